This is an optimization exercise on Yosys and OpenROAD, whose aim is small area, a short achievable clock period and few clock cycles, not a production implementation. Where RTL was checked, it was by simulation tests only, not by an equivalence proof against the original. Order is by start time. A run may have started before the one above it ended, and the first run may already hold edits. Not every run is shown, and edits may drop behaviour that the tests do not exercise. For runs 2, 5 and 13, only the layout was checked, not whether the RTL still works. No activity file was given, so power comes from the tool's default toggle rates.

`config.mk`:
```
export PLATFORM = sky130hd
export DESIGN_NAME = pixel_generator
export DESIGN_NICKNAME = pixel_generator
export VERILOG_FILES = /design/flow/design.v
export SDC_FILE = /design/flow/constraint.sdc
export NUM_CORES = 4
export LEC_CHECK = 0
export CAP_MARGIN = 20
export CORE_MARGIN = 2
export CORE_UTILIZATION = 40
export SLEW_MARGIN = 20
```
`constraint.sdc`:
```
create_clock -name core_clock -period 10.0 [get_ports {s_axi_lite_aclk}]
set_input_delay 2.0000 -clock core_clock [delete_from_list [all_inputs] [get_ports {s_axi_lite_aclk}]]
set_output_delay 2.0000 -clock core_clock [all_outputs]
set_load 0.01 [all_outputs]
```
`design.v`:
```
package pixgen_pkg;
    typedef enum logic [2:0] {
        await_addr_and_data = 3'b000,
        await_data          = 3'b001,
        await_addr          = 3'b010,
        do_write            = 3'b100,
        await_resp          = 3'b101
    } axil_wstate_e;
    typedef enum logic [1:0] {
        await_raddr = 2'b00,
        fetch       = 2'b01,
        await_read  = 2'b10
    } axil_rstate_e;
    typedef enum logic [1:0] {
        resp_okay   = 2'b00,
        resp_slverr = 2'b10
    } axil_resp_e;
    typedef enum logic [2:0] {
        cap_idle, cap_read, cap_acc, cap_write, cap_done
    } cap_state_e;
    typedef logic signed [3:0] coef_t;
    typedef struct packed {
        coef_t [8:0] coef;    
        logic  [3:0] shift;   
    } conv_cfg_t;
    typedef struct packed {
        logic       valid;
        logic [5:0] addr;   
        logic [7:0] data;
    } feat_wr_t;
    typedef struct packed {
        logic [7:0] gray;
        logic       sof;    
        logic       eol;    
    } pix_beat_t;
endpackage
`timescale 1ns/100ps
module axil_regs (
    input  logic                       s_axi_lite_aclk,
    input  logic                       axi_resetn,
    input  logic [8-1:0] s_axi_lite_araddr,
    output logic                       s_axi_lite_arready,
    input  logic                       s_axi_lite_arvalid,
    input  logic [8-1:0] s_axi_lite_awaddr,
    output logic                       s_axi_lite_awready,
    input  logic                       s_axi_lite_awvalid,
    input  logic                       s_axi_lite_bready,
    output logic [1:0]                 s_axi_lite_bresp,
    output logic                       s_axi_lite_bvalid,
    output logic [31:0]                s_axi_lite_rdata,
    input  logic                       s_axi_lite_rready,
    output logic [1:0]                 s_axi_lite_rresp,
    output logic                       s_axi_lite_rvalid,
    input  logic [31:0]                s_axi_lite_wdata,
    output logic                       s_axi_lite_wready,
    input  logic                       s_axi_lite_wvalid,
    output logic                       start,
    output logic                       frame_en,
    output pixgen_pkg::conv_cfg_t      cfg,
    input  logic                       busy,
    input  logic                       done,
    input  logic [31:0]                frame_count
);
    localparam int IW = $clog2(8);
    logic [31:0]              regs [0:8-1];
    pixgen_pkg::axil_wstate_e wstate;
    pixgen_pkg::axil_rstate_e rstate;
    logic [IW-1:0]            waddr, raddr;   
    logic [31:0]              wdata_q, rmux;
    always_ff @(posedge s_axi_lite_aclk) begin
        if (!axi_resetn) begin
            wstate <= pixgen_pkg::await_addr_and_data;
            start  <= 1'b0;
            for (int i = 0; i < 8; i++) begin
                regs[i] <= '0;
            end
        end else begin
            start <= 1'b0;   
            case (wstate)
                pixgen_pkg::await_addr_and_data: begin
                    if (s_axi_lite_awvalid) waddr <= s_axi_lite_awaddr[2 +: IW];
                    if (s_axi_lite_wvalid) wdata_q <= s_axi_lite_wdata;
                    case ({s_axi_lite_awvalid, s_axi_lite_wvalid})
                        2'b11:   wstate <= pixgen_pkg::do_write;
                        2'b10:   wstate <= pixgen_pkg::await_data;
                        2'b01:   wstate <= pixgen_pkg::await_addr;
                        default: wstate <= pixgen_pkg::await_addr_and_data;
                    endcase
                end
                pixgen_pkg::await_data: if (s_axi_lite_wvalid) begin
                    wdata_q <= s_axi_lite_wdata;
                    wstate  <= pixgen_pkg::do_write;
                end
                pixgen_pkg::await_addr: if (s_axi_lite_awvalid) begin
                    waddr  <= s_axi_lite_awaddr[2 +: IW];
                    wstate <= pixgen_pkg::do_write;
                end
                pixgen_pkg::do_write: begin
                    if (waddr == '0) begin
                        regs[0] <= {wdata_q[31:1], 1'b0};   
                        start   <= wdata_q[0];
                    end else if (waddr != IW'(3) && waddr != IW'(4)) begin
                        regs[waddr] <= wdata_q;   
                    end
                    wstate <= pixgen_pkg::await_resp;
                end
                pixgen_pkg::await_resp:
                    if (s_axi_lite_bready) wstate <= pixgen_pkg::await_addr_and_data;
                default: wstate <= pixgen_pkg::await_addr_and_data;
            endcase
        end
    end
    assign s_axi_lite_awready = (wstate == pixgen_pkg::await_addr_and_data) ||
                                (wstate == pixgen_pkg::await_addr);
    assign s_axi_lite_wready  = (wstate == pixgen_pkg::await_addr_and_data) ||
                                (wstate == pixgen_pkg::await_data);
    assign s_axi_lite_bvalid  = (wstate == pixgen_pkg::await_resp);
    assign s_axi_lite_bresp   = pixgen_pkg::resp_okay;   
    always_comb begin
        case (raddr)
            IW'(3):  rmux = {30'd0, busy, done};   
            IW'(4):  rmux = frame_count;
            default: rmux = regs[raddr];
        endcase
    end
    always_ff @(posedge s_axi_lite_aclk) begin
        if (!axi_resetn) begin
            rstate <= pixgen_pkg::await_raddr;
        end else begin
            case (rstate)
                pixgen_pkg::await_raddr: if (s_axi_lite_arvalid) begin
                    raddr  <= s_axi_lite_araddr[2 +: IW];
                    rstate <= pixgen_pkg::fetch;
                end
                pixgen_pkg::fetch: begin
                    s_axi_lite_rdata <= rmux;   
                    rstate           <= pixgen_pkg::await_read;
                end
                pixgen_pkg::await_read:
                    if (s_axi_lite_rready) rstate <= pixgen_pkg::await_raddr;
                default: rstate <= pixgen_pkg::await_raddr;
            endcase
        end
    end
    assign s_axi_lite_arready = (rstate == pixgen_pkg::await_raddr);
    assign s_axi_lite_rvalid  = (rstate == pixgen_pkg::await_read);
    assign s_axi_lite_rresp   = pixgen_pkg::resp_okay;
    always_comb begin
        for (int k = 0; k < 8; k++) begin
            cfg.coef[k] = regs[1][4*k +: 4];
        end
        cfg.coef[8] = regs[2][3:0];
        cfg.shift   = regs[0][11:8];
    end
    assign frame_en = regs[0][1];
endmodule
`timescale 1ns/100ps
module conv_capture (
    input  logic                  s_axi_lite_aclk,
    input  logic                  axi_resetn,
    input  logic                  start,
    input  pixgen_pkg::conv_cfg_t cfg,
    output logic [5:0]            img_addr,
    input  logic [7:0]            img_rdata,
    output pixgen_pkg::feat_wr_t  feat_wr,
    output logic                  busy,
    output logic                  done
);
    pixgen_pkg::cap_state_e state;
    logic [2:0]             row, col;   
    logic [1:0]             kr, kc;     
    logic [3:0]             tap;
    logic signed [15:0]     sum, prod, shifted;
    logic [7:0]             clamped;
    assign tap      = 4'(kr * 3 + kc);
    assign img_addr = 6'((row + kr) * 8 + col + kc);
    assign prod     = $signed(cfg.coef[tap]) * $signed({1'b0, img_rdata});   
    assign shifted  = sum >>> cfg.shift;
    always_comb begin
        if (shifted < 0) begin
            clamped = 8'd0;
        end else if (shifted > 16'sd255) begin
            clamped = 8'd255;
        end else begin
            clamped = shifted[7:0];
        end
    end
    always_ff @(posedge s_axi_lite_aclk) begin
        if (!axi_resetn) begin
            state         <= pixgen_pkg::cap_idle;
            feat_wr.valid <= 1'b0;
            row           <= '0;
            col           <= '0;
            kr            <= '0;
            kc            <= '0;
        end else begin
            feat_wr.valid <= 1'b0;
            case (state)
                pixgen_pkg::cap_idle, pixgen_pkg::cap_done: if (start) begin
                    row   <= '0;
                    col   <= '0;
                    kr    <= '0;
                    kc    <= '0;
                    sum   <= '0;
                    state <= pixgen_pkg::cap_read;
                end
                pixgen_pkg::cap_read: state <= pixgen_pkg::cap_acc;   
                pixgen_pkg::cap_acc: begin
                    sum   <= sum + prod;
                    state <= pixgen_pkg::cap_read;
                    if (kc == 2'(3 - 1)) begin
                        kc <= '0;
                        if (kr == 2'(3 - 1)) begin
                            kr    <= '0;
                            state <= pixgen_pkg::cap_write;   
                        end else begin
                            kr <= kr + 2'd1;
                        end
                    end else begin
                        kc <= kc + 2'd1;
                    end
                end
                pixgen_pkg::cap_write: begin
                    feat_wr.valid <= 1'b1;
                    feat_wr.addr  <= 6'(row * 6 + col);
                    feat_wr.data  <= clamped;
                    sum     <= '0;
                    state   <= pixgen_pkg::cap_read;
                    if (col == 3'(6 - 1)) begin
                        col <= '0;
                        if (row == 3'(6 - 1)) begin
                            state <= pixgen_pkg::cap_done;   
                        end else begin
                            row <= row + 3'd1;
                        end
                    end else begin
                        col <= col + 3'd1;
                    end
                end
                default: state <= pixgen_pkg::cap_idle;
            endcase
        end
    end
    assign busy = (state == pixgen_pkg::cap_read) || (state == pixgen_pkg::cap_acc) ||
                  (state == pixgen_pkg::cap_write);
    assign done = (state == pixgen_pkg::cap_done);   
endmodule
`timescale 1ns/100ps
module feature_tiler (
    input  logic                  s_axi_lite_aclk,
    input  logic                  axi_resetn,
    input  logic                  start,
    input  logic                  frame_en,
    input  pixgen_pkg::feat_wr_t  feat_wr,
    input  logic                  cap_done,
    output pixgen_pkg::pix_beat_t beat,
    output logic                  beat_valid,
    input  logic                  credit_return,
    output logic [31:0]           frame_count
);
    localparam int CW = $clog2(4 + 1);
    logic [7:0]    fbuf [0:6 * 6 - 1];
    logic          feat_valid, active, spend;
    logic [3:0]    x, y;         
    logic [CW-1:0] credit_cnt;   
    logic [5:0]    rd_addr;
    assign rd_addr = 6'(y[3:1] * 6 + x[3:1]);   
    assign spend   = active && (credit_cnt != '0);
    always_ff @(posedge s_axi_lite_aclk) begin
        if (feat_wr.valid) fbuf[feat_wr.addr] <= feat_wr.data;
    end
    always_ff @(posedge s_axi_lite_aclk) begin
        if (spend) begin
            beat.gray <= fbuf[rd_addr];
            beat.sof  <= (x == 4'd0) && (y == 4'd0);
            beat.eol  <= x == 4'(12 - 1);
        end
    end
    always_ff @(posedge s_axi_lite_aclk) begin
        if (!axi_resetn) begin
            feat_valid  <= 1'b0;
            active      <= 1'b0;
            x           <= '0;
            y           <= '0;
            credit_cnt  <= CW'(4);
            beat_valid  <= 1'b0;
            frame_count <= '0;
        end else begin
            credit_cnt <= credit_cnt - spend + credit_return;
            beat_valid <= spend;
            if (start) begin
                feat_valid <= 1'b0;   
            end else if (cap_done) begin
                feat_valid <= 1'b1;
            end
            if (!active) begin
                active <= feat_valid && frame_en;
            end else if (spend) begin
                if (x == 4'd0 && y == 4'd0) frame_count <= frame_count + 32'd1;
                if (x == 4'(12 - 1)) begin
                    x <= '0;
                    if (y == 4'(12 - 1)) begin
                        y      <= '0;
                        active <= 1'b0;   
                    end else begin
                        y <= y + 4'd1;
                    end
                end else begin
                    x <= x + 4'd1;
                end
            end
        end
    end
endmodule
`timescale 1ns/100ps
module stream_packer (
    input  logic                  s_axi_lite_aclk,
    input  logic                  axi_resetn,
    input  pixgen_pkg::pix_beat_t beat,
    input  logic                  beat_valid,
    output logic                  credit_return,
    output logic [31:0]           out_stream_tdata,
    output logic [3:0]            out_stream_tkeep,
    output logic                  out_stream_tlast,
    output logic [0:0]            out_stream_tuser,
    output logic                  out_stream_tvalid,
    input  logic                  out_stream_tready
);
    localparam int DEPTH = 4;
    localparam int PW    = $clog2(DEPTH);
    logic [9:0]            fifo [0:DEPTH-1];   
    pixgen_pkg::pix_beat_t head;
    logic [PW-1:0]         wr_ptr, rd_ptr;   
    logic [PW:0]           count;
    logic                  pop;
    assign head = fifo[rd_ptr];
    assign pop  = out_stream_tvalid && out_stream_tready;
    always_ff @(posedge s_axi_lite_aclk) begin
        if (beat_valid) fifo[wr_ptr] <= beat;
    end
    always_ff @(posedge s_axi_lite_aclk) begin
        if (!axi_resetn) begin
            wr_ptr        <= '0;
            rd_ptr        <= '0;
            count         <= '0;
            credit_return <= 1'b0;
        end else begin
            wr_ptr        <= wr_ptr + PW'(beat_valid);
            rd_ptr        <= rd_ptr + PW'(pop);
            count         <= count + beat_valid - pop;
            credit_return <= pop;   
        end
    end
    assign out_stream_tvalid = (count != '0);
    assign out_stream_tdata  = {8'h00, head.gray, head.gray, head.gray};   
    assign out_stream_tkeep  = 4'hF;
    assign out_stream_tlast  = head.eol;
    assign out_stream_tuser  = head.sof;
endmodule
`timescale 1ns/100ps
module pixel_generator (
    input  logic                       s_axi_lite_aclk,
    input  logic                       axi_resetn,
    input  logic [8-1:0] s_axi_lite_araddr,
    output logic                       s_axi_lite_arready,
    input  logic                       s_axi_lite_arvalid,
    input  logic [8-1:0] s_axi_lite_awaddr,
    output logic                       s_axi_lite_awready,
    input  logic                       s_axi_lite_awvalid,
    input  logic                       s_axi_lite_bready,
    output logic [1:0]                 s_axi_lite_bresp,
    output logic                       s_axi_lite_bvalid,
    output logic [31:0]                s_axi_lite_rdata,
    input  logic                       s_axi_lite_rready,
    output logic [1:0]                 s_axi_lite_rresp,
    output logic                       s_axi_lite_rvalid,
    input  logic [31:0]                s_axi_lite_wdata,
    output logic                       s_axi_lite_wready,
    input  logic                       s_axi_lite_wvalid,
    output logic [5:0]                 img_addr,
    input  logic [7:0]                 img_rdata,
    output logic [31:0]                out_stream_tdata,
    output logic [3:0]                 out_stream_tkeep,
    output logic                       out_stream_tlast,
    output logic [0:0]                 out_stream_tuser,
    output logic                       out_stream_tvalid,
    input  logic                       out_stream_tready
);
    logic                  start, frame_en, busy, done;
    logic                  beat_valid, credit_return;
    logic [31:0]           frame_count;
    pixgen_pkg::conv_cfg_t cfg;
    pixgen_pkg::feat_wr_t  feat_wr;
    pixgen_pkg::pix_beat_t beat;
    axil_regs u_regs (
        .s_axi_lite_aclk, .axi_resetn,
        .s_axi_lite_araddr, .s_axi_lite_arready, .s_axi_lite_arvalid,
        .s_axi_lite_awaddr, .s_axi_lite_awready, .s_axi_lite_awvalid,
        .s_axi_lite_bready, .s_axi_lite_bresp, .s_axi_lite_bvalid,
        .s_axi_lite_rdata, .s_axi_lite_rready, .s_axi_lite_rresp, .s_axi_lite_rvalid,
        .s_axi_lite_wdata, .s_axi_lite_wready, .s_axi_lite_wvalid,
        .start, .frame_en, .cfg, .busy, .done, .frame_count
    );
    conv_capture u_capture (
        .s_axi_lite_aclk, .axi_resetn, .start, .cfg,
        .img_addr, .img_rdata, .feat_wr, .busy, .done
    );
    feature_tiler u_tiler (
        .s_axi_lite_aclk, .axi_resetn, .start, .frame_en, .feat_wr,
        .cap_done (done),
        .beat, .beat_valid, .credit_return, .frame_count
    );
    stream_packer u_packer (
        .s_axi_lite_aclk, .axi_resetn, .beat, .beat_valid, .credit_return,
        .out_stream_tdata, .out_stream_tkeep, .out_stream_tlast,
        .out_stream_tuser, .out_stream_tvalid, .out_stream_tready
    );
endmodule
```
`run.sh`:
```
#!/bin/bash
# synth_recipe.tcl (not shown) runs the flow's synth.tcl, then flattens the netlist and writes it again
# the make line also repeats each setting of config.mk as NAME=value (left out here)
make -C /OpenROAD-flow-scripts/flow DESIGN_CONFIG=/design/flow/config.mk WORK_HOME=/design/flow/orfs CLKGATE_MAP_FILE= SYNTH_SCRIPT=/design/flow/synth_recipe.tcl finish
```
==> impl_metrics.env, run 1 <==
export IMPL_yosysUniqueCellTypes=70
export IMPL_wl_per_cell_um=21.44
export IMPL_clk_path_buf_depth=3
export IMPL_final_util_pct=46.78
export IMPL_drive_gt1_share_pct=16.04
export IMPL_hold_slack_ns=0.4694
export IMPL_r2r_start="u_capture.kr[1]"
export IMPL_portBuffers=123
export IMPL_hold_end="u_tiler.feat_valid"
export IMPL_grt_max_degree=73
export IMPL_clk_pin_slew_ns=0.06
export IMPL_skew_ns=0.02243
export IMPL_insertion_delay_ns=0.62
export IMPL_dr_pass1_iters=5
export IMPL_ys_seq_elements=771
export IMPL_synth_top_cell_area_share_pct=60.58
export IMPL_grt_usage_pct=17.33
export IMPL_r2r_end="u_capture.sum[15]"
export IMPL_synth_area_um2=34400
export IMPL_synth_commonest_cells="694 x edfxtp_1, 223 x and2_1, 174 x mux4_2"
export IMPL_hold_buffers=0
export IMPL_area_growth_pct=15.78
export IMPL_tightest_slew_ns=1.107
export IMPL_routed_wl_um=76670
export IMPL_yosysMostFrequentCell="edfxtp_1"
export IMPL_rows=107
export IMPL_max_stage_delay_ns=0.85
export IMPL_initial_core_util_pct=40.40
export IMPL_rr_worst_depth=30
export IMPL_cts_tree="built"
export IMPL_power_total_mw=7.123
export IMPL_dieArea_um2=88360
export IMPL_cts_sinks=771
export IMPL_crit_top_cell="fa_1"
export IMPL_grtUsageMet2_pct=28.71
export IMPL_numCtsBuffers=82
export IMPL_hp_start="u_regs.start"
export IMPL_vias=18530
export IMPL_yosys_warnings=4
export IMPL_ios=150
export IMPL_min_path_cells=1
export IMPL_root_buffer="clkbuf_16"
export IMPL_final_nets=2528
export IMPL_grt_pass1_vias=19240
export IMPL_synth_ff_type="edfxtp_1"
export IMPL_yosysTopAreaCell="edfxtp_1"
export IMPL_chipWidth_um=297.3
export IMPL_period_share_pct=87.04
export IMPL_post_cts_resized=0
export IMPL_antenna_found_initial=4
export IMPL_worstSetupEndpointType="flip-flop"
export IMPL_async_flop_share_pct=0
export IMPL_hold_class="reg2reg"
export IMPL_synth_area_leaders="edfxtp_1 61%, mux4_2 11%, dfxtp_1 4.5%, and2_1 4.1%, ha_1 2.6%"
export IMPL_drc_errors=0
export IMPL_rsz0062_at_grt="false"
export IMPL_met3_usage_pct=3.228
export IMPL_grt_pass1_wl_um=116400
export IMPL_crit_path_start_kind="flip-flop"
export IMPL_p_leak_nw=13.68
export IMPL_reg2reg_slack_ns=1.30
export IMPL_critical_path_required_ns=10.35
export IMPL_avgSynthCellArea_um2=15.80
export IMPL_n_fill_cell=7343
export IMPL_cts_setup_buffers=0
export IMPL_fp_coreArea_um2=85150
export IMPL_cp_max_fo=10
export IMPL_slowest_stage="fa_1"
export IMPL_routed_via_density=5.181
export IMPL_final_area_um2=39830
export IMPL_finalHoldViolCount=0
export IMPL_placedInstanceArea_um2=37040
export IMPL_slew_headroom_pct=26.22
export IMPL_ant_nets=0
export IMPL_drt_iter0_markers=1371
export IMPL_n_antenna_cell=0
export IMPL_synth_edf_count=694
export IMPL_status="complete, no violations"
export IMPL_chipHeight_um=297.3
export IMPL_ir_drop_v=0.0001463
export IMPL_met1_usage_pct=23.27
export IMPL_worstPathArrival_ns=9.06
export IMPL_maxCapViolations=0
export IMPL_tns_ns=0
export IMPL_cts_htree_levels=3
export IMPL_place_congestion=0.7666
export IMPL_p_per_area_nw_per_um2=178.8
export IMPL_ys_seq_area_share_pct=65.06
export IMPL_grt_busiest_layer="met2"
export IMPL_fmax_mhz=114.9
export IMPL_dp_hpwl_um=50260
export IMPL_period_needed_ns=8.704
export IMPL_path_class="reg2reg"
export IMPL_synthCells=2177
export IMPL_setup_viol=0
export IMPL_slew_violations=0
export IMPL_overflow=0
-- layer usage --
metal  routed length (µm)  vias to the layer above  share of wire (%)
met4                 2004                        6                2.6
met1                33170                     9382                 43
met2                37020                      512                 48
met5                   37                        -              0.048
li1                     -                     8510                  -
met3                 4434                      119                5.8
-- cell type report --
cell class / count / area, µm² / area share [%]
clock buffer: 119 / 2427 / 6.094
clock inverter: 29 / 203.9 / 0.5120
multi-input combinational: 1292 / 11530 / 28.94
inverter: 61 / 230.2 / 0.5780
tap: 1144 / 1431 / 3.594
sequential: 771 / 22390 / 56.22
timing repair buffer: 160 / 1619 / 4.065
-- worst max-delay path: cells and delay by family (launching register included) --
kind,cells,cell delay (ns)
flip-flops,1,0.42
AND/OR/NAND/NOR,8,2.14
buffers and inverters,6,0.62
XOR/XNOR,1,0.13
adder cells (fa/ha/maj),9,3.99
AO/OA/AOI/OAI,6,1.15
-- cells in the final DEF, fill, tap and decap left out, types with 59 or more instances in the layout --
cell / n
conb_1: 81
nand2_1: 97
edfxtp_1: 694
dfxtp_1: 73
a21oi_1: 68
inv_1: 59
clkbuf_16: 87
ha_1: 71
o21ai_0: 61
mux4_2: 174
clkdlybuf4s50_1: 123
and2_1: 223
nor2_1: 144
-- through the flow --
| step | std cells | worst slack (ns) |
|---|---|---|
| global route | 3576 | 0.6602 |
| detailed placement | 3421 | 1.260 |
| floorplan | 2256 | 2.233 |
| global placement | 3420 | 1.432 |
| finish | 3576 | 1.296 |
| CTS | 3569 | 1.259 |
-- cells by family after synthesis --
group | synth area share (%)
buffers and inverters | 2.633
and+or+nand+nor | 9.915
muxes | 13.42
other | 0.02183
DFF | 65.06
AOI/OAI and AO/OA | 3.303
adders and majority gates | 4.015
xor gates and xnor gates | 1.629
-- power breakdown --
group | internal, mW | leakage [nW] | switching (mW)
Combinational | 0.278 | 5.18 | 0.276
Sequential | 3.57 | 7.20 | 0.0669
Clock | 1.71 | 1.30 | 1.22
-- how the worst max path moves through the flow --
stage,start,endpoint,slack [ns],cells after the start
3_3_place_gp,u_capture.kc[1],u_capture.sum[15],1.43,30
4_1_cts,u_capture.kr[1],u_capture.sum[15],1.26,30
3_5_place_dp,u_capture.kc[1],u_capture.sum[15],1.26,30
5_1_grt,u_capture.kc[1],u_capture.sum[15],0.66,30
2_1_floorplan,u_capture.kc[1],u_capture.sum[15],2.23,31
6_report,u_capture.kr[1],u_capture.sum[15],1.30,30
-- state kept, by name, summed over array words and instances, names as in the netlist, 4 cells and up, named ones only --
signal                   flops
u_capture.feat_wr           15
u_tiler.fbuf               288
u_tiler.beat                10
u_regs.wdata_q              32
u_regs.s_axi_lite_rdata     32
u_tiler.frame_count         32
u_packer.fifo               40
u_tiler.y                    4
u_capture.sum               16
u_tiler.x                    4
u_regs.regs                256
Testbench counts, summed over its fixed seeds: cycles 27,144.
==> run 2, diff against run 1 <==
==> design.v (replaced) <==
package pixgen_pkg;
    typedef logic signed [3:0] coef_t;
endpackage
`timescale 1ns/100ps
module axil_regs (
    input  logic                       s_axi_lite_aclk,
    input  logic                       axi_resetn,
    input  logic [8-1:0] s_axi_lite_araddr,
    output logic                       s_axi_lite_arready,
    input  logic                       s_axi_lite_arvalid,
    input  logic [8-1:0] s_axi_lite_awaddr,
    output logic                       s_axi_lite_awready,
    input  logic                       s_axi_lite_awvalid,
    input  logic                       s_axi_lite_bready,
    output logic [1:0]                 s_axi_lite_bresp,
    output logic                       s_axi_lite_bvalid,
    output logic [31:0]                s_axi_lite_rdata,
    input  logic                       s_axi_lite_rready,
    output logic [1:0]                 s_axi_lite_rresp,
    output logic                       s_axi_lite_rvalid,
    input  logic [31:0]                s_axi_lite_wdata,
    output logic                       s_axi_lite_wready,
    input  logic                       s_axi_lite_wvalid,
    output logic                       start,          
    output logic                       frame_en_nxt,   
    output logic [35:0]                coefs,          
    output logic [3:0]                 shift,
    input  logic                       busy,
    input  logic                       done,
    input  logic [31:0]                frame_count
);
    logic [31:1] ctrl;   
    logic [31:0] k0, k1, s5, s6, s7;
    logic        awready_q, wready_q, bvalid_q, arready_q, rvalid_q;
    logic [5:0]  wsel;   
    logic        whs;
    logic [31:0] wd;
    logic [31:0] rmux;
    assign whs = s_axi_lite_wvalid && wready_q;
    assign wd  = s_axi_lite_wdata & {32{axi_resetn}};   
    always_ff @(posedge s_axi_lite_aclk) begin
        if (!axi_resetn) begin
            awready_q <= 1'b1;
            wready_q  <= 1'b0;
            bvalid_q  <= 1'b0;
        end else begin
            if (s_axi_lite_awvalid && awready_q) begin
                awready_q <= 1'b0;
                wready_q  <= 1'b1;
            end
            if (whs) begin
                wready_q <= 1'b0;
                bvalid_q <= 1'b1;
            end
            if (bvalid_q && s_axi_lite_bready) begin
                bvalid_q  <= 1'b0;
                awready_q <= 1'b1;
            end
        end
    end
    always_ff @(posedge s_axi_lite_aclk) begin
        if (s_axi_lite_awvalid && awready_q) begin
            case (s_axi_lite_awaddr[4:2])
                3'd0:    wsel <= 6'b000001;
                3'd1:    wsel <= 6'b000010;
                3'd2:    wsel <= 6'b000100;
                3'd5:    wsel <= 6'b001000;
                3'd6:    wsel <= 6'b010000;
                3'd7:    wsel <= 6'b100000;
                default: wsel <= 6'b000000;
            endcase
        end
    end
    always_ff @(posedge s_axi_lite_aclk) begin
        if (!axi_resetn || (whs && wsel[0])) ctrl <= wd[31:1];
        if (!axi_resetn || (whs && wsel[1])) k0   <= wd;
        if (!axi_resetn || (whs && wsel[2])) k1   <= wd;
        if (!axi_resetn || (whs && wsel[3])) s5   <= wd;
        if (!axi_resetn || (whs && wsel[4])) s6   <= wd;
        if (!axi_resetn || (whs && wsel[5])) s7   <= wd;
    end
    assign start        = axi_resetn && whs && wsel[0] && s_axi_lite_wdata[0];
    assign frame_en_nxt = axi_resetn && ((whs && wsel[0]) ? s_axi_lite_wdata[1] : ctrl[1]);
    assign s_axi_lite_awready = awready_q;
    assign s_axi_lite_wready  = wready_q;
    assign s_axi_lite_bvalid  = bvalid_q;
    assign s_axi_lite_bresp   = 2'b00;
    always_comb begin
        case (s_axi_lite_araddr[4:2])
            3'd0:    rmux = {ctrl, 1'b0};
            3'd1:    rmux = k0;
            3'd2:    rmux = k1;
            3'd3:    rmux = {30'd0, busy, done};   
            3'd4:    rmux = frame_count;
            3'd5:    rmux = s5;
            3'd6:    rmux = s6;
            default: rmux = s7;
        endcase
    end
    always_ff @(posedge s_axi_lite_aclk) begin
        if (!axi_resetn) begin
            arready_q <= 1'b1;
            rvalid_q  <= 1'b0;
        end else begin
            if (s_axi_lite_arvalid && arready_q) begin
                arready_q <= 1'b0;
                rvalid_q  <= 1'b1;
            end
            if (rvalid_q && s_axi_lite_rready) begin
                rvalid_q  <= 1'b0;
                arready_q <= 1'b1;
            end
        end
    end
    always_ff @(posedge s_axi_lite_aclk) begin
        if (s_axi_lite_arvalid && arready_q) s_axi_lite_rdata <= rmux;
    end
    assign s_axi_lite_arready = arready_q;
    assign s_axi_lite_rvalid  = rvalid_q;
    assign s_axi_lite_rresp   = 2'b00;
    assign coefs = {k1[3:0], k0};
    assign shift = ctrl[11:8];
endmodule
`timescale 1ns/100ps
module conv_capture (
    input  logic        s_axi_lite_aclk,
    input  logic        axi_resetn,
    input  logic        start,
    input  logic [35:0] coefs,
    input  logic [3:0]  shift,
    output logic [5:0]  img_addr,
    input  logic [7:0]  img_rdata,
    output logic        fw_valid,    
    output logic        fw_last,     
    output logic [7:0]  fw_data,
    output logic        busy,
    output logic        done,
    output logic        done_set     
);
    logic       a_act;
    logic [2:0] a_r, a_row, a_col;   
    logic [1:0] a_i;                 
    logic       b_v, b_end;
    logic [2:0] b_i;                 
    logic [2:0] b_col;
    logic       c_v;
    logic [2:0] c_i;
    logic [2:0] c_col;
    logic [7:0] p_q;
    logic signed [15:0] acc0, acc1, acc2;
    logic signed [3:0]  t0, t1, t2;
    logic signed [12:0] m0, m1, m2;
    logic signed [15:0] shifted;
    assign img_addr = {a_row, a_col};   
    always_ff @(posedge s_axi_lite_aclk) begin
        if (!axi_resetn) begin
            a_act <= 1'b0;
            a_r   <= '0;
            a_row <= '0;
            a_col <= '0;
            a_i   <= '0;
            b_v   <= 1'b0;
            b_end <= 1'b0;
        end else if (start) begin
            a_act <= 1'b1;
            a_r   <= '0;
            a_row <= 3'd1;
            a_col <= '0;
            a_i   <= 2'd1;
            b_v   <= 1'b1;
            b_i   <= 3'b001;
            b_col <= '0;
            b_end <= 1'b0;
        end else begin
            b_v   <= a_act;
            b_i   <= {a_i == 2'd2, a_i == 2'd1, a_i == 2'd0};
            b_col <= a_col;
            b_end <= a_act && a_i == 2'd2 && a_col == 3'd7 && a_r == 3'd5;
            if (a_act) begin
                if (a_i != 2'd2) begin
                    a_i   <= a_i + 2'd1;
                    a_row <= a_row + 3'd1;
                end else begin
                    a_i <= '0;
                    if (a_col != 3'd7) begin
                        a_col <= a_col + 3'd1;
                        a_row <= a_r;
                    end else begin
                        a_col <= '0;
                        if (a_r != 3'd5) begin
                            a_r   <= a_r + 3'd1;
                            a_row <= a_r + 3'd1;
                        end else begin
                            a_act <= 1'b0;   
                            a_r   <= '0;
                            a_row <= '0;
                        end
                    end
                end
            end
        end
    end
    always_ff @(posedge s_axi_lite_aclk) begin
        p_q   <= img_rdata;
        c_i   <= b_i;
        c_col <= b_col;
    end
    always_comb begin
        t0 = ({4{c_i[0]}} & coefs[0 +: 4]) | ({4{c_i[1]}} & coefs[12 +: 4]) | ({4{c_i[2]}} & coefs[24 +: 4]);
        t1 = ({4{c_i[0]}} & coefs[4 +: 4]) | ({4{c_i[1]}} & coefs[16 +: 4]) | ({4{c_i[2]}} & coefs[28 +: 4]);
        t2 = ({4{c_i[0]}} & coefs[8 +: 4]) | ({4{c_i[1]}} & coefs[20 +: 4]) | ({4{c_i[2]}} & coefs[32 +: 4]);
    end
    assign m0 = t0 * $signed({1'b0, p_q});
    assign m1 = t1 * $signed({1'b0, p_q});
    assign m2 = t2 * $signed({1'b0, p_q});
    always_ff @(posedge s_axi_lite_aclk) begin
        if (c_v) begin
            if (c_i[0]) begin
                acc0 <= 16'(m0);
                acc1 <= acc0 + 16'(m1);
                acc2 <= acc1 + 16'(m2);
            end else begin
                acc0 <= acc0 + 16'(m0);
                acc1 <= acc1 + 16'(m1);
                acc2 <= acc2 + 16'(m2);
            end
        end
    end
    always_ff @(posedge s_axi_lite_aclk) begin
        if (!axi_resetn) begin
            c_v      <= 1'b0;
            fw_valid <= 1'b0;
            busy     <= 1'b0;
            done     <= 1'b0;
            done_set <= 1'b0;
        end else begin
            c_v      <= b_v && !start;
            fw_valid <= c_v && c_i[2] && c_col >= 3'd2;   
            done_set <= b_end;
            if (start) begin
                busy <= 1'b1;
                done <= 1'b0;
            end else if (b_end) begin
                busy <= 1'b0;
                done <= 1'b1;
            end
        end
    end
    always_ff @(posedge s_axi_lite_aclk) begin
        fw_last <= c_col == 3'd7;
    end
    assign shifted = acc2 >>> shift;
    always_comb begin
        if (shifted[15]) begin
            fw_data = 8'd0;
        end else if (|shifted[14:8]) begin
            fw_data = 8'd255;
        end else begin
            fw_data = shifted[7:0];
        end
    end
endmodule
`timescale 1ns/100ps
module feature_tiler (
    input  logic        s_axi_lite_aclk,
    input  logic        axi_resetn,
    input  logic        start,
    input  logic        frame_en_nxt,
    input  logic        done_set,
    input  logic        fw_valid,
    input  logic        fw_last,
    input  logic [7:0]  fw_data,
    output logic [31:0] frame_count,
    output logic [31:0] out_stream_tdata,
    output logic [3:0]  out_stream_tkeep,
    output logic        out_stream_tlast,
    output logic [0:0]  out_stream_tuser,
    output logic        out_stream_tvalid,
    input  logic        out_stream_tready
);
    logic [47:0] ring [0:5];      
    logic [47:0] rot;             
    logic       feat_valid, active, fc_inc;
    logic [3:0] x, y, nx, ny;
    logic       nact, start_frame;
    logic       col_arm, row_arm;   
    logic       col_step, row_step;
    assign col_step = (out_stream_tready && col_arm) || (fw_valid && !fw_last);
    assign row_step = (out_stream_tready && row_arm) || (fw_valid && fw_last);
    assign rot = {fw_valid ? fw_data : ring[0][7:0], ring[0][47:8]};
    always_ff @(posedge s_axi_lite_aclk) begin
        if (row_step) begin
            for (int r = 0; r < 5; r++) ring[r] <= ring[r + 1];
            ring[5] <= rot;
        end else if (col_step) begin
            ring[0] <= rot;
        end
    end
    assign start_frame = !active && feat_valid && frame_en_nxt;
    always_comb begin
        nx   = x;
        ny   = y;
        nact = active;
        if (active && out_stream_tready) begin
            if (x == 4'd11) begin
                nx = 4'd0;
                if (y == 4'd11) begin
                    ny   = 4'd0;
                    nact = 1'b0;   
                end else begin
                    ny = y + 4'd1;
                end
            end else begin
                nx = x + 4'd1;
            end
        end else if (start_frame) begin
            nact = 1'b1;
        end
    end
    always_ff @(posedge s_axi_lite_aclk) begin
        if (!axi_resetn) begin
            feat_valid       <= 1'b0;
            active           <= 1'b0;
            x                <= '0;
            y                <= '0;
            col_arm          <= 1'b0;
            row_arm          <= 1'b0;
            out_stream_tlast <= 1'b0;
            out_stream_tuser <= 1'b1;
            fc_inc           <= 1'b0;
            frame_count      <= '0;
        end else begin
            if (start) begin
                feat_valid <= 1'b0;   
            end else if (done_set) begin
                feat_valid <= 1'b1;
            end
            active           <= nact;
            x                <= nx;
            y                <= ny;
            col_arm          <= nact && nx[0] && !(nx == 4'd11 && ny[0]);
            row_arm          <= nact && nx == 4'd11 && ny[0];
            out_stream_tlast <= nx == 4'd11;
            out_stream_tuser <= nx == 4'd0 && ny == 4'd0;
            fc_inc           <= start_frame;
            if (fc_inc) frame_count <= frame_count + 32'd1;
        end
    end
    assign out_stream_tvalid = active;
    assign out_stream_tdata  = {8'h00, ring[0][7:0], ring[0][7:0], ring[0][7:0]};   
    assign out_stream_tkeep  = 4'hF;
endmodule
`timescale 1ns/100ps
module pixel_generator (
    input  logic                       s_axi_lite_aclk,
    input  logic                       axi_resetn,
    input  logic [8-1:0] s_axi_lite_araddr,
    output logic                       s_axi_lite_arready,
    input  logic                       s_axi_lite_arvalid,
    input  logic [8-1:0] s_axi_lite_awaddr,
    output logic                       s_axi_lite_awready,
    input  logic                       s_axi_lite_awvalid,
    input  logic                       s_axi_lite_bready,
    output logic [1:0]                 s_axi_lite_bresp,
    output logic                       s_axi_lite_bvalid,
    output logic [31:0]                s_axi_lite_rdata,
    input  logic                       s_axi_lite_rready,
    output logic [1:0]                 s_axi_lite_rresp,
    output logic                       s_axi_lite_rvalid,
    input  logic [31:0]                s_axi_lite_wdata,
    output logic                       s_axi_lite_wready,
    input  logic                       s_axi_lite_wvalid,
    output logic [5:0]                 img_addr,
    input  logic [7:0]                 img_rdata,
    output logic [31:0]                out_stream_tdata,
    output logic [3:0]                 out_stream_tkeep,
    output logic                       out_stream_tlast,
    output logic [0:0]                 out_stream_tuser,
    output logic                       out_stream_tvalid,
    input  logic                       out_stream_tready
);
    logic        start, frame_en_nxt, busy, done, done_set;
    logic        fw_valid, fw_last;
    logic [7:0]  fw_data;
    logic [31:0] frame_count;
    logic [35:0] coefs;
    logic [3:0]  shift;
    axil_regs u_regs (
        .s_axi_lite_aclk, .axi_resetn,
        .s_axi_lite_araddr, .s_axi_lite_arready, .s_axi_lite_arvalid,
        .s_axi_lite_awaddr, .s_axi_lite_awready, .s_axi_lite_awvalid,
        .s_axi_lite_bready, .s_axi_lite_bresp, .s_axi_lite_bvalid,
        .s_axi_lite_rdata, .s_axi_lite_rready, .s_axi_lite_rresp, .s_axi_lite_rvalid,
        .s_axi_lite_wdata, .s_axi_lite_wready, .s_axi_lite_wvalid,
        .start, .frame_en_nxt, .coefs, .shift, .busy, .done, .frame_count
    );
    conv_capture u_capture (
        .s_axi_lite_aclk, .axi_resetn, .start, .coefs, .shift,
        .img_addr, .img_rdata, .fw_valid, .fw_last, .fw_data, .busy, .done, .done_set
    );
    feature_tiler u_tiler (
        .s_axi_lite_aclk, .axi_resetn, .start, .frame_en_nxt, .done_set,
        .fw_valid, .fw_last, .fw_data, .frame_count,
        .out_stream_tdata, .out_stream_tkeep, .out_stream_tlast,
        .out_stream_tuser, .out_stream_tvalid, .out_stream_tready
    );
endmodule
==> run 2 against run 1 <==
Compared with the run above: still clean; setup slack gained 1.9 ns; sequential share of layout area down 1.6 points; sequential power shrank 14%; clock power fell by 9.9%; clock skew grew 0.0027 ns; routed wire length shrank 15%; clock-buffer cell count decreased by 31; synthesized cell count is 5.6% higher; register-to-register slack improved by 1.9 ns; fmax up 27%; non-clock buffer count decreased by 4; combinational power rose by 150%.
==> impl_metrics.env, run 2 <==
export IMPL_status="complete, no violations"
export IMPL_clk_path_buf_depth=3
export IMPL_worstSetupEndpointType="flip-flop"
export IMPL_fp_coreArea_um2=74450
export IMPL_ant_nets=0
export IMPL_cp_max_fo=13
export IMPL_synth_edf_count=571
export IMPL_numCtsBuffers=72
export IMPL_cts_sinks=657
export IMPL_worstPathCellList="a222oi_1 > buf_4 > or2_2 > fa_1 > fa_1 > inv_1 > fa_1 > ha_1 > a21o_1 > a21oi_1 > o21ai_0 > a31o_2 > a21oi_1 > xor2_1 > inv_1 > ha_1 > o21a_1 > o211a_1 > a221o_1 > a21oi_1 > mux2i_1 > xor2_1"
export IMPL_fmax_mhz=146.2
export IMPL_routed_wl_um=65270
export IMPL_p_clk_share_pct=37.0
export IMPL_synth_area_um2=30060
export IMPL_rows=100
export IMPL_p_per_area_nw_per_um2=206.8
export IMPL_tns_ns=0
export IMPL_root_buffer="clkbuf_16"
export IMPL_synth_commonest_cells="571 x edfxtp_1, 249 x nand2_1, 173 x nor2_1"
export IMPL_avgSynthCellArea_um2=13.07
export IMPL_cts_htree_levels=3
export IMPL_p_leak_nw=12.76
export IMPL_yosysUniqueCellTypes=69
export IMPL_drt_iter0_markers=1582
export IMPL_period_share_pct=68.39
export IMPL_slew_violations=0
export IMPL_yosys_warnings=4
export IMPL_portBuffers=123
export IMPL_routed_via_density=5.240
export IMPL_post_cts_resized=0
export IMPL_synth_top_cell_area_share_pct=57.03
export IMPL_critical_path_required_ns=10.33
export IMPL_grt_usage_pct=16.75
export IMPL_rsz0062_at_grt="false"
export IMPL_p_seq_share_pct=43.9
export IMPL_final_cell_mix="571 x edfxtp_1, 248 x nand2_1, 173 x nor2_1"
export IMPL_setup_viol=0
export IMPL_vias=18040
export IMPL_overflow=0
export IMPL_worstPathArrival_ns=7.17
export IMPL_grt_max_degree=224
export IMPL_hold_slack_ns=0.3414
export IMPL_ys_seq_elements=657
export IMPL_drc_errors=0
export IMPL_hold_class="reg2reg"
export IMPL_place_congestion=0.8532
export IMPL_cts_tree="built"
export IMPL_tightest_slew_ns=1.184
export IMPL_ir_drop_v=0.0001100
export IMPL_clk_pin_slew_ns=0.06
export IMPL_final_common_cell="edfxtp_1"
export IMPL_dr_pass1_iters=7
export IMPL_initial_core_util_pct=40.38
export IMPL_cts_setup_buffers=0
export IMPL_largest_reg_flops=288
export IMPL_slowest_stage="dfxtp_1"
export IMPL_hold_buffers=0
export IMPL_yosysTopAreaCell="edfxtp_1"
export IMPL_insertion_delay_ns=0.62
export IMPL_yosysMostFrequentCell="edfxtp_1"
export IMPL_chipWidth_um=278.2
export IMPL_chipHeight_um=278.2
export IMPL_dp_hpwl_um=42610
export IMPL_p_sw_share_pct=26.76
export IMPL_internal_power_mw=5.228
export IMPL_synth_area_leaders="edfxtp_1 57%, dfxtp_1 5.7%, ha_1 5.3%, nand2_1 3.1%, fa_1 2.8%"
export IMPL_slew_headroom_pct=21.09
export IMPL_ios=150
export IMPL_antenna_found_initial=4
export IMPL_crit_path_start_kind="flip-flop"
export IMPL_ys_seq_area_share_pct=62.76
export IMPL_synth_ff_type="edfxtp_1"
export IMPL_area_growth_pct=14.83
export IMPL_max_stage_delay_ns=0.66
export IMPL_async_flop_share_pct=0
export IMPL_drive_gt1_share_pct=9.664
export IMPL_regMostFlops="u_tiler.ring"
export IMPL_synthCells=2300
export IMPL_maxCapViolations=0
export IMPL_grt_pass1_vias=18200
export IMPL_grt_pass1_wl_um=101800
export IMPL_power_switching_mw=1.910
export IMPL_wl_per_cell_um=18.96
export IMPL_final_nets=2647
export IMPL_combPwrFrac_pct=19.1
export IMPL_finalHoldViolCount=0
export IMPL_skew_ns=0.02515
export IMPL_dieArea_um2=77370
export IMPL_period_needed_ns=6.839
export IMPL_path_class="reg2reg"
run 2: cell types whose count changed after synthesis, sizes merged, moves of 18 or more:
cell / delta
inv: +22
nand2: +152
mux2: +53
mux4: -160
nor2b: +54
ha: +55
and2: -173
edfxtp: -123
o21ai: +29
fa: +18
a222oi: +18
mux2i: -23
a21oi: +32
nor2: +28
run 2: area by class of cell:
| cell class | instances | area [µm²] |
|---|---|---|
| Fill cell | 6493 | 39920 |
| Sequential cell | 657 | 18870 |
| Multi-Input combinational cell | 1444 | 10290 |
| Clock buffer | 88 | 1882 |
| Timing Repair Buffer | 156 | 1474 |
| Tap cell | 969 | 1212 |
| Clock inverter | 45 | 469.2 |
| Inverter | 83 | 319.1 |
| Antenna cell | 1 | 2.502 |
run 2: routing by layer:
layer  up-vias  track usage [%]  part of all wire [%]
met4         4            5.655                   2.7
met5         -                0                 0.032
li1       8580                -                     -
met3       114            3.249                   5.5
met1      8890            23.17                    46
met2       455            26.49                    46
run 2: critical path, delay by kind of cell, from the launching register on:
kind,cells,cell delay [ns]
flops,1,0.66
fa+ha+maj,5,2.15
buf+inv,3,0.48
mux,1,0.23
xor+xnor,2,0.57
simple gates,1,0.29
compound gates,10,2.16
run 2: path summary, 6_finish.rpt:
path,from,to,slack (ns),depth (start not counted)
setup / recovery,u_capture.c_i[2],u_capture.acc0[15],3.16,22
hold / removal,u_capture.b_col[1],u_capture.c_col[1],0.34,0
setup reg to reg,u_capture.c_i[2],u_capture.acc0[15],3.16,22
hold reg to reg,u_capture.b_col[1],u_capture.c_col[1],0.34,0
run 2: metrics by stage:
step	utilization (%)	cell area (µm²)	std cells	power, mW	setup WS [ns]
after floorplan	-	30120	2314	4.204	0.3238
after global placement	43.21	32170	3309	4.506	3.260
after CTS	46.37	34520	3442	7.215	3.173
final	46.37	34520	3443	7.139	3.161
after detailed placement	43.21	32170	3309	4.543	3.185
after global routing	46.37	34520	3442	7.484	2.795
run 2: logic make-up (layout without fill, tap and decap cells):
logic type | count (synthesis) | in the layout | share of synthesized area (%)
compound gates | 382 | 382 | 8.220
xor+xnor | 91 | 91 | 2.651
fa+ha+maj | 169 | 169 | 8.082
buf+inv | 213 | 372 | 3.205
flops | 657 | 657 | 62.76
mux | 111 | 111 | 4.590
other cells | 2 | 17 | 0.02498
simple gates | 675 | 675 | 10.47
run 2: power groups by stage:
stage,combinational (mW),clock [mW],sequential (mW)
after global placement,1.32,0,3.19
final,1.36,2.64,3.13
after detailed placement,1.35,0,3.19
after CTS,1.37,2.71,3.13
after global routing,1.53,2.81,3.14
after floorplan,1.03,0,3.18
==> run 3, diff against run 2 <==
--- a/design.v
+++ b/design.v
@@ -147,10 +147,11 @@
     logic [2:0] c_i;
     logic [2:0] c_col;
     logic [7:0] p_q;
-    logic signed [15:0] acc0, acc1, acc2;
-    logic signed [3:0]  t0, t1, t2;
-    logic signed [12:0] m0, m1, m2;
-    logic signed [15:0] shifted;
+    logic [3:0] tap [0:2];            
+    logic [15:0] as [0:2], ac [0:2];   
+    logic [15:0] bs [0:2], bc [0:2], ns [0:2], nc [0:2];
+    logic        e_v, e_last;
+    logic signed [15:0] fsum, shifted;
     assign img_addr = {a_row, a_col};   
     always_ff @(posedge s_axi_lite_aclk) begin
         if (!axi_resetn) begin
@@ -204,38 +205,67 @@
         p_q   <= img_rdata;
         c_i   <= b_i;
         c_col <= b_col;
+        for (int j = 0; j < 3; j++) begin
+            tap[j] <= ({4{b_i[0]}} & coefs[4*j +: 4]) | ({4{b_i[1]}} & coefs[4*(3+j) +: 4]) |
+                      ({4{b_i[2]}} & coefs[4*(6+j) +: 4]);
+        end
     end
     always_comb begin
-        t0 = ({4{c_i[0]}} & coefs[0 +: 4]) | ({4{c_i[1]}} & coefs[12 +: 4]) | ({4{c_i[2]}} & coefs[24 +: 4]);
-        t1 = ({4{c_i[0]}} & coefs[4 +: 4]) | ({4{c_i[1]}} & coefs[16 +: 4]) | ({4{c_i[2]}} & coefs[28 +: 4]);
-        t2 = ({4{c_i[0]}} & coefs[8 +: 4]) | ({4{c_i[1]}} & coefs[20 +: 4]) | ({4{c_i[2]}} & coefs[32 +: 4]);
-    end
-    assign m0 = t0 * $signed({1'b0, p_q});
-    assign m1 = t1 * $signed({1'b0, p_q});
-    assign m2 = t2 * $signed({1'b0, p_q});
-    always_ff @(posedge s_axi_lite_aclk) begin
-        if (c_v) begin
-            if (c_i[0]) begin
-                acc0 <= 16'(m0);
-                acc1 <= acc0 + 16'(m1);
-                acc2 <= acc1 + 16'(m2);
+        for (int j = 0; j < 3; j++) begin
+            if (!c_i[0]) begin
+                bs[j] = as[j];
+                bc[j] = ac[j];
+            end else if (j == 0) begin
+                bs[j] = '0;
+                bc[j] = '0;
             end else begin
-                acc0 <= acc0 + 16'(m0);
-                acc1 <= acc1 + 16'(m1);
-                acc2 <= acc2 + 16'(m2);
+                bs[j] = as[j - 1];
+                bc[j] = ac[j - 1];
             end
+            {nc[j], ns[j]} = csa2(bs[j], bc[j], p_q, tap[j]);
+        end
+    end
+    always_ff @(posedge s_axi_lite_aclk) begin
+        for (int j = 0; j < 3; j++) begin
+            as[j] <= ns[j];
+            ac[j] <= nc[j];
         end
     end
+    function automatic logic [31:0] csa2(input logic [15:0] s, input logic [15:0] c,
+                                         input logic [7:0] p, input logic [3:0] t);
+        logic        one0, two0, neg0, one1, two1, neg1;
+        logic [8:0]  m0, m1;
+        logic [15:0] pp0, pp1, s1, k1, y, s2, k2;
+        one0 = t[0];
+        two0 = t[1] & ~t[0];
+        neg0 = t[1];
+        one1 = t[2] ^ t[1];
+        two1 = (t[3] & ~t[2] & ~t[1]) | (~t[3] & t[2] & t[1]);
+        neg1 = t[3] & ~(t[2] & t[1]);
+        m0  = ({9{one0}} & {1'b0, p}) | ({9{two0}} & {p, 1'b0});
+        m1  = ({9{one1}} & {1'b0, p}) | ({9{two1}} & {p, 1'b0});
+        pp0 = neg0 ? {7'h7F, ~m0} : {7'h00, m0};           
+        pp1 = neg1 ? {5'h1F, ~m1, 2'b11} : {5'h00, m1, 2'b00};   
+        y   = {c[15:1], neg0};
+        s1  = s ^ y ^ pp0;
+        k1  = (s & y) | (s & pp0) | (y & pp0);
+        y   = {k1[14:0], neg1};
+        s2  = s1 ^ y ^ pp1;
+        k2  = (s1 & y) | (s1 & pp1) | (y & pp1);
+        csa2 = {k2[14:0], 1'b0, s2};
+    endfunction
     always_ff @(posedge s_axi_lite_aclk) begin
         if (!axi_resetn) begin
             c_v      <= 1'b0;
+            e_v      <= 1'b0;
             fw_valid <= 1'b0;
             busy     <= 1'b0;
             done     <= 1'b0;
             done_set <= 1'b0;
         end else begin
-            c_v      <= b_v && !start;
-            fw_valid <= c_v && c_i[2] && c_col >= 3'd2;   
+            c_v      <= b_v;
+            e_v      <= c_v && c_i[2] && c_col >= 3'd2;   
+            fw_valid <= e_v;
             done_set <= b_end;
             if (start) begin
                 busy <= 1'b1;
@@ -247,9 +277,11 @@
         end
     end
     always_ff @(posedge s_axi_lite_aclk) begin
-        fw_last <= c_col == 3'd7;
+        e_last  <= c_col == 3'd7;
+        fw_last <= e_last;
+        fsum    <= as[2] + ac[2];
     end
-    assign shifted = acc2 >>> shift;
+    assign shifted = fsum >>> shift;
     always_comb begin
         if (shifted[15]) begin
             fw_data = 8'd0;
==> flow/run.sh (new file) <==
#!/bin/bash
# Standard layout with a tighter setup repair target; the SDC and clock period are the standard flow's own.
set -uo pipefail
bash standard.sh SETUP_SLACK_MARGIN=6.6 finish > make_finish.log 2>&1
==> standard.sh (new file) <==
#!/bin/bash
# synth_recipe.tcl (not shown) runs the flow's synth.tcl, then flattens the netlist and writes it again
# the make line also repeats each setting of config.mk as NAME=value (left out here)
make -C /OpenROAD-flow-scripts/flow DESIGN_CONFIG=/design/flow/config.mk WORK_HOME=/design/flow/orfs CLKGATE_MAP_FILE= SYNTH_SCRIPT=/design/flow/synth_recipe.tcl "${@:-finish}"
--- a/config.mk
+++ b/config.mk
@@ -5,6 +5,7 @@
 export SDC_FILE = /design/flow/constraint.sdc
 export NUM_CORES = 4
 export LEC_CHECK = 0
+export ABC_CLOCK_PERIOD_IN_PS = 3000
 export CAP_MARGIN = 20
 export CORE_MARGIN = 2
 export CORE_UTILIZATION = 40
removed: run.sh
==> run 3 against run 2 <==
Compared with the run above: critical path depth down 21; fmax rose by 100%; cell count is 2.1% lower; first-iteration DRC count shrank 7.6%; clock power rose by 9.5%; register-to-register slack better by 3.8 ns; sequential power up 19%; hold slack worse by 0.011 ns; setup slack better by 3.5 ns; via count shrank 3.0%; combinational power hardly changed.
==> impl_metrics.env, run 3 <==
export IMPL_status="complete, no violations"
export IMPL_area_growth_pct=15.89
export IMPL_dp_hpwl_um=40590
export IMPL_hold_slack_ns=0.3306
export IMPL_maxCapViolations=0
export IMPL_critical_path_required_ns=8.00
export IMPL_initial_core_util_pct=40.43
export IMPL_vias=17500
export IMPL_slew_violations=0
export IMPL_p_sw_share_pct=27.01
export IMPL_antenna_found_initial=3
export IMPL_avgSynthCellArea_um2=13.53
export IMPL_synthCells=2229
export IMPL_fin_cells=3371
export IMPL_dpl_cell_count=3203
export IMPL_ys_seq_area_share_pct=65.91
export IMPL_synth_edf_count=523
export IMPL_yosys_warnings=11
export IMPL_slew_headroom_pct=28.88
export IMPL_r2r_start="u_regs.ctrl[9]"
export IMPL_final_cell_mix="523 x edfxtp_1, 276 x nand2_1, 206 x dfxtp_1"
export IMPL_fmax_mhz=296.5
export IMPL_drive_gt1_share_pct=11.13
export IMPL_cp_top_family="flip-flops"
export IMPL_dp_slack_ns=4.747
export IMPL_ys_seq_elements=731
export IMPL_path_class="reg2out"
export IMPL_synth_area_leaders="edfxtp_1 52%, dfxtp_1 14%, fa_1 5.6%, nand2_1 3.5%, mux2_2 2.8%"
export IMPL_final_nets=2505
export IMPL_crit_path_start_kind="flip-flop"
export IMPL_routed_via_density=5.190
export IMPL_chipHeight_um=278.5
export IMPL_combPwrFrac_pct=17.2
export IMPL_regMostFlops="u_tiler.ring"
export IMPL_synth_ff_type="edfxtp_1"
export IMPL_r2r_end="u_tiler.ring[0][43]"
export IMPL_rows=100
export IMPL_hp_start="u_capture.e_last"
export IMPL_clk_pin_slew_ns=0.06
export IMPL_p_seq_share_pct=46.6
export IMPL_yosysMostFrequentCell="edfxtp_1"
export IMPL_tns_ns=0
export IMPL_setup_viol=0
export IMPL_chipWidth_um=278.5
export IMPL_path_buf_inv=1
export IMPL_power_total_mw=7.992
export IMPL_portBuffers=123
export IMPL_n_fill_cell=6555
export IMPL_drt_iter0_markers=1461
export IMPL_ant_nets=0
export IMPL_grt_usage_pct=17.13
export IMPL_drc_errors=0
export IMPL_ir_drop_v=0.0001321
export IMPL_numCtsBuffers=79
export IMPL_clk_path_buf_depth=3
export IMPL_crit_start="u_regs.s_axi_lite_rdata[14]"
export IMPL_internal_power_mw=5.833
export IMPL_final_common_cell="edfxtp_1"
export IMPL_worstSetupEndpointType="output port"
export IMPL_root_buffer="clkbuf_16"
export IMPL_cp_max_fo=1
export IMPL_cts_tree="built"
export IMPL_max_stage_delay_ns=0.47
export IMPL_largest_reg_flops=288
export IMPL_overflow=0
export IMPL_final_util_pct=46.85
export IMPL_async_flop_share_pct=0
export IMPL_period_share_pct=33.72
export IMPL_ios=150
export IMPL_dieArea_um2=77580
export IMPL_yosysTopAreaCell="edfxtp_1"
export IMPL_worstPathArrival_ns=1.37
export IMPL_reg2reg_slack_ns=6.94
export IMPL_rsz0062_at_grt="true"
export IMPL_largest_registers="u_tiler.ring: 288 flops, u_capture.as: 48 flops, u_capture.ac: 45 flops"
export IMPL_place_congestion=0.8002
export IMPL_synth_top_cell_area_share_pct=52.09
export IMPL_yosysUniqueCellTypes=70
export IMPL_hold_end="u_capture.fw_last"
export IMPL_hold_class="reg2reg"
export IMPL_p_leak_nw=12.88
export IMPL_finalHoldViolCount=0
export IMPL_skew_ns=0.03309
export IMPL_grt_max_degree=76
export IMPL_placedInstanceArea_um2=32090
export IMPL_grt_pass1_wl_um=103700
export IMPL_dr_pass1_iters=5
export IMPL_cts_sinks=731
export IMPL_routed_wl_um=66130
export IMPL_wl_per_cell_um=19.62
export IMPL_insertion_delay_ns=0.64
export IMPL_grt_pass1_vias=18210
export IMPL_slowest_stage="edfxtp_1"
export IMPL_tightest_slew_ns=1.067
export IMPL_rr_worst_depth=6
export IMPL_final_area_um2=34940
export IMPL_fin_ws_ns=6.628
export IMPL_worstPathCellList="clkdlybuf4s15_1"
export IMPL_fp_coreArea_um2=74570
export IMPL_min_path_cells=0
export IMPL_synth_commonest_cells="523 x edfxtp_1, 284 x nand2_1, 208 x dfxtp_1"
export IMPL_p_per_area_nw_per_um2=228.7
export IMPL_period_needed_ns=3.372
export IMPL_cts_htree_levels=3
export IMPL_synth_area_um2=30150
export IMPL_p_clk_share_pct=36.2
export IMPL_power_switching_mw=2.159
[run 3: area by class of cell]
class / count / area, µm² / area share [%]
antenna: 2 / 5.005 / 0.01432
clock buffer: 98 / 2058 / 5.891
clock inverter: 50 / 515.5 / 1.475
inverter: 48 / 196.4 / 0.5622
multi-input combinational: 1317 / 9532 / 27.28
sequential: 731 / 19870 / 56.88
tap: 969 / 1212 / 3.470
timing repair buffer: 155 / 1536 / 4.398
timing repair inverter: 1 / 8.758 / 0.02507
[run 3: worst max path at each step]
stage	to	slack, ns	cells after the start
after floorplan	u_tiler.ring[0][31]	6.63	5
after global placement	u_regs.s_axi_lite_rdata[31]	4.82	6
after detailed placement	u_tiler.ring[5][27]	4.75	5
after CTS	u_regs.s_axi_lite_rdata[31]	6.59	6
after global routing	out_stream_tdata[18]	6.60	1
final	s_axi_lite_rdata[14]	6.63	1
[run 3: power by group through the flow]
stage | clock, mW | combinational (mW) | sequential [mW]
after floorplan | 0 | 1.06 | 3.70
after global placement | 0 | 1.32 | 3.78
after detailed placement | 0 | 1.39 | 3.79
after CTS | 2.96 | 1.39 | 3.72
after global routing | 3.07 | 1.57 | 3.75
final | 2.89 | 1.38 | 3.72
[run 3: logic make-up after synthesis]
logic type | share of synthesized area, %
compound gates | 6.823
xor+xnor | 2.295
fa+ha+maj | 6.599
buf+inv | 2.967
flops | 65.91
mux | 5.213
other cells | 0.02491
simple gates | 10.17
[run 3: routing by layer]
metal  wire length [µm]  part of all wire (%)  vias to the layer above  GRT usage, %
li1                   -                     -                     8205             -
met1              29700                    45                     8713         23.42
met2              31060                    47                      480         27.56
met3               3753                   5.7                       98         3.350
met4               1613                   2.4                        0         5.542
met5                  0                     0                        -             0
[run 3: what timing repair did]
item / in CTS / in global routing
gates cloned: 4 / 0
setup buffers: 12 / 1
hold buffers: 0 / 0
setup endpoints to repair: 392 / 153
pin swaps: 1 / 0
resized for setup: 124 / 11
Testbench counts for the RTL of run 3, summed over its fixed seeds: cycles 9,712.
==> run 4, diff against run 3 <==
==> flow/run.sh (replaced) <==
#!/bin/bash
# Standard layout with a tighter setup repair target; the SDC and clock period are the standard flow's own.
set -uo pipefail
bash standard.sh SETUP_SLACK_MARGIN=7.0 finish > make_finish.log 2>&1
==> run 4 against run 3 <==
Compared with the run above: still clean on timing, DRC and antenna; clock skew grew 0.0053 ns; cell area grew 2.2%; sequential share of layout area decreased by 1.2 points; total power is 0.65% higher; critical path type unchanged; largest power group unchanged.
==> impl_metrics.env, run 4 <==
export IMPL_status="complete, no violations"
export IMPL_root_buffer="clkbuf_16"
export IMPL_worstSetupEndpointType="output port"
export IMPL_p_leak_nw=13.26
export IMPL_chipHeight_um=278.5
export IMPL_largest_registers="u_tiler.ring: 288 flops, u_capture.as: 48 flops, u_capture.ac: 45 flops"
export IMPL_yosysTopAreaCell="edfxtp_1"
export IMPL_ir_drop_v=0.0001301
export IMPL_overflow=0
export IMPL_vias=17740
export IMPL_maxCapViolations=0
export IMPL_min_path_cells=0
export IMPL_period_share_pct=33.00
export IMPL_tns_ns=0
export IMPL_numCtsBuffers=78
export IMPL_regArea_um2=19890
export IMPL_worstPathArrival_ns=1.30
export IMPL_synth_top_cell_area_share_pct=52.09
export IMPL_clk_path_buf_depth=3
export IMPL_tightest_slew_ns=1.104
export IMPL_grt_pass1_vias=17880
export IMPL_ant_nets=0
export IMPL_fp_coreArea_um2=74570
export IMPL_largest_reg_flops=288
export IMPL_rsz0062_at_grt="true"
export IMPL_dp_hpwl_um=39500
export IMPL_yosysUniqueCellTypes=70
export IMPL_crit_path_start_kind="flip-flop"
export IMPL_rr_worst_depth=4
export IMPL_cts_sinks=731
export IMPL_critical_path_required_ns=8.00
export IMPL_fmax_mhz=303.1
export IMPL_final_cell_mix="523 x edfxtp_1, 265 x nand2_1, 194 x dfxtp_1"
export IMPL_ys_seq_elements=731
export IMPL_clk_pin_slew_ns=0.06
export IMPL_p_per_area_nw_per_um2=225.3
export IMPL_dr_pass1_iters=7
export IMPL_n_antenna_cell=0
export IMPL_ys_seq_area_share_pct=65.91
export IMPL_n_fill_cell=6491
export IMPL_routed_via_density=5.204
export IMPL_initial_core_util_pct=40.43
export IMPL_hold_buffers=0
export IMPL_final_nets=2550
export IMPL_yosysMostFrequentCell="edfxtp_1"
export IMPL_skew_ns=0.03838
export IMPL_setup_viol=0
export IMPL_synth_area_leaders="edfxtp_1 52%, dfxtp_1 14%, fa_1 5.6%, nand2_1 3.5%, mux2_2 2.8%"
export IMPL_chipWidth_um=278.5
export IMPL_dpl_cell_count=3202
export IMPL_area_growth_pct=18.45
export IMPL_synthCells=2229
export IMPL_slew_headroom_pct=26.39
export IMPL_insertion_delay_ns=0.62
export IMPL_dieArea_um2=77580
export IMPL_finalHoldViolCount=0
export IMPL_cp_max_fo=2
export IMPL_routed_wl_um=67030
export IMPL_yosys_warnings=11
export IMPL_grt_max_degree=94
export IMPL_final_common_cell="edfxtp_1"
export IMPL_drc_errors=0
export IMPL_period_needed_ns=3.300
export IMPL_fin_cells=3409
export IMPL_avgSynthCellArea_um2=13.53
export IMPL_place_congestion=0.8241
export IMPL_portBuffers=123
export IMPL_antenna_found_initial=1
export IMPL_synth_edf_count=523
export IMPL_wl_per_cell_um=19.66
export IMPL_slew_violations=0
export IMPL_hold_class="reg2reg"
export IMPL_async_flop_share_pct=0
export IMPL_regMostFlops="u_tiler.ring"
export IMPL_drive_gt1_share_pct=17.30
export IMPL_grt_pass1_wl_um=103100
export IMPL_drt_iter0_markers=1272
export IMPL_synth_ff_type="edfxtp_1"
export IMPL_multi_input_area_um2=9742
export IMPL_synth_area_um2=30150
export IMPL_grt_usage_pct=17.01
export IMPL_rows=100
export IMPL_synth_commonest_cells="523 x edfxtp_1, 284 x nand2_1, 208 x dfxtp_1"
export IMPL_ios=150
export IMPL_cts_htree_levels=3
export IMPL_path_class="reg2out"
export IMPL_cts_tree="built"
## run 4: cell counts after synthesis
Identical to the previous run, type by type.
## run 4: cells by family after synthesis
logic type	share of synthesized area (%)
mux	5.213
compound gates	6.823
simple gates	10.17
other cells	0.02491
flops	65.91
buf+inv	2.967
fa+ha+maj	6.599
xor+xnor	2.295
## run 4: metal layers
| layer | global-route usage (%) | routed length (µm) | up-vias |
|---|---|---|---|
| met4 | 8.009 | 2745 | 0 |
| met1 | 22.52 | 29510 | 8868 |
| met2 | 27.51 | 31580 | 473 |
| met3 | 2.695 | 3198 | 121 |
| met5 | 0 | 0 | - |
| li1 | - | - | 8278 |
## run 4: path summary, 6_finish.rpt
kind	slack [ns]	to	from
setup reg to reg	7.27	u_capture.as[2][1]	u_capture.tap[2][1]
setup / recovery	6.70	out_stream_tdata[9]	u_tiler.ring[0][1]
hold / removal	0.34	u_capture.c_col[2]	u_capture.b_col[2]
hold reg to reg	0.34	u_capture.c_col[2]	u_capture.b_col[2]
## run 4: what timing repair did
action | 4_1_cts | 5_1_grt
gates resized for setup | 369 | 26
setup buffers | 41 | 10
pin swaps | 1 | 4
cloned | 11 | 3
setup endpoints to repair | 691 | 270
## run 4: final cells by class
type                            instances  area share [%]
Clock buffer                          106           5.992
Clock inverter                         36           1.251
Inverter                               48          0.5781
Multi-Input combinational cell       1317           27.28
Sequential cell                       731           55.71
Tap cell                              969           3.395
Timing Repair Buffer                  199           5.711
Timing Repair inverter                  3         0.08059
## run 4: power by group
| group | internal, mW | switching [mW] | leakage [nW] | total (mW) |
|---|---|---|---|---|
| clock | 1.72 | 1.19 | 1.26 | 2.91 |
| sequential | 3.54 | 0.188 | 6.70 | 3.72 |
| combinational | 0.657 | 0.755 | 5.30 | 1.41 |
| total | 5.91 | 2.13 | 13.3 | 8.04 |
## run 4: critical path, stage by stage, from the launching register on
cell and delay (ns):
edfxtp_1 0.43, buf_6 0.15, buf_6 0.11
## run 4: metrics by stage
step	utilization, %	cell area, µm²	worst slack, ns	hold WS (ns)	power, mW
2_1_floorplan	-	30680	6.681	0.3096	4.778
3_3_place_gp	43.25	32250	5.235	0.3164	5.121
3_5_place_dp	43.25	32260	5.124	0.3178	5.188
4_1_cts	47.57	35470	6.669	0.3374	8.136
5_1_grt	47.89	35710	6.651	0.3415	8.457
6_report	47.89	35710	6.701	0.3359	8.044
==> run 5, diff against run 4 <==
--- a/design.v
+++ b/design.v
@@ -137,135 +137,116 @@
     output logic        done,
     output logic        done_set     
 );
-    logic       a_act;
-    logic [2:0] a_r, a_row, a_col;   
-    logic [1:0] a_i;                 
-    logic       b_v, b_end;
-    logic [2:0] b_i;                 
-    logic [2:0] b_col;
-    logic       c_v;
-    logic [2:0] c_i;
-    logic [2:0] c_col;
-    logic [7:0] p_q;
-    logic [3:0] tap [0:2];            
-    logic [15:0] as [0:2], ac [0:2];   
-    logic [15:0] bs [0:2], bc [0:2], ns [0:2], nc [0:2];
-    logic        e_v, e_last;
+    logic        a_act;
+    logic [5:0]  a_addr;
+    logic        b_v, b_end;
+    logic [5:0]  b_pos;
+    logic        c_v;
+    logic [5:0]  c_pos;              
+    logic [7:0]  p_q;
+    logic [7:0]  line [1:16];        
+    logic [15:0] s0, k0, s1, k1, s2, k2;   
+    logic [31:0] n0, n1, n2;
+    logic        d_v, d_last;
     logic signed [15:0] fsum, shifted;
-    assign img_addr = {a_row, a_col};   
+    assign img_addr = a_addr;   
     always_ff @(posedge s_axi_lite_aclk) begin
         if (!axi_resetn) begin
-            a_act <= 1'b0;
-            a_r   <= '0;
-            a_row <= '0;
-            a_col <= '0;
-            a_i   <= '0;
-            b_v   <= 1'b0;
-            b_end <= 1'b0;
+            a_act  <= 1'b0;
+            a_addr <= '0;
+            b_v    <= 1'b0;
+            b_end  <= 1'b0;
         end else if (start) begin
-            a_act <= 1'b1;
-            a_r   <= '0;
-            a_row <= 3'd1;
-            a_col <= '0;
-            a_i   <= 2'd1;
-            b_v   <= 1'b1;
-            b_i   <= 3'b001;
-            b_col <= '0;
-            b_end <= 1'b0;
+            a_act  <= 1'b1;
+            a_addr <= 6'd1;
+            b_v    <= 1'b1;
+            b_pos  <= '0;
+            b_end  <= 1'b0;
         end else begin
             b_v   <= a_act;
-            b_i   <= {a_i == 2'd2, a_i == 2'd1, a_i == 2'd0};
-            b_col <= a_col;
-            b_end <= a_act && a_i == 2'd2 && a_col == 3'd7 && a_r == 3'd5;
+            b_pos <= a_addr;
+            b_end <= a_act && a_addr == 6'd63;
             if (a_act) begin
-                if (a_i != 2'd2) begin
-                    a_i   <= a_i + 2'd1;
-                    a_row <= a_row + 3'd1;
-                end else begin
-                    a_i <= '0;
-                    if (a_col != 3'd7) begin
-                        a_col <= a_col + 3'd1;
-                        a_row <= a_r;
-                    end else begin
-                        a_col <= '0;
-                        if (a_r != 3'd5) begin
-                            a_r   <= a_r + 3'd1;
-                            a_row <= a_r + 3'd1;
-                        end else begin
-                            a_act <= 1'b0;   
-                            a_r   <= '0;
-                            a_row <= '0;
-                        end
-                    end
-                end
+                a_addr <= a_addr + 6'd1;   
+                if (a_addr == 6'd63) a_act <= 1'b0;
             end
         end
     end
     always_ff @(posedge s_axi_lite_aclk) begin
-        p_q   <= img_rdata;
-        c_i   <= b_i;
-        c_col <= b_col;
-        for (int j = 0; j < 3; j++) begin
-            tap[j] <= ({4{b_i[0]}} & coefs[4*j +: 4]) | ({4{b_i[1]}} & coefs[4*(3+j) +: 4]) |
-                      ({4{b_i[2]}} & coefs[4*(6+j) +: 4]);
-        end
-    end
-    always_comb begin
-        for (int j = 0; j < 3; j++) begin
-            if (!c_i[0]) begin
-                bs[j] = as[j];
-                bc[j] = ac[j];
-            end else if (j == 0) begin
-                bs[j] = '0;
-                bc[j] = '0;
-            end else begin
-                bs[j] = as[j - 1];
-                bc[j] = ac[j - 1];
-            end
-            {nc[j], ns[j]} = csa2(bs[j], bc[j], p_q, tap[j]);
+        p_q     <= img_rdata;
+        c_pos   <= b_pos;
+        line[1] <= p_q;
+        for (int k = 2; k <= 16; k++) line[k] <= line[k - 1];
+    end
+    function automatic logic [5:0] booth(input logic [3:0] t);
+        booth[0] = t[0];
+        booth[1] = t[1] & ~t[0];
+        booth[2] = t[1];
+        booth[3] = t[2] ^ t[1];
+        booth[4] = (t[3] & ~t[2] & ~t[1]) | (~t[3] & t[2] & t[1]);
+        booth[5] = t[3] & ~(t[2] & t[1]);
+    endfunction
+    function automatic logic [31:0] csa(input logic [15:0] a, input logic [15:0] b,
+                                        input logic [15:0] c);
+        logic [15:0] cy;
+        cy  = (a & b) | (a & c) | (b & c);
+        csa = {cy[14:0], 1'b0, a ^ b ^ c};
+    endfunction
+    function automatic logic [111:0] col_rows(input logic [7:0] x0, input logic [7:0] x1,
+                                              input logic [7:0] x2, input logic [3:0] t0,
+                                              input logic [3:0] t1, input logic [3:0] t2);
+        logic [7:0]  x;
+        logic [5:0]  e;
+        logic [8:0]  m0, m1;
+        logic [2:0]  n1;
+        logic [1:0]  ns;
+        for (int i = 0; i < 3; i++) begin
+            x = (i == 0) ? x0 : (i == 1) ? x1 : x2;
+            e = booth((i == 0) ? t0 : (i == 1) ? t1 : t2);
+            m0 = ({9{e[0]}} & {1'b0, x}) | ({9{e[1]}} & {x, 1'b0});
+            m1 = ({9{e[3]}} & {1'b0, x}) | ({9{e[4]}} & {x, 1'b0});
+            col_rows[32*i +: 16]      = {6'd0, ~e[2], m0 ^ {9{e[2]}}};
+            col_rows[32*i + 16 +: 16] = {4'd0, ~e[5], m1 ^ {9{e[5]}}, 1'b0, e[2]};
+            n1[i] = e[5];
         end
-    end
+        ns = {1'b0, n1[0]} + {1'b0, n1[1]} + {1'b0, n1[2]};
+        col_rows[96 +: 16] = {3'b111, 3'b000, 1'b1, 5'b00000, ns, 2'b00};
+    endfunction
+    function automatic logic [31:0] add9(input logic [111:0] r, input logic [15:0] s,
+                                         input logic [15:0] k);
+        logic [31:0] a, b, c, d, f, g, h;
+        a = csa(r[0 +: 16],  r[32 +: 16], r[64 +: 16]);
+        b = csa(r[16 +: 16], r[48 +: 16], r[80 +: 16]);
+        c = csa(r[96 +: 16], s, k);
+        d = csa(a[15:0], a[31:16], b[15:0]);
+        f = csa(b[31:16], c[15:0], c[31:16]);
+        g = csa(d[15:0], d[31:16], f[15:0]);
+        h = csa(g[15:0], g[31:16], f[31:16]);
+        add9 = h;
+    endfunction
+    assign n0 = add9(col_rows(line[16], line[8], p_q, coefs[0 +: 4], coefs[12 +: 4], coefs[24 +: 4]),
+                     16'd0, 16'd0);
+    assign n1 = add9(col_rows(line[16], line[8], p_q, coefs[4 +: 4], coefs[16 +: 4], coefs[28 +: 4]),
+                     s0, k0);
+    assign n2 = add9(col_rows(line[16], line[8], p_q, coefs[8 +: 4], coefs[20 +: 4], coefs[32 +: 4]),
+                     s1, k1);
     always_ff @(posedge s_axi_lite_aclk) begin
-        for (int j = 0; j < 3; j++) begin
-            as[j] <= ns[j];
-            ac[j] <= nc[j];
-        end
+        {k0, s0} <= n0;
+        {k1, s1} <= n1;
+        {k2, s2} <= n2;
     end
-    function automatic logic [31:0] csa2(input logic [15:0] s, input logic [15:0] c,
-                                         input logic [7:0] p, input logic [3:0] t);
-        logic        one0, two0, neg0, one1, two1, neg1;
-        logic [8:0]  m0, m1;
-        logic [15:0] pp0, pp1, s1, k1, y, s2, k2;
-        one0 = t[0];
-        two0 = t[1] & ~t[0];
-        neg0 = t[1];
-        one1 = t[2] ^ t[1];
-        two1 = (t[3] & ~t[2] & ~t[1]) | (~t[3] & t[2] & t[1]);
-        neg1 = t[3] & ~(t[2] & t[1]);
-        m0  = ({9{one0}} & {1'b0, p}) | ({9{two0}} & {p, 1'b0});
-        m1  = ({9{one1}} & {1'b0, p}) | ({9{two1}} & {p, 1'b0});
-        pp0 = neg0 ? {7'h7F, ~m0} : {7'h00, m0};           
-        pp1 = neg1 ? {5'h1F, ~m1, 2'b11} : {5'h00, m1, 2'b00};   
-        y   = {c[15:1], neg0};
-        s1  = s ^ y ^ pp0;
-        k1  = (s & y) | (s & pp0) | (y & pp0);
-        y   = {k1[14:0], neg1};
-        s2  = s1 ^ y ^ pp1;
-        k2  = (s1 & y) | (s1 & pp1) | (y & pp1);
-        csa2 = {k2[14:0], 1'b0, s2};
-    endfunction
     always_ff @(posedge s_axi_lite_aclk) begin
         if (!axi_resetn) begin
             c_v      <= 1'b0;
-            e_v      <= 1'b0;
+            d_v      <= 1'b0;
             fw_valid <= 1'b0;
             busy     <= 1'b0;
             done     <= 1'b0;
             done_set <= 1'b0;
         end else begin
             c_v      <= b_v;
-            e_v      <= c_v && c_i[2] && c_col >= 3'd2;   
-            fw_valid <= e_v;
+            d_v      <= c_v && c_pos[5:4] != 2'b00 && c_pos[2:1] != 2'b00;   
+            fw_valid <= d_v;
             done_set <= b_end;
             if (start) begin
                 busy <= 1'b1;
@@ -277,9 +258,9 @@
         end
     end
     always_ff @(posedge s_axi_lite_aclk) begin
-        e_last  <= c_col == 3'd7;
-        fw_last <= e_last;
-        fsum    <= as[2] + ac[2];
+        d_last  <= c_pos[2:0] == 3'd7;
+        fw_last <= d_last;
+        fsum    <= s2 + k2;
     end
     assign shifted = fsum >>> shift;
     always_comb begin
==> flow/run.sh (replaced) <==
#!/bin/bash
# Standard layout with a tighter setup repair target; the SDC and clock period are the standard flow's own.
set -uo pipefail
bash standard.sh SETUP_SLACK_MARGIN=6.6 finish > make_finish.log 2>&1
==> run 5 against run 4 <==
Compared with the run above: still clean; hold slack worse by 0.019 ns; combinational power is 95% higher; sequential power is 12% higher; non-clock buffer count is 37 higher; setup slack worse by 0.22 ns; cell area is 19% higher; global-route usage is 0.59 points higher; clock-buffer cell count is 1 higher; routed wire length is 22% higher; sequential share of layout area is 4.1 points lower; clock power is 8.2% higher; largest power group unchanged.
==> impl_metrics.env, run 5 <==
export IMPL_worstSetupEndpointType="flip-flop"
export IMPL_regMostFlops="u_tiler.ring"
export IMPL_setup_viol=0
export IMPL_antenna_found_initial=2
export IMPL_area_growth_pct=18.97
export IMPL_chipWidth_um=302.4
export IMPL_worstPathArrival_ns=4.11
export IMPL_slew_violations=0
export IMPL_fmax_mhz=284.5
export IMPL_multi_input_area_um2=12860
export IMPL_final_nets=3240
export IMPL_synth_ff_type="edfxtp_1"
export IMPL_dr_pass1_iters=5
export IMPL_drc_errors=0
export IMPL_final_util_pct=47.96
export IMPL_period_needed_ns=3.516
export IMPL_drt_iter0_markers=1556
export IMPL_dp_hpwl_um=51240
export IMPL_power_total_mw=10.08
export IMPL_p_leak_nw=16.32
export IMPL_chipHeight_um=302.4
export IMPL_clk_pin_slew_ns=0.06
export IMPL_grt_pass1_wl_um=124000
export IMPL_cts_sinks=831
export IMPL_hold_class="reg2reg"
export IMPL_critical_path_required_ns=10.59
export IMPL_regArea_um2=21880
export IMPL_place_congestion=0.8397
export IMPL_ys_seq_elements=831
export IMPL_synth_commonest_cells="522 x edfxtp_1, 315 x nand2_1, 309 x dfxtp_1"
export IMPL_cp_max_fo=8
export IMPL_synth_area_um2=35630
export IMPL_final_cell_mix="522 x edfxtp_1, 301 x nand2_1, 292 x dfxtp_1"
export IMPL_period_share_pct=35.16
export IMPL_routed_wl_um=81540
export IMPL_finalHoldViolCount=0
export IMPL_grt_max_degree=84
export IMPL_cts_htree_levels=3
export IMPL_largest_reg_flops=288
export IMPL_crit_path_start_kind="flip-flop"
export IMPL_root_buffer="clkbuf_16"
export IMPL_portBuffers=123
export IMPL_ios=150
export IMPL_avgSynthCellArea_um2=12.95
export IMPL_yosysTopAreaCell="edfxtp_1"
export IMPL_routed_via_density=5.063
export IMPL_ant_nets=0
export IMPL_status="complete, no violations"
export IMPL_final_common_cell="edfxtp_1"
export IMPL_synthCells=2751
export IMPL_numCtsBuffers=85
export IMPL_synth_area_leaders="edfxtp_1 44%, dfxtp_1 17%, fa_1 9.2%, nand2_1 3.3%, xnor2_1 3.0%"
export IMPL_insertion_delay_ns=0.65
export IMPL_initial_core_util_pct=40.31
export IMPL_rsz0062_at_grt="true"
export IMPL_fp_coreArea_um2=88370
export IMPL_skew_ns=0.02339
export IMPL_synth_top_cell_area_share_pct=44.00
export IMPL_maxCapViolations=0
export IMPL_tns_ns=0
export IMPL_clk_path_buf_depth=3
export IMPL_rows=109
export IMPL_async_flop_share_pct=0
export IMPL_yosys_warnings=5
export IMPL_yosysMostFrequentCell="edfxtp_1"
export IMPL_overflow=0
export IMPL_ys_seq_area_share_pct=61.36
export IMPL_ir_drop_v=0.0001704
export IMPL_grt_pass1_vias=21630
export IMPL_tightest_slew_ns=0.9637
export IMPL_dieArea_um2=91470
export IMPL_min_path_cells=0
export IMPL_yosysUniqueCellTypes=70
export IMPL_p_per_area_nw_per_um2=237.9
export IMPL_synth_edf_count=522
export IMPL_vias=21100
export IMPL_n_fill_cell=7713
export IMPL_cts_tree="built"
export IMPL_largest_registers="u_tiler.ring: 288 flops, u_capture.line: 128 flops"
export IMPL_slew_headroom_pct=35.75
export IMPL_rr_worst_depth=12
export IMPL_grt_usage_pct=17.60
export IMPL_drive_gt1_share_pct=15.89
export IMPL_wl_per_cell_um=19.57
export IMPL_path_class="reg2reg"
export IMPL_hold_buffers=0
run 5: cell count changes in the layout (fill, tap and decap cells not counted), sizes merged, moves of 19 or more:
cell         change
a211oi          -21
a22oi           +41
and2            +31
dfxtp          +101
dlygate4sd2     +37
fa              +78
ha              +57
inv            +192
mux2            -53
nand2           +31
nor2            -26
nor2b           -19
o22ai           +31
xnor2           +81
run 5: worst max-delay path, cell delays in order, from the launching register on:
cell	delay (ns)
edfxtp_1	0.49
buf_6	0.17
ha_4	0.14
nand2b_4	0.21
buf_6	0.16
xnor2_2	0.13
fa_1	0.50
inv_2	0.05
fa_1	0.52
inv_1	0.05
fa_1	0.47
inv_1	0.05
fa_2	0.51
run 5: per-stage QoR:
step	hold slack (ns)	std cells	instance area [µm²]	worst slack [ns]
floorplan	0.3096	2765	35780	6.391
global placement	0.3097	3920	37800	5.020
detailed placement	0.3121	3920	37800	4.932
CTS	0.3186	4141	41750	6.489
global route	0.3201	4166	42380	6.413
finish	0.3164	4167	42380	6.484
run 5: cell type report:
class                      instances  share of cell area [%]
clock buffer                     107                   5.308
antenna                            1                0.005904
tap                             1165                   3.439
multi-input combinational       1528                   30.34
clock inverter                    48                   1.302
sequential                       831                   51.63
timing repair buffer             236                   5.694
inverter                         251                   2.279
run 5: logic make-up after synthesis:
group                      after synthesis  share of synthesized area (%)
DFF                                    831                          61.36
xor gates and xnor gates               177                          4.351
adders and majority gates              243                          11.97
muxes                                   74                          2.560
AOI/OAI and AO/OA                      359                          6.578
buffers and inverters                  406                          4.794
other                                    2                        0.02108
and+or+nand+nor                        659                          8.362
run 5: per-layer routing:
layer / track usage, % / part of all wire, % / vias up
met5: 0 / 0 / -
met4: 7.155 / 3.6 / 0
met3: 2.786 / 5.0 / 174
met2: 29.84 / 49 / 609
met1: 22.58 / 43 / 10570
li1: - / - / 9747
run 5: what timing repair did:
item,in CTS,in global routing
setup buffers,61,22
resized for setup,300,109
gates cloned,5,3
pin swaps,70,76
setup endpoints to repair,393,188
run 5: power breakdown:
part / total (mW) / leakage, nW / switching [mW] / internal, mW
registers: 4.18 / 7.54 / 0.177 / 4.01
clock network: 3.15 / 1.35 / 1.31 / 1.84
logic: 2.75 / 7.43 / 1.53 / 1.21
run 5: worst paths after layout:
kind	from	endpoint	slack, ns
max reg2reg	u_regs.k1[1]	u_capture.s2[2]	6.48
min reg2reg	u_capture.line[6][3]	u_capture.line[7][3]	0.32
min	u_capture.line[6][3]	u_capture.line[7][3]	0.32
max	u_regs.k1[1]	u_capture.s2[2]	6.48
==> run 6, diff against run 5 <==
--- a/design.v
+++ b/design.v
@@ -32,11 +32,13 @@
     logic [31:1] ctrl;   
     logic [31:0] k0, k1, s5, s6, s7;
     logic        awready_q, wready_q, bvalid_q, arready_q, rvalid_q;
-    logic [5:0]  wsel;   
+    logic [2:0]  waddr;
+    logic [7:0]  wsel;   
     logic        whs;
     logic [31:0] wd;
     logic [31:0] rmux;
-    assign whs = s_axi_lite_wvalid && wready_q;
+    assign whs  = s_axi_lite_wvalid && wready_q;
+    assign wsel = 8'd1 << waddr;
     assign wd  = s_axi_lite_wdata & {32{axi_resetn}};   
     always_ff @(posedge s_axi_lite_aclk) begin
         if (!axi_resetn) begin
@@ -59,25 +61,17 @@
         end
     end
     always_ff @(posedge s_axi_lite_aclk) begin
-        if (s_axi_lite_awvalid && awready_q) begin
-            case (s_axi_lite_awaddr[4:2])
-                3'd0:    wsel <= 6'b000001;
-                3'd1:    wsel <= 6'b000010;
-                3'd2:    wsel <= 6'b000100;
-                3'd5:    wsel <= 6'b001000;
-                3'd6:    wsel <= 6'b010000;
-                3'd7:    wsel <= 6'b100000;
-                default: wsel <= 6'b000000;
-            endcase
+        if (awready_q) begin
+            waddr <= s_axi_lite_awaddr[4:2];
         end
     end
     always_ff @(posedge s_axi_lite_aclk) begin
         if (!axi_resetn || (whs && wsel[0])) ctrl <= wd[31:1];
         if (!axi_resetn || (whs && wsel[1])) k0   <= wd;
         if (!axi_resetn || (whs && wsel[2])) k1   <= wd;
-        if (!axi_resetn || (whs && wsel[3])) s5   <= wd;
-        if (!axi_resetn || (whs && wsel[4])) s6   <= wd;
-        if (!axi_resetn || (whs && wsel[5])) s7   <= wd;
+        if (!axi_resetn || (whs && wsel[5])) s5   <= wd;
+        if (!axi_resetn || (whs && wsel[6])) s6   <= wd;
+        if (!axi_resetn || (whs && wsel[7])) s7   <= wd;
     end
     assign start        = axi_resetn && whs && wsel[0] && s_axi_lite_wdata[0];
     assign frame_en_nxt = axi_resetn && ((whs && wsel[0]) ? s_axi_lite_wdata[1] : ctrl[1]);
@@ -113,7 +107,7 @@
         end
     end
     always_ff @(posedge s_axi_lite_aclk) begin
-        if (s_axi_lite_arvalid && arready_q) s_axi_lite_rdata <= rmux;
+        if (arready_q) s_axi_lite_rdata <= rmux;
     end
     assign s_axi_lite_arready = arready_q;
     assign s_axi_lite_rvalid  = rvalid_q;
@@ -139,14 +133,13 @@
 );
     logic        a_act;
     logic [5:0]  a_addr;
-    logic        b_v, b_end;
-    logic [5:0]  b_pos;
-    logic        c_v;
-    logic [5:0]  c_pos;              
+    logic        b_v, b_last;
+    logic        c_v, c_last;
     logic [7:0]  p_q;
     logic [7:0]  line [1:16];        
     logic [15:0] s0, k0, s1, k1, s2, k2;   
     logic [31:0] n0, n1, n2;
+    logic [5:0]  enc [0:8];          
     logic        d_v, d_last;
     logic signed [15:0] fsum, shifted;
     assign img_addr = a_addr;   
@@ -155,17 +148,12 @@
             a_act  <= 1'b0;
             a_addr <= '0;
             b_v    <= 1'b0;
-            b_end  <= 1'b0;
         end else if (start) begin
             a_act  <= 1'b1;
             a_addr <= 6'd1;
-            b_v    <= 1'b1;
-            b_pos  <= '0;
-            b_end  <= 1'b0;
+            b_v    <= 1'b0;
         end else begin
-            b_v   <= a_act;
-            b_pos <= a_addr;
-            b_end <= a_act && a_addr == 6'd63;
+            b_v <= a_act && a_addr[5:4] != 2'b00 && a_addr[2:1] != 2'b00;   
             if (a_act) begin
                 a_addr <= a_addr + 6'd1;   
                 if (a_addr == 6'd63) a_act <= 1'b0;
@@ -173,8 +161,11 @@
         end
     end
     always_ff @(posedge s_axi_lite_aclk) begin
+        b_last <= a_addr[2:0] == 3'd7;
+        c_last <= b_last;
+    end
+    always_ff @(posedge s_axi_lite_aclk) begin
         p_q     <= img_rdata;
-        c_pos   <= b_pos;
         line[1] <= p_q;
         for (int k = 2; k <= 16; k++) line[k] <= line[k - 1];
     end
@@ -193,8 +184,8 @@
         csa = {cy[14:0], 1'b0, a ^ b ^ c};
     endfunction
     function automatic logic [111:0] col_rows(input logic [7:0] x0, input logic [7:0] x1,
-                                              input logic [7:0] x2, input logic [3:0] t0,
-                                              input logic [3:0] t1, input logic [3:0] t2);
+                                              input logic [7:0] x2, input logic [5:0] t0,
+                                              input logic [5:0] t1, input logic [5:0] t2);
         logic [7:0]  x;
         logic [5:0]  e;
         logic [8:0]  m0, m1;
@@ -202,7 +193,7 @@
         logic [1:0]  ns;
         for (int i = 0; i < 3; i++) begin
             x = (i == 0) ? x0 : (i == 1) ? x1 : x2;
-            e = booth((i == 0) ? t0 : (i == 1) ? t1 : t2);
+            e = (i == 0) ? t0 : (i == 1) ? t1 : t2;
             m0 = ({9{e[0]}} & {1'b0, x}) | ({9{e[1]}} & {x, 1'b0});
             m1 = ({9{e[3]}} & {1'b0, x}) | ({9{e[4]}} & {x, 1'b0});
             col_rows[32*i +: 16]      = {6'd0, ~e[2], m0 ^ {9{e[2]}}};
@@ -224,12 +215,12 @@
         h = csa(g[15:0], g[31:16], f[31:16]);
         add9 = h;
     endfunction
-    assign n0 = add9(col_rows(line[16], line[8], p_q, coefs[0 +: 4], coefs[12 +: 4], coefs[24 +: 4]),
-                     16'd0, 16'd0);
-    assign n1 = add9(col_rows(line[16], line[8], p_q, coefs[4 +: 4], coefs[16 +: 4], coefs[28 +: 4]),
-                     s0, k0);
-    assign n2 = add9(col_rows(line[16], line[8], p_q, coefs[8 +: 4], coefs[20 +: 4], coefs[32 +: 4]),
-                     s1, k1);
+    always_ff @(posedge s_axi_lite_aclk) begin
+        for (int t = 0; t < 9; t++) enc[t] <= booth(coefs[4*t +: 4]);
+    end
+    assign n0 = add9(col_rows(line[16], line[8], p_q, enc[0], enc[3], enc[6]), 16'd0, 16'd0);
+    assign n1 = add9(col_rows(line[16], line[8], p_q, enc[1], enc[4], enc[7]), s0, k0);
+    assign n2 = add9(col_rows(line[16], line[8], p_q, enc[2], enc[5], enc[8]), s1, k1);
     always_ff @(posedge s_axi_lite_aclk) begin
         {k0, s0} <= n0;
         {k1, s1} <= n1;
@@ -245,20 +236,20 @@
             done_set <= 1'b0;
         end else begin
             c_v      <= b_v;
-            d_v      <= c_v && c_pos[5:4] != 2'b00 && c_pos[2:1] != 2'b00;   
+            d_v      <= c_v;
             fw_valid <= d_v;
-            done_set <= b_end;
+            done_set <= a_act && a_addr == 6'd63;
             if (start) begin
                 busy <= 1'b1;
                 done <= 1'b0;
-            end else if (b_end) begin
+            end else if (a_act && a_addr == 6'd63) begin
                 busy <= 1'b0;
                 done <= 1'b1;
             end
         end
     end
     always_ff @(posedge s_axi_lite_aclk) begin
-        d_last  <= c_pos[2:0] == 3'd7;
+        d_last  <= c_last;
         fw_last <= d_last;
         fsum    <= s2 + k2;
     end
==> flow/run.sh (replaced) <==
#!/bin/bash
# Standard layout with a tighter setup repair target; the SDC and clock period are the standard flow's own.
set -uo pipefail
bash standard.sh SETUP_SLACK_MARGIN=7.0 finish > make_finish.log 2>&1
--- a/config.mk
+++ b/config.mk
@@ -9,4 +9,6 @@
 export CAP_MARGIN = 20
 export CORE_MARGIN = 2
 export CORE_UTILIZATION = 40
+export CTS_CLUSTER_DIAMETER = 60
+export CTS_CLUSTER_SIZE = 25
 export SLEW_MARGIN = 20
==> run 6 against run 5 <==
Compared with the run above: global-route usage is 0.33 points higher; critical path type is now reg2out; fmax rose by 6.0%; critical path depth shrank 10; setup slack improved by 0.20 ns; still clean on timing, DRC and antenna; sequential cell count increased by 42; combinational power up 9.8%; area after synthesis rose by 2.8%; die area grew 2.7%.
==> impl_metrics.env, run 6 <==
export IMPL_largest_reg_flops=288
export IMPL_dr_pass1_iters=8
export IMPL_yosysMostFrequentCell="edfxtp_1"
export IMPL_rows=110
export IMPL_grt_usage_pct=17.92
export IMPL_synthCells=2773
export IMPL_rsz0062_at_grt="true"
export IMPL_fp_coreArea_um2=90420
export IMPL_area_growth_pct=21.04
export IMPL_yosys_warnings=6
export IMPL_regMostFlops="u_tiler.ring"
export IMPL_ant_nets=0
export IMPL_portBuffers=123
export IMPL_crit_path_start_kind="flip-flop"
export IMPL_slew_headroom_pct=47.51
export IMPL_cp_max_fo=3
export IMPL_grt_pass1_vias=21410
export IMPL_synth_commonest_cells="514 x edfxtp_1, 359 x dfxtp_1, 256 x nand2_1"
export IMPL_cts_tree="built"
export IMPL_hold_buffers=0
export IMPL_power_total_mw=10.44
export IMPL_largest_registers="u_tiler.ring: 288 flops, u_capture.line: 128 flops, u_capture.enc: 54 flops"
export IMPL_wl_per_cell_um=20.27
export IMPL_ir_drop_v=0.0001321
export IMPL_insertion_delay_ns=0.64
export IMPL_dieArea_um2=93970
export IMPL_drt_iter0_markers=1562
export IMPL_place_congestion=0.8707
export IMPL_final_cell_mix="514 x edfxtp_1, 273 x dfxtp_1, 242 x nand2_1"
export IMPL_n_antenna_cell=0
export IMPL_critical_path_required_ns=8.00
export IMPL_dp_hpwl_um=52670
export IMPL_p_per_area_nw_per_um2=235.6
export IMPL_crit_top_cell="buf_6"
export IMPL_cts_htree_levels=3
export IMPL_routed_via_density=5.041
export IMPL_maxCapViolations=0
export IMPL_grt_busiest_layer="met2"
export IMPL_yosysUniqueCellTypes=68
export IMPL_status="complete, no violations"
export IMPL_yosysTopAreaCell="edfxtp_1"
export IMPL_worstSetupEndpointType="output port"
export IMPL_fmax_mhz=301.4
export IMPL_hold_class="reg2reg"
export IMPL_hold_slack_ns=0.3178
export IMPL_tns_ns=0
export IMPL_grt_max_degree=95
export IMPL_period_needed_ns=3.318
export IMPL_setup_viol=0
export IMPL_final_util_pct=49.01
export IMPL_final_common_cell="edfxtp_1"
export IMPL_slowest_stage="edfxtp_1"
export IMPL_period_share_pct=33.18
export IMPL_antenna_found_initial=0
export IMPL_synth_area_um2=36610
export IMPL_met1_usage_pct=22.76
export IMPL_met3_usage_pct=2.908
export IMPL_slew_violations=0
export IMPL_ios=150
export IMPL_finalHoldViolCount=0
export IMPL_ys_seq_elements=873
export IMPL_final_nets=3282
export IMPL_drc_errors=0
export IMPL_synth_ff_type="edfxtp_1"
export IMPL_chipWidth_um=306.5
export IMPL_p_leak_nw=17.12
export IMPL_avgSynthCellArea_um2=13.20
export IMPL_root_buffer="clkbuf_16"
export IMPL_overflow=0
export IMPL_path_class="reg2out"
export IMPL_synth_top_cell_area_share_pct=42.16
export IMPL_clk_pin_slew_ns=0.09
export IMPL_tightest_slew_ns=0.7772
export IMPL_drive_gt1_share_pct=24.94
export IMPL_async_flop_share_pct=0
export IMPL_vias=21210
export IMPL_skew_ns=0.03605
export IMPL_routed_wl_um=85280
export IMPL_worstPathCellList="buf_6 > buf_6"
export IMPL_grt_pass1_wl_um=128400
export IMPL_synth_area_leaders="edfxtp_1 42%, dfxtp_1 20%, fa_1 8.9%, xnor2_1 4.2%, a22oi_1 2.9%"
export IMPL_chipHeight_um=306.5
export IMPL_worstPathArrival_ns=1.32
export IMPL_ys_seq_area_share_pct=61.79
export IMPL_numCtsBuffers=71
export IMPL_clk_path_buf_depth=3
export IMPL_grtUsageMet2_pct=30.34
export IMPL_max_stage_delay_ns=0.44
export IMPL_synth_edf_count=514
export IMPL_cts_sinks=873
export IMPL_initial_core_util_pct=40.49
-- run 6: changes by cell type in the layout (fill, tap and decap cells not counted), sizes merged, moves of 42 or more --
cell	change
buf	+110
a22oi	+69
nand2	-60
xnor2	+51
dfxtp	+50
o22ai	-42
-- run 6: cell families after synthesis --
| group | count (synthesis) | synth area share [%] |
|---|---|---|
| other | 2 | 0.02051 |
| AND/OR/NAND/NOR | 570 | 7.241 |
| AO/OA/AOI/OAI | 362 | 6.852 |
| buffers and inverters | 440 | 5.020 |
| XOR/XNOR | 208 | 4.976 |
| flip-flops | 873 | 61.79 |
| multiplexers | 74 | 2.423 |
| adder cells (fa/ha/maj) | 244 | 11.68 |
-- run 6: what timing repair did --
item	CTS	global route
cloned	8	3
gates resized for setup	576	186
setup buffers	119	30
setup endpoints to repair	709	217
endpoints found under the hold margin	0	0
pin swaps	82	130
-- run 6: worst paths after layout --
check / start / endpoint / slack (ns) / depth (start not counted)
setup / recovery: u_tiler.ring[0][4] / out_stream_tdata[12] / 6.68 / 2
hold / removal: u_capture.line[1][1] / u_capture.line[2][1] / 0.32 / 0
setup reg to reg: u_capture.p_q[4] / u_capture.s2[4] / 6.90 / 9
hold reg to reg: u_capture.line[1][1] / u_capture.line[2][1] / 0.32 / 0
-- run 6: worst max-delay path: cells and delay by family (launching register included) --
| kind | cells | cell delay, ns |
|---|---|---|
| buffers and inverters | 2 | 0.26 |
| flip-flops | 1 | 0.44 |
-- run 6: metrics by stage --
stage,instance area [µm²],cells,setup slack (ns)
4_1_cts,43260,4174,6.631
6_report,44320,4207,6.682
3_3_place_gp,38840,3917,4.711
3_5_place_dp,38840,3917,4.590
5_1_grt,44320,4207,6.636
2_1_floorplan,37250,2787,6.682
-- run 6: metal layers --
metal  vias up  wire length (µm)  part of all wire (%)
met1     10590             35520                    42
met3       172              4235                   5.0
met5         -                 0                     0
met2       593             41720                    49
li1       9850                 -                     -
met4         0              3805                   4.5
-- run 6: area by class of cell --
cell class	instances	area [µm²]
clock buffers	76	1837
clock inverters	54	757.0
fillers	7859	46110
inverters	256	989.7
multi-input cells	1477	13440
flip-flops and latches	873	22860
well taps	1176	1471
repair buffers	294	2953
repair inverters	1	8.758
-- run 6: report_power, final --
group	internal [mW]	leakage, nW	switching [mW]
sequential	4.18	7.92	0.212
combinational	1.37	7.95	1.65
clock	1.55	1.25	1.47
Testbench counts for the RTL of run 6, summed over its fixed seeds: cycles 7,088.
==> run 7, diff against run 6 <==
--- a/config.mk
+++ b/config.mk
@@ -9,6 +9,4 @@
 export CAP_MARGIN = 20
 export CORE_MARGIN = 2
 export CORE_UTILIZATION = 40
-export CTS_CLUSTER_DIAMETER = 60
-export CTS_CLUSTER_SIZE = 25
 export SLEW_MARGIN = 20
==> run 7 against run 6 <==
Compared with the run above: core utilization about the same; hold slack worse by 0.0057 ns; largest cell class unchanged; clock power up 9.9%; cell area down 0.10%; still clean on timing, DRC and antenna.
==> impl_metrics.env, run 7 <==
export IMPL_routed_wl_um=86120
export IMPL_synth_fa_ha_area_share_pct=11.68
export IMPL_yosysTopAreaCell="edfxtp_1"
export IMPL_wl_per_cell_um=20.42
export IMPL_worstSetupEndpointType="output port"
export IMPL_yosysUniqueCellTypes=68
export IMPL_skew_ns=0.02746
export IMPL_chipWidth_um=306.5
export IMPL_synth_area_um2=36610
export IMPL_synth_ff_type="edfxtp_1"
export IMPL_rows=110
export IMPL_final_common_cell="edfxtp_1"
export IMPL_ys_seq_area_share_pct=61.79
export IMPL_synthCells=2773
export IMPL_grt_usage_pct=18.07
export IMPL_dr_pass1_iters=7
export IMPL_rsz0062_at_grt="true"
export IMPL_critPathCapture="out_stream_tdata[12]"
export IMPL_dieArea_um2=93970
export IMPL_synth_top_cell_area_share_pct=42.16
export IMPL_slew_headroom_pct=44.79
export IMPL_synth_edf_count=514
export IMPL_p_per_area_nw_per_um2=241.3
export IMPL_synth_comb_area_leader="adder cells"
export IMPL_grt_pass1_vias=21550
export IMPL_dp_hpwl_um=52670
export IMPL_cp_max_fo=3
export IMPL_p_leak_nw=17.12
export IMPL_placedInstanceArea_um2=38840
export IMPL_period_needed_ns=3.314
export IMPL_maxCapViolations=0
export IMPL_vias=21180
export IMPL_final_area_um2=44270
export IMPL_synth_commonest_cells="514 x edfxtp_1, 359 x dfxtp_1, 256 x nand2_1"
export IMPL_ir_drop_v=0.0001541
export IMPL_avgSynthCellArea_um2=13.20
export IMPL_yosysMostFrequentCell="edfxtp_1"
export IMPL_largest_reg_flops=288
export IMPL_regMostFlops="u_tiler.ring"
export IMPL_drt_iter0_markers=1484
export IMPL_yosys_area_share_simple_pct=7.241
export IMPL_r2r_start="u_capture.p_q[5]"
export IMPL_routed_via_density=5.021
export IMPL_dp_slack_ns=4.590
export IMPL_async_flop_share_pct=0
export IMPL_largest_registers="u_tiler.ring: 288 flops, u_capture.line: 128 flops, u_capture.enc: 54 flops"
export IMPL_ys_seq_elements=873
export IMPL_grt_max_degree=95
export IMPL_root_buffer="clkbuf_16"
export IMPL_numCtsBuffers=90
export IMPL_rr_worst_depth=9
export IMPL_synth_area_leaders="edfxtp_1 42%, dfxtp_1 20%, fa_1 8.9%, xnor2_1 4.2%, a22oi_1 2.9%"
export IMPL_fp_coreArea_um2=90420
export IMPL_insertion_delay_ns=0.65
export IMPL_clk_path_buf_depth=3
export IMPL_cts_tree="built"
export IMPL_hold_class="reg2reg"
export IMPL_initial_core_util_pct=40.49
export IMPL_final_util_pct=48.96
export IMPL_fmax_mhz=301.7
export IMPL_yosys_warnings=6
export IMPL_critical_path_required_ns=8.00
export IMPL_place_congestion=0.8707
export IMPL_clk_pin_slew_ns=0.06
export IMPL_reg2reg_slack_ns=6.93
export IMPL_crit_start="u_tiler.ring[0][4]"
export IMPL_period_share_pct=33.14
export IMPL_ios=150
export IMPL_area_growth_pct=20.92
export IMPL_ant_nets=0
export IMPL_final_cell_mix="514 x edfxtp_1, 273 x dfxtp_1, 242 x nand2_1"
export IMPL_portBuffers=123
export IMPL_final_nets=3274
export IMPL_path_class="reg2out"
export IMPL_fin_ws_ns=6.686
export IMPL_finalHoldViolCount=0
export IMPL_synth_xor_area_share_pct=4.976
export IMPL_tns_ns=0
export IMPL_worstPathArrival_ns=1.31
export IMPL_synth_compound_area_share_pct=6.852
export IMPL_antenna_found_initial=1
export IMPL_overflow=0
export IMPL_tightest_slew_ns=0.8175
export IMPL_synth_area_mux_share_pct=2.423
export IMPL_status="complete, no violations"
export IMPL_drive_gt1_share_pct=22.89
export IMPL_slew_violations=0
export IMPL_cts_htree_levels=3
export IMPL_grt_pass1_wl_um=129300
export IMPL_cts_sinks=873
export IMPL_crit_path_start_kind="flip-flop"
export IMPL_setup_viol=0
export IMPL_r2r_end="u_capture.s2[5]"
export IMPL_drc_errors=0
export IMPL_chipHeight_um=306.5
-- run 7: cell counts after synthesis --
Identical to the previous run, type by type.
-- run 7: kinds of logic (layout without fill, tap and decap cells) --
logic type | after synthesis | count (layout)
buffers and inverters | 440 | 691
multiplexers | 74 | 74
AO/OA/AOI/OAI | 362 | 362
flip-flops | 873 | 873
adder cells (fa/ha/maj) | 244 | 244
XOR/XNOR | 208 | 208
AND/OR/NAND/NOR | 570 | 573
other | 2 | 17
-- run 7: final cells by class --
type,instances,area (µm²)
Antenna cell,1,2.502
Sequential cell,873,22840
Timing Repair inverter,1,8.758
Multi-Input combinational cell,1477,13310
Clock buffer,128,2535
Timing Repair Buffer,267,2670
Inverter,256,984.7
Tap cell,1176,1471
Clock inverter,39,442.9
Fill cell,7873,46150
-- run 7: how the worst min path moves through the flow --
stage / depth (start not counted) / from / end / slack [ns]
floorplan: 0 / u_capture.b_last / u_capture.c_last / 0.31
global placement: 0 / u_capture.line[1][1] / u_capture.line[2][1] / 0.31
detailed placement: 0 / u_capture.s2[1] / u_capture.fsum[1] / 0.31
CTS: 0 / u_capture.line[9][1] / u_capture.line[10][1] / 0.31
global route: 0 / u_capture.line[15][3] / u_capture.line[16][3] / 0.33
finish: 0 / u_capture.line[9][1] / u_capture.line[10][1] / 0.31
-- run 7: where the power goes --
group          switching, mW  leakage, nW  internal (mW)  total [mW]
Clock                   1.37         1.44           1.96        3.33
Sequential             0.210         7.92           4.19        4.40
Combinational           1.62         7.77           1.33        2.95
Total                   3.21         17.1           7.48        10.7
-- run 7: critical path, cell delays in order (launching register included) --
cell      delay [ns]
edfxtp_1        0.43
buf_6           0.15
buf_6           0.11
-- run 7: metal layers --
| layer | up-vias | part of all wire [%] | global-route usage, % |
|---|---|---|---|
| met1 | 10550 | 42 | 22.91 |
| met5 | - | 0 | 0 |
| met3 | 195 | 4.6 | 3.170 |
| met4 | 0 | 5.3 | 8.550 |
| met2 | 590 | 48 | 30.14 |
| li1 | 9842 | - | - |
-- run 7: per-stage QoR --
stage                     cells  hold WS [ns]  total power [mW]
final                      4218        0.3121             10.68
after global placement     3917        0.3099             7.255
after detailed placement   3917        0.3121             7.296
after floorplan            2787        0.3096             6.394
after CTS                  4196        0.3134             10.73
after global routing       4217        0.3274             11.45
-- run 7: repair_timing --
action | CTS | global route
setup endpoints to repair | 710 | 260
hold buffers | 0 | 0
cloned | 8 | 3
setup buffers | 104 | 18
gates resized for setup | 543 | 160
endpoints found under the hold margin | 0 | 0
pin swaps | 63 | 102
==> run 8, diff against run 7 <==
==> flow/run.sh (replaced) <==
#!/bin/bash
# Standard layout with a tighter setup repair target; the SDC and clock period are the standard flow's own.
set -uo pipefail
bash standard.sh SETUP_SLACK_MARGIN=6.7 finish > make_finish.log 2>&1
==> run 8 against run 7 <==
Compared with the run above: area after synthesis stayed put; highest routed layer unchanged; clock power is 5% higher; fmax is 3.6% lower; hold slack better by 0.0088 ns.
==> impl_metrics.env, run 8 <==
export IMPL_status="complete, no violations"
export IMPL_p_per_area_nw_per_um2=251.2
export IMPL_hp_start="u_capture.line[3][7]"
export IMPL_cts_tree="built"
export IMPL_grt_pass1_vias=21160
export IMPL_rsz0062_at_grt="true"
export IMPL_path_class="reg2out"
export IMPL_antenna_found_initial=2
export IMPL_reg2reg_slack_ns=6.79
export IMPL_ios=150
export IMPL_wl_per_cell_um=20.33
export IMPL_r2r_start="u_capture.p_q[2]"
export IMPL_synth_fa_ha_area_share_pct=11.68
export IMPL_final_util_pct=46.68
export IMPL_portBuffers=123
export IMPL_critical_path_required_ns=8.00
export IMPL_power_total_mw=10.61
export IMPL_synth_area_mux_share_pct=2.423
export IMPL_period_needed_ns=3.439
export IMPL_place_congestion=0.8739
export IMPL_cp_max_fo=2
export IMPL_crit_start="u_tiler.ring[0][3]"
export IMPL_r2r_end="u_capture.s2[4]"
export IMPL_chipWidth_um=306.5
export IMPL_drt_iter0_markers=1575
export IMPL_grt_usage_pct=17.82
export IMPL_hold_buffers=0
export IMPL_dieArea_um2=93970
export IMPL_synth_area_um2=36610
export IMPL_area_growth_pct=15.30
export IMPL_overflow=0
export IMPL_synth_ff_type="edfxtp_1"
export IMPL_vias=20780
export IMPL_ys_seq_area_share_pct=61.79
export IMPL_synthCells=2773
export IMPL_synth_area_leaders="edfxtp_1 42%, dfxtp_1 20%, fa_1 8.9%, xnor2_1 4.2%, a22oi_1 2.9%"
export IMPL_slew_violations=0
export IMPL_p_leak_nw=16.24
export IMPL_slew_headroom_pct=43.44
export IMPL_worstPathArrival_ns=1.44
export IMPL_hold_slack_ns=0.3210
export IMPL_final_nets=3171
export IMPL_period_share_pct=34.39
export IMPL_final_cell_mix="514 x edfxtp_1, 317 x dfxtp_1, 249 x inv_1"
export IMPL_grt_pass1_wl_um=127600
export IMPL_yosys_area_share_simple_pct=7.241
export IMPL_skew_ns=0.03171
export IMPL_synth_comb_area_leader="adder cells"
export IMPL_ys_seq_elements=873
export IMPL_finalHoldViolCount=0
export IMPL_n_fill_cell=7987
export IMPL_largest_registers="u_tiler.ring: 288 flops, u_capture.line: 128 flops, u_capture.enc: 54 flops"
export IMPL_rows=110
export IMPL_yosysMostFrequentCell="edfxtp_1"
export IMPL_yosysTopAreaCell="edfxtp_1"
export IMPL_critPathCapture="out_stream_tdata[11]"
export IMPL_chipHeight_um=306.5
export IMPL_avgSynthCellArea_um2=13.20
export IMPL_grt_max_degree=102
export IMPL_ir_drop_v=0.0001441
export IMPL_crit_path_start_kind="flip-flop"
export IMPL_routed_via_density=5.048
export IMPL_yosysUniqueCellTypes=68
export IMPL_tns_ns=0
export IMPL_synth_compound_area_share_pct=6.852
export IMPL_insertion_delay_ns=0.67
export IMPL_yosys_warnings=6
export IMPL_root_buffer="clkbuf_16"
export IMPL_final_common_cell="edfxtp_1"
export IMPL_worstSetupEndpointType="output port"
export IMPL_maxCapViolations=0
export IMPL_cts_sinks=873
export IMPL_synth_xor_area_share_pct=4.976
export IMPL_synth_top_cell_area_share_pct=42.16
export IMPL_drc_errors=0
export IMPL_rr_worst_depth=8
export IMPL_cts_htree_levels=3
export IMPL_synth_commonest_cells="514 x edfxtp_1, 359 x dfxtp_1, 256 x nand2_1"
export IMPL_dr_pass1_iters=6
export IMPL_async_flop_share_pct=0
export IMPL_setup_viol=0
export IMPL_synth_edf_count=514
export IMPL_routed_wl_um=83710
export IMPL_largest_reg_flops=288
export IMPL_numCtsBuffers=91
export IMPL_dp_hpwl_um=55020
export IMPL_placedInstanceArea_um2=38730
export IMPL_regMostFlops="u_tiler.ring"
export IMPL_fmax_mhz=290.8
export IMPL_initial_core_util_pct=40.49
export IMPL_fp_coreArea_um2=90420
export IMPL_clk_path_buf_depth=3
export IMPL_drive_gt1_share_pct=12.82
export IMPL_tightest_slew_ns=0.8484
export IMPL_ant_nets=0
export IMPL_hold_class="reg2reg"
export IMPL_clk_pin_slew_ns=0.06
export IMPL_final_area_um2=42210
run 8: layout make-up:
class / count / area (µm²) / area share, %
Inverter: 256 / 991.0 / 2.347
Multi-Input combinational cell: 1474 / 12390 / 29.35
Sequential cell: 873 / 22730 / 53.84
Antenna cell: 1 / 2.502 / 0.005928
Timing Repair Buffer: 165 / 1435 / 3.400
Tap cell: 1176 / 1471 / 3.486
Clock buffer: 107 / 2419 / 5.729
Clock inverter: 63 / 762.0 / 1.805
Timing Repair inverter: 2 / 17.52 / 0.04150
run 8: worst max-delay path, cell delays in order, from the launching register on:
cell and delay (ns):
edfxtp_1 0.43, buf_6 0.14, buf_6 0.11, buf_6 0.11
run 8: worst min path at each step:
stage | end | slack (ns) | cells past startpoint
global placement | u_capture.line[4][0] | 0.31 | 0
finish | u_capture.line[4][7] | 0.32 | 0
floorplan | u_capture.c_last | 0.31 | 0
global route | u_capture.line[16][1] | 0.32 | 0
detailed placement | u_capture.line[2][2] | 0.31 | 0
CTS | u_capture.line[16][1] | 0.32 | 0
run 8: kinds of logic (layout without fill, tap and decap cells):
family	after synthesis	count (layout)
simple gates	570	570
mux	74	74
other cells	2	17
fa+ha+maj	244	244
flops	873	873
buf+inv	440	593
xor+xnor	208	208
compound gates	362	362
run 8: power breakdown:
group | internal [mW] | total [mW] | switching, mW
logic | 1.17 | 2.65 | 1.48
clock network | 2.09 | 3.51 | 1.43
registers | 4.19 | 4.44 | 0.245
total | 7.45 | 10.6 | 3.15
run 8: through the flow:
stage          setup slack [ns]  std cells
2_1_floorplan             6.563       2787
3_3_place_gp              5.154       3918
3_5_place_dp              5.018       3919
4_1_cts                   6.506       4111
5_1_grt                   6.501       4116
6_report                  6.561       4117
run 8: repair_timing:
action | in CTS | in global routing
cloned | 2 | 0
hold endpoints to repair | 0 | 0
setup endpoints to repair | 443 | 116
pin swaps | 1 | 1
setup buffers | 20 | 4
resized for setup | 344 | 31
run 8: metal layers:
metal,global-route usage (%),wire [µm],vias to the layer above
li1,-,-,9615
met1,24.18,37440,10430
met2,29.46,39780,594
met4,5.803,2190,0
met3,2.667,4286,146
met5,0,0,-
==> run 9, diff against run 8 <==
--- a/config.mk
+++ b/config.mk
@@ -9,4 +9,5 @@
 export CAP_MARGIN = 20
 export CORE_MARGIN = 2
 export CORE_UTILIZATION = 40
+export CTS_BUF_LIST = sky130_fd_sc_hd__clkbuf_8
 export SLEW_MARGIN = 20
==> run 9 against run 8 <==
Compared with the run above: still clean on timing, DRC and antenna; cell area down 1.1%; routed wire length rose by 1.2%; hold slack worse by 0.0060 ns; largest cell class unchanged; largest power group unchanged.
==> impl_metrics.env, run 9 <==
export IMPL_hold_slack_ns=0.3150
export IMPL_synth_edf_count=514
export IMPL_slew_violations=0
export IMPL_insertion_delay_ns=0.81
export IMPL_yosysUniqueCellTypes=68
export IMPL_fmax_mhz=280.5
export IMPL_rows=110
export IMPL_place_congestion=0.8739
export IMPL_hold_buffers=0
export IMPL_grt_pass1_vias=21720
export IMPL_worstSetupEndpointType="output port"
export IMPL_largest_reg_flops=288
export IMPL_chipHeight_um=306.5
export IMPL_dieArea_um2=93970
export IMPL_synth_area_leaders="edfxtp_1 42%, dfxtp_1 20%, fa_1 8.9%, xnor2_1 4.2%, a22oi_1 2.9%"
export IMPL_root_buffer="clkbuf_8"
export IMPL_power_switching_mw=3.118
export IMPL_largest_registers="u_tiler.ring: 288 flops, u_capture.line: 128 flops, u_capture.enc: 54 flops"
export IMPL_critical_path_required_ns=8.00
export IMPL_dpl_cell_count=3919
export IMPL_overflow=0
export IMPL_cts_htree_levels=4
export IMPL_clk_path_buf_depth=3
export IMPL_cts_tree="built"
export IMPL_max_stage_delay_ns=0.55
export IMPL_routed_via_density=5.018
export IMPL_routed_wl_um=84720
export IMPL_grt_max_degree=102
export IMPL_finalHoldViolCount=0
export IMPL_synth_ff_type="edfxtp_1"
export IMPL_worstPathCellList="buf_2"
export IMPL_antenna_found_initial=4
export IMPL_portBuffers=123
export IMPL_fin_ws_ns=6.435
export IMPL_cts_sinks=873
export IMPL_cp_top_family="flip-flops"
export IMPL_drc_errors=0
export IMPL_avgSynthCellArea_um2=13.20
export IMPL_vias=21140
export IMPL_synth_commonest_cells="514 x edfxtp_1, 359 x dfxtp_1, 256 x nand2_1"
export IMPL_worstPathArrival_ns=1.57
export IMPL_crit_path_start_kind="flip-flop"
export IMPL_regMostFlops="u_tiler.ring"
export IMPL_p_seq_share_pct=44.2
export IMPL_clk_pin_slew_ns=0.06
export IMPL_p_sw_share_pct=31.06
export IMPL_final_common_cell="edfxtp_1"
export IMPL_setup_viol=0
export IMPL_tightest_slew_ns=1.010
export IMPL_grt_pass1_wl_um=128600
export IMPL_chipWidth_um=306.5
export IMPL_period_needed_ns=3.565
export IMPL_period_share_pct=35.65
export IMPL_async_flop_share_pct=0
export IMPL_r2r_start="u_capture.enc[2][5]"
export IMPL_p_per_area_nw_per_um2=240.5
export IMPL_hold_class="reg2reg"
export IMPL_reg2reg_slack_ns=6.78
export IMPL_yosys_warnings=6
export IMPL_path_buf_inv=1
export IMPL_drt_iter0_markers=1525
export IMPL_ios=150
export IMPL_fin_cells=4212
export IMPL_slowest_stage="edfxtp_1"
export IMPL_ir_drop_v=0.0001482
export IMPL_final_util_pct=46.17
export IMPL_ys_seq_area_share_pct=61.79
export IMPL_tns_ns=0
export IMPL_area_growth_pct=14.02
export IMPL_synthCells=2773
export IMPL_final_nets=3227
export IMPL_fp_coreArea_um2=90420
export IMPL_final_cell_mix="514 x edfxtp_1, 316 x dfxtp_1, 301 x inv_1"
export IMPL_ant_nets=0
export IMPL_rsz0062_at_grt="true"
export IMPL_yosysTopAreaCell="edfxtp_1"
export IMPL_initial_core_util_pct=40.49
export IMPL_yosysMostFrequentCell="edfxtp_1"
export IMPL_crit_start="u_regs.s_axi_lite_rdata[2]"
export IMPL_numCtsBuffers=144
export IMPL_grt_usage_pct=18.08
export IMPL_dp_hpwl_um=55020
export IMPL_internal_power_mw=6.922
export IMPL_ys_seq_elements=873
export IMPL_path_class="reg2out"
export IMPL_drive_gt1_share_pct=14.08
export IMPL_synth_area_um2=36610
export IMPL_cp_max_fo=1
export IMPL_dp_slack_ns=5.018
export IMPL_combPwrFrac_pct=26.4
export IMPL_skew_ns=0.04046
export IMPL_status="complete, no violations"
export IMPL_synth_top_cell_area_share_pct=42.16
export IMPL_dr_pass1_iters=6
export IMPL_maxCapViolations=0
export IMPL_wl_per_cell_um=20.11
export IMPL_slew_headroom_pct=32.70
export IMPL_p_clk_share_pct=29.4
export IMPL_p_leak_nw=16.33
export IMPL_hp_start="u_capture.line[11][1]"
## run 9: per-stage QoR
step | power [mW] | instance area, µm²
6_report | 10.04 | 41750
5_1_grt | 10.87 | 41750
4_1_cts | 10.22 | 41590
3_5_place_dp | 7.234 | 38730
3_3_place_gp | 7.203 | 38720
2_1_floorplan | 6.376 | 36800
## run 9: power groups by stage
stage	clock network (mW)	registers, mW	logic [mW]
global placement	0	4.51	2.69
floorplan	0	4.36	2.01
finish	2.95	4.44	2.65
detailed placement	0	4.52	2.72
global route	3.21	4.47	3.19
CTS	3.06	4.44	2.72
## run 9: final cells by class
type	count	area [µm²]
fill	8158	48680
sequential	873	22730
multi-input combinational	1474	12370
clock buffer	161	2216
tap	1176	1471
timing repair buffer	169	1423
inverter	256	991.0
clock inverter	99	533.0
timing repair inverter	1	8.758
antenna	3	7.507
## run 9: worst paths after layout
check / to / cells after the start
max reg2reg: u_capture.s2[4] / 7
max: s_axi_lite_rdata[2] / 1
min: u_capture.line[12][1] / 0
min reg2reg: u_capture.line[12][1] / 0
## run 9: per-layer routing
| layer | routed length, µm | track usage, % | vias to the layer above |
|---|---|---|---|
| li1 | - | - | 9751 |
| met1 | 37040 | 23.94 | 10480 |
| met2 | 39920 | 29.46 | 706 |
| met3 | 5286 | 3.542 | 196 |
| met4 | 2479 | 6.920 | 0 |
| met5 | 0 | 0 | - |
## run 9: cell families after synthesis
| group | Yosys count | share of synthesized area, % |
|---|---|---|
| and+or+nand+nor | 570 | 7.241 |
| AOI/OAI and AO/OA | 362 | 6.852 |
| other | 2 | 0.02051 |
| buffers and inverters | 440 | 5.020 |
| adders and majority gates | 244 | 11.68 |
| xor gates and xnor gates | 208 | 4.976 |
| DFF | 873 | 61.79 |
| muxes | 74 | 2.423 |
## run 9: what timing repair did
action	in CTS	in global routing
setup endpoints to repair	300	134
setup buffers	24	4
pin swaps	1	0
resized for setup	371	34
cloned	1	0
endpoints found under the hold margin	0	0
==> run 10, diff against run 9 <==
--- a/config.mk
+++ b/config.mk
@@ -8,6 +8,5 @@
 export ABC_CLOCK_PERIOD_IN_PS = 3000
 export CAP_MARGIN = 20
 export CORE_MARGIN = 2
-export CORE_UTILIZATION = 40
-export CTS_BUF_LIST = sky130_fd_sc_hd__clkbuf_8
+export CORE_UTILIZATION = 65
 export SLEW_MARGIN = 20
==> run 10 against run 9 <==
Compared with the run above: setup slack better by 0.14 ns; combinational power increased by 5%; clock-buffer cell count shrank 49; critical path type unchanged; highest routed layer unchanged; hold slack better by 0.010 ns; fmax up 4.2%; global-route usage increased by 11 points; non-clock buffer count is 7 higher; largest cell class unchanged; register-to-register slack about the same; sequential power barely moved; still clean; largest power group unchanged.
==> impl_metrics.env, run 10 <==
export IMPL_status="complete, no violations"
export IMPL_period_needed_ns=3.421
export IMPL_routed_wl_um=82550
export IMPL_fmax_mhz=292.3
export IMPL_portBuffers=123
export IMPL_ir_drop_v=0.0001879
export IMPL_clk_path_buf_depth=3
export IMPL_ys_seq_area_share_pct=61.79
export IMPL_clk_pin_slew_ns=0.06
export IMPL_grt_pass1_wl_um=124600
export IMPL_vias=21340
export IMPL_grt_max_degree=100
export IMPL_initial_core_util_pct=66.07
export IMPL_synthCells=2773
export IMPL_dieArea_um2=58240
export IMPL_path_class="reg2out"
export IMPL_cts_sinks=873
export IMPL_largest_registers="u_tiler.ring: 288 flops, u_capture.line: 128 flops, u_capture.enc: 54 flops"
export IMPL_drt_iter0_markers=2015
export IMPL_overflow=0
export IMPL_finalHoldViolCount=0
export IMPL_worstPathCellList="buf_6 > buf_6 > buf_6"
export IMPL_place_congestion=0.8845
export IMPL_yosysMostFrequentCell="edfxtp_1"
export IMPL_max_stage_delay_ns=0.42
export IMPL_final_nets=3176
export IMPL_slew_violations=0
export IMPL_met1_usage_pct=38.19
export IMPL_grt_usage_pct=28.86
export IMPL_routed_via_density=5.787
export IMPL_chipWidth_um=241.3
export IMPL_synth_edf_count=514
export IMPL_dr_pass1_iters=6
export IMPL_yosysUniqueCellTypes=68
export IMPL_tns_ns=0
export IMPL_hold_class="reg2reg"
export IMPL_reg2reg_slack_ns=6.78
export IMPL_drive_gt1_share_pct=12.25
export IMPL_synth_area_um2=36610
export IMPL_p_per_area_nw_per_um2=250.4
export IMPL_tightest_slew_ns=0.8422
export IMPL_numCtsBuffers=86
export IMPL_ant_nets=0
export IMPL_slew_headroom_pct=43.85
export IMPL_n_fill_cell=3487
export IMPL_met3_usage_pct=5.333
export IMPL_crit_top_cell="buf_6"
export IMPL_yosysTopAreaCell="edfxtp_1"
export IMPL_synth_area_leaders="edfxtp_1 42%, dfxtp_1 20%, fa_1 8.9%, xnor2_1 4.2%, a22oi_1 2.9%"
export IMPL_wl_per_cell_um=22.39
export IMPL_regMostFlops="u_tiler.ring"
export IMPL_final_common_cell="edfxtp_1"
export IMPL_cts_htree_levels=3
export IMPL_synth_top_cell_area_share_pct=42.16
export IMPL_fp_coreArea_um2=55420
export IMPL_yosys_warnings=6
export IMPL_ys_seq_elements=873
export IMPL_area_growth_pct=13.79
export IMPL_maxCapViolations=0
export IMPL_largest_reg_flops=288
export IMPL_drc_errors=0
export IMPL_dp_hpwl_um=51660
export IMPL_hold_buffers=0
export IMPL_crit_path_start_kind="flip-flop"
export IMPL_grt_busiest_layer="met2"
export IMPL_n_antenna_cell=0
export IMPL_root_buffer="clkbuf_16"
export IMPL_worstSetupEndpointType="output port"
export IMPL_cts_tree="built"
export IMPL_slowest_stage="edfxtp_1"
export IMPL_cp_max_fo=3
export IMPL_synth_commonest_cells="514 x edfxtp_1, 359 x dfxtp_1, 256 x nand2_1"
export IMPL_period_share_pct=34.21
export IMPL_worstPathArrival_ns=1.42
export IMPL_grtUsageMet2_pct=48.21
export IMPL_avgSynthCellArea_um2=13.20
export IMPL_fin_cells=3687
export IMPL_antenna_found_initial=1
export IMPL_async_flop_share_pct=0
export IMPL_dpl_cell_count=3486
export IMPL_insertion_delay_ns=0.64
export IMPL_skew_ns=0.01646
export IMPL_ios=150
export IMPL_critical_path_required_ns=8.00
export IMPL_synth_ff_type="edfxtp_1"
export IMPL_p_leak_nw=16.26
export IMPL_chipHeight_um=241.3
export IMPL_setup_viol=0
export IMPL_rows=86
export IMPL_grt_pass1_vias=21720
export IMPL_rsz0062_at_grt="true"
export IMPL_final_cell_mix="514 x edfxtp_1, 318 x dfxtp_1, 249 x inv_1"
-- run 10: changes by cell type in the layout (fill, tap and decap cells not counted), sizes merged, moves of 2 or more --
cell           delta
inv              -53
bufbuf            +2
bufinv            +3
clkbuf           -43
dlygate4sd2       +3
diode             -3
clkdlybuf4s15    +30
buf              -34
clkinvlp          -3
-- run 10: metal layers --
metal	wire length, µm	vias up
met3	6165	186
met1	33350	10670
met4	2985	0
met2	40040	873
met5	0	-
li1	-	9613
-- run 10: through the flow --
| stage | power, mW | util [%] | cell area (µm²) | setup WS (ns) | hold WS (ns) |
|---|---|---|---|---|---|
| final | 10.43 | 75.18 | 41660 | 6.579 | 0.3252 |
| after global routing | 11.10 | 75.18 | 41660 | 6.522 | 0.3247 |
| after CTS | 10.52 | 74.87 | 41490 | 6.478 | 0.3224 |
| after detailed placement | 7.301 | 68.86 | 38160 | 5.031 | 0.3121 |
| after global placement | 7.187 | 68.86 | 38160 | 5.116 | 0.3096 |
| after floorplan | 6.376 | - | 36800 | 6.563 | 0.3096 |
-- run 10: path summary, 6_finish.rpt --
path,startpoint,endpoint,depth (start not counted)
hold / removal,u_capture.line[4][6],u_capture.line[5][6],0
setup / recovery,u_tiler.ring[0][4],out_stream_tdata[20],3
hold reg to reg,u_capture.line[4][6],u_capture.line[5][6],0
setup reg to reg,u_capture.p_q[6],u_capture.s1[8],8
-- run 10: critical path: cells and delay by family (launching register included) --
| family | cells | cell delay [ns] |
|---|---|---|
| buf+inv | 3 | 0.38 |
| flops | 1 | 0.42 |
-- run 10: area by class of cell --
type	instances	area, µm²	area share (%)
clock buffer	112	2382	5.718
clock inverter	47	467.9	1.123
inverter	256	980.9	2.355
multi-input combinational	1474	12420	29.82
sequential	873	22710	54.51
tap	748	935.9	2.247
timing repair buffer	176	1750	4.202
timing repair inverter	1	8.758	0.02102
-- run 10: timing repair --
| action | 4_1_cts | 5_1_grt |
|---|---|---|
| setup buffers | 29 | 7 |
| endpoints found under the setup margin | 571 | 207 |
| resized for setup | 290 | 56 |
| pin swaps | 1 | 1 |
| cloned | 5 | 0 |
-- run 10: where the power goes --
part,internal [mW],switching [mW]
sequential,4.19,0.230
clock,1.87,1.35
combinational,1.21,1.57
-- run 10: cell families (layout without fill, tap and decap cells) --
group / after synthesis / after routing / share of synthesized area [%]
multiplexers: 74 / 74 / 2.423
flip-flops: 873 / 873 / 61.79
adder cells (fa/ha/maj): 244 / 244 / 11.68
other: 2 / 16 / 0.02051
XOR/XNOR: 208 / 208 / 4.976
buffers and inverters: 440 / 592 / 5.020
AND/OR/NAND/NOR: 570 / 570 / 7.241
AO/OA/AOI/OAI: 362 / 362 / 6.852
==> run 11, diff against run 10 <==
--- a/config.mk
+++ b/config.mk
@@ -5,8 +5,8 @@
 export SDC_FILE = /design/flow/constraint.sdc
 export NUM_CORES = 4
 export LEC_CHECK = 0
-export ABC_CLOCK_PERIOD_IN_PS = 3000
+export ABC_CLOCK_PERIOD_IN_PS = 6000
 export CAP_MARGIN = 20
 export CORE_MARGIN = 2
-export CORE_UTILIZATION = 65
+export CORE_UTILIZATION = 55
 export SLEW_MARGIN = 20
==> run 11 against run 10 <==
Compared with the run above: fmax grew 2.6%; clock power is essentially flat; die area grew 18%; area after synthesis is the same; sequential share of layout area grew 0.12 points; highest routed layer unchanged; still clean on timing, DRC and antenna; non-clock buffer count shrank 18; cell count grew 2.8%.
==> impl_metrics.env, run 11 <==
export IMPL_rsz0062_at_grt="true"
export IMPL_synth_area_leaders="edfxtp_1 42%, dfxtp_1 20%, fa_1 8.9%, xnor2_1 4.2%, a22oi_1 2.9%"
export IMPL_routed_top_layer="met4"
export IMPL_multi_input_area_um2=12410
export IMPL_rows=94
export IMPL_regArea_um2=22700
export IMPL_setup_viol=0
export IMPL_insertion_delay_ns=0.65
export IMPL_dpl_cell_count=3605
export IMPL_placedInstanceArea_um2=38320
export IMPL_grt_pass1_vias=20760
export IMPL_cp_max_fo=3
export IMPL_critical_path_required_ns=8.00
export IMPL_path_class="reg2out"
export IMPL_final_nets=3162
export IMPL_routed_via_density=5.446
export IMPL_synth_edf_count=514
export IMPL_synthCells=2773
export IMPL_drt_iter0_markers=1804
export IMPL_tightest_slew_ns=0.7901
export IMPL_synth_area_um2=36610
export IMPL_fp_coreArea_um2=65860
export IMPL_period_needed_ns=3.334
export IMPL_p_leak_nw=16.13
export IMPL_antenna_found_initial=3
export IMPL_fin_cells=3790
export IMPL_worstPathArrival_ns=1.33
export IMPL_wl_met1_um=36640
export IMPL_yosysTopAreaCell="edfxtp_1"
export IMPL_place_congestion=0.8726
export IMPL_routed_wl_met3_um=4126
export IMPL_portBuffers=123
export IMPL_drc_errors=0
export IMPL_cts_htree_levels=3
export IMPL_vias=20640
export IMPL_fmax_mhz=299.9
export IMPL_clk_pin_slew_ns=0.06
export IMPL_synth_ff_type="edfxtp_1"
export IMPL_grt_max_degree=76
export IMPL_final_cell_mix="514 x edfxtp_1, 317 x dfxtp_1, 249 x inv_1"
export IMPL_slew_headroom_pct=47.33
export IMPL_clk_path_buf_depth=3
export IMPL_ios=150
export IMPL_largest_reg_flops=288
export IMPL_largest_registers="u_tiler.ring: 288 flops, u_capture.line: 128 flops, u_capture.enc: 54 flops"
export IMPL_finalHoldViolCount=0
export IMPL_route_met2_wl_um=37910
export IMPL_grt_usage_pct=23.98
export IMPL_synth_top_cell_area_share_pct=42.16
export IMPL_maxCapViolations=0
export IMPL_final_util_pct=63.10
export IMPL_regMostFlops="u_tiler.ring"
export IMPL_power_total_mw=10.38
export IMPL_tns_ns=0
export IMPL_n_fill_cell=5030
export IMPL_yosysUniqueCellTypes=68
export IMPL_p_per_area_nw_per_um2=249.8
export IMPL_hold_buffers=0
export IMPL_status="complete, no violations"
export IMPL_root_buffer="clkbuf_16"
export IMPL_crit_path_start_kind="flip-flop"
export IMPL_final_common_cell="edfxtp_1"
export IMPL_ys_seq_area_share_pct=61.79
export IMPL_grt_pass1_wl_um=122700
export IMPL_chipHeight_um=262.0
export IMPL_area_growth_pct=13.51
export IMPL_cts_sinks=873
export IMPL_overflow=0
export IMPL_worstSetupEndpointType="output port"
export IMPL_ys_seq_elements=873
export IMPL_dp_slack_ns=5.108
export IMPL_worstPathCellList="buf_6 > buf_6"
export IMPL_routed_wl_um=81210
export IMPL_crit_top_cell="buf_6"
export IMPL_wl_per_cell_um=21.43
export IMPL_fin_ws_ns=6.666
export IMPL_initial_core_util_pct=55.59
export IMPL_skew_ns=0.02887
export IMPL_async_flop_share_pct=0
export IMPL_numCtsBuffers=89
export IMPL_period_share_pct=33.34
export IMPL_dp_hpwl_um=53130
export IMPL_slew_violations=0
export IMPL_ant_nets=0
export IMPL_chipWidth_um=262.0
export IMPL_dr_pass1_iters=5
export IMPL_dieArea_um2=68650
export IMPL_avgSynthCellArea_um2=13.20
export IMPL_drive_gt1_share_pct=12.07
export IMPL_final_area_um2=41560
export IMPL_yosys_warnings=6
export IMPL_ir_drop_v=0.0001546
export IMPL_cts_tree="built"
export IMPL_slowest_stage="edfxtp_1"
export IMPL_max_stage_delay_ns=0.44
export IMPL_synth_commonest_cells="514 x edfxtp_1, 359 x dfxtp_1, 256 x nand2_1"
export IMPL_hold_class="reg2reg"
export IMPL_hold_slack_ns=0.3206
export IMPL_yosysMostFrequentCell="edfxtp_1"
[run 11: cell counts after synthesis]
No cell type changed its count.
[run 11: layer usage]
layer | vias up | global-route usage [%]
li1 | 9585 | -
met1 | 10330 | 33.50
met2 | 570 | 38.54
met3 | 151 | 3.954
met4 | 0 | 7.988
met5 | - | 0
[run 11: final timing paths]
kind / start / end / slack, ns / depth (start not counted)
worst max-delay path: u_tiler.ring[0][1] / out_stream_tdata[9] / 6.67 / 2
worst min register to register: u_capture.line[7][0] / u_capture.line[8][0] / 0.32 / 0
worst min-delay path: u_capture.line[7][0] / u_capture.line[8][0] / 0.32 / 0
worst max register to register: u_capture.line[16][0] / u_capture.s2[2] / 6.76 / 9
[run 11: layout make-up]
class | count | area share (%)
antenna | 1 | 0.006022
clock buffer | 128 | 6.241
clock inverter | 34 | 0.7316
inverter | 256 | 2.360
multi-input combinational | 1475 | 29.86
sequential | 873 | 54.63
tap | 864 | 2.601
timing repair buffer | 158 | 3.538
timing repair inverter | 1 | 0.02710
[run 11: timing repair]
item                                   CTS  global route
setup buffers                           16             2
endpoints found under the hold margin    0             0
pin swaps                                1             0
setup endpoints to repair              461           125
cloned                                   3             1
gates resized for setup                301            55
[run 11: kinds of logic after synthesis]
group / count (synthesis) / synth area share [%]
flops: 873 / 61.79
xor+xnor: 208 / 4.976
other cells: 2 / 0.02051
simple gates: 570 / 7.241
buf+inv: 440 / 5.020
compound gates: 362 / 6.852
fa+ha+maj: 244 / 11.68
mux: 74 / 2.423
[run 11: power by group]
part	leakage (nW)	switching (mW)	internal, mW
clock network	1.44	1.36	1.89
registers	7.90	0.235	4.19
logic	6.79	1.51	1.19
total	16.1	3.11	7.27
[run 11: worst max-delay path: cells and delay by family, from the launching register on]
kind | cells | cell delay [ns]
buffers and inverters | 2 | 0.27
DFF | 1 | 0.44
==> run 12, diff against run 11 <==
--- a/config.mk
+++ b/config.mk
@@ -5,7 +5,7 @@
 export SDC_FILE = /design/flow/constraint.sdc
 export NUM_CORES = 4
 export LEC_CHECK = 0
-export ABC_CLOCK_PERIOD_IN_PS = 6000
+export ABC_CLOCK_PERIOD_IN_PS = 3000
 export CAP_MARGIN = 20
 export CORE_MARGIN = 2
 export CORE_UTILIZATION = 55
==> run 12 against run 11 <==
Compared with the run above: sequential cell count stayed put; hold slack unchanged; clock skew did not move; critical endpoint unchanged; largest cell class unchanged.
==> impl_metrics.env, run 12 <==
export IMPL_yosysTopAreaCell="edfxtp_1"
export IMPL_fin_ws_ns=6.666
export IMPL_slew_violations=0
export IMPL_portBuffers=123
export IMPL_crit_top_cell="buf_6"
export IMPL_area_growth_pct=13.51
export IMPL_chipHeight_um=262.0
export IMPL_synth_commonest_cells="514 x edfxtp_1, 359 x dfxtp_1, 256 x nand2_1"
export IMPL_dp_hpwl_um=53130
export IMPL_ys_seq_elements=873
export IMPL_final_nets=3162
export IMPL_path_class="reg2out"
export IMPL_routed_wl_um=81210
export IMPL_multi_input_area_um2=12410
export IMPL_finalHoldViolCount=0
export IMPL_grt_pass1_wl_um=122700
export IMPL_avgSynthCellArea_um2=13.20
export IMPL_synth_top_cell_area_share_pct=42.16
export IMPL_synth_edf_count=514
export IMPL_hold_class="reg2reg"
export IMPL_fmax_mhz=299.9
export IMPL_fp_coreArea_um2=65860
export IMPL_regMostFlops="u_tiler.ring"
export IMPL_setup_viol=0
export IMPL_synth_area_um2=36610
export IMPL_period_needed_ns=3.334
export IMPL_n_fill_cell=5030
export IMPL_drt_iter0_markers=1804
export IMPL_status="complete, no violations"
export IMPL_min_path_cells=0
export IMPL_cts_sinks=873
export IMPL_final_common_cell="edfxtp_1"
export IMPL_r2r_start="u_capture.line[16][0]"
export IMPL_hold_end="u_capture.line[8][0]"
export IMPL_crit_path_start_kind="flip-flop"
export IMPL_synth_area_leaders="edfxtp_1 42%, dfxtp_1 20%, fa_1 8.9%, xnor2_1 4.2%, a22oi_1 2.9%"
export IMPL_drc_errors=0
export IMPL_ios=150
export IMPL_initial_core_util_pct=55.59
export IMPL_clk_pin_slew_ns=0.06
export IMPL_slowest_stage="edfxtp_1"
export IMPL_p_leak_nw=16.13
export IMPL_largest_registers="u_tiler.ring: 288 flops, u_capture.line: 128 flops, u_capture.enc: 54 flops"
export IMPL_rsz0062_at_grt="true"
export IMPL_place_congestion=0.8726
export IMPL_grt_usage_pct=23.98
export IMPL_maxCapViolations=0
export IMPL_slew_headroom_pct=47.33
export IMPL_grt_pass1_vias=20760
export IMPL_hold_buffers=0
export IMPL_hp_start="u_capture.line[7][0]"
export IMPL_cp_max_fo=3
export IMPL_cts_tree="built"
export IMPL_cts_htree_levels=3
export IMPL_ys_seq_area_share_pct=61.79
export IMPL_clk_path_buf_depth=3
export IMPL_max_stage_delay_ns=0.44
export IMPL_grt_max_degree=76
export IMPL_hold_slack_ns=0.3206
export IMPL_dieArea_um2=68650
export IMPL_tns_ns=0
export IMPL_reg2reg_slack_ns=6.76
export IMPL_period_share_pct=33.34
export IMPL_chipWidth_um=262.0
export IMPL_worstPathCellList="buf_6 > buf_6"
export IMPL_routed_via_density=5.446
export IMPL_synthCells=2773
export IMPL_insertion_delay_ns=0.65
export IMPL_yosysUniqueCellTypes=68
export IMPL_final_util_pct=63.10
export IMPL_final_cell_mix="514 x edfxtp_1, 317 x dfxtp_1, 249 x inv_1"
export IMPL_dr_pass1_iters=5
export IMPL_p_per_area_nw_per_um2=249.8
export IMPL_synth_ff_type="edfxtp_1"
export IMPL_critical_path_required_ns=8.00
export IMPL_overflow=0
export IMPL_ant_nets=0
export IMPL_dp_slack_ns=5.108
export IMPL_wl_per_cell_um=21.43
export IMPL_vias=20640
export IMPL_ir_drop_v=0.0001546
export IMPL_root_buffer="clkbuf_16"
export IMPL_skew_ns=0.02887
export IMPL_regArea_um2=22700
export IMPL_tightest_slew_ns=0.7901
export IMPL_final_area_um2=41560
export IMPL_yosysMostFrequentCell="edfxtp_1"
export IMPL_rows=94
export IMPL_drive_gt1_share_pct=12.07
export IMPL_antenna_found_initial=3
export IMPL_async_flop_share_pct=0
export IMPL_r2r_end="u_capture.s2[2]"
export IMPL_crit_start="u_tiler.ring[0][1]"
export IMPL_rr_worst_depth=9
export IMPL_worstPathArrival_ns=1.33
export IMPL_worstSetupEndpointType="output port"
export IMPL_placedInstanceArea_um2=38320
export IMPL_yosys_warnings=6
export IMPL_largest_reg_flops=288
export IMPL_numCtsBuffers=89
## run 12: cell type report
cell class	instances	area share, %
diodes	1	0.006022
clock buffers	128	6.241
clock inverters	34	0.7316
inverters	256	2.360
multi-input cells	1475	29.86
flip-flops and latches	873	54.63
well taps	864	2.601
repair buffers	158	3.538
repair inverters	1	0.02710
## run 12: per-layer routing
metal | GRT usage, % | part of all wire [%] | up-vias | wire [µm]
met5 | 0 | 0 | - | 0
met4 | 7.988 | 3.1 | 0 | 2534
met3 | 3.954 | 5.1 | 151 | 4126
met2 | 38.54 | 47 | 570 | 37910
met1 | 33.50 | 45 | 10330 | 36640
li1 | - | - | 9585 | -
## run 12: metrics by stage
step / total power, mW / cells
after global routing: 11.16 / 3789
final: 10.38 / 3790
after detailed placement: 7.264 / 3605
after floorplan: 6.376 / 2787
after CTS: 10.53 / 3786
after global placement: 7.219 / 3605
## run 12: how the worst max path moves through the flow
| stage | endpoint | slack [ns] |
|---|---|---|
| 2_1_floorplan | u_regs.s6[0] | 6.56 |
| 3_3_place_gp | u_regs.s_axi_lite_rdata[0] | 5.20 |
| 3_5_place_dp | u_tiler.ring[0][14] | 5.11 |
| 4_1_cts | out_stream_tdata[17] | 6.59 |
| 5_1_grt | out_stream_tdata[9] | 6.60 |
| 6_report | out_stream_tdata[9] | 6.67 |
## run 12: cells by family (layout without fill, tap and decap cells)
kind of cell / count (synthesis) / count (layout) / synth area share, %
mux: 74 / 74 / 2.423
buf+inv: 440 / 577 / 5.020
compound gates: 362 / 362 / 6.852
xor+xnor: 208 / 208 / 4.976
fa+ha+maj: 244 / 244 / 11.68
other cells: 2 / 17 / 0.02051
flops: 873 / 873 / 61.79
simple gates: 570 / 571 / 7.241
## run 12: repair_timing
item | 4_1_cts | 5_1_grt
pin swaps | 1 | 0
setup endpoints to repair | 461 | 125
setup buffers | 16 | 2
hold endpoints to repair | 0 | 0
cloned | 3 | 1
gates resized for setup | 301 | 55
## run 12: worst max-delay path: cells and delay by family, from the launching register on
family	cells	cell delay, ns
buffers and inverters	2	0.27
DFF	1	0.44
## run 12: report_power, final
| part | switching [mW] | leakage, nW | internal [mW] | total (mW) |
|---|---|---|---|---|
| Clock | 1.36 | 1.44 | 1.89 | 3.25 |
| Combinational | 1.51 | 6.79 | 1.19 | 2.70 |
| Sequential | 0.235 | 7.90 | 4.19 | 4.43 |
| Total | 3.11 | 16.1 | 7.27 | 10.4 |
==> run 13, diff against run 12 <==
--- a/design.v
+++ b/design.v
@@ -23,20 +23,37 @@
     input  logic                       s_axi_lite_wvalid,
     output logic                       start,          
     output logic                       frame_en_nxt,   
-    output logic [35:0]                coefs,          
+    output logic [53:0]                coefs,          
     output logic [3:0]                 shift,
     input  logic                       busy,
     input  logic                       done,
     input  logic [31:0]                frame_count
 );
     logic [31:1] ctrl;   
-    logic [31:0] k0, k1, s5, s6, s7;
+    logic [31:0] s5, s6, s7;
+    logic [5:0]  kenc [0:8];   
+    logic [31:4] k1hi;         
+    logic [31:0] k0, k1;       
     logic        awready_q, wready_q, bvalid_q, arready_q, rvalid_q;
     logic [2:0]  waddr;
     logic [7:0]  wsel;   
     logic        whs;
     logic [31:0] wd;
     logic [31:0] rmux;
+    function automatic logic [5:0] booth(input logic [3:0] t);
+        booth[0] = t[0];
+        booth[1] = t[1] & ~t[0];
+        booth[2] = t[1];
+        booth[3] = t[2] ^ t[1];
+        booth[4] = (t[3] & ~t[2] & ~t[1]) | (~t[3] & t[2] & t[1]);
+        booth[5] = t[3] & ~(t[2] & t[1]);
+    endfunction
+    function automatic logic [3:0] unbooth(input logic [5:0] e);
+        logic t1, t2;
+        t1 = e[2];
+        t2 = e[3] ^ t1;
+        unbooth = {(t2 & t1) ? ~e[4] : e[5], t2, t1, e[0]};
+    endfunction
     assign whs  = s_axi_lite_wvalid && wready_q;
     assign wsel = 8'd1 << waddr;
     assign wd  = s_axi_lite_wdata & {32{axi_resetn}};   
@@ -67,8 +84,13 @@
     end
     always_ff @(posedge s_axi_lite_aclk) begin
         if (!axi_resetn || (whs && wsel[0])) ctrl <= wd[31:1];
-        if (!axi_resetn || (whs && wsel[1])) k0   <= wd;
-        if (!axi_resetn || (whs && wsel[2])) k1   <= wd;
+        if (!axi_resetn || (whs && wsel[1])) begin
+            for (int t = 0; t < 8; t++) kenc[t] <= booth(wd[4*t +: 4]);
+        end
+        if (!axi_resetn || (whs && wsel[2])) begin
+            kenc[8] <= booth(wd[3:0]);
+            k1hi    <= wd[31:4];
+        end
         if (!axi_resetn || (whs && wsel[5])) s5   <= wd;
         if (!axi_resetn || (whs && wsel[6])) s6   <= wd;
         if (!axi_resetn || (whs && wsel[7])) s7   <= wd;
@@ -112,7 +134,11 @@
     assign s_axi_lite_arready = arready_q;
     assign s_axi_lite_rvalid  = rvalid_q;
     assign s_axi_lite_rresp   = 2'b00;
-    assign coefs = {k1[3:0], k0};
+    always_comb begin
+        for (int t = 0; t < 8; t++) k0[4*t +: 4] = unbooth(kenc[t]);
+        k1 = {k1hi, unbooth(kenc[8])};
+        for (int t = 0; t < 9; t++) coefs[6*t +: 6] = kenc[t];
+    end
     assign shift = ctrl[11:8];
 endmodule
 `timescale 1ns/100ps
@@ -120,7 +146,7 @@
     input  logic        s_axi_lite_aclk,
     input  logic        axi_resetn,
     input  logic        start,
-    input  logic [35:0] coefs,
+    input  logic [53:0] coefs,       
     input  logic [3:0]  shift,
     output logic [5:0]  img_addr,
     input  logic [7:0]  img_rdata,
@@ -169,14 +195,6 @@
         line[1] <= p_q;
         for (int k = 2; k <= 16; k++) line[k] <= line[k - 1];
     end
-    function automatic logic [5:0] booth(input logic [3:0] t);
-        booth[0] = t[0];
-        booth[1] = t[1] & ~t[0];
-        booth[2] = t[1];
-        booth[3] = t[2] ^ t[1];
-        booth[4] = (t[3] & ~t[2] & ~t[1]) | (~t[3] & t[2] & t[1]);
-        booth[5] = t[3] & ~(t[2] & t[1]);
-    endfunction
     function automatic logic [31:0] csa(input logic [15:0] a, input logic [15:0] b,
                                         input logic [15:0] c);
         logic [15:0] cy;
@@ -215,8 +233,8 @@
         h = csa(g[15:0], g[31:16], f[31:16]);
         add9 = h;
     endfunction
-    always_ff @(posedge s_axi_lite_aclk) begin
-        for (int t = 0; t < 9; t++) enc[t] <= booth(coefs[4*t +: 4]);
+    always_comb begin
+        for (int t = 0; t < 9; t++) enc[t] = coefs[6*t +: 6];
     end
     assign n0 = add9(col_rows(line[16], line[8], p_q, enc[0], enc[3], enc[6]), 16'd0, 16'd0);
     assign n1 = add9(col_rows(line[16], line[8], p_q, enc[1], enc[4], enc[7]), s0, k0);
@@ -387,7 +405,7 @@
     logic        fw_valid, fw_last;
     logic [7:0]  fw_data;
     logic [31:0] frame_count;
-    logic [35:0] coefs;
+    logic [53:0] coefs;
     logic [3:0]  shift;
     axil_regs u_regs (
         .s_axi_lite_aclk, .axi_resetn,
==> run 13 against run 12 <==
Compared with the run above: still clean; non-clock buffer count is 54 higher; area after synthesis decreased by 1.2%; routed wire length is 3.7% higher; synthesized cell count shrank 0.87%; sequential cell count shrank 36; critical endpoint is now out_stream_tdata[15]; largest power group unchanged.
==> impl_metrics.env, run 13 <==
export IMPL_synth_edf_count=532
export IMPL_ys_seq_elements=837
export IMPL_cp_max_fo=3
export IMPL_cts_sinks=837
export IMPL_clk_path_buf_depth=3
export IMPL_rsz0062_at_grt="true"
export IMPL_crit_top_cell="buf_6"
export IMPL_portBuffers=123
export IMPL_root_buffer="clkbuf_16"
export IMPL_slew_violations=0
export IMPL_n_antenna_cell=0
export IMPL_dp_hpwl_um=54860
export IMPL_dr_pass1_iters=6
export IMPL_slowest_stage="edfxtp_1"
export IMPL_status="complete, no violations"
export IMPL_period_share_pct=34.16
export IMPL_worstSetupEndpointType="output port"
export IMPL_finalHoldViolCount=0
export IMPL_path_buf_inv=3
export IMPL_wl_met1_um=36300
export IMPL_dieArea_um2=67810
export IMPL_ys_seq_area_share_pct=61.07
export IMPL_regMostFlops="u_tiler.ring"
export IMPL_rows=94
export IMPL_cp_top_family="flip-flops"
export IMPL_critical_path_required_ns=8.00
export IMPL_vias=21070
export IMPL_skew_ns=0.02776
export IMPL_internal_power_mw=6.984
export IMPL_ios=150
export IMPL_period_needed_ns=3.416
export IMPL_synth_area_leaders="edfxtp_1 44%, dfxtp_1 17%, fa_1 9.0%, xnor2_1 4.0%, ha_1 3.1%"
export IMPL_p_seq_share_pct=42.2
export IMPL_wl_per_cell_um=22.08
export IMPL_fmax_mhz=292.7
export IMPL_routed_wl_met3_um=4590
export IMPL_path_class="reg2out"
export IMPL_tightest_slew_ns=0.7872
export IMPL_drive_gt1_share_pct=14.20
export IMPL_grt_max_degree=98
export IMPL_synth_area_um2=36160
export IMPL_n_fill_cell=5021
export IMPL_power_switching_mw=3.066
export IMPL_initial_core_util_pct=55.29
export IMPL_area_growth_pct=14.64
export IMPL_hold_class="reg2reg"
export IMPL_yosysUniqueCellTypes=63
export IMPL_cts_htree_levels=3
export IMPL_yosys_warnings=7
export IMPL_p_per_area_nw_per_um2=242.4
export IMPL_slew_headroom_pct=47.52
export IMPL_final_nets=3195
export IMPL_p_sw_share_pct=30.51
export IMPL_grt_usage_pct=25.14
export IMPL_worstPathArrival_ns=1.42
export IMPL_insertion_delay_ns=0.65
export IMPL_synthCells=2749
export IMPL_chipWidth_um=260.4
export IMPL_largest_registers="u_tiler.ring: 288 flops, u_capture.line: 128 flops, u_regs.kenc: 54 flops"
export IMPL_antenna_found_initial=1
export IMPL_combPwrFrac_pct=26.9
export IMPL_synth_commonest_cells="532 x edfxtp_1, 305 x dfxtp_1, 267 x inv_1"
export IMPL_async_flop_share_pct=0
export IMPL_routed_wl_um=84230
export IMPL_p_leak_nw=16.17
export IMPL_crit_path_start_kind="flip-flop"
export IMPL_tns_ns=0
export IMPL_setup_viol=0
export IMPL_ir_drop_v=0.0001826
export IMPL_p_clk_share_pct=30.9
export IMPL_grt_pass1_wl_um=127800
export IMPL_maxCapViolations=0
export IMPL_synth_ff_type="edfxtp_1"
export IMPL_avgSynthCellArea_um2=13.15
export IMPL_ant_nets=0
export IMPL_cts_tree="built"
export IMPL_routed_top_layer="met4"
export IMPL_overflow=0
export IMPL_worstPathCellList="buf_6 > buf_6 > buf_6"
export IMPL_synth_top_cell_area_share_pct=44.18
export IMPL_routed_via_density=5.523
export IMPL_final_common_cell="edfxtp_1"
export IMPL_yosysMostFrequentCell="edfxtp_1"
export IMPL_final_cell_mix="532 x edfxtp_1, 271 x dfxtp_1, 265 x inv_1"
export IMPL_largest_reg_flops=288
export IMPL_fp_coreArea_um2=65390
export IMPL_hold_slack_ns=0.3131
export IMPL_route_met2_wl_um=40660
export IMPL_drc_errors=0
export IMPL_place_congestion=0.8518
export IMPL_chipHeight_um=260.4
export IMPL_numCtsBuffers=86
export IMPL_hold_buffers=0
export IMPL_drt_iter0_markers=1739
export IMPL_yosysTopAreaCell="edfxtp_1"
export IMPL_grt_pass1_vias=21480
export IMPL_max_stage_delay_ns=0.42
export IMPL_clk_pin_slew_ns=0.06
## run 13: metal layers
metal | GRT usage, % | vias to the layer above
met1 | 34.26 | 10570
met4 | 8.444 | 0
met2 | 41.59 | 661
met3 | 3.778 | 156
li1 | - | 9687
met5 | 0 | -
## run 13: final timing paths
kind | startpoint | endpoint | slack, ns | depth (start not counted)
max | u_tiler.ring[0][7] | out_stream_tdata[15] | 6.58 | 3
min | u_capture.line[11][2] | u_capture.line[12][2] | 0.31 | 0
max reg2reg | u_regs.kenc[8][5] | u_capture.s2[4] | 6.80 | 7
min reg2reg | u_capture.line[11][2] | u_capture.line[12][2] | 0.31 | 0
## run 13: repair_timing
action                     4_1_cts  5_1_grt
cloned                           5        0
resized for setup              295       59
setup endpoints to repair      433      195
setup buffers                   29       36
pin swaps                        1        0
## run 13: per-stage QoR
stage	area [µm²]	utilization, %	setup slack (ns)	power, mW	std cells
2_1_floorplan	36390	-	6.561	6.195	2763
3_3_place_gp	37920	57.99	5.187	6.994	3585
3_5_place_dp	37920	57.99	5.041	7.064	3585
4_1_cts	41120	62.88	6.518	10.19	3779
5_1_grt	41450	63.39	6.529	10.79	3815
6_report	41450	63.39	6.584	10.05	3815
## run 13: final cells by class
class	instances	area (µm²)	share of cell area (%)
clock buffer	102	2242	5.409
multi-input combinational	1466	12420	29.95
timing repair buffer	212	1973	4.760
timing repair inverter	1	8.758	0.02113
sequential	837	22150	53.42
clock inverter	58	526.8	1.271
inverter	275	1059	2.554
tap	864	1081	2.608
## run 13: kinds of logic (layout without fill, tap and decap cells)
kind of cell	count (synthesis)	count (layout)	synth area share, %
buffers and inverters	460	648	5.222
adder cells (fa/ha/maj)	252	252	12.10
multiplexers	84	84	2.824
AND/OR/NAND/NOR	553	553	7.080
AO/OA/AOI/OAI	358	358	6.765
other	2	16	0.02077
flip-flops	837	837	61.07
XOR/XNOR	203	203	4.917
## run 13: power groups by stage
stage / Sequential [mW] / Clock (mW) / Combinational (mW)
finish: 4.24 / 3.10 / 2.71
global route: 4.27 / 3.31 / 3.21
CTS: 4.26 / 3.17 / 2.76
detailed placement: 4.34 / 0 / 2.72
global placement: 4.34 / 0 / 2.66
floorplan: 4.21 / 0 / 1.99
==> run 14, diff against run 13 <==
==> design.v: back to that of run 6 <==
==> flow/run.sh (replaced) <==
#!/bin/bash
# Standard layout with a tighter setup repair target and no dummy loads in the clock tree;
# the SDC and clock period are the standard flow's own.
set -uo pipefail
bash standard.sh SETUP_SLACK_MARGIN=6.7 "CTS_ARGS=-sink_clustering_enable -repair_clock_nets -dont_use_dummy_load" finish > make_finish.log 2>&1
==> run 14 against run 13 <==
Compared with the run above: sequential share of layout area is 2.1 points higher; sequential cell count is 36 higher; core utilization fell by 1.3 points; clock skew is 0.036 ns higher; combinational power about the same; global-route usage fell by 1.3 points; via count fell by 2.6%; cell count down 2.5%; first-iteration DRC count shrank 1.5%; critical path depth unchanged; routed wire length fell by 4.1%; total power shrank 1.5%.
==> impl_metrics.env, run 14 <==
export IMPL_status="complete, no violations"
export IMPL_cts_htree_levels=3
export IMPL_drt_iter0_markers=1713
export IMPL_async_flop_share_pct=0
export IMPL_synth_edf_count=514
export IMPL_crit_top_cell="buf_6"
export IMPL_overflow=0
export IMPL_path_class="reg2out"
export IMPL_routed_wl_um=80800
export IMPL_drive_gt1_share_pct=10.17
export IMPL_met1_usage_pct=33.50
export IMPL_grt_max_degree=76
export IMPL_final_common_cell="edfxtp_1"
export IMPL_slew_violations=0
export IMPL_final_nets=3162
export IMPL_antenna_found_initial=2
export IMPL_period_share_pct=34.16
export IMPL_p_per_area_nw_per_um2=241.9
export IMPL_dieArea_um2=68650
export IMPL_hold_class="reg2reg"
export IMPL_rr_worst_depth=8
export IMPL_dp_slack_ns=5.108
export IMPL_r2r_end="u_capture.s2[7]"
export IMPL_worstPathArrival_ns=1.42
export IMPL_r2r_start="u_capture.line[8][5]"
export IMPL_max_stage_delay_ns=0.44
export IMPL_worstPathCellList="buf_6 > buf_6 > buf_6"
export IMPL_final_util_pct=62.09
export IMPL_chipWidth_um=262.0
export IMPL_hold_end="u_capture.line[2][7]"
export IMPL_chipHeight_um=262.0
export IMPL_maxCapViolations=0
export IMPL_initial_core_util_pct=55.59
export IMPL_yosysMostFrequentCell="edfxtp_1"
export IMPL_largest_registers="u_tiler.ring: 288 flops, u_capture.line: 128 flops, u_capture.enc: 54 flops"
export IMPL_clk_path_buf_depth=3
export IMPL_slew_headroom_pct=47.78
export IMPL_grt_usage_pct=23.86
export IMPL_cts_tree="built"
export IMPL_largest_reg_flops=288
export IMPL_cts_sinks=873
export IMPL_final_cell_mix="514 x edfxtp_1, 317 x dfxtp_1, 249 x inv_1"
export IMPL_tns_ns=0
export IMPL_grt_pass1_wl_um=122600
export IMPL_reg2reg_slack_ns=6.79
export IMPL_setup_viol=0
export IMPL_met3_usage_pct=3.511
export IMPL_drc_errors=0
export IMPL_area_growth_pct=11.70
export IMPL_p_leak_nw=15.79
export IMPL_ios=150
export IMPL_routed_via_density=5.522
export IMPL_skew_ns=0.06416
export IMPL_place_congestion=0.8726
export IMPL_avgSynthCellArea_um2=13.20
export IMPL_fin_ws_ns=6.584
export IMPL_yosysTopAreaCell="edfxtp_1"
export IMPL_critical_path_required_ns=8.00
export IMPL_synth_top_cell_area_share_pct=42.16
export IMPL_fmax_mhz=292.7
export IMPL_n_fill_cell=5066
export IMPL_min_path_cells=0
export IMPL_numCtsBuffers=89
export IMPL_tightest_slew_ns=0.7833
export IMPL_hp_start="u_capture.line[1][7]"
export IMPL_synth_commonest_cells="514 x edfxtp_1, 359 x dfxtp_1, 256 x nand2_1"
export IMPL_portBuffers=123
export IMPL_grt_pass1_vias=20730
export IMPL_crit_path_start_kind="flip-flop"
export IMPL_yosysUniqueCellTypes=68
export IMPL_vias=20530
export IMPL_dr_pass1_iters=5
export IMPL_grtUsageMet2_pct=38.91
export IMPL_dp_hpwl_um=53130
export IMPL_period_needed_ns=3.416
export IMPL_synth_ff_type="edfxtp_1"
export IMPL_fp_coreArea_um2=65860
export IMPL_root_buffer="clkbuf_16"
export IMPL_regMostFlops="u_tiler.ring"
export IMPL_yosys_warnings=6
export IMPL_worstSetupEndpointType="output port"
export IMPL_ys_seq_area_share_pct=61.79
export IMPL_ir_drop_v=0.0001467
export IMPL_synth_area_um2=36610
export IMPL_cp_max_fo=2
export IMPL_synthCells=2773
export IMPL_insertion_delay_ns=0.63
export IMPL_ys_seq_elements=873
export IMPL_grt_busiest_layer="met2"
export IMPL_finalHoldViolCount=0
export IMPL_clk_pin_slew_ns=0.06
export IMPL_rsz0062_at_grt="true"
export IMPL_synth_area_leaders="edfxtp_1 42%, dfxtp_1 20%, fa_1 8.9%, xnor2_1 4.2%, a22oi_1 2.9%"
export IMPL_wl_per_cell_um=21.73
export IMPL_slowest_stage="edfxtp_1"
export IMPL_ant_nets=0
export IMPL_rows=94
-- run 14: layer usage --
metal	share of wire, %	up-vias
met1	45	10340
met2	47	564
met3	4.9	134
met4	2.8	0
met5	0	-
li1	-	9499
-- run 14: power by group --
group / internal (mW) / total (mW) / leakage, nW / switching (mW)
Clock: 1.55 / 2.76 / 1.10 / 1.20
Combinational: 1.19 / 2.71 / 6.80 / 1.51
Sequential: 4.19 / 4.43 / 7.90 / 0.235
Total: 6.94 / 9.89 / 15.8 / 2.95
-- run 14: worst max-delay path: cells and delay by family, from the launching register on --
kind	cells	cell delay, ns
buf+inv	3	0.38
flops	1	0.44
-- run 14: how the worst max path moves through the flow --
stage                                    start                    endpoint  slack, ns  cells past startpoint
final                       u_tiler.ring[0][1]        out_stream_tdata[17]       6.58                      3
after global routing        u_tiler.ring[0][1]        out_stream_tdata[17]       6.53                      3
after global placement    s_axi_lite_araddr[4]  u_regs.s_axi_lite_rdata[0]       5.20                      7
after CTS                   u_tiler.ring[0][1]        out_stream_tdata[17]       6.49                      3
after detailed placement     out_stream_tready         u_tiler.ring[0][14]       5.11                      6
after floorplan              s_axi_lite_wvalid                u_regs.s6[0]       6.56                      2
-- run 14: kinds of logic after synthesis --
family / Yosys count / share of synthesized area (%)
AO/OA/AOI/OAI: 362 / 6.852
XOR/XNOR: 208 / 4.976
adder cells (fa/ha/maj): 244 / 11.68
buffers and inverters: 440 / 5.020
flip-flops: 873 / 61.79
multiplexers: 74 / 2.423
other: 2 / 0.02051
AND/OR/NAND/NOR: 570 / 7.241
-- run 14: final cells by class --
| type | count | area [µm²] | share of cell area, % |
|---|---|---|---|
| Tap cell | 864 | 1081 | 2.643 |
| Multi-Input combinational cell | 1474 | 12410 | 30.34 |
| Inverter | 256 | 991.0 | 2.423 |
| Antenna cell | 2 | 5.005 | 0.01224 |
| Clock buffer | 89 | 2227 | 5.446 |
| Timing Repair inverter | 1 | 8.758 | 0.02142 |
| Timing Repair Buffer | 159 | 1469 | 3.592 |
| Sequential cell | 873 | 22710 | 55.52 |
-- run 14: repair_timing --
item	in CTS	in global routing
pin swaps	1	1
setup buffers	18	2
hold buffers	0	0
gates resized for setup	273	56
setup endpoints to repair	466	202
hold endpoints to repair	0	0
cloned	2	0
-- run 14: per-stage QoR --
| step | cell area [µm²] | instances | power, mW | hold WS (ns) |
|---|---|---|---|---|
| finish | 40900 | 3718 | 9.895 | 0.2824 |
| global route | 40890 | 3716 | 10.65 | 0.2983 |
| CTS | 40780 | 3714 | 10.03 | 0.2854 |
| detailed placement | 38320 | 3605 | 7.264 | 0.3121 |
| global placement | 38320 | 3605 | 7.219 | 0.3096 |
| floorplan | 36800 | 2787 | 6.376 | 0.3096 |
Testbench counts for the RTL of run 14, summed over its fixed seeds: cycles 7,088.
==> run 15, diff against run 14 <==
==> flow/run.sh (replaced) <==
#!/bin/bash
# Standard layout with a tighter setup repair target; the SDC and clock period are the standard flow's own.
set -uo pipefail
bash standard.sh SETUP_SLACK_MARGIN=6.9 finish > make_finish.log 2>&1
==> run 15 against run 14 <==
Compared with the run above: total power grew 6.2%; largest power group unchanged; largest cell class unchanged; hold slack gained 0.041 ns; die area is the same; highest routed layer unchanged; cell count grew 3.8%; sequential cell count is the same.
==> impl_metrics.env, run 15 <==
export IMPL_fmax_mhz=299.2
export IMPL_regArea_um2=22820
export IMPL_grt_pass1_vias=20940
export IMPL_largest_registers="u_tiler.ring: 288 flops, u_capture.line: 128 flops, u_capture.enc: 54 flops"
export IMPL_overflow=0
export IMPL_cts_tree="built"
export IMPL_yosysUniqueCellTypes=68
export IMPL_tns_ns=0
export IMPL_placedInstanceArea_um2=38370
export IMPL_power_total_mw=10.51
export IMPL_drive_gt1_share_pct=16.77
export IMPL_period_needed_ns=3.342
export IMPL_synth_commonest_cells="514 x edfxtp_1, 359 x dfxtp_1, 256 x nand2_1"
export IMPL_grt_pass1_wl_um=122200
export IMPL_fin_cells=3858
export IMPL_synth_edf_count=514
export IMPL_wl_per_cell_um=21.33
export IMPL_dp_slack_ns=5.128
export IMPL_ir_drop_v=0.0001846
export IMPL_ys_seq_area_share_pct=61.79
export IMPL_final_nets=3229
export IMPL_skew_ns=0.01959
export IMPL_path_buf_inv=2
export IMPL_hold_buffers=0
export IMPL_grt_usage_pct=23.58
export IMPL_multi_input_area_um2=12570
export IMPL_status="complete, no violations"
export IMPL_dpl_cell_count=3605
export IMPL_area_growth_pct=16.38
export IMPL_portBuffers=123
export IMPL_internal_power_mw=7.377
export IMPL_cts_sinks=873
export IMPL_dr_pass1_iters=5
export IMPL_drt_iter0_markers=1470
export IMPL_grt_max_degree=95
export IMPL_critical_path_required_ns=8.00
export IMPL_synth_area_mux_share_pct=2.423
export IMPL_synth_compound_area_share_pct=6.852
export IMPL_synth_fa_ha_area_share_pct=11.68
export IMPL_synth_area_leaders="edfxtp_1 42%, dfxtp_1 20%, fa_1 8.9%, xnor2_1 4.2%, a22oi_1 2.9%"
export IMPL_antenna_found_initial=0
export IMPL_slew_headroom_pct=47.74
export IMPL_dp_hpwl_um=52190
export IMPL_rows=94
export IMPL_maxCapViolations=0
export IMPL_final_util_pct=64.69
export IMPL_root_buffer="clkbuf_16"
export IMPL_synth_xor_area_share_pct=4.976
export IMPL_ios=150
export IMPL_p_clk_share_pct=31.6
export IMPL_synthCells=2773
export IMPL_r2r_start="u_capture.line[8][3]"
export IMPL_path_class="reg2out"
export IMPL_worstPathCellList="buf_6 > buf_6"
export IMPL_cp_top_family="flip-flops"
export IMPL_fp_coreArea_um2=65860
export IMPL_min_path_cells=0
export IMPL_cp_max_fo=2
export IMPL_p_sw_share_pct=29.79
export IMPL_p_per_area_nw_per_um2=246.6
export IMPL_chipHeight_um=262.0
export IMPL_avgSynthCellArea_um2=13.20
export IMPL_rsz0062_at_grt="true"
export IMPL_worstSetupEndpointType="output port"
export IMPL_crit_path_start_kind="flip-flop"
export IMPL_clk_pin_slew_ns=0.06
export IMPL_hold_end="u_capture.line[14][2]"
export IMPL_worstPathArrival_ns=1.34
export IMPL_slew_violations=0
export IMPL_finalHoldViolCount=0
export IMPL_routed_via_density=5.420
export IMPL_initial_core_util_pct=55.59
export IMPL_p_seq_share_pct=41.9
export IMPL_final_area_um2=42610
export IMPL_rr_worst_depth=9
export IMPL_vias=20910
export IMPL_r2r_end="u_capture.s2[5]"
export IMPL_routed_wl_um=82280
export IMPL_synth_ff_type="edfxtp_1"
export IMPL_ys_seq_elements=873
export IMPL_drc_errors=0
export IMPL_chipWidth_um=262.0
export IMPL_synth_top_cell_area_share_pct=42.16
export IMPL_final_common_cell="edfxtp_1"
export IMPL_power_switching_mw=3.130
export IMPL_ant_nets=0
export IMPL_hp_start="u_capture.line[13][2]"
export IMPL_fin_ws_ns=6.658
export IMPL_insertion_delay_ns=0.65
export IMPL_crit_top_cell="buf_6"
export IMPL_slowest_stage="edfxtp_1"
export IMPL_yosys_warnings=6
export IMPL_setup_viol=0
export IMPL_yosysTopAreaCell="edfxtp_1"
export IMPL_clk_path_buf_depth=3
export IMPL_tightest_slew_ns=0.7839
export IMPL_place_congestion=0.8767
export IMPL_largest_reg_flops=288
export IMPL_synth_comb_area_leader="adder cells"
export IMPL_numCtsBuffers=88
export IMPL_combPwrFrac_pct=26.5
export IMPL_yosys_area_share_simple_pct=7.241
export IMPL_max_stage_delay_ns=0.43
export IMPL_reg2reg_slack_ns=6.94
export IMPL_dieArea_um2=68650
export IMPL_hold_class="reg2reg"
export IMPL_final_cell_mix="514 x edfxtp_1, 277 x dfxtp_1, 246 x inv_1"
export IMPL_regMostFlops="u_tiler.ring"
export IMPL_p_leak_nw=16.64
export IMPL_cts_htree_levels=3
export IMPL_synth_area_um2=36610
export IMPL_yosysMostFrequentCell="edfxtp_1"
export IMPL_async_flop_share_pct=0
export IMPL_period_share_pct=33.42
export IMPL_n_fill_cell=4928
export IMPL_hold_slack_ns=0.3234
## run 15: repair_timing
action                                  in CTS  in global routing
endpoints found under the setup margin     701                123
setup buffers                               38                 45
resized for setup                          438                 87
pin swaps                                    4                 18
gates cloned                                 5                  2
## run 15: area by class of cell
| cell class | instances | area share (%) |
|---|---|---|
| Timing Repair inverter | 1 | 0.02055 |
| Clock inverter | 51 | 1.418 |
| Timing Repair Buffer | 227 | 5.133 |
| Sequential cell | 873 | 53.55 |
| Multi-Input combinational cell | 1474 | 29.50 |
| Clock buffer | 111 | 5.523 |
| Inverter | 256 | 2.317 |
| Antenna cell | 1 | 0.005873 |
| Tap cell | 864 | 2.537 |
## run 15: power by group through the flow
stage | Clock [mW] | Combinational [mW] | Sequential [mW]
after floorplan | 0 | 2.02 | 4.36
after global placement | 0 | 2.73 | 4.48
after detailed placement | 0 | 2.82 | 4.48
after CTS | 3.40 | 2.82 | 4.40
after global routing | 3.54 | 3.29 | 4.43
final | 3.32 | 2.78 | 4.40
## run 15: worst register-to-register path: cells and delay by family (launching register included)
family / cells / cell delay (ns)
buf+inv: 3 / 0.32
flops: 1 / 0.45
compound gates: 1 / 0.10
xor+xnor: 1 / 0.15
fa+ha+maj: 4 / 1.93
## run 15: logic make-up (layout without fill, tap and decap cells)
family,count (synthesis),after routing
AOI/OAI and AO/OA,362,362
xor gates and xnor gates,208,208
adders and majority gates,244,244
buffers and inverters,440,646
DFF,873,873
muxes,74,74
other,2,17
and+or+nand+nor,570,570
## run 15: how the worst max path moves through the flow
stage,from,to,slack (ns),depth (start not counted)
floorplan,s_axi_lite_wvalid,u_regs.s6[0],6.56,2
detailed placement,out_stream_tready,u_tiler.ring[0][47],5.13,6
CTS,u_tiler.ring[0][3],out_stream_tdata[11],6.62,1
global placement,out_stream_tready,u_tiler.ring[0][47],5.20,6
global route,u_tiler.ring[0][6],out_stream_tdata[14],6.61,2
finish,u_tiler.ring[0][6],out_stream_tdata[6],6.66,2
## run 15: per-layer routing
metal | GRT usage, % | wire [µm] | up-vias
met5 | 0 | 0 | -
met4 | 8.459 | 2605 | 0
met3 | 2.787 | 3234 | 159
met2 | 40.08 | 41480 | 554
met1 | 31.51 | 34960 | 10460
li1 | - | - | 9736
==> run 16, diff against run 15 <==
--- a/design.v
+++ b/design.v
@@ -25,8 +25,7 @@
     output logic                       frame_en_nxt,   
     output logic [35:0]                coefs,          
     output logic [3:0]                 shift,
-    input  logic                       busy,
-    input  logic                       done,
+    input  logic [1:0]                 status_nxt,     
     input  logic [31:0]                frame_count
 );
     logic [31:1] ctrl;   
@@ -34,7 +33,7 @@
     logic        awready_q, wready_q, bvalid_q, arready_q, rvalid_q;
     logic [2:0]  waddr;
     logic [7:0]  wsel;   
-    logic        whs;
+    logic        whs, start_aw, started_q;
     logic [31:0] wd;
     logic [31:0] rmux;
     assign whs  = s_axi_lite_wvalid && wready_q;
@@ -73,7 +72,16 @@
         if (!axi_resetn || (whs && wsel[6])) s6   <= wd;
         if (!axi_resetn || (whs && wsel[7])) s7   <= wd;
     end
-    assign start        = axi_resetn && whs && wsel[0] && s_axi_lite_wdata[0];
+    assign start_aw     = s_axi_lite_awvalid && awready_q && s_axi_lite_wvalid &&
+                          s_axi_lite_awaddr[4:2] == 3'd0 && s_axi_lite_wdata[0];
+    assign start        = axi_resetn && (start_aw || (whs && wsel[0] && s_axi_lite_wdata[0] && !started_q));
+    always_ff @(posedge s_axi_lite_aclk) begin
+        if (!axi_resetn || whs) begin
+            started_q <= 1'b0;
+        end else if (s_axi_lite_awvalid && awready_q) begin
+            started_q <= start_aw;
+        end
+    end
     assign frame_en_nxt = axi_resetn && ((whs && wsel[0]) ? s_axi_lite_wdata[1] : ctrl[1]);
     assign s_axi_lite_awready = awready_q;
     assign s_axi_lite_wready  = wready_q;
@@ -84,7 +92,7 @@
             3'd0:    rmux = {ctrl, 1'b0};
             3'd1:    rmux = k0;
             3'd2:    rmux = k1;
-            3'd3:    rmux = {30'd0, busy, done};   
+            3'd3:    rmux = {30'd0, status_nxt};   
             3'd4:    rmux = frame_count;
             3'd5:    rmux = s5;
             3'd6:    rmux = s6;
@@ -129,7 +137,8 @@
     output logic [7:0]  fw_data,
     output logic        busy,
     output logic        done,
-    output logic        done_set     
+    output logic        done_set,    
+    output logic [1:0]  status_nxt   
 );
     logic        a_act;
     logic [5:0]  a_addr;
@@ -230,14 +239,12 @@
         if (!axi_resetn) begin
             c_v      <= 1'b0;
             d_v      <= 1'b0;
-            fw_valid <= 1'b0;
             busy     <= 1'b0;
             done     <= 1'b0;
             done_set <= 1'b0;
         end else begin
             c_v      <= b_v;
             d_v      <= c_v;
-            fw_valid <= d_v;
             done_set <= a_act && a_addr == 6'd63;
             if (start) begin
                 busy <= 1'b1;
@@ -248,12 +255,14 @@
             end
         end
     end
+    assign status_nxt = {busy && !(a_act && a_addr == 6'd63), done || (a_act && a_addr == 6'd63)};
     always_ff @(posedge s_axi_lite_aclk) begin
-        d_last  <= c_last;
-        fw_last <= d_last;
-        fsum    <= s2 + k2;
+        d_last <= c_last;
     end
-    assign shifted = fsum >>> shift;
+    assign fw_valid = d_v;
+    assign fw_last  = d_last;
+    assign fsum     = s2 + k2;
+    assign shifted  = fsum >>> shift;
     always_comb begin
         if (shifted[15]) begin
             fw_data = 8'd0;
@@ -384,6 +393,7 @@
     input  logic                       out_stream_tready
 );
     logic        start, frame_en_nxt, busy, done, done_set;
+    logic [1:0]  status_nxt;
     logic        fw_valid, fw_last;
     logic [7:0]  fw_data;
     logic [31:0] frame_count;
@@ -396,11 +406,11 @@
         .s_axi_lite_bready, .s_axi_lite_bresp, .s_axi_lite_bvalid,
         .s_axi_lite_rdata, .s_axi_lite_rready, .s_axi_lite_rresp, .s_axi_lite_rvalid,
         .s_axi_lite_wdata, .s_axi_lite_wready, .s_axi_lite_wvalid,
-        .start, .frame_en_nxt, .coefs, .shift, .busy, .done, .frame_count
+        .start, .frame_en_nxt, .coefs, .shift, .status_nxt, .frame_count
     );
     conv_capture u_capture (
         .s_axi_lite_aclk, .axi_resetn, .start, .coefs, .shift,
-        .img_addr, .img_rdata, .fw_valid, .fw_last, .fw_data, .busy, .done, .done_set
+        .img_addr, .img_rdata, .fw_valid, .fw_last, .fw_data, .busy, .done, .done_set, .status_nxt
     );
     feature_tiler u_tiler (
         .s_axi_lite_aclk, .axi_resetn, .start, .frame_en_nxt, .done_set,
==> flow/run.sh (replaced) <==
#!/bin/bash
# Standard layout with a tighter setup repair target; the SDC and clock period are the standard flow's own.
set -uo pipefail
bash standard.sh SETUP_SLACK_MARGIN=6.7 finish > make_finish.log 2>&1
==> run 16 against run 15 <==
Compared with the run above: total power rose by 4.3%; cell count decreased by 1.6%; first-iteration DRC count grew 40%; clock power barely moved.
==> impl_metrics.env, run 16 <==
export IMPL_grt_pass1_wl_um=125300
export IMPL_placedInstanceArea_um2=37960
export IMPL_final_common_cell="edfxtp_1"
export IMPL_drc_errors=0
export IMPL_synth_area_leaders="edfxtp_1 43%, dfxtp_1 19%, fa_1 9.0%, xnor2_1 4.2%, nand2_1 2.9%"
export IMPL_fmax_mhz=291.9
export IMPL_final_cell_mix="514 x edfxtp_1, 305 x dfxtp_1, 263 x nand2_1"
export IMPL_worstSetupEndpointType="output port"
export IMPL_cts_htree_levels=3
export IMPL_setup_viol=0
export IMPL_yosys_warnings=6
export IMPL_cp_max_fo=2
export IMPL_path_class="reg2out"
export IMPL_n_antenna_cell=0
export IMPL_skew_ns=0.02446
export IMPL_avgSynthCellArea_um2=13.15
export IMPL_worstPathArrival_ns=1.43
export IMPL_critical_path_required_ns=8.00
export IMPL_p_per_area_nw_per_um2=261.2
export IMPL_largest_reg_flops=288
export IMPL_synth_edf_count=514
export IMPL_period_needed_ns=3.426
export IMPL_synth_ff_type="edfxtp_1"
export IMPL_largest_registers="u_tiler.ring: 288 flops, u_capture.line: 128 flops, u_capture.enc: 54 flops"
export IMPL_routed_wl_um=81580
export IMPL_initial_core_util_pct=55.88
export IMPL_regArea_um2=22340
export IMPL_routed_via_density=5.621
export IMPL_numCtsBuffers=87
export IMPL_regMostFlops="u_tiler.ring"
export IMPL_final_nets=3173
export IMPL_place_congestion=0.8706
export IMPL_vias=21330
export IMPL_antenna_found_initial=2
export IMPL_p_leak_nw=16.20
export IMPL_drt_iter0_markers=2064
export IMPL_cts_tree="built"
export IMPL_ir_drop_v=0.0001684
export IMPL_yosysUniqueCellTypes=71
export IMPL_status="complete, no violations"
export IMPL_ys_seq_area_share_pct=61.63
export IMPL_synth_top_cell_area_share_pct=42.69
export IMPL_period_share_pct=34.26
export IMPL_synth_area_um2=36160
export IMPL_clk_pin_slew_ns=0.06
export IMPL_ant_nets=0
export IMPL_dr_pass1_iters=6
export IMPL_hold_class="reg2reg"
export IMPL_yosysMostFrequentCell="edfxtp_1"
export IMPL_hold_slack_ns=0.3074
export IMPL_grt_usage_pct=24.21
export IMPL_ys_seq_elements=856
export IMPL_drive_gt1_share_pct=14.52
export IMPL_synthCells=2749
export IMPL_area_growth_pct=16.03
export IMPL_maxCapViolations=0
export IMPL_finalHoldViolCount=0
export IMPL_cts_sinks=856
export IMPL_crit_path_start_kind="flip-flop"
export IMPL_ios=150
export IMPL_insertion_delay_ns=0.64
export IMPL_overflow=0
export IMPL_slew_headroom_pct=42.91
export IMPL_tns_ns=0
export IMPL_wl_per_cell_um=21.50
export IMPL_n_fill_cell=4736
export IMPL_grt_max_degree=102
export IMPL_dp_hpwl_um=53020
export IMPL_grt_pass1_vias=21700
export IMPL_rows=93
export IMPL_portBuffers=123
export IMPL_tightest_slew_ns=0.8563
export IMPL_slew_violations=0
export IMPL_rsz0062_at_grt="true"
export IMPL_async_flop_share_pct=0
export IMPL_dieArea_um2=67810
export IMPL_synth_commonest_cells="514 x edfxtp_1, 342 x dfxtp_1, 276 x nand2_1"
export IMPL_yosysTopAreaCell="edfxtp_1"
export IMPL_chipHeight_um=260.4
export IMPL_fp_coreArea_um2=64700
export IMPL_final_area_um2=41950
export IMPL_clk_path_buf_depth=3
export IMPL_multi_input_area_um2=12880
export IMPL_chipWidth_um=260.4
export IMPL_root_buffer="clkbuf_16"
export IMPL_reg2reg_slack_ns=6.66
-- run 16: changes by cell type after synthesis, moves of 8 or more --
cell	previous run	this run
o21a_1	20	7
a211oi_1	16	5
a21oi_1	37	51
buf_2	10	0
dfxtp_1	359	342
inv_1	251	211
o21ai_0	68	76
mux2_2	17	8
nand3_1	11	34
nand2_1	256	276
-- run 16: critical path, cell delays in order (launching register included) --
cell and delay (ns):
edfxtp_1 0.43, buf_6 0.15, buf_6 0.10, buf_6 0.11
-- run 16: what timing repair did --
action	4_1_cts	5_1_grt
gates resized for setup	351	77
pin swaps	18	19
gates cloned	5	1
setup buffers	30	14
setup endpoints to repair	557	206
hold buffers	0	0
-- run 16: path summary, 6_finish.rpt --
path	from	endpoint	cells after the start
max	u_tiler.ring[0][2]	out_stream_tdata[18]	3
min reg2reg	u_capture.line[4][0]	u_capture.line[5][0]	0
min	u_capture.line[4][0]	u_capture.line[5][0]	0
max reg2reg	u_capture.k2[2]	u_tiler.ring[0][42]	12
-- run 16: stage by stage --
step | setup slack, ns | power [mW] | instances | util [%]
global placement | 4.529 | 7.345 | 3581 | 58.67
CTS | 6.491 | 10.95 | 3780 | 64.37
detailed placement | 4.406 | 7.426 | 3581 | 58.67
finish | 6.574 | 10.96 | 3795 | 64.84
floorplan | 6.522 | 6.484 | 2763 | -
global route | 6.428 | 11.71 | 3795 | 64.84
-- run 16: cells by family (layout without fill, tap and decap cells) --
group	count (synthesis)	count (layout)	share of synthesized area, %
DFF	856	856	61.63
and+or+nand+nor	609	609	7.804
buffers and inverters	402	579	4.630
AOI/OAI and AO/OA	375	375	7.195
adders and majority gates	244	244	11.83
xor gates and xnor gates	203	203	4.917
muxes	58	58	1.979
other	2	16	0.02077
-- run 16: area by class of cell --
type                    instances  area share (%)
clock buffers                 118           5.670
multi-input cells            1505           30.70
repair buffers                190           4.196
inverters                     223           2.076
flip-flops and latches        856           53.24
well taps                     855           2.550
repair inverters                2         0.07754
clock inverters                46           1.491
-- run 16: report_power, final --
group	internal [mW]	switching, mW
combinational	1.42	1.92
sequential	4.08	0.183
clock	1.98	1.37
-- run 16: routing by layer --
metal,wire length (µm),up-vias,global-route usage (%)
li1,-,9676,-
met1,34970,10740,33.27
met2,39490,759,39.83
met3,4874,157,3.671
met4,2251,0,7.921
met5,0,-,0
Testbench counts for the RTL of run 16, summed over its fixed seeds: cycles 7,024.
==> run 17, diff against run 16 <==
==> flow/run.sh (replaced) <==
#!/bin/bash
# Standard layout with a tighter setup repair target and no dummy loads in the clock tree;
# the SDC and clock period are the standard flow's own.
set -uo pipefail
bash standard.sh SETUP_SLACK_MARGIN=6.7 "CTS_ARGS=-sink_clustering_enable -repair_clock_nets -dont_use_dummy_load" finish > make_finish.log 2>&1
==> run 17 against run 16 <==
Compared with the run above: clock skew grew 0.040 ns; register-to-register slack worse by 0.04 ns; critical endpoint unchanged; die area did not move; highest routed layer unchanged; non-clock buffer count is 2 lower; largest power group unchanged; first-iteration DRC count down 7.9%.
==> impl_metrics.env, run 17 <==
export IMPL_status="complete, no violations"
export IMPL_p_leak_nw=15.77
export IMPL_root_buffer="clkbuf_16"
export IMPL_chipHeight_um=260.4
export IMPL_synth_edf_count=514
export IMPL_avgSynthCellArea_um2=13.15
export IMPL_drc_errors=0
export IMPL_fp_coreArea_um2=64700
export IMPL_hold_buffers=0
export IMPL_maxCapViolations=0
export IMPL_slew_headroom_pct=47.53
export IMPL_wl_per_cell_um=21.92
export IMPL_hold_end="u_capture.line[15][1]"
export IMPL_max_stage_delay_ns=0.43
export IMPL_hold_class="reg2reg"
export IMPL_final_nets=3171
export IMPL_async_flop_share_pct=0
export IMPL_power_total_mw=10.30
export IMPL_reg2reg_slack_ns=6.62
export IMPL_largest_reg_flops=288
export IMPL_ant_nets=0
export IMPL_dr_pass1_iters=6
export IMPL_clk_path_buf_depth=3
export IMPL_yosysTopAreaCell="edfxtp_1"
export IMPL_rows=93
export IMPL_ys_seq_area_share_pct=61.63
export IMPL_cts_htree_levels=3
export IMPL_synthCells=2749
export IMPL_rr_worst_depth=11
export IMPL_synth_commonest_cells="514 x edfxtp_1, 342 x dfxtp_1, 276 x nand2_1"
export IMPL_final_cell_mix="514 x edfxtp_1, 306 x dfxtp_1, 261 x nand2_1"
export IMPL_slew_violations=0
export IMPL_period_share_pct=34.16
export IMPL_tightest_slew_ns=0.7841
export IMPL_worstSetupEndpointType="output port"
export IMPL_numCtsBuffers=87
export IMPL_place_congestion=0.8706
export IMPL_ios=150
export IMPL_dp_hpwl_um=53020
export IMPL_fmax_mhz=292.8
export IMPL_largest_registers="u_tiler.ring: 288 flops, u_capture.line: 128 flops, u_capture.enc: 54 flops"
export IMPL_crit_start="u_tiler.ring[0][2]"
export IMPL_routed_wl_um=81490
export IMPL_path_class="reg2out"
export IMPL_regMostFlops="u_tiler.ring"
export IMPL_chipWidth_um=260.4
export IMPL_area_growth_pct=13.69
export IMPL_ys_seq_elements=856
export IMPL_synth_ff_type="edfxtp_1"
export IMPL_cp_top_family="flip-flops"
export IMPL_final_common_cell="edfxtp_1"
export IMPL_rsz0062_at_grt="true"
export IMPL_cts_tree="built"
export IMPL_finalHoldViolCount=0
export IMPL_yosysMostFrequentCell="edfxtp_1"
export IMPL_path_buf_inv=3
export IMPL_drt_iter0_markers=1901
export IMPL_r2r_start="u_capture.k2[2]"
export IMPL_clk_pin_slew_ns=0.06
export IMPL_portBuffers=123
export IMPL_critical_path_required_ns=8.00
export IMPL_grt_pass1_wl_um=124000
export IMPL_cts_sinks=856
export IMPL_worstPathArrival_ns=1.42
export IMPL_r2r_end="u_tiler.ring[0][42]"
export IMPL_drive_gt1_share_pct=12.76
export IMPL_period_needed_ns=3.416
export IMPL_multi_input_area_um2=12860
export IMPL_overflow=0
export IMPL_routed_wl_met3_um=4657
export IMPL_worstPathCellList="buf_6 > buf_6 > buf_6"
export IMPL_cp_max_fo=2
export IMPL_synth_area_um2=36160
export IMPL_n_fill_cell=4808
export IMPL_route_met2_wl_um=39490
export IMPL_yosysUniqueCellTypes=71
export IMPL_antenna_found_initial=3
export IMPL_crit_path_start_kind="flip-flop"
export IMPL_routed_via_density=5.640
export IMPL_hp_start="u_capture.line[14][1]"
export IMPL_wl_met1_um=35250
export IMPL_grt_max_degree=102
export IMPL_setup_viol=0
export IMPL_skew_ns=0.06412
export IMPL_p_per_area_nw_per_um2=250.7
export IMPL_tns_ns=0
export IMPL_insertion_delay_ns=0.64
export IMPL_synth_top_cell_area_share_pct=42.69
export IMPL_yosys_warnings=6
export IMPL_synth_area_leaders="edfxtp_1 43%, dfxtp_1 19%, fa_1 9.0%, xnor2_1 4.2%, nand2_1 2.9%"
export IMPL_ir_drop_v=0.0001744
export IMPL_initial_core_util_pct=55.88
export IMPL_grt_usage_pct=24.01
export IMPL_crit_top_cell="buf_6"
export IMPL_grt_pass1_vias=21350
export IMPL_min_path_cells=0
export IMPL_dieArea_um2=67810
export IMPL_slowest_stage="edfxtp_1"
export IMPL_vias=20970
export IMPL_regArea_um2=22330
export IMPL_routed_top_layer="met4"
-- run 17: metrics by stage --
stage	area (µm²)	cells	hold WS, ns	setup slack, ns	util (%)
3_5_place_dp	37960	3581	0.3121	4.406	58.67
6_report	41110	3717	0.2734	6.584	63.54
2_1_floorplan	36430	2763	0.3096	6.522	-
5_1_grt	41100	3716	0.2916	6.517	63.53
4_1_cts	40770	3699	0.2731	6.494	63.02
3_3_place_gp	37960	3581	0.3101	4.529	58.67
-- run 17: worst reg2reg max path: cells and delay by family (launching register included) --
family | cells | cell delay (ns)
AO/OA/AOI/OAI | 6 | 1.56
AND/OR/NAND/NOR | 2 | 0.54
adder cells (fa/ha/maj) | 2 | 0.51
flip-flops | 1 | 0.32
buffers and inverters | 1 | 0.17
-- run 17: cell families (layout without fill, tap and decap cells) --
| group | after synthesis | after routing | synth area share, % |
|---|---|---|---|
| buf+inv | 402 | 500 | 4.630 |
| other cells | 2 | 17 | 0.02077 |
| simple gates | 609 | 609 | 7.804 |
| flops | 856 | 856 | 61.63 |
| mux | 58 | 58 | 1.979 |
| compound gates | 375 | 375 | 7.195 |
| fa+ha+maj | 244 | 244 | 11.83 |
| xor+xnor | 203 | 203 | 4.917 |
-- run 17: layer usage --
layer	up-vias	GRT usage, %
li1	9590	-
met1	10530	32.77
met2	706	40.03
met3	140	3.691
met4	0	7.206
met5	-	0
-- run 17: report_power, final --
part	switching (mW)	internal (mW)
Clock	1.20	1.52
Combinational	1.91	1.41
Sequential	0.184	4.08
Total	3.29	7.01
-- run 17: worst max-delay path by stage --
stage,end,slack [ns],depth (start not counted)
after floorplan,u_regs.k1[0],6.52,2
after global placement,u_tiler.ring[0][26],4.53,7
after detailed placement,u_tiler.ring[0][10],4.41,7
after CTS,out_stream_tdata[18],6.49,3
after global routing,out_stream_tdata[18],6.52,3
final,out_stream_tdata[18],6.58,3
-- run 17: timing repair --
| item | CTS | global route |
|---|---|---|
| gates resized for setup | 315 | 88 |
| endpoints found under the setup margin | 601 | 295 |
| setup buffers | 26 | 15 |
| pin swaps | 19 | 17 |
| cloned | 5 | 2 |
-- run 17: area by class of cell --
type                    count  area share, %
flip-flops and latches    856          54.33
multi-input cells        1505          31.28
clock buffers              87          5.296
repair buffers            188          4.292
well taps                 855          2.603
inverters                 223          2.112
repair inverters            2        0.07914
diodes                      1       0.006088
==> run 18, diff against run 17 <==
--- a/config.mk
+++ b/config.mk
@@ -8,5 +8,5 @@
 export ABC_CLOCK_PERIOD_IN_PS = 3000
 export CAP_MARGIN = 20
 export CORE_MARGIN = 2
-export CORE_UTILIZATION = 55
+export CORE_UTILIZATION = 60
 export SLEW_MARGIN = 20
==> run 18 against run 17 <==
Compared with the run above: still clean; routed wire length down 3.1%; cell area shrank 0.31%; critical path type unchanged; via count is 0.62% lower; register-to-register slack worse by 0.05 ns; highest routed layer unchanged; critical endpoint is now out_stream_tdata[16]; cell count fell by 2.2%.
==> impl_metrics.env, run 18 <==
export IMPL_status="complete, no violations"
export IMPL_portBuffers=123
export IMPL_clk_pin_slew_ns=0.06
export IMPL_avgSynthCellArea_um2=13.15
export IMPL_largest_registers="u_tiler.ring: 288 flops, u_capture.line: 128 flops, u_capture.enc: 54 flops"
export IMPL_synth_commonest_cells="514 x edfxtp_1, 342 x dfxtp_1, 276 x nand2_1"
export IMPL_rsz0062_at_grt="true"
export IMPL_reg2reg_slack_ns=6.57
export IMPL_chipHeight_um=249.5
export IMPL_placedInstanceArea_um2=37850
export IMPL_synth_top_cell_area_share_pct=42.69
export IMPL_tightest_slew_ns=0.7691
export IMPL_synth_area_um2=36160
export IMPL_maxCapViolations=0
export IMPL_chipWidth_um=249.5
export IMPL_n_antenna_cell=0
export IMPL_rows=89
export IMPL_crit_path_start_kind="flip-flop"
export IMPL_synth_ff_type="edfxtp_1"
export IMPL_initial_core_util_pct=60.92
export IMPL_regMostFlops="u_tiler.ring"
export IMPL_setup_viol=0
export IMPL_slew_violations=0
export IMPL_yosysMostFrequentCell="edfxtp_1"
export IMPL_hold_class="reg2reg"
export IMPL_hold_slack_ns=0.2932
export IMPL_period_share_pct=34.28
export IMPL_p_leak_nw=15.79
export IMPL_insertion_delay_ns=0.63
export IMPL_cp_max_fo=2
export IMPL_hp_start="u_capture.line[15][0]"
export IMPL_r2r_end="u_tiler.ring[5][40]"
export IMPL_numCtsBuffers=84
export IMPL_period_needed_ns=3.428
export IMPL_final_area_um2=40980
export IMPL_vias=20840
export IMPL_fin_ws_ns=6.572
export IMPL_hold_end="u_capture.line[16][0]"
export IMPL_antenna_found_initial=1
export IMPL_ios=150
export IMPL_yosys_warnings=6
export IMPL_fin_cells=3634
export IMPL_critical_path_required_ns=8.00
export IMPL_wl_per_cell_um=21.73
export IMPL_dp_slack_ns=4.415
export IMPL_ys_seq_elements=856
export IMPL_dieArea_um2=62240
export IMPL_yosysUniqueCellTypes=71
export IMPL_synth_area_leaders="edfxtp_1 43%, dfxtp_1 19%, fa_1 9.0%, xnor2_1 4.2%, nand2_1 2.9%"
export IMPL_clk_path_buf_depth=3
export IMPL_cts_htree_levels=3
export IMPL_r2r_start="u_capture.k2[2]"
export IMPL_drt_iter0_markers=1727
export IMPL_ant_nets=0
export IMPL_path_class="reg2out"
export IMPL_routed_via_density=5.734
export IMPL_routed_wl_um=78980
export IMPL_ir_drop_v=0.0001785
export IMPL_largest_reg_flops=288
export IMPL_final_cell_mix="514 x edfxtp_1, 306 x dfxtp_1, 264 x nand2_1"
export IMPL_grt_max_degree=94
export IMPL_synthCells=2749
export IMPL_worstSetupEndpointType="output port"
export IMPL_grt_pass1_vias=21510
export IMPL_async_flop_share_pct=0
export IMPL_drive_gt1_share_pct=11.85
export IMPL_overflow=0
export IMPL_dp_hpwl_um=51350
export IMPL_p_per_area_nw_per_um2=247.2
export IMPL_slew_headroom_pct=48.73
export IMPL_finalHoldViolCount=0
export IMPL_root_buffer="clkbuf_16"
export IMPL_fmax_mhz=291.7
export IMPL_cts_tree="built"
export IMPL_power_total_mw=10.13
export IMPL_final_nets=3171
export IMPL_yosysTopAreaCell="edfxtp_1"
export IMPL_drc_errors=0
export IMPL_crit_start="u_tiler.ring[0][0]"
export IMPL_fp_coreArea_um2=59350
export IMPL_grt_usage_pct=25.52
export IMPL_rr_worst_depth=12
export IMPL_cts_sinks=856
export IMPL_final_util_pct=69.04
export IMPL_tns_ns=0
export IMPL_dr_pass1_iters=7
export IMPL_worstPathArrival_ns=1.43
export IMPL_ys_seq_area_share_pct=61.63
export IMPL_place_congestion=0.8596
export IMPL_dpl_cell_count=3498
export IMPL_area_growth_pct=13.34
export IMPL_min_path_cells=0
export IMPL_skew_ns=0.07738
export IMPL_final_common_cell="edfxtp_1"
export IMPL_synth_edf_count=514
export IMPL_grt_pass1_wl_um=122600
run 18: cell count changes in the layout (fill, tap and decap cells not counted), sizes merged, moves of 2 or more:
| cell | before | now |
|---|---|---|
| dlygate4sd2 | 3 | 10 |
| bufbuf | 1 | 3 |
| clkbuf | 99 | 92 |
| inv | 221 | 219 |
| buf | 100 | 97 |
run 18: power by group:
part / total [mW] / internal, mW / switching [mW] / leakage [nW]
logic: 3.23 / 1.37 / 1.86 / 7.00
registers: 4.26 / 4.08 / 0.177 / 7.76
clock network: 2.64 / 1.47 / 1.17 / 1.04
run 18: how the worst max path moves through the flow:
stage	endpoint	slack (ns)	cells past startpoint
after floorplan	u_regs.k1[0]	6.52	2
after global placement	u_tiler.ring[0][19]	4.54	7
after detailed placement	u_tiler.ring[0][13]	4.42	7
after CTS	out_stream_tdata[0]	6.51	3
after global routing	u_tiler.ring[0][42]	6.46	10
final	out_stream_tdata[16]	6.57	3
run 18: final cells by class:
type | count | area [µm²]
flip-flops and latches | 856 | 22330
fillers | 4092 | 18370
multi-input cells | 1505 | 12760
clock buffers | 84 | 2102
repair buffers | 191 | 1914
well taps | 773 | 967.2
inverters | 223 | 869.6
repair inverters | 2 | 32.53
run 18: what timing repair did:
item                                   CTS  global route
gates cloned                             6             2
hold buffers                             0             0
gates resized for setup                301            65
setup endpoints to repair              596           175
setup buffers                           31            13
pin swaps                               17            11
endpoints found under the hold margin    0             0
run 18: cell families after synthesis:
logic type	share of synthesized area, %
adder cells (fa/ha/maj)	11.83
buffers and inverters	4.630
AO/OA/AOI/OAI	7.195
flip-flops	61.63
XOR/XNOR	4.917
other	0.02077
multiplexers	1.979
AND/OR/NAND/NOR	7.804
run 18: worst max-delay path, cell delays in order (launching register included):
cell and delay (ns):
edfxtp_1 0.43, buf_4 0.16, buf_6 0.11, buf_6 0.11
run 18: per-layer routing:
metal  up-vias  track usage [%]  share of wire, %
li1       9599                -                 -
met1     10460            35.43                44
met2       638            42.20                48
met3       138            3.713               5.9
met4         0            7.608               2.4
met5         -                0                 0
==> run 19, diff against run 18 <==
--- a/config.mk
+++ b/config.mk
@@ -8,5 +8,7 @@
 export ABC_CLOCK_PERIOD_IN_PS = 3000
 export CAP_MARGIN = 20
 export CORE_MARGIN = 2
-export CORE_UTILIZATION = 60
+export CORE_UTILIZATION = 55
+export CTS_CLUSTER_DIAMETER = 60
+export CTS_CLUSTER_SIZE = 25
 export SLEW_MARGIN = 20
==> run 19 against run 18 <==
Compared with the run above: still clean on timing, DRC and antenna; register-to-register slack gained 0.05 ns; total power is 1.7% higher; fmax grew 0.35%; clock power up 3%; sequential share of layout area fell by 0.16 points; via count rose by 0.62%; critical path depth is the same.
==> impl_metrics.env, run 19 <==
export IMPL_dp_slack_ns=4.406
export IMPL_ir_drop_v=0.0001744
export IMPL_place_congestion=0.8706
export IMPL_crit_path_start_kind="flip-flop"
export IMPL_period_needed_ns=3.416
export IMPL_rows=93
export IMPL_tightest_slew_ns=0.7841
export IMPL_synth_ff_type="edfxtp_1"
export IMPL_power_total_mw=10.30
export IMPL_cp_max_fo=2
export IMPL_worstPathArrival_ns=1.42
export IMPL_tns_ns=0
export IMPL_reg2reg_slack_ns=6.62
export IMPL_final_common_cell="edfxtp_1"
export IMPL_dp_hpwl_um=53020
export IMPL_final_cell_mix="514 x edfxtp_1, 306 x dfxtp_1, 261 x nand2_1"
export IMPL_rsz0062_at_grt="true"
export IMPL_yosys_area_share_simple_pct=7.804
export IMPL_p_per_area_nw_per_um2=250.7
export IMPL_dieArea_um2=67810
export IMPL_antenna_found_initial=3
export IMPL_async_flop_share_pct=0
export IMPL_vias=20970
export IMPL_yosysMostFrequentCell="edfxtp_1"
export IMPL_grt_max_degree=102
export IMPL_chipHeight_um=260.4
export IMPL_routed_wl_met3_um=4657
export IMPL_period_share_pct=34.16
export IMPL_wl_per_cell_um=21.92
export IMPL_worstSetupEndpointType="output port"
export IMPL_fin_cells=3717
export IMPL_grt_usage_pct=24.01
export IMPL_slowest_stage="edfxtp_1"
export IMPL_fin_ws_ns=6.584
export IMPL_hold_buffers=0
export IMPL_insertion_delay_ns=0.64
export IMPL_synth_edf_count=514
export IMPL_synth_fa_ha_area_share_pct=11.83
export IMPL_yosysUniqueCellTypes=71
export IMPL_setup_viol=0
export IMPL_drt_iter0_markers=1901
export IMPL_finalHoldViolCount=0
export IMPL_critical_path_required_ns=8.00
export IMPL_worstPathCellList="buf_6 > buf_6 > buf_6"
export IMPL_path_buf_inv=3
export IMPL_fmax_mhz=292.8
export IMPL_ant_nets=0
export IMPL_largest_registers="u_tiler.ring: 288 flops, u_capture.line: 128 flops, u_capture.enc: 54 flops"
export IMPL_synth_area_um2=36160
export IMPL_crit_top_cell="buf_6"
export IMPL_path_class="reg2out"
export IMPL_hold_end="u_capture.line[15][1]"
export IMPL_root_buffer="clkbuf_16"
export IMPL_status="complete, no violations"
export IMPL_skew_ns=0.06412
export IMPL_grt_pass1_wl_um=124000
export IMPL_area_growth_pct=13.69
export IMPL_r2r_end="u_tiler.ring[0][42]"
export IMPL_cp_top_family="flip-flops"
export IMPL_cts_tree="built"
export IMPL_dr_pass1_iters=6
export IMPL_slew_headroom_pct=47.53
export IMPL_overflow=0
export IMPL_maxCapViolations=0
export IMPL_drc_errors=0
export IMPL_slew_violations=0
export IMPL_hold_class="reg2reg"
export IMPL_portBuffers=123
export IMPL_synth_commonest_cells="514 x edfxtp_1, 342 x dfxtp_1, 276 x nand2_1"
export IMPL_synth_compound_area_share_pct=7.195
export IMPL_max_stage_delay_ns=0.43
export IMPL_route_met2_wl_um=39490
export IMPL_synth_comb_area_leader="adder cells"
export IMPL_hp_start="u_capture.line[14][1]"
export IMPL_largest_reg_flops=288
export IMPL_yosys_warnings=6
export IMPL_min_path_cells=0
export IMPL_chipWidth_um=260.4
export IMPL_wl_met1_um=35250
export IMPL_regMostFlops="u_tiler.ring"
export IMPL_synthCells=2749
export IMPL_routed_top_layer="met4"
export IMPL_initial_core_util_pct=55.88
export IMPL_cts_sinks=856
export IMPL_hold_slack_ns=0.2734
export IMPL_synth_area_mux_share_pct=1.979
export IMPL_routed_wl_um=81490
export IMPL_numCtsBuffers=87
export IMPL_dpl_cell_count=3581
export IMPL_clk_path_buf_depth=3
export IMPL_drive_gt1_share_pct=12.76
export IMPL_ys_seq_elements=856
export IMPL_ys_seq_area_share_pct=61.63
export IMPL_fp_coreArea_um2=64700
export IMPL_r2r_start="u_capture.k2[2]"
export IMPL_cts_htree_levels=3
export IMPL_clk_pin_slew_ns=0.06
export IMPL_synth_top_cell_area_share_pct=42.69
export IMPL_yosysTopAreaCell="edfxtp_1"
export IMPL_routed_via_density=5.640
export IMPL_synth_xor_area_share_pct=4.917
export IMPL_grt_pass1_vias=21350
export IMPL_rr_worst_depth=11
export IMPL_synth_area_leaders="edfxtp_1 43%, dfxtp_1 19%, fa_1 9.0%, xnor2_1 4.2%, nand2_1 2.9%"
export IMPL_avgSynthCellArea_um2=13.15
export IMPL_final_nets=3171
export IMPL_p_leak_nw=15.77
export IMPL_ios=150
run 19: cell counts after synthesis:
No cell type changed its count.
run 19: cell type report:
cell class / instances / area (µm²)
diodes: 1 / 2.502
well taps: 855 / 1070
fillers: 4808 / 23590
inverters: 223 / 868.3
multi-input cells: 1505 / 12860
flip-flops and latches: 856 / 22330
repair buffers: 188 / 1764
clock buffers: 87 / 2177
repair inverters: 2 / 32.53
run 19: metal layers:
| layer | track usage, % | up-vias |
|---|---|---|
| li1 | - | 9590 |
| met5 | 0 | - |
| met4 | 7.206 | 0 |
| met3 | 3.691 | 140 |
| met2 | 40.03 | 706 |
| met1 | 32.77 | 10530 |
run 19: worst max path at each step:
| stage | start | to | cells past startpoint |
|---|---|---|---|
| 5_1_grt | u_tiler.ring[0][2] | out_stream_tdata[18] | 3 |
| 2_1_floorplan | s_axi_lite_wvalid | u_regs.k1[0] | 2 |
| 3_5_place_dp | out_stream_tready | u_tiler.ring[0][10] | 7 |
| 4_1_cts | u_tiler.ring[0][2] | out_stream_tdata[18] | 3 |
| 3_3_place_gp | out_stream_tready | u_tiler.ring[0][26] | 7 |
| 6_report | u_tiler.ring[0][2] | out_stream_tdata[18] | 3 |
run 19: power breakdown:
group	internal, mW	switching, mW	total, mW
sequential	4.08	0.184	4.27
combinational	1.41	1.91	3.32
clock	1.52	1.20	2.72
total	7.01	3.29	10.3
run 19: through the flow:
step	utilization [%]	cell area (µm²)
finish	63.54	41110
global route	63.53	41100
CTS	63.02	40770
detailed placement	58.67	37960
global placement	58.67	37960
floorplan	-	36430
run 19: logic make-up (layout without fill, tap and decap cells):
logic type | count (synthesis) | in the layout
flops | 856 | 856
mux | 58 | 58
xor+xnor | 203 | 203
fa+ha+maj | 244 | 244
other cells | 2 | 17
simple gates | 609 | 609
buf+inv | 402 | 500
compound gates | 375 | 375
run 19: timing repair:
action	in CTS	in global routing
resized for setup	315	88
endpoints found under the setup margin	601	295
gates cloned	5	2
pin swaps	19	17
setup buffers	26	15
==> run 20, diff against run 19 <==
==> flow/run.sh (replaced) <==
#!/bin/bash
# Standard layout with a tighter setup repair target and no dummy loads in the clock tree;
# the SDC and clock period are the standard flow's own.
set -uo pipefail
bash standard.sh SETUP_SLACK_MARGIN=6.6 "CTS_ARGS=-sink_clustering_enable -repair_clock_nets -dont_use_dummy_load" finish > make_finish.log 2>&1
--- a/config.mk
+++ b/config.mk
@@ -9,6 +9,4 @@
 export CAP_MARGIN = 20
 export CORE_MARGIN = 2
 export CORE_UTILIZATION = 55
-export CTS_CLUSTER_DIAMETER = 60
-export CTS_CLUSTER_SIZE = 25
 export SLEW_MARGIN = 20
==> run 20 against run 19 <==
Compared with the run above: sequential share of layout area up 0.23 points; area after synthesis stayed put; clock-buffer cell count stayed put; total power shrank 0.37%; core utilization is 0.30 points lower; fmax shrank 0.27%; cell area down 0.47%; hold slack lost 0.0040 ns; critical path depth unchanged; largest cell class unchanged; critical endpoint is now out_stream_tdata[16]; synthesized cell count stayed put.
==> impl_metrics.env, run 20 <==
export IMPL_p_clk_share_pct=26.5
export IMPL_fp_coreArea_um2=64700
export IMPL_critical_path_required_ns=8.00
export IMPL_power_total_mw=10.27
export IMPL_worstPathCellList="buf_4 > buf_6 > buf_6"
export IMPL_numCtsBuffers=87
export IMPL_synth_compound_area_share_pct=7.195
export IMPL_cts_sinks=856
export IMPL_power_switching_mw=3.255
export IMPL_period_share_pct=34.25
export IMPL_final_common_cell="edfxtp_1"
export IMPL_cp_top_family="flip-flops"
export IMPL_synth_area_um2=36160
export IMPL_p_seq_share_pct=41.5
export IMPL_async_flop_share_pct=0
export IMPL_cp_max_fo=3
export IMPL_drc_errors=0
export IMPL_slew_headroom_pct=44.61
export IMPL_p_per_area_nw_per_um2=250.9
export IMPL_synth_area_mux_share_pct=1.979
export IMPL_final_cell_mix="514 x edfxtp_1, 311 x dfxtp_1, 272 x nand2_1"
export IMPL_overflow=0
export IMPL_period_needed_ns=3.425
export IMPL_p_sw_share_pct=31.71
export IMPL_setup_viol=0
export IMPL_max_stage_delay_ns=0.42
export IMPL_crit_top_cell="buf_6"
export IMPL_n_fill_cell=4897
export IMPL_ios=150
export IMPL_synth_comb_area_leader="adder cells"
export IMPL_synth_edf_count=514
export IMPL_hold_buffers=0
export IMPL_tightest_slew_ns=0.8278
export IMPL_regArea_um2=22320
export IMPL_synth_commonest_cells="514 x edfxtp_1, 342 x dfxtp_1, 276 x nand2_1"
export IMPL_cts_tree="built"
export IMPL_portBuffers=123
export IMPL_ant_nets=0
export IMPL_slowest_stage="edfxtp_1"
export IMPL_path_buf_inv=3
export IMPL_rows=93
export IMPL_yosysTopAreaCell="edfxtp_1"
export IMPL_worstSetupEndpointType="output port"
export IMPL_status="complete, no violations"
export IMPL_hold_class="reg2reg"
export IMPL_internal_power_mw=7.011
export IMPL_placedInstanceArea_um2=37910
export IMPL_yosys_area_share_simple_pct=7.804
export IMPL_place_congestion=0.8529
export IMPL_insertion_delay_ns=0.64
export IMPL_synth_xor_area_share_pct=4.917
export IMPL_regMostFlops="u_tiler.ring"
export IMPL_routed_wl_um=81410
export IMPL_fmax_mhz=292.0
export IMPL_largest_registers="u_tiler.ring: 288 flops, u_capture.line: 128 flops, u_capture.enc: 54 flops"
export IMPL_tns_ns=0
export IMPL_final_nets=3170
export IMPL_synth_area_leaders="edfxtp_1 43%, dfxtp_1 19%, fa_1 9.0%, xnor2_1 4.2%, nand2_1 2.9%"
export IMPL_chipWidth_um=260.4
export IMPL_multi_input_area_um2=12670
export IMPL_vias=20880
export IMPL_root_buffer="clkbuf_16"
export IMPL_largest_reg_flops=288
export IMPL_avgSynthCellArea_um2=13.15
export IMPL_synthCells=2749
export IMPL_grt_max_degree=106
export IMPL_wl_per_cell_um=21.91
export IMPL_ys_seq_area_share_pct=61.63
export IMPL_drt_iter0_markers=1728
export IMPL_skew_ns=0.06952
export IMPL_rsz0062_at_grt="true"
export IMPL_finalHoldViolCount=0
export IMPL_worstPathArrival_ns=1.42
export IMPL_antenna_found_initial=2
export IMPL_clk_path_buf_depth=3
export IMPL_synth_ff_type="edfxtp_1"
export IMPL_grt_usage_pct=24.19
export IMPL_grt_pass1_wl_um=124200
export IMPL_dieArea_um2=67810
export IMPL_slew_violations=0
export IMPL_yosysMostFrequentCell="edfxtp_1"
export IMPL_chipHeight_um=260.4
export IMPL_cts_htree_levels=3
export IMPL_maxCapViolations=0
export IMPL_ir_drop_v=0.0001825
export IMPL_initial_core_util_pct=55.88
export IMPL_final_area_um2=40910
export IMPL_routed_via_density=5.618
export IMPL_drive_gt1_share_pct=10.42
export IMPL_area_growth_pct=13.15
export IMPL_dp_hpwl_um=53690
export IMPL_synth_top_cell_area_share_pct=42.69
export IMPL_grt_pass1_vias=21260
export IMPL_path_class="reg2out"
export IMPL_clk_pin_slew_ns=0.06
export IMPL_crit_path_start_kind="flip-flop"
export IMPL_yosysUniqueCellTypes=71
export IMPL_dr_pass1_iters=7
export IMPL_ys_seq_elements=856
export IMPL_combPwrFrac_pct=32.0
export IMPL_yosys_warnings=6
export IMPL_synth_fa_ha_area_share_pct=11.83
export IMPL_p_leak_nw=15.80
## run 20: worst reg2reg max path, stage by stage, from the launching register on
cell,delay (ns)
dfxtp_1,0.29
ha_2,0.19
fa_2,0.37
a21o_1,0.18
a221o_1,0.38
and4_4,0.19
nor3_2,0.31
nor2_1,0.15
o31ai_4,0.35
a21oi_2,0.14
o21ai_4,0.24
buf_12,0.16
buf_4,0.13
a41oi_2,0.12
## run 20: what timing repair did
action / CTS / global route
pin swaps: 13 / 13
endpoints found under the setup margin: 449 / 115
gates cloned: 5 / 2
resized for setup: 177 / 71
setup buffers: 28 / 10
## run 20: routing by layer
metal  up-vias  GRT usage [%]  routed length [µm]
li1       9586              -                   -
met1     10470          33.26               35410
met2       656          39.31               38540
met3       165          3.798                4541
met4         0          8.698                2913
met5         -              0                   0
## run 20: cell families (layout without fill, tap and decap cells)
kind of cell,Yosys count,after routing
compound gates,375,375
xor+xnor,203,203
fa+ha+maj,244,244
buf+inv,402,498
flops,856,856
mux,58,58
other cells,2,17
simple gates,609,610
## run 20: power by group through the flow
stage,sequential [mW],combinational [mW],clock [mW]
after global routing,4.28,3.85,2.91
after global placement,4.33,3.04,0
after detailed placement,4.33,3.12,0
final,4.26,3.29,2.72
after CTS,4.26,3.26,2.78
after floorplan,4.24,2.25,0
## run 20: final timing paths
check                             start  slack (ns)  cells after the start                    end
hold / removal    u_capture.line[13][0]        0.27                      0  u_capture.line[14][0]
hold reg to reg   u_capture.line[13][0]        0.27                      0  u_capture.line[14][0]
setup / recovery     u_tiler.ring[0][0]        6.58                      3   out_stream_tdata[16]
setup reg to reg        u_capture.k2[2]        6.58                     13    u_tiler.ring[0][45]
## run 20: layout make-up
cell class	instances	area share, %
sequential	856	54.56
multi-input combinational	1506	30.97
clock buffer	87	5.322
timing repair buffer	186	4.331
tap	855	2.615
inverter	223	2.123
timing repair inverter	2	0.07952
antenna	1	0.006117
## run 20: per-stage QoR
stage	instances	hold slack, ns	setup WS (ns)	utilization [%]
finish	3716	0.2694	6.575	63.23
global route	3715	0.2715	6.502	63.23
CTS	3703	0.2565	6.517	62.81
detailed placement	3583	0.3121	4.438	58.60
global placement	3583	0.3106	4.540	58.60
floorplan	2763	0.3096	6.556	-
==> run 21, diff against run 20 <==
==> run.sh (new file) <==
#!/bin/bash
# synth_recipe.tcl (not shown) runs the flow's synth.tcl, then flattens the netlist and writes it again
# the make line also repeats each setting of config.mk as NAME=value (left out here)
make -C /OpenROAD-flow-scripts/flow DESIGN_CONFIG=/design/flow/config.mk WORK_HOME=/design/flow/orfs CLKGATE_MAP_FILE= SYNTH_SCRIPT=/design/flow/synth_recipe.tcl finish
--- a/config.mk
+++ b/config.mk
@@ -9,4 +9,5 @@
 export CAP_MARGIN = 20
 export CORE_MARGIN = 2
 export CORE_UTILIZATION = 55
+export SETUP_SLACK_MARGIN = 5
 export SLEW_MARGIN = 20
removed: flow/run.sh
removed: standard.sh
==> run 21 against run 20 <==
Compared with the run above: die area did not move; combinational power decreased by 7.6%; non-clock buffer count shrank 43; clock skew shrank 0.028 ns; setup slack got worse by 1.2 ns; area after synthesis unchanged; synthesized cell count is the same; sequential cell count is the same; total power rose by 3.4%.
==> impl_metrics.env, run 21 <==
export IMPL_period_share_pct=46.42
export IMPL_worstSetupEndpointType="flip-flop"
export IMPL_finalHoldViolCount=0
export IMPL_area_growth_pct=13.16
export IMPL_antenna_found_initial=3
export IMPL_clk_pin_slew_ns=0.06
export IMPL_hold_class="reg2reg"
export IMPL_grt_usage_pct=23.23
export IMPL_worstPathArrival_ns=5.12
export IMPL_final_nets=3124
export IMPL_power_switching_mw=3.317
export IMPL_regMostFlops="u_tiler.ring"
export IMPL_avgSynthCellArea_um2=13.15
export IMPL_yosys_area_share_simple_pct=7.804
export IMPL_setup_viol=0
export IMPL_maxCapViolations=0
export IMPL_n_antenna_cell=0
export IMPL_dieArea_um2=67810
export IMPL_place_congestion=0.8497
export IMPL_insertion_delay_ns=0.65
export IMPL_grt_pass1_wl_um=118800
export IMPL_tightest_slew_ns=1.077
export IMPL_routed_wl_um=78330
export IMPL_p_clk_share_pct=31.3
export IMPL_cts_htree_levels=3
export IMPL_synth_compound_area_share_pct=7.195
export IMPL_wl_per_cell_um=20.92
export IMPL_synth_comb_area_leader="adder cells"
export IMPL_combPwrFrac_pct=28.6
export IMPL_synth_edf_count=514
export IMPL_period_needed_ns=4.642
export IMPL_final_common_cell="edfxtp_1"
export IMPL_yosys_warnings=6
export IMPL_clk_path_buf_depth=3
export IMPL_p_per_area_nw_per_um2=259.6
export IMPL_synthCells=2749
export IMPL_final_cell_mix="514 x edfxtp_1, 341 x dfxtp_1, 276 x nand2_1"
export IMPL_yosysTopAreaCell="edfxtp_1"
export IMPL_dp_hpwl_um=53280
export IMPL_r2r_start="u_capture.k2[2]"
export IMPL_drt_iter0_markers=1610
export IMPL_rows=93
export IMPL_dpl_cell_count=3582
export IMPL_synth_area_leaders="edfxtp_1 43%, dfxtp_1 19%, fa_1 9.0%, xnor2_1 4.2%, nand2_1 2.9%"
export IMPL_numCtsBuffers=87
export IMPL_final_area_um2=40910
export IMPL_ios=150
export IMPL_async_flop_share_pct=0
export IMPL_yosysUniqueCellTypes=71
export IMPL_initial_core_util_pct=55.88
export IMPL_critical_path_required_ns=10.48
export IMPL_slew_headroom_pct=28.23
export IMPL_p_sw_share_pct=31.24
export IMPL_p_seq_share_pct=40.1
export IMPL_skew_ns=0.04176
export IMPL_ys_seq_area_share_pct=61.63
export IMPL_crit_start="s_axi_lite_araddr[3]"
export IMPL_tns_ns=0
export IMPL_fp_coreArea_um2=64700
export IMPL_synth_ff_type="edfxtp_1"
export IMPL_fmax_mhz=215.4
export IMPL_synth_xor_area_share_pct=4.917
export IMPL_status="complete, no violations"
export IMPL_dr_pass1_iters=7
export IMPL_path_class="in2reg"
export IMPL_routed_via_density=5.475
export IMPL_largest_registers="u_tiler.ring: 288 flops, u_capture.line: 128 flops, u_capture.enc: 54 flops"
export IMPL_chipHeight_um=260.4
export IMPL_synth_commonest_cells="514 x edfxtp_1, 342 x dfxtp_1, 276 x nand2_1"
export IMPL_ys_seq_elements=856
export IMPL_placedInstanceArea_um2=37880
export IMPL_p_leak_nw=15.71
export IMPL_rsz0062_at_grt="false"
export IMPL_grt_max_degree=154
export IMPL_crit_path_start_kind="input pin"
export IMPL_hold_slack_ns=0.2900
export IMPL_yosysMostFrequentCell="edfxtp_1"
export IMPL_ant_nets=0
export IMPL_hp_start="u_capture.line[13][4]"
export IMPL_vias=20500
export IMPL_synth_fa_ha_area_share_pct=11.83
export IMPL_portBuffers=123
export IMPL_chipWidth_um=260.4
export IMPL_largest_reg_flops=288
export IMPL_cp_max_fo=54
export IMPL_cts_sinks=856
export IMPL_overflow=0
export IMPL_root_buffer="clkbuf_16"
export IMPL_synth_area_um2=36160
export IMPL_grt_pass1_vias=20460
export IMPL_synth_area_mux_share_pct=1.979
export IMPL_ir_drop_v=0.0001761
export IMPL_slew_violations=0
export IMPL_fin_cells=3745
export IMPL_internal_power_mw=7.302
export IMPL_synth_top_cell_area_share_pct=42.69
export IMPL_drc_errors=0
export IMPL_drive_gt1_share_pct=7.336
export IMPL_cts_tree="built"
export IMPL_final_util_pct=63.24
==> run 21: changes by cell type in the layout (fill, tap and decap cells not counted), sizes merged, moves of 4 or more <==
cell / previous run / this run
buf: 70 / 24
clkbuf: 98 / 124
clkdlybuf4s15: 12 / 0
bufinv: 0 / 5
clkinv: 5 / 31
clkdlybuf4s50: 48 / 119
dlygate4sd2: 42 / 0
inv: 220 / 224
==> run 21: per-layer routing <==
layer	track usage, %	vias up	wire (µm)
li1	-	9560	-
met1	32.00	10240	34740
met2	37.06	580	36450
met3	4.099	128	4321
met4	8.905	0	2820
met5	0	-	0
==> run 21: cell type report <==
| cell class | count | area [µm²] |
|---|---|---|
| flip-flops and latches | 856 | 22280 |
| multi-input cells | 1505 | 12320 |
| fillers | 4957 | 23780 |
| repair buffers | 143 | 1365 |
| inverters | 223 | 844.6 |
| clock buffers | 124 | 2582 |
| clock inverters | 39 | 444.2 |
| well taps | 855 | 1070 |
==> run 21: repair_timing <==
| action | 4_1_cts | 5_1_grt |
|---|---|---|
| endpoints found under the setup margin | 0 | 1 |
| hold buffers | 0 | 0 |
| setup buffers | 0 | 0 |
| gates resized for setup | 0 | 1 |
==> run 21: metrics by stage <==
step,setup WS (ns),power (mW)
2_1_floorplan,5.005,6.478
3_3_place_gp,4.696,7.335
3_5_place_dp,4.546,7.438
4_1_cts,5.278,10.77
5_1_grt,5.261,11.41
6_report,5.358,10.62
==> run 21: logic make-up after synthesis <==
logic type,count (synthesis)
AND/OR/NAND/NOR,609
XOR/XNOR,203
multiplexers,58
AO/OA/AOI/OAI,375
buffers and inverters,402
flip-flops,856
other,2
adder cells (fa/ha/maj),244
==> run 21: path summary, 6_finish.rpt <==
| check | cells past startpoint | to | slack (ns) |
|---|---|---|---|
| max | 7 | u_regs.s_axi_lite_rdata[1] | 5.36 |
| min | 0 | u_capture.line[14][4] | 0.29 |
| max reg2reg | 11 | u_tiler.ring[0][45] | 5.72 |
| min reg2reg | 0 | u_capture.line[14][4] | 0.29 |
==> run 21: worst max-delay path, cell delays in order <==
cell and delay (ns):
buf_2 0.08, buf_4 0.52, clkinv_1 0.88, nor3_1 0.99
a222oi_1 0.32, o21a_1 0.17, o22ai_1 0.14
==> run 21: power groups by stage <==
stage	Combinational (mW)	Clock, mW	Sequential [mW]
final	3.04	3.32	4.26
after global placement	3.00	0	4.33
after floorplan	2.24	0	4.24
after global routing	3.59	3.54	4.29
after detailed placement	3.10	0	4.34
after CTS	3.11	3.40	4.26
==> run 22, diff against run 21 <==
==> flow/run.sh (new file) <==
#!/bin/bash
# Standard layout with a tighter setup repair target and no dummy loads in the clock tree;
# the SDC and clock period are the standard flow's own.
set -uo pipefail
bash standard.sh SETUP_SLACK_MARGIN=6.7 "CTS_ARGS=-sink_clustering_enable -repair_clock_nets -dont_use_dummy_load" finish > make_finish.log 2>&1
==> standard.sh (new file) <==
#!/bin/bash
# synth_recipe.tcl (not shown) runs the flow's synth.tcl, then flattens the netlist and writes it again
# the make line also repeats each setting of config.mk as NAME=value (left out here)
make -C /OpenROAD-flow-scripts/flow DESIGN_CONFIG=/design/flow/config.mk WORK_HOME=/design/flow/orfs CLKGATE_MAP_FILE= SYNTH_SCRIPT=/design/flow/synth_recipe.tcl "${@:-finish}"
--- a/config.mk
+++ b/config.mk
@@ -6,8 +6,7 @@
 export NUM_CORES = 4
 export LEC_CHECK = 0
 export ABC_CLOCK_PERIOD_IN_PS = 3000
-export CAP_MARGIN = 20
+export CAP_MARGIN = 0
 export CORE_MARGIN = 2
 export CORE_UTILIZATION = 55
-export SETUP_SLACK_MARGIN = 5
-export SLEW_MARGIN = 20
+export SLEW_MARGIN = 0
removed: run.sh
==> run 22 against run 21 <==
Compared with the run above: still clean; largest cell class unchanged; die area unchanged; area after synthesis is the same; register-to-register slack improved by 0.93 ns; cell area rose by 0.39%; first-iteration DRC count grew 25%; core utilization is 0.24 points higher; routed wire length rose by 3.8%; non-clock buffer count grew 43.
==> impl_metrics.env, run 22 <==
export IMPL_grt_pass1_vias=21340
export IMPL_status="complete, no violations"
export IMPL_dr_pass1_iters=8
export IMPL_final_area_um2=41070
export IMPL_area_growth_pct=13.59
export IMPL_portBuffers=123
export IMPL_cts_htree_levels=3
export IMPL_yosysTopAreaCell="edfxtp_1"
export IMPL_p_leak_nw=15.76
export IMPL_period_needed_ns=3.413
export IMPL_grt_pass1_wl_um=123900
export IMPL_tightest_slew_ns=0.7750
export IMPL_placedInstanceArea_um2=37960
export IMPL_met3_usage_pct=3.749
export IMPL_dp_slack_ns=4.411
export IMPL_yosys_area_share_simple_pct=7.804
export IMPL_place_congestion=0.8706
export IMPL_drive_gt1_share_pct=12.56
export IMPL_finalHoldViolCount=0
export IMPL_tns_ns=0
export IMPL_cts_tree="built"
export IMPL_initial_core_util_pct=55.88
export IMPL_setup_viol=0
export IMPL_cts_sinks=856
export IMPL_avgSynthCellArea_um2=13.15
export IMPL_ant_nets=0
export IMPL_synth_xor_area_share_pct=4.917
export IMPL_largest_reg_flops=288
export IMPL_routed_wl_um=81280
export IMPL_fin_cells=3716
export IMPL_crit_path_start_kind="flip-flop"
export IMPL_hold_class="reg2reg"
export IMPL_dieArea_um2=67810
export IMPL_worstPathArrival_ns=1.41
export IMPL_synth_compound_area_share_pct=7.195
export IMPL_ios=150
export IMPL_fp_coreArea_um2=64700
export IMPL_synth_edf_count=514
export IMPL_clk_pin_slew_ns=0.06
export IMPL_grt_max_degree=102
export IMPL_clk_path_buf_depth=3
export IMPL_ys_seq_elements=856
export IMPL_largest_registers="u_tiler.ring: 288 flops, u_capture.line: 128 flops, u_capture.enc: 54 flops"
export IMPL_grtUsageMet2_pct=40.00
export IMPL_dp_hpwl_um=53020
export IMPL_numCtsBuffers=87
export IMPL_grt_usage_pct=24.00
export IMPL_rsz0062_at_grt="true"
export IMPL_path_class="reg2out"
export IMPL_final_util_pct=63.48
export IMPL_rows=93
export IMPL_critical_path_required_ns=8.00
export IMPL_period_share_pct=34.13
export IMPL_hold_slack_ns=0.2736
export IMPL_synth_comb_area_leader="adder cells"
export IMPL_async_flop_share_pct=0
export IMPL_fmax_mhz=293.0
export IMPL_hold_buffers=0
export IMPL_maxCapViolations=0
export IMPL_synth_ff_type="edfxtp_1"
export IMPL_synth_area_mux_share_pct=1.979
export IMPL_synth_area_leaders="edfxtp_1 43%, dfxtp_1 19%, fa_1 9.0%, xnor2_1 4.2%, nand2_1 2.9%"
export IMPL_p_per_area_nw_per_um2=249.9
export IMPL_synth_top_cell_area_share_pct=42.69
export IMPL_antenna_found_initial=3
export IMPL_final_nets=3169
export IMPL_drc_errors=0
export IMPL_chipHeight_um=260.4
export IMPL_power_total_mw=10.26
export IMPL_drt_iter0_markers=2011
export IMPL_synth_fa_ha_area_share_pct=11.83
export IMPL_fin_ws_ns=6.587
export IMPL_ir_drop_v=0.0001654
export IMPL_skew_ns=0.06491
export IMPL_insertion_delay_ns=0.64
export IMPL_slew_violations=0
export IMPL_ys_seq_area_share_pct=61.63
export IMPL_grt_busiest_layer="met2"
export IMPL_synth_area_um2=36160
export IMPL_routed_via_density=5.641
export IMPL_chipWidth_um=260.4
export IMPL_regMostFlops="u_tiler.ring"
export IMPL_final_common_cell="edfxtp_1"
export IMPL_synthCells=2749
export IMPL_slew_headroom_pct=48.14
export IMPL_worstSetupEndpointType="output port"
export IMPL_met1_usage_pct=32.75
export IMPL_dpl_cell_count=3581
export IMPL_wl_per_cell_um=21.87
export IMPL_yosysMostFrequentCell="edfxtp_1"
export IMPL_vias=20960
export IMPL_yosys_warnings=6
export IMPL_root_buffer="clkbuf_16"
export IMPL_overflow=0
export IMPL_yosysUniqueCellTypes=71
export IMPL_synth_commonest_cells="514 x edfxtp_1, 342 x dfxtp_1, 276 x nand2_1"
export IMPL_final_cell_mix="514 x edfxtp_1, 306 x dfxtp_1, 261 x nand2_1"
export IMPL_cp_max_fo=2
==> run 22: cell counts after synthesis <==
No cell type changed its count.
==> run 22: worst max-delay path: stages (launching register included) <==
cell	delay [ns]
edfxtp_1	0.43
buf_6	0.15
buf_6	0.11
buf_6	0.11
==> run 22: what timing repair did <==
action / CTS / global route
setup endpoints to repair: 601 / 286
setup buffers: 26 / 13
gates cloned: 5 / 2
gates resized for setup: 314 / 86
pin swaps: 19 / 16
==> run 22: kinds of logic (layout without fill, tap and decap cells) <==
family,count (synthesis),after routing
AND/OR/NAND/NOR,609,609
flip-flops,856,856
AO/OA/AOI/OAI,375,375
multiplexers,58,58
XOR/XNOR,203,203
other,2,18
adder cells (fa/ha/maj),244,244
buffers and inverters,402,498
==> run 22: layer usage <==
layer | up-vias | share of wire, %
met4 | 0 | 2.5
met2 | 740 | 48
li1 | 9605 | -
met1 | 10470 | 43
met3 | 148 | 6.1
met5 | - | 0
==> run 22: worst paths after layout <==
| path | slack [ns] | endpoint | depth (start not counted) | startpoint |
|---|---|---|---|---|
| max | 6.59 | out_stream_tdata[18] | 3 | u_tiler.ring[0][2] |
| min | 0.27 | u_capture.line[15][1] | 0 | u_capture.line[14][1] |
| max reg2reg | 6.65 | u_tiler.ring[0][42] | 11 | u_capture.k2[2] |
| min reg2reg | 0.27 | u_capture.line[15][1] | 0 | u_capture.line[14][1] |
==> run 22: report_power, final <==
| group | switching [mW] | internal (mW) |
|---|---|---|
| Clock | 1.20 | 1.52 |
| Sequential | 0.184 | 4.08 |
| Combinational | 1.89 | 1.39 |
==> run 22: cell type report <==
type | instances | area, µm²
Clock buffer | 87 | 2177
Antenna cell | 2 | 5.005
Timing Repair Buffer | 186 | 1749
Tap cell | 855 | 1070
Timing Repair inverter | 2 | 32.53
Sequential cell | 856 | 22330
Inverter | 223 | 868.3
Multi-Input combinational cell | 1505 | 12830
Fill cell | 4817 | 23630
==> run 23, diff against run 22 <==
--- a/config.mk
+++ b/config.mk
@@ -6,7 +6,7 @@
 export NUM_CORES = 4
 export LEC_CHECK = 0
 export ABC_CLOCK_PERIOD_IN_PS = 3000
-export CAP_MARGIN = 0
+export CAP_MARGIN = 20
 export CORE_MARGIN = 2
-export CORE_UTILIZATION = 55
-export SLEW_MARGIN = 0
+export CORE_UTILIZATION = 50
+export SLEW_MARGIN = 20
==> run 23 against run 22 <==
Compared with the run above: total power up 0.54%; via count down 0.50%; critical path depth unchanged; combinational power up 2%; clock skew up 0.0019 ns; non-clock buffer count up 12.
==> impl_metrics.env, run 23 <==
export IMPL_status="complete, no violations"
export IMPL_dp_hpwl_um=53390
export IMPL_synth_commonest_cells="514 x edfxtp_1, 342 x dfxtp_1, 276 x nand2_1"
export IMPL_tightest_slew_ns=0.7848
export IMPL_p_per_area_nw_per_um2=249.4
export IMPL_numCtsBuffers=87
export IMPL_hold_buffers=0
export IMPL_synth_edf_count=514
export IMPL_wl_per_cell_um=21.59
export IMPL_clk_pin_slew_ns=0.06
export IMPL_hold_slack_ns=0.3197
export IMPL_finalHoldViolCount=0
export IMPL_place_congestion=0.8467
export IMPL_ir_drop_v=0.0001309
export IMPL_skew_ns=0.06684
export IMPL_largest_registers="u_tiler.ring: 288 flops, u_capture.line: 128 flops, u_capture.enc: 54 flops"
export IMPL_p_seq_share_pct=41.4
export IMPL_antenna_found_initial=4
export IMPL_yosysUniqueCellTypes=71
export IMPL_rows=98
export IMPL_drc_errors=0
export IMPL_power_switching_mw=3.291
export IMPL_slew_violations=0
export IMPL_internal_power_mw=7.029
export IMPL_crit_path_start_kind="flip-flop"
export IMPL_initial_core_util_pct=50.58
export IMPL_yosysTopAreaCell="edfxtp_1"
export IMPL_worstSetupEndpointType="output port"
export IMPL_setup_viol=0
export IMPL_chipWidth_um=272.9
export IMPL_ios=150
export IMPL_cts_htree_levels=3
export IMPL_period_needed_ns=3.426
export IMPL_overflow=0
export IMPL_final_cell_mix="514 x edfxtp_1, 305 x dfxtp_1, 262 x nand2_1"
export IMPL_final_common_cell="edfxtp_1"
export IMPL_grt_pass1_wl_um=126400
export IMPL_area_growth_pct=14.46
export IMPL_fp_coreArea_um2=71490
export IMPL_cp_max_fo=3
export IMPL_regMostFlops="u_tiler.ring"
export IMPL_cts_tree="built"
export IMPL_synthCells=2749
export IMPL_routed_wl_um=82570
export IMPL_synth_ff_type="edfxtp_1"
export IMPL_rsz0062_at_grt="true"
export IMPL_async_flop_share_pct=0
export IMPL_grt_usage_pct=22.23
export IMPL_n_fill_cell=5734
export IMPL_synth_top_cell_area_share_pct=42.69
export IMPL_path_class="reg2out"
export IMPL_clk_path_buf_depth=3
export IMPL_maxCapViolations=0
export IMPL_slew_headroom_pct=47.68
export IMPL_p_leak_nw=15.88
export IMPL_ys_seq_area_share_pct=61.63
export IMPL_synth_area_leaders="edfxtp_1 43%, dfxtp_1 19%, fa_1 9.0%, xnor2_1 4.2%, nand2_1 2.9%"
export IMPL_cts_sinks=856
export IMPL_avgSynthCellArea_um2=13.15
export IMPL_vias=20860
export IMPL_ys_seq_elements=856
export IMPL_final_nets=3183
export IMPL_ant_nets=0
export IMPL_p_clk_share_pct=26.2
export IMPL_dieArea_um2=74480
export IMPL_fmax_mhz=291.9
export IMPL_routed_via_density=5.453
export IMPL_drive_gt1_share_pct=13.26
export IMPL_worstPathArrival_ns=1.43
export IMPL_chipHeight_um=272.9
export IMPL_drt_iter0_markers=1610
export IMPL_dr_pass1_iters=6
export IMPL_largest_reg_flops=288
export IMPL_yosys_warnings=6
export IMPL_p_sw_share_pct=31.89
export IMPL_root_buffer="clkbuf_16"
export IMPL_combPwrFrac_pct=32.4
export IMPL_tns_ns=0
export IMPL_portBuffers=123
export IMPL_grt_max_degree=96
export IMPL_period_share_pct=34.26
export IMPL_synth_area_um2=36160
export IMPL_insertion_delay_ns=0.64
export IMPL_yosysMostFrequentCell="edfxtp_1"
export IMPL_grt_pass1_vias=21620
export IMPL_critical_path_required_ns=8.00
export IMPL_hold_class="reg2reg"
## run 23: layout make-up
type / instances / area, µm² / share of cell area, %
clock buffers: 87 / 2177 / 5.261
repair buffers: 198 / 1906 / 4.605
well taps: 950 / 1189 / 2.872
multi-input cells: 1506 / 12860 / 31.08
flip-flops and latches: 856 / 22340 / 53.98
inverters: 223 / 867.1 / 2.095
repair inverters: 3 / 37.54 / 0.09070
diodes: 2 / 5.005 / 0.01209
## run 23: layer usage
layer	GRT usage [%]	share of wire, %
met5	0	0
met4	7.389	2.8
met3	2.856	4.5
met2	36.33	47
met1	30.94	45
## run 23: critical path: stages (launching register included)
cell and delay, ns:
edfxtp_1 0.40, buf_4 0.15, buf_6 0.12, buf_6 0.11
## run 23: worst paths after layout
path                                       startpoint               endpoint  slack (ns)  cells after the start
worst max register to register        u_capture.k2[2]    u_tiler.ring[0][45]        6.61                     14
worst max-delay path               u_tiler.ring[0][3]   out_stream_tdata[19]        6.57                      3
worst min register to register  u_capture.line[12][4]  u_capture.line[13][4]        0.32                      0
worst min-delay path            u_capture.line[12][4]  u_capture.line[13][4]        0.32                      0
## run 23: logic make-up after synthesis
family | Yosys count | synth area share [%]
DFF | 856 | 61.63
and+or+nand+nor | 609 | 7.804
buffers and inverters | 402 | 4.630
AOI/OAI and AO/OA | 375 | 7.195
adders and majority gates | 244 | 11.83
xor gates and xnor gates | 203 | 4.917
muxes | 58 | 1.979
other | 2 | 0.02077
## run 23: metrics by stage
stage	power, mW	cell area (µm²)	std cells	worst slack, ns	utilization, %
finish	10.32	41380	3825	6.574	57.89
global route	11.07	41380	3824	6.521	57.89
CTS	10.38	41090	3817	6.525	57.49
detailed placement	7.474	38070	3674	4.387	53.25
global placement	7.420	38060	3674	4.475	53.24
floorplan	6.484	36430	2763	6.522	-
## run 23: timing repair
action / 4_1_cts / 5_1_grt
pin swaps: 21 / 10
endpoints found under the setup margin: 592 / 152
resized for setup: 342 / 71
setup buffers: 48 / 5
gates cloned: 8 / 1
## run 23: power groups by stage
| stage | Clock, mW | Sequential (mW) | Combinational, mW |
|---|---|---|---|
| finish | 2.71 | 4.27 | 3.35 |
| CTS | 2.78 | 4.27 | 3.33 |
| global route | 2.90 | 4.29 | 3.88 |
| detailed placement | 0 | 4.34 | 3.14 |
| global placement | 0 | 4.33 | 3.09 |
| floorplan | 0 | 4.24 | 2.25 |

port drivers added, routing unchanged:
How much do the figures lean on ideal ports? The routed layouts below were timed once more, with nothing changed but the port constraints.
Step 1: set_driving_cell puts a clkbuf_16 on s_axi_lite_aclk and a buf_2 on each other input, an assumption about the parent block.
Step 2 moves the port delays by t, midway between the first and last clock arrival at a register: inputs arrive t later, outputs are due t later. That takes back most of the time a late clock gives input paths.
Slacks: ideal / step 1 / step 2; pairs: ideal / step 1.
| run | shift t [ns] | setup slack, ns | pins driven straight from the clock port |
|---|---|---|---|
| run 1 | 0.680 | 1.296 / 1.296 / 1.296 | 1 |
| run 2 | 0.671 | 3.161 / 3.161 / 3.161 | 1 |
| run 3 | 0.692 | 6.628 / 6.562 / 6.072 | 1 |
| run 4 | 0.669 | 6.700 / 6.637 / 6.376 | 1 |
| run 5 | 0.696 | 6.484 / 6.484 / 5.978 | 1 |
| run 6 | 0.695 | 6.682 / 6.614 / 6.299 | 1 |
| run 7 | 0.705 | 6.686 / 6.617 / 6.360 | 1 |
| run 8 | 0.712 | 6.561 / 6.498 / 6.076 | 1 |
| run 9 | 0.852 | 6.435 / 6.371 / 5.980 | 1 |
| run 10 | 0.688 | 6.579 / 6.516 / 6.141 | 1 |
| run 11 | 0.701 | 6.666 / 6.600 / 6.038 | 1 |
| run 12 | 0.701 | 6.666 / 6.600 / 6.038 | 1 |
| run 13 | 0.699 | 6.584 / 6.517 / 6.090 | 1 |
| run 14 | 0.663 | 6.584 / 6.518 / 6.134 | 1 |
| run 15 | 0.701 | 6.658 / 6.593 / 6.241 | 1 |
| run 16 | 0.696 | 6.574 / 6.506 / 6.022 | 1 |
| run 17 | 0.673 | 6.584 / 6.513 / 6.061 | 1 |
| run 18 | 0.653 | 6.572 / 6.510 / 6.047 | 1 |
| run 19 | 0.673 | 6.584 / 6.513 / 6.061 | 1 |
| run 20 | 0.671 | 6.575 / 6.510 / 5.985 | 1 |
| run 21 | 0.692 | 5.358 / 5.403 / 4.711 | 1 |
| run 22 | 0.671 | 6.587 / 6.516 / 6.091 | 1 |
| run 23 | 0.673 | 6.574 / 6.507 / 6.132 | 1 |
After both steps every run listed still meets setup and hold. For run 21, which loses most, drivers alone change the setup slack by +0.045 ns; drivers and shift together by -0.647 ns.
